Source: an optimization exercise on an open RTL-to-GDS flow (aim: small area). Production flows keep margins and buffers that such runs may drop.
Where RTL was checked, it was by simulation tests only, not by an equivalence proof against the original.
Runs are listed by start time; runs that overlapped did not see each other's results, and the first one shown may already differ from the original design.
The series may have gaps, and a smaller design here may also do less where the tests do not look.
No functional check of the RTL was part of runs 3 to 7, 10, 11 and 18.

==> design/flow/design.v <==
`default_nettype none
package motion_pkg;
    localparam int FRAME_WIDTH  = 320;
    localparam int FRAME_HEIGHT = 240;
    localparam int P1_RED_MIN = 11;
    localparam int P1_GB_MAX  = 2;
    localparam int P2_WHITE_MIN = 13;
    localparam int DIV_CYCLES = 24;
    localparam int DIV_CNT_W  = $clog2(DIV_CYCLES);
    localparam int WINDOW_UPDATES = 8;
    localparam int WIN_CNT_W      = $clog2(WINDOW_UPDATES);
    localparam int PUNCH_DX_MIN = 'h40;
    localparam int PUNCH_DY_MAX = 'h30;
    localparam int KICK_DY_MIN  = 'h40;
    localparam int KICK_DX_MAX  = 'h30;
    localparam logic [1:0] DIV_IDLE = 2'd0;
    localparam logic [1:0] DIV_RUN  = 2'd1;
    localparam logic [1:0] DIV_DONE = 2'd2;
endpackage
`default_nettype wire
`timescale 1ns/1ps
`default_nettype none
module blob_accumulator (
    input  wire logic        clk_65mhz,
    input  wire logic        reset_8frame_delta_values,
    input  wire logic [29:0] pixel,
    input  wire logic        frame_end,
    output logic             blob_valid,
    output logic [63:0]      p1_blob,
    output logic [63:0]      p2_blob
);
    logic        pix_valid;
    logic [8:0]  pix_column;
    logic [7:0]  pix_row;
    logic [11:0] pix_rgb;
    logic [8:0]  mirror_x;
    logic        is_p1;
    logic        is_p2;
    logic [63:0] acc_p1;
    logic [63:0] acc_p2;
    function automatic logic [63:0] add_pixel(input logic [63:0] s, input logic [8:0] x,
                                              input logic [7:0] y);
        logic [63:0] r;
        r[63:48] = s[63:48] + 16'd1;
        r[47:24] = s[47:24] + {15'd0, x};
        r[23:0]  = s[23:0] + {16'd0, y};
        add_pixel = r;
    endfunction
    assign pix_valid  = pixel[29];
    assign pix_column = pixel[28:20];
    assign pix_row    = pixel[19:12];
    assign pix_rgb    = pixel[11:0];
    assign mirror_x = 9'(motion_pkg::FRAME_WIDTH - 1) - pix_column;
    assign is_p1 = pix_valid && (pix_rgb[11:8] > 4'(motion_pkg::P1_RED_MIN)) &&
                   (pix_rgb[7:4] < 4'(motion_pkg::P1_GB_MAX)) &&
                   (pix_rgb[3:0] < 4'(motion_pkg::P1_GB_MAX));
    assign is_p2 = pix_valid && !is_p1 && (pix_rgb[11:8] > 4'(motion_pkg::P2_WHITE_MIN)) &&
                   (pix_rgb[7:4] > 4'(motion_pkg::P2_WHITE_MIN)) &&
                   (pix_rgb[3:0] > 4'(motion_pkg::P2_WHITE_MIN));
    always_ff @(posedge clk_65mhz) begin
        if (reset_8frame_delta_values) begin
            blob_valid <= 1'b0;
            acc_p1     <= '0;
            acc_p2     <= '0;
        end else begin
            blob_valid <= frame_end;
            if (frame_end) begin
                p1_blob <= acc_p1;
                p2_blob <= acc_p2;
                acc_p1  <= '0;
                acc_p2  <= '0;
            end else if (is_p1) begin
                acc_p1 <= add_pixel(acc_p1, mirror_x, pix_row);
            end else if (is_p2) begin
                acc_p2 <= add_pixel(acc_p2, mirror_x, pix_row);
            end
        end
    end
endmodule
`default_nettype wire
`timescale 1ns/1ps
`default_nettype none
module centroid_divider (
    input  wire logic        clk_65mhz,
    input  wire logic        reset_8frame_delta_values,
    input  wire logic        start,
    input  wire logic [63:0] blob,
    output logic             centroid_valid,
    output logic [17:0]      centroid
);
    localparam int CW = motion_pkg::DIV_CNT_W;
    logic [1:0]    state;
    logic [CW-1:0] bit_cnt;
    logic [15:0]   divisor;
    logic          seen;
    logic [15:0]   x_rem;
    logic [15:0]   y_rem;
    logic [23:0]   x_quo;
    logic [23:0]   y_quo;
    function automatic logic [39:0] div_step(input logic [15:0] rem, input logic [23:0] quo,
                                             input logic [15:0] den);
        logic [16:0] trial;
        logic [39:0] r;
        trial = {rem, quo[23]};
        if (trial >= {1'b0, den}) begin
            trial = trial - {1'b0, den};
            r     = {trial[15:0], quo[22:0], 1'b1};
        end else begin
            r     = {trial[15:0], quo[22:0], 1'b0};
        end
        div_step = r;
    endfunction
    always_ff @(posedge clk_65mhz) begin
        if (reset_8frame_delta_values) begin
            state   <= motion_pkg::DIV_IDLE;
            bit_cnt <= '0;
        end else begin
            case (state)
                motion_pkg::DIV_IDLE: begin
                    if (start) begin
                        x_rem   <= '0;
                        y_rem   <= '0;
                        x_quo   <= blob[47:24];
                        y_quo   <= blob[23:0];
                        divisor <= blob[63:48];
                        seen    <= (blob[63:48] != 16'd0);
                        bit_cnt <= '0;
                        state   <= motion_pkg::DIV_RUN;
                    end
                end
                motion_pkg::DIV_RUN: begin
                    {x_rem, x_quo} <= div_step(x_rem, x_quo, divisor);
                    {y_rem, y_quo} <= div_step(y_rem, y_quo, divisor);
                    bit_cnt        <= bit_cnt + 1'b1;
                    if (bit_cnt == CW'(motion_pkg::DIV_CYCLES - 1)) begin
                        state <= motion_pkg::DIV_DONE;
                    end
                end
                default: begin
                    state <= motion_pkg::DIV_IDLE;
                end
            endcase
        end
    end
    assign centroid_valid = (state == motion_pkg::DIV_DONE);
    assign centroid       = {seen, x_quo[8:0], y_quo[7:0]};
endmodule
`default_nettype wire
`timescale 1ns/1ps
`default_nettype none
module motion_accumulator (
    input  wire logic        clk_65mhz,
    input  wire logic        reset_8frame_delta_values,
    input  wire logic        centroid_valid,
    input  wire logic [17:0] p1_centroid,
    input  wire logic [17:0] p2_centroid,
    output logic             window_valid,
    output logic [27:0]      p1_motion,
    output logic [27:0]      p2_motion
);
    localparam int WW = motion_pkg::WIN_CNT_W;
    logic [17:0]   cen          [2];
    logic [8:0]    last_x       [2];
    logic [7:0]    last_y       [2];
    logic          has_position [2];
    logic [27:0]   total        [2];
    logic [27:0]   next_total   [2];
    logic [WW-1:0] upd_cnt;
    logic          window_end;
    function automatic logic [13:0] axis_step(input logic [8:0] new_pos,
                                              input logic [8:0] old_pos, input logic enable);
        logic [13:0] s;
        s = '0;
        if (enable) begin
            s[13]   = (new_pos < old_pos);
            s[12:0] = s[13] ? {4'd0, 9'(old_pos - new_pos)} : {4'd0, 9'(new_pos - old_pos)};
        end
        axis_step = s;
    endfunction
    function automatic logic [13:0] fold(input logic [13:0] tot, input logic [13:0] st);
        logic [13:0] r;
        if (tot[13] == st[13]) begin
            r = {tot[13], 13'(tot[12:0] + st[12:0])};
        end else if (tot[12:0] > st[12:0]) begin
            r = {tot[13], 13'(tot[12:0] - st[12:0])};
        end else begin
            r = {st[13], 13'(st[12:0] - tot[12:0])};
        end
        fold = r;
    endfunction
    assign cen[0]     = p1_centroid;
    assign cen[1]     = p2_centroid;
    assign window_end = (upd_cnt == WW'(motion_pkg::WINDOW_UPDATES - 1));
    always_comb begin
        for (int p = 0; p < 2; p++) begin
            next_total[p][27:14] = fold(total[p][27:14], axis_step(cen[p][16:8],
                last_x[p], cen[p][17] && has_position[p]));
            next_total[p][13:0]  = fold(total[p][13:0], axis_step({1'b0, cen[p][7:0]},
                {1'b0, last_y[p]}, cen[p][17] && has_position[p]));
        end
    end
    always_ff @(posedge clk_65mhz) begin
        if (reset_8frame_delta_values) begin
            upd_cnt      <= '0;
            window_valid <= 1'b0;
            p1_motion    <= '0;
            p2_motion    <= '0;
            for (int p = 0; p < 2; p++) begin
                total[p]        <= '0;
                has_position[p] <= 1'b0;
            end
        end else begin
            window_valid <= 1'b0;
            if (centroid_valid) begin
                for (int p = 0; p < 2; p++) begin
                    if (cen[p][17]) begin
                        last_x[p]       <= cen[p][16:8];
                        last_y[p]       <= cen[p][7:0];
                        has_position[p] <= 1'b1;
                    end
                end
                if (window_end) begin
                    window_valid <= 1'b1;
                    upd_cnt      <= '0;
                    p1_motion    <= next_total[0];
                    p2_motion    <= next_total[1];
                    total[0]     <= '0;
                    total[1]     <= '0;
                end else begin
                    upd_cnt  <= upd_cnt + 1'b1;
                    total[0] <= next_total[0];
                    total[1] <= next_total[1];
                end
            end
        end
    end
endmodule
`default_nettype wire
`timescale 1ns/1ps
`default_nettype none
module gesture_classifier (
    input  wire logic        clk_65mhz,
    input  wire logic        reset_8frame_delta_values,
    input  wire logic        window_valid,
    input  wire logic [27:0] p1_motion,
    input  wire logic [27:0] p2_motion,
    output logic             gesture_valid,
    output logic [1:0]       p1_gesture,
    output logic [1:0]       p2_gesture,
    output logic [27:0]      p1_motion_out,
    output logic [27:0]      p2_motion_out
);
    function automatic logic [1:0] classify(input logic [27:0] m);
        logic [1:0] g;
        g[1] = (m[26:14] > 13'(motion_pkg::PUNCH_DX_MIN)) &&
               (m[12:0] < 13'(motion_pkg::PUNCH_DY_MAX));
        g[0] = (m[12:0] > 13'(motion_pkg::KICK_DY_MIN)) &&
               (m[26:14] < 13'(motion_pkg::KICK_DX_MAX));
        classify = g;
    endfunction
    always_ff @(posedge clk_65mhz) begin
        if (reset_8frame_delta_values) begin
            gesture_valid <= 1'b0;
            p1_gesture    <= '0;
            p2_gesture    <= '0;
            p1_motion_out <= '0;
            p2_motion_out <= '0;
        end else begin
            gesture_valid <= window_valid;
            if (window_valid) begin
                p1_gesture    <= classify(p1_motion);
                p2_gesture    <= classify(p2_motion);
                p1_motion_out <= p1_motion;
                p2_motion_out <= p2_motion;
            end
        end
    end
endmodule
`default_nettype wire
`timescale 1ns/1ps
`default_nettype none
module motion_tracker_top (
    input  wire logic       clk_65mhz,
    input  wire logic       reset_8frame_delta_values,
    input  wire logic [29:0] pixel,
    input  wire logic       frame_end,
    output logic            gesture_valid,
    output logic [1:0]      p1_gesture,
    output logic [1:0]      p2_gesture,
    output logic [27:0]     p1_motion,
    output logic [27:0]     p2_motion
);
    logic           blob_valid;
    logic [63:0]    p1_blob;
    logic [63:0]    p2_blob;
    logic           centroid_valid;
    logic [17:0]    p1_centroid;
    logic [17:0]    p2_centroid;
    logic           window_valid;
    logic [27:0]    p1_window;
    logic [27:0]    p2_window;
    blob_accumulator blob_acc (
        .clk_65mhz                 (clk_65mhz),
        .reset_8frame_delta_values (reset_8frame_delta_values),
        .pixel                     (pixel),
        .frame_end                 (frame_end),
        .blob_valid                (blob_valid),
        .p1_blob                   (p1_blob),
        .p2_blob                   (p2_blob)
    );
    centroid_divider p1_div (
        .clk_65mhz                 (clk_65mhz),
        .reset_8frame_delta_values (reset_8frame_delta_values),
        .start                     (blob_valid),
        .blob                      (p1_blob),
        .centroid_valid            (centroid_valid),
        .centroid                  (p1_centroid)
    );
    centroid_divider p2_div (
        .clk_65mhz                 (clk_65mhz),
        .reset_8frame_delta_values (reset_8frame_delta_values),
        .start                     (blob_valid),
        .blob                      (p2_blob),
        .centroid_valid            (),
        .centroid                  (p2_centroid)
    );
    motion_accumulator motion_acc (
        .clk_65mhz                 (clk_65mhz),
        .reset_8frame_delta_values (reset_8frame_delta_values),
        .centroid_valid            (centroid_valid),
        .p1_centroid               (p1_centroid),
        .p2_centroid               (p2_centroid),
        .window_valid              (window_valid),
        .p1_motion                 (p1_window),
        .p2_motion                 (p2_window)
    );
    gesture_classifier gesture_cls (
        .clk_65mhz                 (clk_65mhz),
        .reset_8frame_delta_values (reset_8frame_delta_values),
        .window_valid              (window_valid),
        .p1_motion                 (p1_window),
        .p2_motion                 (p2_window),
        .gesture_valid             (gesture_valid),
        .p1_gesture                (p1_gesture),
        .p2_gesture                (p2_gesture),
        .p1_motion_out             (p1_motion),
        .p2_motion_out             (p2_motion)
    );
endmodule
`default_nettype wire
==> design/flow/run.sh <==
#!/bin/bash
# synth_recipe.tcl (not shown) runs the flow's synth.tcl, then flattens the netlist and writes it again
# the make line also repeats each setting of config.mk as NAME=value (left out here)
make -C /OpenROAD-flow-scripts/flow DESIGN_CONFIG=/design/flow/config.mk WORK_HOME=/design/flow/orfs CLKGATE_MAP_FILE= SYNTH_SCRIPT=/design/flow/synth_recipe.tcl finish
==> design/flow/config.mk <==
export PLATFORM = sky130hd
export DESIGN_NAME = motion_tracker_top
export DESIGN_NICKNAME = motion_tracker_top
export VERILOG_FILES = /design/flow/design.v
export SDC_FILE = /design/flow/constraint.sdc
export NUM_CORES = 4
export LEC_CHECK = 0
export CAP_MARGIN = 20
export CORE_MARGIN = 2
export CORE_UTILIZATION = 40
export SLEW_MARGIN = 20
==> design/flow/constraint.sdc <==
create_clock -name core_clock -period 7.0 [get_ports {clk_65mhz}]
set_input_delay 1.4000 -clock core_clock [delete_from_list [all_inputs] [get_ports {clk_65mhz}]]
set_output_delay 1.4000 -clock core_clock [all_outputs]
set_load 0.01 [all_outputs]
==> results list, run 1 <==
- Path length in cells of the critical path: 19
* Total wirelength of the detailed-routed design: 89400 um
* Cell area after placement: 0.0406 sq mm
- Vertical die dimension: 314 um
- Leaving out fill and tap cells, the most frequent cell in the layout is nand2_1.
- Share of flip-flops with an asynchronous set or reset: 0
* Count of unique library cells instantiated by Yosys: 84
* Multi-input combinational cell area: 0.0196 sq mm
* Yosys top cell by area: edfxtp_1
- Root Buffer: clkbuf_16
- The clock passes through at most 3 buffers.
- Worst setup path endpoint: motion_acc.p1_motion[6]
* Area of all placed cells without fillers: 0.0432 sq mm
* Count of flip-flops with a built-in enable after synthesis: 356
- For the pin with the worst max-slew slack, the measured transition is 1.07 ns.
- Fraction of final layout cells sized beyond drive strength 1: 0.0552
- Hold-fix buffer count after cts: 0
- Avg Synthesized Cell Area: 9.40 sq um
- Total of flip-flops plus latches after synthesis: 678
- Timing analysis after detailed placement gives a worst setup slack of 1.00 ns.
- Buffers inserted by post-CTS timing repair: 0
- After clock tree synthesis, the clock-pin slew on the worst setup and hold paths is 0.06 ns.
- For this configuration, the core starts out at a cell density of 0.404.
- At the end of the flow, the number of nets in the layout was 4474.
* Die W: 314 um
- The largest individual stage delay along the critical path comes from the cell a211o_1.
- The region available for standard cell placement spans 0.0950 sq mm.
- After layout, the worst setup slack is 0.855 ns.
- The critical path is of the flop to flop type.
- Entering global routing, the biggest net connects 118 pins.
- Post-route DRC violation count: 0
- Arrival time at the worst endpoint: 6.71 ns
* Detail Placement HPWL: 62600 um
* CTS tree: built
- Vias per cell: 5.27
- Maximum level of the CTS H-tree: 3
- Sequential cell area fraction in the yosys report: 0.446
- Overall global routing resource usage: 0.180
* Number of cell instances on the worst register-to-register path: 19
- Subtracting the final worst setup slack from the clock period gives 6.15 ns.
* Result of the run: complete, no violations
* Startpoint of the most critical setup path: p1_div.y_quo[4]
- The tree built by TritonCTS fans out to 678 sinks.
* Cell area after synthesis: 0.0384 sq mm
- The worst setup path is launched from a flop.
- Wire length of the first global-routing pass: 145000 um
* RSZ-0062 raised after global routing: no
- The initial antenna violation count was 1.
* Synthesis-to-layout area growth: 12.4%
- Number of placed I/O pins: 94
- Area of the die: 0.0985 sq mm
* Clock latency of the later-clocked register in the worst-skew pair: 0.65 ns
- Top delay family on crit path: compound AO/OA/AOI/OAI gates
- Routed length per placed instance: 16.4 um
* Utilization after layout: 0.454
* RR Endpoint: motion_acc.p1_motion[6]
* Number of max-cap violations: 0
* Sum Neg Setup Slack: 0 ns
* Most used flip-flop cell after synthesis: edfxtp_1
* Critical path capture point type: flop
- The final count of pins violating max slew was 0.
* Number of global-route vias before repair: 27500
- Together, buffers and inverters on the worst path number 1.
- Yosys printed 10 warnings.
- Row generation in the floorplan step produced 113 rows.
- CP Max Fanout: 15
- The repair_antennas step left the layout with diodes totalling 0.
- Type of the tightest min-delay check: flop to flop
* Number of buffers inserted during clock tree synthesis: 76
- Number of search-and-repair iterations in the first detailed-routing pass: 6
- The sequential cells in the finished layout cover a total of 0.0171 sq mm.
* IO Port Bufs: 90
- Across the routed clock network, the largest skew measured is 0.0335 ns.
- Resized Gates After CTS: 0
* Initial detailed-routing violation count: 2003
* Synthesized instance count: 4087
* Total number of vias: 28700
- The worst register-to-register path has a setup slack of 0.85 ns.
- Ordered list of cells on the worst path: ha_1 -> a21oi_1 -> nand2_1 -> o211a_1 -> nor2_1 -> mux2i_1 -> o21ai_0 -> a221oi_1 -> o221ai_1 -> a31oi_1 -> ha_1 -> inv_1 -> nor3_1 -> a311oi_1 -> a211o_1 -> o311ai_0 -> o221ai_1 -> and3_1 -> nor3_1
* FMAX: 163 MHz
- Headroom to the max-slew limit came out at 0.287.
- Remaining antenna violation count after routing: 0
- The congestion estimate from routability-driven global placement came to 0.889.
- Total congestion overflow: 0
- Post-route clock period utilization: 0.878
* Filler Cells Inserted: 9143
- For the worst setup path, the data required time is 7.56 ns.
- Setup-violating endpoint count in the final report: 0
* Top post-synthesis cells by area: edfxtp_1 (28%), dfxtp_1 (17%), ha_1 (9.4%)
* Area share of the leading cell type in the synthesized netlist: 0.278
* FF-to-FF Start: p1_div.y_quo[4]
* Delay of the slowest critical-path stage: 0.57 ns
- The final hold violation count is 0.
- The top cell types in the final layout, fill and taps aside, are nand2_1 (525), edfxtp_1 (356), nor2_1 (347), dfxtp_1 (321), inv_1 (292).
registers in the layout, summed over array words and instances (netlist names), 24 cells and up:
name and flops:
blob_acc.acc_p2 64, blob_acc.acc_p1 64, motion_acc.p2_motion 28, gesture_cls.p1_motion_out 28, p1_div.y_quo 24, motion_acc.total 56, gesture_cls.p2_motion_out 28, blob_acc.p1_blob 64
blob_acc.p2_blob 64, motion_acc.p1_motion 28, p2_div.x_quo 24, p1_div.x_quo 24, p2_div.y_quo 24
metrics by stage:
step | cells | hold WS [ns]
after floorplan | 4087 | 0.417
after global placement | 5311 | 0.435
after detailed placement | 5311 | 0.436
after CTS | 5449 | 0.431
after global routing | 5451 | 0.452
final | 5451 | 0.435
cell type report:
| cell class | count | area share |
|---|---|---|
| clock buffers | 101 | 0.0486 |
| clock inverters | 37 | 0.00884 |
| inverters | 293 | 0.0255 |
| multi-input cells | 2952 | 0.455 |
| flip-flops and latches | 678 | 0.397 |
| well taps | 1265 | 0.0367 |
| repair buffers | 125 | 0.0282 |
cells in the mapped netlist (11+ instances only):
cell and n:
a21oi_1 274, o21a_1 27, o31ai_1 18, a21boi_0 14, nand3_1 83, mux2_2 15, nand4_1 38, a31oi_1 25
or2_2 19, buf_1 17, o21ai_0 215, xor2_1 48, or3_1 49, mux2i_1 138, ha_1 287, or4_1 21
nor4_1 18, nand2b_1 59, nor3_1 76, inv_1 292, edfxtp_1 356, o21bai_1 34, and3_1 39, dfxtp_1 322
fa_1 28, nand2_1 526, a22oi_1 14, xnor2_1 124, nor2_1 348, and2_1 29, a311oi_1 11, nor2b_1 51
o211ai_1 22, a21o_1 67, clkbuf_1 136, a211oi_1 69, a211o_1 12
cell families (layout without fill, tap and decap cells):
kind of cell	count (synthesis)	in the layout	synth area share
AOI/OAI and AO/OA	921	921	0.153
xor gates and xnor gates	172	172	0.0392
adders and majority gates	315	315	0.108
buffers and inverters	457	556	0.0454
DFF	678	678	0.446
muxes	153	153	0.0404
and+or+nand+nor	1391	1391	0.167
worst reg2reg max path: stages (launching register included):
cell and delay (ns):
edfxtp_1 0.41, ha_1 0.38, a21oi_1 0.21, nand2_1 0.12
o211a_1 0.27, nor2_1 0.39, mux2i_1 0.32, o21ai_0 0.11
a221oi_1 0.40, o221ai_1 0.36, a31oi_1 0.45, ha_1 0.41
inv_1 0.13, nor3_1 0.24, a311oi_1 0.14, a211o_1 0.57
o311ai_0 0.47, o221ai_1 0.29, and3_1 0.24, nor3_1 0.15
worst min-delay path by stage:
stage / from / to / cells past startpoint
2_1_floorplan: blob_acc.acc_p2[47] / blob_acc.p2_blob[47] / 0
6_report: blob_acc.p2_blob[53] / p2_div.divisor[5] / 0
5_1_grt: blob_acc.p1_blob[61] / p1_div.divisor[13] / 0
3_5_place_dp: blob_acc.p2_blob[58] / p2_div.divisor[10] / 0
3_3_place_gp: blob_acc.p1_blob[56] / p1_div.divisor[8] / 0
4_1_cts: blob_acc.p2_blob[53] / p2_div.divisor[5] / 0
metal layers:
layer	part of all wire	routed length [um]	global-route usage
met5	0	0	0
met4	0.023	2070	0.0485
met3	0.040	3620	0.0236
met2	0.44	39700	0.289
met1	0.49	44100	0.253
Power of run 1 is not shown: the default activity estimate is doubtful for this run.
==> run 2: changes to the inputs <==
==> design/flow/design.v (replaced) <==
`default_nettype none
package motion_pkg;
    localparam int FRAME_WIDTH  = 320;
    localparam int FRAME_HEIGHT = 240;
    localparam int P1_RED_MIN = 11;
    localparam int P1_GB_MAX  = 2;
    localparam int P2_WHITE_MIN = 13;
    localparam int DIV_CYCLES = 24;
    localparam int DIV_CNT_W  = $clog2(DIV_CYCLES);
    localparam int WINDOW_UPDATES = 8;
    localparam int WIN_CNT_W      = $clog2(WINDOW_UPDATES);
    localparam int PUNCH_DX_MIN = 'h40;
    localparam int PUNCH_DY_MAX = 'h30;
    localparam int KICK_DY_MIN  = 'h40;
    localparam int KICK_DX_MAX  = 'h30;
    localparam logic [1:0] DIV_IDLE = 2'd0;
    localparam logic [1:0] DIV_RUN  = 2'd1;
    localparam logic [1:0] DIV_DONE = 2'd2;
endpackage
`default_nettype wire
`timescale 1ns/1ps
`default_nettype none
module motion_tracker_top (
    input  wire logic        clk_65mhz,
    input  wire logic        reset_8frame_delta_values,
    input  wire logic [29:0] pixel,
    input  wire logic        frame_end,
    output logic             gesture_valid,
    output logic [1:0]       p1_gesture,
    output logic [1:0]       p2_gesture,
    output logic [27:0]      p1_motion,
    output logic [27:0]      p2_motion
);
    wire rst = reset_8frame_delta_values;
    wire fe  = frame_end;
    wire [3:0] pr = pixel[11:8];
    wire [3:0] pg = pixel[7:4];
    wire [3:0] pb = pixel[3:0];
    wire       take = pixel[29] & ~fe & ~rst;
    wire       is1  = take & (pr > 4'd11) & (pg < 4'd2) & (pb < 4'd2);
    wire       is2  = take & (pr > 4'd13) & (pg > 4'd13) & (pb > 4'd13);
    wire [8:0] mx   = 9'd319 - pixel[28:20];
    wire [7:0] my   = pixel[19:12];
    wire       clr  = rst | fe;
    logic [15:0] n1, n2;
    logic [23:0] sx1, sy1, sx2, sy2;
    always_ff @(posedge clk_65mhz) begin
        n1  <= (clr ? 16'd0 : n1) + {15'd0, is1};
        n2  <= (clr ? 16'd0 : n2) + {15'd0, is2};
        sx1 <= (clr ? 24'd0 : sx1) + {15'd0, is1 ? mx : 9'd0};
        sy1 <= (clr ? 24'd0 : sy1) + {16'd0, is1 ? my : 8'd0};
        sx2 <= (clr ? 24'd0 : sx2) + {15'd0, is2 ? mx : 9'd0};
        sy2 <= (clr ? 24'd0 : sy2) + {16'd0, is2 ? my : 8'd0};
    end
    logic [95:0] chain;
    logic [15:0] d1, d2;
    logic [15:0] rem;
    logic [8:0]  quo;
    logic [6:0]  k;         
    always_ff @(posedge clk_65mhz) begin
        chain <= ({chain[94:0], 1'b0} & {96{~rst}}) | ({sx1, sy1, sx2, sy2} & {96{fe}});
        if (fe) begin
            d1 <= n1;
            d2 <= n2;
        end
    end
    wire        first = (k == 7'd1) | (k == 7'd25) | (k == 7'd49) | (k == 7'd73);
    wire [15:0] den   = (k >= 7'd49) ? d2 : d1;
    wire [16:0] trial = {first ? 16'd0 : rem, chain[95]};
    wire [17:0] diff  = {1'b0, trial} - {2'b0, den};
    wire        ge    = ~diff[17];
    always_ff @(posedge clk_65mhz) begin
        rem <= ge ? diff[15:0] : trial[15:0];
        quo <= {quo[7:0], ge};
        if (rst)
            k <= '0;
        else if (fe)
            k <= 7'd1;
        else if (k == 7'd97)
            k <= '0;
        else if (k != 7'd0)
            k <= k + 7'd1;
    end
    logic [2:0] wcnt;       
    logic [8:0] lr [4];     
    logic [9:0] sr [4];     
    logic [3:0] hr;         
    logic       gv;
    logic [9:0] ox1, ox2;
    logic [8:0] oy1, oy2;
    wire       proc     = (k == 7'd25) | (k == 7'd49) | (k == 7'd73) | (k == 7'd97);
    wire       pres     = (k >= 7'd73) ? (d2 != 16'd0) : (d1 != 16'd0);
    wire       win_end  = (wcnt == 3'd0);
    wire       win_first = (wcnt == 3'd1);
    wire       h        = hr[0];
    wire [8:0] newl     = pres ? quo : lr[0];
    wire [9:0] dv       = {1'b0, newl} - {1'b0, sr[0][8:0]};
    wire       lt       = quo < lr[0];
    wire [8:0] mag      = dv[9] ? 9'(-dv[8:0]) : dv[8:0];
    wire       neg      = dv[9] | ((dv == 10'd0) & pres & lt);
    wire [9:0] res      = h ? {neg, mag} : 10'd0;
    wire [9:0] stv      = !h ? {1'b0, quo} : (win_first ? {1'b0, lr[0]} : sr[0]);
    wire [9:0] snew     = win_end ? res : stv;
    wire       out_ld   = (k == 7'd97) & win_end;
    always_ff @(posedge clk_65mhz) begin
        if (rst)
            wcnt <= '0;
        else if (fe)
            wcnt <= wcnt + 3'd1;
        if (proc) begin
            lr[0] <= lr[1];
            lr[1] <= lr[2];
            lr[2] <= lr[3];
            lr[3] <= newl;
            sr[0] <= sr[1];
            sr[1] <= sr[2];
            sr[2] <= sr[3];
            sr[3] <= snew;
        end
        if (rst)
            hr <= '0;
        else if (proc)
            hr <= {h | pres, hr[3:1]};
        gv <= out_ld & ~rst;
        if (rst) begin
            ox1 <= '0;
            oy1 <= '0;
            ox2 <= '0;
            oy2 <= '0;
        end else if (out_ld) begin
            ox1 <= sr[1];
            oy1 <= {sr[2][9], sr[2][7:0]};
            ox2 <= sr[3];
            oy2 <= {snew[9], snew[7:0]};
        end
    end
    function automatic logic [1:0] classify(input logic [8:0] mx_, input logic [7:0] my_);
        logic [1:0] g;
        g[1] = (mx_ > 9'h40) && (my_ < 8'h30);
        g[0] = (my_ > 8'h40) && (mx_ < 9'h30);
        classify = g;
    endfunction
    assign gesture_valid = gv;
    assign p1_motion     = {ox1[9], 4'd0, ox1[8:0], oy1[8], 5'd0, oy1[7:0]};
    assign p2_motion     = {ox2[9], 4'd0, ox2[8:0], oy2[8], 5'd0, oy2[7:0]};
    assign p1_gesture    = classify(ox1[8:0], oy1[7:0]);
    assign p2_gesture    = classify(ox2[8:0], oy2[7:0]);
endmodule
`default_nettype wire
==> run 2 against run 1 <==
  * Via count decreased by 54%
  * Still clean
  * Cell area decreased by 51%
  * Critical endpoint is now sy1[18]
  * Flip-flop and latch count decreased by 268
  * Worst hold slack got worse by 0.038 ns
  * Setup slack improved by 1.2 ns
  * Register-to-register slack improved by 2.0 ns
==> results list, run 2 <==
- The Yosys step of the flow raised 3 warnings.
- The first global-routing pass estimated 62500 um of wire.
- Compound-cell area share of the yosys netlist: 0.122
- Along the worst hold path, the cell count comes to 0.
- Max Clock Skew: 0.0218 ns
* Post-layout min period: 4.96 ns
- Cell area after synthesis: 0.0186 sq mm
* Filler Cells Inserted: 4247
- At the end of routability-driven placement, the weighted congestion stood at 0.838.
* Resized Gates After CTS: 0
- Dividing the detail-routed via count by the number of cells gives 4.98.
- FMAX: 202 MHz
* Number of cell rows: 78
- Total congestion overflow: 0
- Max FFs per register: 96
* Yosys top cell by area: dfxtp_1
- Yosys mapped the design onto 85 distinct sky130hd cell types.
* FF-to-FF Start: k[1]
* Number of global-route vias before repair: 12900
- Top register by number of flip-flops: chain
- For met1 alone, demand over resource in global routing was 0.209.
* RR Endpoint: sr[3][9]
- The flow ran to the end and the layout has no timing, DRC or antenna violations.
- The worst pin sits at a relative slew slack of 0.323.
* Post-route clock period utilization: 0.708
- The floorplan step set the die height to 219 um.
* Setup-violating endpoint count in the final report: 0
- Across every metal layer, demand over resource in global routing totals 0.157.
- Synthesis produced a netlist whose cell count is 1954.
- The path class of the tightest hold or removal check is flop to flop.
- Top flop regs: chain (96), sr (40), lr (36)
- Total wirelength of the detailed-routed design: 37300 um
- For the pin with the worst max-slew slack, the measured transition is 1.02 ns.
- Sum Neg Setup Slack: 0 ns
- Crit path launch type: input port
- Initial detailed-routing violation count: 583
* Remaining antenna violation count after routing: 0
- Of all nets on the critical path, the largest fanout is 12.
- In the final layout, the share of cells above drive strength 1 is 0.0676.
- Of the total synthesized cell area, the portion taken by full adders, half adders and majority gates is 0.0604.
- Most used flip-flop cell after synthesis: dfxtp_1
* Core Box Area: 0.0456 sq mm
- Setup repair after global routing left no endpoint under its margin.
* # nets final: 2125
- Buffers added to address setup during post-CTS repair amount to 0.
* Number of hold violations in the final report: 0
- Summing all multi-input logic gate instances after layout gives 0.00825 sq mm.
- Detail Placement HPWL: 25500 um
- Number of placed I/O pins: 94
- Simple-gate share of the synthesized area: 0.172
* Synthesis-to-layout area growth: 13.9%
* GR Layer Usage met3: 0.0249
- Number of cell instances on the worst register-to-register path: 16
- At the later pin of the worst-skew pair, clock insertion delay measures 0.57 ns.
- The clock tree synthesis step divided the H-tree into 2 levels.
- Hold-fix buffer count after cts: 0
- IO Port Bufs: 72
- In the post-synthesis netlist, the biggest area contributors are dfxtp_1 (33%), edfxtp_1 (17%), ha_1 (5.4%).
- The initial antenna violation count was 0.
- Effective utilization at floorplan: 0.407
- Commonest non-fill, non-tap cell in the layout: dfxtp_1
- Critical path capture point type: flop
- Across all register-to-register paths, the minimum setup slack is 2.81 ns.
- Setup CP Type: input port to flop
- Summing all flip-flop and latch instances after layout gives 0.00929 sq mm.
- Total of flip-flops plus latches after synthesis: 410
- Count of flip-flops with a built-in enable after synthesis: 108
* Most frequent cells after synthesis: dfxtp_1 (302), nand2_1 (244), inv_1 (162)
- After detailed routing, the average wire length per cell comes to 14.1 um.
- For the worst setup path, the data required time is 7.47 ns.
- Area of the die: 0.0482 sq mm
* Final Max Slew Viols: 0
- Dividing the synthesized area by the synthesized cell count gives 9.50 sq um.
- Global-route layer with the greatest usage: met2
- The share of synthesized area in the top cell type comes to 0.326.
- Clock-pin slew was measured on the worst setup and hold paths at 0.06 ns.
* Number of search-and-repair iterations in the first detailed-routing pass: 4
* Met2 track demand over resource: 0.258
- The number of clock buffers added by TritonCTS is 43.
- Leading cell type by number of instances after synthesis: dfxtp_1
* Number of sinks on the clock net: 410
- Entering global routing, the biggest net connects 87 pins.
- Counting along the longest clock path gives a buffer depth of 3.
- N_diodes: 0
- The worst hold path begins at quo[2].
* Total number of vias: 13200
* CTS tree: built
* Die W: 219 um
- Across the run, the number of max-cap violations was 0.
* Root Buffer: clkbuf_16
- Arrival time at the worst endpoint: 5.43 ns
- The most critical setup path has its startpoint at pixel[6].
- For hold timing, the worst endpoint is quo[3].
- For this run, asynchronously set or reset flops after synthesis account for 0.
- Post-route DRC violation count: 0
- Mux share of post-synthesis cell area: 0.0255
* Combinational family with the most area after synthesis: simple AND/OR/NAND/NOR gates
* Post-synthesis xor/xnor area fraction: 0.0599
- The library cells used most frequently in the layout, excluding fill and tap cells, are dfxtp_1 (302), nand2_1 (244), inv_1 (162), o21ai_0 (152), nor2_1 (142).
- The share of the Yosys chip area taken by registers is 0.500.
## run 2: worst max-delay path by stage
stage,cells past startpoint,end
after floorplan,17,sy1[22]
after global placement,15,sy1[18]
after detailed placement,15,sy1[18]
after CTS,15,sy1[18]
after global routing,15,sy1[18]
final,15,sy1[18]
## run 2: kinds of logic after synthesis
group,after synthesis
AOI/OAI and AO/OA,372
xor gates and xnor gates,127
adders and majority gates,86
buffers and inverters,257
DFF,410
muxes,44
other,1
and+or+nand+nor,657
## run 2: cell type report
class / count / area share
Multi-Input combinational cell: 1304 / 0.390
Timing Repair Buffer: 84 / 0.0381
Tap cell: 600 / 0.0355
Clock inverter: 23 / 0.0117
Sequential cell: 410 / 0.439
Inverter: 163 / 0.0289
Clock buffer: 57 / 0.0567
## run 2: stage by stage
step / worst slack [ns] / utilization / area, sq um / instances / hold WS, ns
2_1_floorplan: 2.29 / - / 18600 / 1971 / 0.358
3_3_place_gp: 1.50 / 0.432 / 19700 / 2561 / 0.390
3_5_place_dp: 1.47 / 0.432 / 19700 / 2561 / 0.392
4_1_cts: 2.04 / 0.464 / 21200 / 2641 / 0.401
5_1_grt: 1.75 / 0.464 / 21200 / 2641 / 0.410
6_report: 2.04 / 0.464 / 21200 / 2641 / 0.397
## run 2: worst max-delay path, cell delays in order
cell,delay [ns]
clkdlybuf4s50_1,0.41
or4_1,0.50
or4_1,0.54
inv_2,0.22
and2_1,0.16
ha_1,0.16
inv_1,0.06
fa_1,0.42
nor2b_1,0.14
o21ai_1,0.08
a21boi_1,0.21
o21ai_1,0.10
o2bb2ai_1,0.33
or4_1,0.55
a21oi_1,0.15
## run 2: layer usage
metal / share of wire / wire [um] / vias up
met5: 0 / 0 / -
met4: 0.027 / 1000 / 0
met3: 0.031 / 1150 / 68
met2: 0.46 / 17100 / 147
met1: 0.49 / 18100 / 6228
li1: - / - / 6709
Power of run 2 is not shown: the default activity estimate is doubtful for this run.
==> run 3: changes to the inputs <==
--- a/design/flow/design.v
+++ b/design/flow/design.v
@@ -32,4 +32,16 @@
     output logic [27:0]      p2_motion
 );
+    function automatic logic [24:0] radd24(input logic [23:0] a, input logic [23:0] b,
+                                           input logic ci);
+        logic [24:0] r;
+        logic        c;
+        c = ci;
+        for (int i = 0; i < 24; i++) begin
+            r[i] = a[i] ^ b[i] ^ c;
+            c    = (a[i] & b[i]) | (a[i] & c) | (b[i] & c);
+        end
+        r[24] = c;
+        radd24 = r;
+    endfunction
     wire rst = reset_8frame_delta_values;
     wire fe  = frame_end;
@@ -46,10 +58,10 @@
     logic [23:0] sx1, sy1, sx2, sy2;
     always_ff @(posedge clk_65mhz) begin
-        n1  <= (clr ? 16'd0 : n1) + {15'd0, is1};
-        n2  <= (clr ? 16'd0 : n2) + {15'd0, is2};
-        sx1 <= (clr ? 24'd0 : sx1) + {15'd0, is1 ? mx : 9'd0};
-        sy1 <= (clr ? 24'd0 : sy1) + {16'd0, is1 ? my : 8'd0};
-        sx2 <= (clr ? 24'd0 : sx2) + {15'd0, is2 ? mx : 9'd0};
-        sy2 <= (clr ? 24'd0 : sy2) + {16'd0, is2 ? my : 8'd0};
+        n1  <= 16'(radd24({8'd0, n1 & {16{~clr}}}, 24'd0, is1));
+        n2  <= 16'(radd24({8'd0, n2 & {16{~clr}}}, 24'd0, is2));
+        sx1 <= 24'(radd24(sx1 & {24{~clr}}, {15'd0, mx & {9{is1}}}, 1'b0));
+        sy1 <= 24'(radd24(sy1 & {24{~clr}}, {16'd0, my & {8{is1}}}, 1'b0));
+        sx2 <= 24'(radd24(sx2 & {24{~clr}}, {15'd0, mx & {9{is2}}}, 1'b0));
+        sy2 <= 24'(radd24(sy2 & {24{~clr}}, {16'd0, my & {8{is2}}}, 1'b0));
     end
     logic [95:0] chain;
@@ -68,6 +80,7 @@
     wire [15:0] den   = (k >= 7'd49) ? d2 : d1;
     wire [16:0] trial = {first ? 16'd0 : rem, chain[95]};
-    wire [17:0] diff  = {1'b0, trial} - {2'b0, den};
-    wire        ge    = ~diff[17];
+    wire [24:0] dsum  = radd24({7'd0, trial}, {8'hff, ~den}, 1'b1);
+    wire [16:0] diff  = dsum[16:0];
+    wire        ge    = dsum[24];
     always_ff @(posedge clk_65mhz) begin
         rem <= ge ? diff[15:0] : trial[15:0];
@@ -95,7 +108,10 @@
     wire       h        = hr[0];
     wire [8:0] newl     = pres ? quo : lr[0];
-    wire [9:0] dv       = {1'b0, newl} - {1'b0, sr[0][8:0]};
-    wire       lt       = quo < lr[0];
-    wire [8:0] mag      = dv[9] ? 9'(-dv[8:0]) : dv[8:0];
+    wire [24:0] dvs     = radd24({15'd0, newl}, {15'h7fff, ~sr[0][8:0]}, 1'b1);
+    wire [9:0] dv       = {~dvs[24], dvs[8:0]};
+    wire [24:0] lts     = radd24({15'd0, quo}, {15'h7fff, ~lr[0]}, 1'b1);
+    wire       lt       = ~lts[24];
+    wire [24:0] mgs     = radd24({15'd0, dv[8:0] ^ {9{dv[9]}}}, 24'd0, dv[9]);
+    wire [8:0] mag      = mgs[8:0];
     wire       neg      = dv[9] | ((dv == 10'd0) & pres & lt);
     wire [9:0] res      = h ? {neg, mag} : 10'd0;
--- a/design/flow/config.mk
+++ b/design/flow/config.mk
@@ -9,3 +9,4 @@
 export CORE_MARGIN = 2
 export CORE_UTILIZATION = 40
+export CTS_BUF_LIST = sky130_fd_sc_hd__clkbuf_4
 export SLEW_MARGIN = 20
==> run 3 against run 2 <==
  * The layout now fails its checks (setup timing)
  * Flip-flop and latch count did not move
  * Via count is 18% lower
  * Synthesized cell count shrank 21%
  * Setup slack got worse by 2.5 ns
  * Worst hold slack got worse by 0.030 ns
  * Cell count shrank 11%
  * Clock-buffer cell count up 112
  * Non-clock buffer count increased by 61
  * Clock skew rose by 0.041 ns
  * Global-route usage fell by 0.51 points
  * Register-to-register slack got worse by 3.2 ns
  * Routed wire length decreased by 15%
  * Critical endpoint is now rem[5]
  * Highest routed layer unchanged
==> results list, run 3 <==
- TritonCTS built the clock tree.
* Area of all placed cells without fillers: 0.0208 sq mm
- The congestion estimate from routability-driven global placement came to 0.782.
- Minimum setup slack after placement: -0.882 ns
* Most used flip-flop cell after synthesis: dfxtp_1
- Worst hold endpoint: quo[2]
- After clock tree synthesis, the clock-pin slew on the worst setup and hold paths is 0.07 ns.
- Of the total synthesized cell area, the portion taken by AND, OR, NAND and NOR gates is 0.136.
- Synthesized instance count: 1538
- Compound-cell area share of the yosys netlist: 0.0714
- In this run the worst hold path is classified as flop to flop.
- The via count of the first global-routing pass came to 11200.
- Counting instances in the post-synthesis netlist gives the leading cell types as dfxtp_1 (302), nand2_1 (211), inv_1 (140).
- For this run, the top clock speed supported by timing is 135 MHz.
* FF-to-FF Start: k[0]
* RSZ-0062 raised after global routing: yes
* Post-route clock period utilization: 1.06
- Together, buffers and inverters on the worst path number 4.
- Entering global routing, the biggest net connects 82 pins.
* Cell with the largest stage delay on the worst path: fa_2
- Top post-synthesis cells by area: dfxtp_1 (36%), edfxtp_1 (19%), ha_1 (8.2%)
- # nets final: 1911
- The die covers 0.0435 sq mm.
- Filler Cells Inserted: 3684
* Vertical die dimension: 208 um
- Wires add up to 31700 um.
* Vias per cell: 4.61
- Delay of the slowest critical-path stage: 0.41 ns
- In this run the cell area measured after placement is 0.0192 sq mm.
- The clock passes through at most 3 buffers.
- Total of flip-flops plus latches after synthesis: 410
- The netlist uses 54 different library cells.
* Initial antenna violation count: 2
* Critical path capture point type: flop
* Clock latency of the later-clocked register in the worst-skew pair: 0.79 ns
* Top register by number of flip-flops: chain
- After floorplanning, the core was sized to cover 0.0410 sq mm.
- Setup total negative slack on the finished layout was measured at -6.39 ns.
- At the pin with the least slew margin, the transition time is 1.03 ns.
- The tree is rooted in a clkbuf_4.
* Number of hold violations in the final report: 0
- Setup-violating endpoint count in the final report: 17
- By startpoint and endpoint, the worst setup path is classified as flop to flop.
- Of the post-synthesis cell area, the dominant cell type holds 0.361.
* Mux share of post-synthesis cell area: 0.0196
* Critical Path Most Common Cell: fa_2
- Compared with the post-synthesis result, the final layout area differs by 24.6%.
- In this run the remaining antenna-violating nets after routing total 0.
* Utilization after layout: 0.508
- Number of cell instances on the worst register-to-register path: 27
- Max FFs per register: 96
* Number of buffers inserted during clock tree synthesis: 107
- Post-route DRC violation count: 0
* Top library cells by usage in the layout, fill and taps aside: dfxtp_1 (300), nand2_1 (211), clkbuf_4 (169), and2_1 (132), inv_1 (126)
- The checks that failed: setup timing.
- Worst setup slack after layout: -0.416 ns
- Once detailed placement completed, the half-perimeter wirelength came to 20600 um.
- Number of cell rows: 74
* Top delay family on crit path: adder cells
* Number of max-cap violations: 0
* Cell area after synthesis: 0.0167 sq mm
- The worst hold path was traced through 0 stages.
- Combinational family with the most area after synthesis: adder cells
- Fraction of final layout cells sized beyond drive strength 1: 0.240
- In this run the number of cells on the critical path is 27.
- The initial utilization of the core area, before any placement, comes to 0.408.
- Maximum level of the CTS H-tree: 3
- In this run the tightest slew margin relative to its limit is 0.314.
- For the finished layout, the period the worst path requires is 7.42 ns.
- Number of warnings issued by yosys: 3
- The share of the Yosys chip area taken by registers is 0.555.
- Total congestion overflow: 0
* Overall global routing resource usage: 0.152
- Post-synthesis xor/xnor area fraction: 0.0136
* Total number of vias: 10800
* Arrival time at the worst endpoint: 8.07 ns
- Dividing the detail-routed wire length by the instance count gives 13.5 um.
* Crit path launch type: flop
- Number of sinks on the clock net: 410
- At the worst endpoint, the required time is 7.66 ns.
- Buffers placed on the I/O ports in this run total 72.
- Avg Synthesized Cell Area: 10.9 sq um
- Wire length of the first global-routing pass: 54300 um
- Worst-case register-to-register setup slack: -0.42 ns
- dfxtp_1 takes more of the synthesized area than any other cell.
* Source of the worst hold timing path: quo[1]
- The die is 208 um wide.
- Counting flops with a built-in enable in the synthesized netlist gives 108.
* Share of flip-flops with an asynchronous set or reset: 0
- For the final database, setup skew stands at 0.0629 ns.
- The final count of pins violating max slew came to 0.
* Initial detailed-routing violation count: 535
* RR Endpoint: rem[5]
* Commonest non-fill, non-tap cell in the layout: dfxtp_1
- In this run the count of I/O pins placed on the die edge is 94.
- Leading cell type by number of instances after synthesis: dfxtp_1
- The largest registers in the layout are chain (96), sr (40), lr (36).
- Adder-cell area share of the yosys netlist: 0.146
* Result of the run: finished with violations
* CP Max Fanout: 14
- Number of search-and-repair iterations in the first detailed-routing pass: 5
run 3: cell types whose count changed in the layout (fill, tap and decap cells not counted), moves of 55 or more:
| cell | previous run | this run |
|---|---|---|
| nor2_1 | 142 | 51 |
| xor2_1 | 66 | 5 |
| clkbuf_4 | 0 | 169 |
| and2_1 | 68 | 132 |
| ha_4 | 0 | 64 |
| buf_4 | 14 | 69 |
run 3: routing by layer:
metal  part of all wire  wire (um)  track usage  up-vias
met4              0.018        562       0.0585        0
met5                  0          0            0        -
met3              0.043       1360       0.0380       46
met2               0.47      14800        0.246      187
li1                   -          -            -     5453
met1               0.47      14900        0.196     5106
run 3: stage by stage:
stage | std cells | hold WS [ns]
final | 2340 | 0.367
after CTS | 2337 | 0.355
after detailed placement | 2133 | 0.371
after global routing | 2340 | 0.380
after floorplan | 1555 | 0.351
after global placement | 2133 | 0.369
run 3: cell type report:
type	instances	area (sq um)	share of cell area
sequential	410	9290	0.446
multi-input combinational	912	7580	0.364
timing repair buffer	145	1320	0.0635
clock buffer	169	1270	0.0609
tap	532	666	0.0319
inverter	140	528	0.0253
clock inverter	30	179	0.00858
antenna	2	5.00	0.000240
run 3: worst max path at each step:
stage / start / endpoint
3_3_place_gp: pixel[1] / sx2[23]
5_1_grt: k[0] / rem[5]
6_report: k[0] / rem[5]
2_1_floorplan: reset_8frame_delta_values / sx2[23]
3_5_place_dp: pixel[5] / sx2[23]
4_1_cts: k[0] / rem[4]
run 3: timing repair:
item / CTS / global route
endpoints found under the setup margin: 22 / 28
gates resized for setup: 19 / 16
setup buffers: 4 / 1
pin swaps: 4 / 14
cloned: 1 / 0
hold buffers: 0 / 0
run 3: kinds of logic (layout without fill, tap and decap cells):
family,after synthesis,after routing
AO/OA/AOI/OAI,207,207
XOR/XNOR,26,26
adder cells (fa/ha/maj),163,163
buffers and inverters,233,484
flip-flops,410,410
multiplexers,30,30
other,1,20
AND/OR/NAND/NOR,468,468
Power of run 3 is not shown: the default activity estimate is doubtful for this run.
==> run 4: changes to the inputs <==
--- a/design/flow/config.mk
+++ b/design/flow/config.mk
@@ -9,4 +9,5 @@
 export CORE_MARGIN = 2
 export CORE_UTILIZATION = 40
-export CTS_BUF_LIST = sky130_fd_sc_hd__clkbuf_4
+export CTS_BUF_LIST = sky130_fd_sc_hd__clkbuf_2 sky130_fd_sc_hd__clkbuf_4 sky130_fd_sc_hd__clkbuf_8
+export CTS_CLUSTER_SIZE = 30
 export SLEW_MARGIN = 20
==> run 4 against run 3 <==
  * The layout still fails its checks (setup timing)
  * Clock-buffer cell count shrank 64
  * Flip-flop and latch count stayed put
  * Worst hold slack gained 0.018 ns
  * Cell area hardly changed
  * Via count is 2.1% lower
  * Utilization barely moved
  * Cell count is 3.5% lower
  * Routed wire length fell by 0.25%
  * First-iteration DRC count up 4.5%
  * Critical path depth unchanged
  * Highest routed layer unchanged
==> results list, run 4 <==
- Result of the run: finished with violations
- In this run the layout check failures are setup timing.
- CTS built an H-tree with a depth of 3.
* Gpl congestion: 0.782
* Area share of the leading cell type in the synthesized netlist: 0.361
- dfxtp_1 is the most common cell in the netlist.
- Total number of vias: 10600
- Top flop regs: chain (96), sr (40), lr (36)
- Top register by number of flip-flops: chain
- For this configuration, the core starts out at a cell density of 0.408.
- Commonest non-fill, non-tap cell in the layout: dfxtp_1
- Data required time at the worst endpoint: 7.43 ns
* Max Clock Skew: 0.0216 ns
- Hold-fix buffer count after cts: 0
- Type of the tightest min-delay check: flop to flop
- For this run, the detailed router's first-pass iteration total came to 5.
- Number of sinks on the clock net: 410
- Setup-violating endpoint count in the final report: 17
- Across every metal layer, demand over resource in global routing totals 0.150.
- STA classifies the critical path endpoint as a flop.
- Initial antenna violation count: 0
- Count of flip-flops with a built-in enable after synthesis: 108
- # nets final: 1875
- Of the cells placed in the final design, the portion with a size suffix greater than 1 is 0.222.
* Yosys top cell by area: dfxtp_1
- Most used flip-flop cell after synthesis: dfxtp_1
- The slowest stage of the critical path belongs to the cell fa_2.
- RSZ-0062 raised after global routing: yes
- The first global-routing pass estimated 53800 um of wire.
- Counting I/O delays and the setup requirement, the final critical path takes 7.41 ns.
* Number of max-cap violations: 0
* N_diodes: 0
* Most frequent cells after synthesis: dfxtp_1 (302), nand2_1 (211), inv_1 (140)
* Number of cell rows: 74
- The final hold violation count came to 0.
* Worst setup slack after layout: -0.412 ns
- For this run, the top clock speed supported by timing is 135 MHz.
- Crit path launch type: flop
* Post-route DRC violation count: 0
- After clock tree synthesis, the clock-pin slew on the worst setup and hold paths is 0.06 ns.
- Total of flip-flops plus latches after synthesis: 410
- Data on the critical path arrives at its endpoint at 7.84 ns.
* Sequential cell area fraction in the yosys report: 0.555
- Root Buffer: clkbuf_8
- The via count of the first global-routing pass came to 10900.
* Area of the die: 0.0435 sq mm
- Routed length per placed instance: 14.0 um
- Top post-synthesis cells by area: dfxtp_1 (36%), edfxtp_1 (19%), ha_1 (8.2%)
* IO Port Bufs: 72
* CTS tree: built
* Detail Placement HPWL: 20600 um
- During I/O placement, the number of pins put on the boundary was 94.
- Max FFs per register: 96
* Synthesis-to-layout area growth: 24.6%
* Total wirelength of the detailed-routed design: 31600 um
* Vertical die dimension: 208 um
* Setup CP Type: flop to flop
- Initial detailed-routing violation count: 559
- In this design, the largest share of critical-path delay is due to adder cells.
- Die W: 208 um
* Relative slew slack: 0.319
- Tightest Pin Transition: 1.02 ns
- Number of buffer and inverter instances along the worst setup path: 4
- CP Max Fanout: 5
- In the final layout, the multi-input gates occupy 0.00763 sq mm.
* Number of buffers between clock root and the deepest sink: 3
* Remaining antenna violation count after routing: 0
* Avg Synthesized Cell Area: 10.9 sq um
- Number of buffers inserted during clock tree synthesis: 70
- Delay of the slowest critical-path stage: 0.41 ns
- Counting stages on the worst path, the most repeated cell is fa_2.
- Share of flip-flops with an asynchronous set or reset: 0
- Leaving out fill and tap cells, the most frequent cells in the layout are dfxtp_1 (300), nand2_1 (211), and2_1 (132), inv_1 (126), o21ai_0 (110).
- For the worst-skew pair, the clock arrives at the later sink with an insertion delay of 0.59 ns.
- Registers take 0.00929 sq mm.
- Largest net degree at the start of global routing: 82
- Core Box Area: 0.0410 sq mm
- Vias per cell: 4.68
* Number of warnings issued by yosys: 3
* Total congestion overflow: 0
- Filler Cells Inserted: 3638
- Count of unique library cells instantiated by Yosys: 54
- Counting every instance in the synthesized netlist gives 1538.
* Sum Neg Setup Slack: -5.91 ns
- Final Max Slew Viols: 0
- Summing every instance area after synthesis gives 0.0167 sq mm.
- Post-route clock period utilization: 1.06
[run 4: logic make-up (layout without fill, tap and decap cells)]
| kind of cell | count (synthesis) | count (layout) | synth area share |
|---|---|---|---|
| other cells | 1 | 18 | 0.000224 |
| xor+xnor | 26 | 26 | 0.0136 |
| simple gates | 468 | 468 | 0.136 |
| mux | 30 | 30 | 0.0196 |
| compound gates | 207 | 207 | 0.0714 |
| buf+inv | 233 | 405 | 0.0582 |
| fa+ha+maj | 163 | 163 | 0.146 |
| flops | 410 | 410 | 0.555 |
[run 4: final cells by class]
class / count / share of cell area
clock buffers: 105 / 0.0609
inverters: 140 / 0.0256
repair buffers: 146 / 0.0644
well taps: 532 / 0.0319
clock inverters: 14 / 0.00498
flip-flops and latches: 410 / 0.446
multi-input cells: 912 / 0.366
[run 4: final timing paths]
kind               start  endpoint  slack, ns  depth (start not counted)
setup / recovery    k[0]    rem[1]      -0.41                         27
hold / removal    quo[6]    quo[7]       0.38                          0
setup reg to reg    k[0]    rem[1]      -0.41                         27
hold reg to reg   quo[6]    quo[7]       0.38                          0
[run 4: layer usage]
layer / track usage / vias to the layer above / part of all wire
li1: - / 5309 / -
met1: 0.200 / 5037 / 0.48
met2: 0.242 / 155 / 0.46
met3: 0.0306 / 62 / 0.037
met4: 0.0581 / 0 / 0.024
met5: 0 / - / 0
[run 4: what timing repair did]
item | CTS | global route
cloned | 1 | 1
setup buffers | 3 | 4
resized for setup | 29 | 40
endpoints found under the setup margin | 32 | 28
pin swaps | 23 | 52
[run 4: per-stage QoR]
stage                     worst slack, ns  cells  hold WS, ns  instance area, sq um   util
after floorplan                    -0.469   1555        0.351                 17800      -
after global placement             -0.802   2133        0.369                 19200  0.468
after detailed placement           -0.882   2133        0.371                 19200  0.468
after CTS                          -0.395   2256        0.378                 20800  0.506
after global routing               -0.611   2259        0.389                 20800  0.508
final                              -0.412   2259        0.385                 20800  0.508
Power of run 4 is not shown: the default activity estimate is doubtful for this run.
==> run 5: changes to the inputs <==
--- a/design/flow/design.v
+++ b/design/flow/design.v
@@ -57,11 +57,28 @@
     logic [15:0] n1, n2;
     logic [23:0] sx1, sy1, sx2, sy2;
+    logic        cx1, cy1, cx2, cy2;
+    wire [24:0] ax1 = radd24({15'd0, sx1[8:0]}, {15'd0, mx & {9{is1}}}, 1'b0);
+    wire [24:0] ay1 = radd24({16'd0, sy1[7:0]}, {16'd0, my & {8{is1}}}, 1'b0);
+    wire [24:0] ax2 = radd24({15'd0, sx2[8:0]}, {15'd0, mx & {9{is2}}}, 1'b0);
+    wire [24:0] ay2 = radd24({16'd0, sy2[7:0]}, {16'd0, my & {8{is2}}}, 1'b0);
+    wire [24:0] hx1 = radd24({9'd0, sx1[23:9]}, 24'd0, cx1);
+    wire [24:0] hy1 = radd24({8'd0, sy1[23:8]}, 24'd0, cy1);
+    wire [24:0] hx2 = radd24({9'd0, sx2[23:9]}, 24'd0, cx2);
+    wire [24:0] hy2 = radd24({8'd0, sy2[23:8]}, 24'd0, cy2);
+    wire [23:0] fx1 = {hx1[14:0], sx1[8:0]};
+    wire [23:0] fy1 = {hy1[15:0], sy1[7:0]};
+    wire [23:0] fx2 = {hx2[14:0], sx2[8:0]};
+    wire [23:0] fy2 = {hy2[15:0], sy2[7:0]};
     always_ff @(posedge clk_65mhz) begin
         n1  <= 16'(radd24({8'd0, n1 & {16{~clr}}}, 24'd0, is1));
         n2  <= 16'(radd24({8'd0, n2 & {16{~clr}}}, 24'd0, is2));
-        sx1 <= 24'(radd24(sx1 & {24{~clr}}, {15'd0, mx & {9{is1}}}, 1'b0));
-        sy1 <= 24'(radd24(sy1 & {24{~clr}}, {16'd0, my & {8{is1}}}, 1'b0));
-        sx2 <= 24'(radd24(sx2 & {24{~clr}}, {15'd0, mx & {9{is2}}}, 1'b0));
-        sy2 <= 24'(radd24(sy2 & {24{~clr}}, {16'd0, my & {8{is2}}}, 1'b0));
+        sx1 <= {hx1[14:0], ax1[8:0]} & {24{~clr}};
+        sy1 <= {hy1[15:0], ay1[7:0]} & {24{~clr}};
+        sx2 <= {hx2[14:0], ax2[8:0]} & {24{~clr}};
+        sy2 <= {hy2[15:0], ay2[7:0]} & {24{~clr}};
+        cx1 <= ax1[9] & ~clr;
+        cy1 <= ay1[8] & ~clr;
+        cx2 <= ax2[9] & ~clr;
+        cy2 <= ay2[8] & ~clr;
     end
     logic [95:0] chain;
@@ -70,6 +87,7 @@
     logic [8:0]  quo;
     logic [6:0]  k;         
+    logic [2:0]  wcnt;      
     always_ff @(posedge clk_65mhz) begin
-        chain <= ({chain[94:0], 1'b0} & {96{~rst}}) | ({sx1, sy1, sx2, sy2} & {96{fe}});
+        chain <= ({chain[94:0], 1'b0} & {96{~rst}}) | ({fx1, fy1, fx2, fy2} & {96{fe}});
         if (fe) begin
             d1 <= n1;
@@ -77,10 +95,18 @@
         end
     end
-    wire        first = (k == 7'd1) | (k == 7'd25) | (k == 7'd49) | (k == 7'd73);
-    wire [15:0] den   = (k >= 7'd49) ? d2 : d1;
+    logic first;            
+    logic den2;             
+    logic proc;             
+    logic pres;             
+    logic out_ld;           
+    wire [15:0] den   = den2 ? d2 : d1;
     wire [16:0] trial = {first ? 16'd0 : rem, chain[95]};
-    wire [24:0] dsum  = radd24({7'd0, trial}, {8'hff, ~den}, 1'b1);
-    wire [16:0] diff  = dsum[16:0];
-    wire        ge    = dsum[24];
+    wire [24:0] dlo   = radd24({15'd0, trial[8:0]}, {15'h7fff, ~den[8:0]}, 1'b1);
+    wire [24:0] dh0   = radd24({16'd0, trial[16:9]}, {16'hffff, 1'b1, ~den[15:9]}, 1'b0);
+    wire [24:0] dh1   = radd24({16'd0, trial[16:9]}, {16'hffff, 1'b1, ~den[15:9]}, 1'b1);
+    wire        c9    = dlo[24];
+    wire [7:0]  dhi   = c9 ? dh1[7:0] : dh0[7:0];
+    wire        ge    = c9 ? dh1[24] : dh0[24];
+    wire [16:0] diff  = {dhi, dlo[8:0]};
     always_ff @(posedge clk_65mhz) begin
         rem <= ge ? diff[15:0] : trial[15:0];
@@ -94,6 +120,10 @@
         else if (k != 7'd0)
             k <= k + 7'd1;
+        first  <= fe | (k == 7'd24) | (k == 7'd48) | (k == 7'd72);
+        den2   <= ~fe & (k >= 7'd48);
+        proc   <= ~rst & ~fe & ((k == 7'd24) | (k == 7'd48) | (k == 7'd72) | (k == 7'd96));
+        pres   <= (k >= 7'd72) ? (d2 != 16'd0) : (d1 != 16'd0);
+        out_ld <= ~rst & ~fe & (k == 7'd96) & (wcnt == 3'd0);
     end
-    logic [2:0] wcnt;       
     logic [8:0] lr [4];     
     logic [9:0] sr [4];     
@@ -102,6 +132,4 @@
     logic [9:0] ox1, ox2;
     logic [8:0] oy1, oy2;
-    wire       proc     = (k == 7'd25) | (k == 7'd49) | (k == 7'd73) | (k == 7'd97);
-    wire       pres     = (k >= 7'd73) ? (d2 != 16'd0) : (d1 != 16'd0);
     wire       win_end  = (wcnt == 3'd0);
     wire       win_first = (wcnt == 3'd1);
@@ -118,5 +146,4 @@
     wire [9:0] stv      = !h ? {1'b0, quo} : (win_first ? {1'b0, lr[0]} : sr[0]);
     wire [9:0] snew     = win_end ? res : stv;
-    wire       out_ld   = (k == 7'd97) & win_end;
     always_ff @(posedge clk_65mhz) begin
         if (rst)
--- a/design/flow/config.mk
+++ b/design/flow/config.mk
@@ -9,5 +9,3 @@
 export CORE_MARGIN = 2
 export CORE_UTILIZATION = 40
-export CTS_BUF_LIST = sky130_fd_sc_hd__clkbuf_2 sky130_fd_sc_hd__clkbuf_4 sky130_fd_sc_hd__clkbuf_8
-export CTS_CLUSTER_SIZE = 30
 export SLEW_MARGIN = 20
==> run 5 against run 4 <==
  * The run now finishes clean
  * Critical endpoint is now oy2[7]
  * Cell area shrank 5.6%
  * Cell count shrank 4.5%
  * Largest cell class unchanged
  * Die area grew 1.8%
  * Non-clock buffer count shrank 62
  * Highest routed layer unchanged
  * Global-route usage shrank 0.94 points
  * Critical path type unchanged
==> results list, run 5 <==
- CTS saw 419 sinks.
- The most common cell in the synthesized netlist is dfxtp_1.
- After global routing the overflow that remains totals 0.
- The most used flip-flop cell after synthesis is dfxtp_1.
* Max Clock Skew: 0.0197 ns
- The floorplan step defined a die boundary enclosing 0.0443 sq mm.
- Derived from the worst setup path, the maximum achievable clock frequency is 157 MHz.
* Maximum level of the CTS H-tree: 2
- The clock passes through at most 3 buffers.
* Buffers inserted by post-CTS timing repair: 0
- The number of placed instances, taps included, is 2076.
* Crit path launch type: flop
* Top flop regs: chain (96), sr (40), lr (36)
- Hold timing on the final database bottoms out at a slack of 0.385 ns.
- Top post-synthesis cells by area: dfxtp_1 (37%), edfxtp_1 (19%), ha_1 (8.6%)
* # nets final: 1780
- The final count of pins violating max slew was 0.
- In this run the horizontal extent of the chip is 210 um.
* Number of search-and-repair iterations in the first detailed-routing pass: 4
- The initial utilization of the core area, before any placement, comes to 0.406.
- After legalization and detailed placement, the total HPWL measured 20200 um.
* Max FFs per register: 96
* Arrival time at the worst endpoint: 6.84 ns
- Post-route DRC violation count: 0
* Avg Synthesized Cell Area: 11.2 sq um
* Total of flip-flops plus latches after synthesis: 419
- Clock latency on the worst-skew pair, taken at its later pin, is 0.56 ns.
- Of the synthesized area, sequential elements account for 0.556.
- The flow ran to the end and the layout has no timing, DRC or antenna violations.
* CTS tree: built
* Number of buffers inserted during clock tree synthesis: 45
* Root Buffer: clkbuf_16
- Area share of the leading cell type in the synthesized netlist: 0.365
* CP Max Fanout: 6
- For this block, the routed nets add up to 30300 um of wire.
* Count of unique library cells instantiated by Yosys: 59
- Summing over every cut layer, the via total after detailed routing is 10200.
* Vias per cell: 4.72
- Post-layout min period: 6.37 ns
- Critical path capture point type: flop
- For this run, the total global-route usage over all layers was measured as 0.141.
- Cell area after synthesis: 0.0170 sq mm
- After routing, the total negative slack on setup checks comes to 0 ns.
* Fraction of final layout cells sized beyond drive strength 1: 0.0754
- Number of placed I/O pins: 94
* Core Box Area: 0.0419 sq mm
- The cell count after synthesis came out at 1520.
- At the pin with the least slew margin, the transition time is 1.06 ns.
- Type of the tightest min-delay check: flop to flop
- Initial antenna violation count: 0
* Share of flip-flops with an asynchronous set or reset: 0
- Setup violations remaining at the end of the flow were counted as 0.
* Routed length per placed instance: 14.1 um
- Clk pin slew, worst setup/hold paths: 0.06 ns
* Final non-filler cell total: 2158
* Largest net degree at the start of global routing: 104
- N_diodes: 0
* Number of cell rows: 75
* Yosys top cell by area: dfxtp_1
- Leaving out fill and tap cells, the most frequent cells in the layout are dfxtp_1 (309), inv_1 (161), nand2_1 (120), ha_1 (117), nor2_1 (109).
* Remaining antenna violation count after routing: 0
* Number of max-cap violations: 0
- STA puts the critical path data required time at 7.47 ns.
* Setup CP Type: flop to flop
* Initial detailed-routing violation count: 618
- After clock tree synthesis, the repair step resized 0 gates.
* Utilization after layout: 0.469
* Number of global-route vias before repair: 10400
- The worst pin sits at a relative slew slack of 0.296.
* Synthesis-to-layout area growth: 15.5%
- Routability-driven placement finished with a final weighted congestion of 0.774.
- Of the available clock period, the critical path in the final layout requires 0.910.
* IO Port Bufs: 72
* Most frequent cells after synthesis: dfxtp_1 (311), inv_1 (162), nand2_1 (120)
- The die is 210 um tall.
* Hold-fix buffer count after cts: 0
- Top register by number of flip-flops: chain
- The final hold violation count was 0.
- RSZ-0062 raised after global routing: no
- Commonest non-fill, non-tap cell in the layout: dfxtp_1
- The synthesized design contains 108 enable-type register cells.
* Wire length of the first global-routing pass: 50700 um
- Yosys printed 3 warnings.
[run 5: layout make-up]
class                           count  area [sq um]
Fill cell                        3780         22300
Sequential cell                   419          9470
Multi-Input combinational cell    871          6640
Clock buffer                       64          1290
Timing Repair Buffer               84           806
Tap cell                          539           674
Inverter                          163           612
Clock inverter                     18           180
[run 5: cells by family (layout without fill, tap and decap cells)]
logic type,Yosys count,count (layout),share of synthesized area
adder cells (fa/ha/maj),167,167,0.142
AO/OA/AOI/OAI,154,154,0.0538
flip-flops,419,419,0.556
XOR/XNOR,30,30,0.0154
buffers and inverters,247,329,0.0595
other,1,18,0.000220
AND/OR/NAND/NOR,419,419,0.121
multiplexers,83,83,0.0515
[run 5: critical path: stages (launching register included)]
cell and delay, ns:
dfxtp_1 0.45, mux2i_1 0.28, ha_1 0.18, inv_1 0.05, fa_1 0.38, fa_1 0.41
fa_1 0.41, fa_1 0.42, fa_1 0.41, fa_1 0.39, fa_1 0.39, fa_1 0.42
xnor2_1 0.15, ha_1 0.21, ha_1 0.18, ha_1 0.18, ha_1 0.18, ha_1 0.18
ha_1 0.19, ha_1 0.27, a21oi_1 0.05, mux2_2 0.28, a211oi_1 0.23
[run 5: worst paths after layout]
check / start / endpoint / slack, ns / cells after the start
max: pres / oy2[7] / 0.63 / 22
min reg2reg: quo[0] / quo[1] / 0.38 / 0
min: quo[0] / quo[1] / 0.38 / 0
max reg2reg: pres / oy2[7] / 0.63 / 22
[run 5: through the flow]
step                cell area (sq um)  worst slack (ns)
floorplan                       17100             0.564
global placement                18200             0.689
detailed placement              18200             0.628
CTS                             19700             0.631
global route                    19700             0.337
finish                          19700             0.627
[run 5: routing by layer]
metal,GRT usage,part of all wire,vias up
li1,-,-,5097
met1,0.176,0.46,4912
met2,0.244,0.48,121
met3,0.0231,0.030,59
met4,0.0563,0.029,0
met5,0,0,-
Power of run 5 is not shown: the default activity estimate is doubtful for this run.
==> run 6: changes to the inputs <==
--- a/design/flow/config.mk
+++ b/design/flow/config.mk
@@ -9,3 +9,5 @@
 export CORE_MARGIN = 2
 export CORE_UTILIZATION = 40
+export CTS_CLUSTER_DIAMETER = 60
+export CTS_CLUSTER_SIZE = 40
 export SLEW_MARGIN = 20
==> run 6 against run 5 <==
  * Clock skew shrank 0.0047 ns
  * Utilization shrank 0.90 points
  * Still clean on timing, DRC and antenna
  * Flip-flop and latch count is the same
  * Synthesized cell count is the same
  * Critical endpoint unchanged
  * Global-route usage shrank 0.48 points
  * Critical path depth is the same
  * Register-to-register slack is essentially flat
  * Maximum frequency is essentially flat
  * Cell area shrank 1.9%
  * Die area is the same
  * Setup slack lost 0.0052 ns
  * Synthesized area is the same
==> results list, run 6 <==
- Result of the run: complete, no violations
* Clk pin slew, worst setup/hold paths: 0.09 ns
* Synthesis-to-layout area growth: 13.3%
- Of the total synthesized cell area, the portion taken by AND, OR, NAND and NOR gates is 0.121.
- Final Max Slew Viols: 0
* Arrival time at the worst endpoint: 6.89 ns
* Remaining antenna violation count after routing: 0
* Count of flip-flops with a built-in enable after synthesis: 108
* Initial antenna violation count: 0
- Detailed routing inserted a total of 10100 vias.
- 94 I/O pins were placed.
- Counting flops per register, the top entry is chain.
- Vias per cell: 4.72
- Relative slew slack: 0.287
* Gpl congestion: 0.774
* Number of global-route vias before repair: 10100
* N_diodes: 0
- The first global-routing pass estimated 49600 um of wire.
* Avg Synthesized Cell Area: 11.2 sq um
- Crit path launch type: flop
- Compound-cell area share of the yosys netlist: 0.0538
* Post-route DRC violation count: 0
- Commonest non-fill, non-tap cell in the layout: dfxtp_1
* Number of max-cap violations: 0
- Subtracting the final worst setup slack from the clock period gives 6.38 ns.
- Entering global routing, the biggest net connects 104 pins.
- Minimum setup slack after placement: 0.628 ns
- The floorplan step defined a core boundary enclosing 0.0419 sq mm.
* IO Port Bufs: 72
- Summed over all layers, the global routing overflow is 0.
* CP Max Fanout: 6
- Synthesized instance count: 1520
- After detailed routing, the average wire length per cell comes to 13.9 um.
* Max FFs per register: 96
- Critical path capture point type: flop
- Total wirelength of the detailed-routed design: 29700 um
- In this run the number of H-tree levels came out at 1.
- Top post-synthesis cells by area: dfxtp_1 (37%), edfxtp_1 (19%), ha_1 (8.6%)
- The synthesized netlist occupies a cell area of 0.0170 sq mm.
- Setup repair after global routing left no endpoint under its margin.
- The number of gates resized after CTS was 0.
- The most used flip-flop cell after synthesis is dfxtp_1.
- Derived from the worst setup path, the maximum achievable clock frequency is 157 MHz.
- Initial detailed-routing violation count: 592
- Setup CP Type: flop to flop
- By count the netlist is led by dfxtp_1 (311), inv_1 (162), nand2_1 (120).
- Of the synthesized area, sequential elements account for 0.556.
- Counting along the longest clock path gives a buffer depth of 3.
- TritonCTS built the clock tree.
- At the pin with the least slew margin, the transition time is 1.07 ns.
- The synthesized design contains 419 register bits.
* Top flop regs: chain (96), sr (40), lr (36)
- Combinational family with the most area after synthesis: adder cells
- Detail Placement HPWL: 20200 um
- Post-synthesis xor/xnor area fraction: 0.0154
* Leading cell type by number of instances after synthesis: dfxtp_1
- In the layout the commonest cells are dfxtp_1 (309), inv_1 (161), nand2_1 (120), ha_1 (117), nor2_1 (109).
* Buffers inserted by post-CTS timing repair: 0
- The final hold violation count is 0.
* Number of sinks on the clock net: 419
- In this run, distinct cell masters in the synthesized netlist total 59.
* Overall global routing resource usage: 0.136
* Max Clock Skew: 0.0150 ns
- Vertical die dimension: 210 um
- Effective utilization at floorplan: 0.406
* Number of warnings issued by yosys: 3
* Data required time at the worst endpoint: 7.51 ns
- In the final timing run, aggregate negative setup slack is 0 ns.
* Root Buffer: clkbuf_16
- After floorplanning, the core was divided into 75 placement rows.
- The die covers 0.0443 sq mm.
- Number of search-and-repair iterations in the first detailed-routing pass: 4
- The share of synthesized area in the top cell type comes to 0.365.
* Adder-cell area share of the yosys netlist: 0.142
- The die is 210 um wide.
* Hold-fix buffer count after cts: 0
- Share of flip-flops with an asynchronous set or reset: 0
* Setup-violating endpoint count in the final report: 0
- Fraction of final layout cells sized beyond drive strength 1: 0.0679
* Number of buffers inserted during clock tree synthesis: 29
* Clock latency of the later-clocked register in the worst-skew pair: 0.60 ns
- Type of the tightest min-delay check: flop to flop
* Mux share of post-synthesis cell area: 0.0515
- Post-route clock period utilization: 0.911
* Worst setup slack after layout: 0.622 ns
- Yosys top cell by area: dfxtp_1
* # nets final: 1764
-- run 6: cell types whose count changed in the layout (fill, tap and decap cells not counted), sizes merged --
cell | previous run | this run
inv | 163 | 173
clkinvlp | 0 | 1
clkinv | 15 | 11
clkbuf | 64 | 31
bufinv | 3 | 1
-- run 6: critical path: stages (launching register included) --
cell and delay [ns]:
dfxtp_1 0.46, mux2i_1 0.28, ha_1 0.18, inv_1 0.05, fa_1 0.38, fa_1 0.41
fa_1 0.41, fa_1 0.42, fa_1 0.41, fa_1 0.39, fa_1 0.39, fa_1 0.42
xnor2_1 0.15, ha_1 0.21, ha_1 0.18, ha_1 0.17, ha_1 0.18, ha_1 0.18
ha_1 0.19, ha_1 0.27, a21oi_1 0.05, mux2_2 0.28, a211oi_1 0.23
-- run 6: kinds of logic (layout without fill, tap and decap cells) --
kind of cell,count (synthesis),in the layout
compound gates,154,154
flops,419,419
simple gates,419,419
buf+inv,247,301
fa+ha+maj,167,167
mux,83,83
other cells,1,18
xor+xnor,30,30
-- run 6: path summary, 6_finish.rpt --
path | start | endpoint | slack, ns | depth (start not counted)
setup / recovery | pres | oy2[7] | 0.62 | 22
hold / removal | quo[2] | quo[3] | 0.40 | 0
hold reg to reg | quo[2] | quo[3] | 0.40 | 0
setup reg to reg | pres | oy2[7] | 0.62 | 22
-- run 6: cell type report --
cell class | instances | area [sq um]
clock buffer | 31 | 754
clock inverter | 23 | 337
fill | 3827 | 22600
inverter | 163 | 612
multi-input combinational | 871 | 6640
sequential | 419 | 9470
tap | 539 | 674
timing repair buffer | 84 | 806
-- run 6: per-stage QoR --
| step | util | cells | hold slack [ns] | area (sq um) |
|---|---|---|---|---|
| finish | 0.460 | 2130 | 0.397 | 19300 |
| global route | 0.460 | 2130 | 0.411 | 19300 |
| CTS | 0.460 | 2130 | 0.393 | 19300 |
| detailed placement | 0.434 | 2076 | 0.382 | 18200 |
| global placement | 0.434 | 2076 | 0.373 | 18200 |
| floorplan | - | 1537 | 0.359 | 17100 |
-- run 6: per-layer routing --
| metal | share of wire | track usage | vias up | wire length, um |
|---|---|---|---|---|
| li1 | - | - | 5053 | - |
| met1 | 0.46 | 0.176 | 4852 | 13800 |
| met2 | 0.48 | 0.239 | 103 | 14300 |
| met3 | 0.029 | 0.0213 | 47 | 866 |
| met4 | 0.024 | 0.0357 | 0 | 700 |
| met5 | 0 | 0 | - | 0 |
Power of run 6 is not shown: the default activity estimate is doubtful for this run.
==> run 7: changes to the inputs <==
--- a/design/flow/config.mk
+++ b/design/flow/config.mk
@@ -9,5 +9,5 @@
 export CORE_MARGIN = 2
 export CORE_UTILIZATION = 40
-export CTS_CLUSTER_DIAMETER = 60
-export CTS_CLUSTER_SIZE = 40
+export CTS_CLUSTER_DIAMETER = 80
+export CTS_CLUSTER_SIZE = 30
 export SLEW_MARGIN = 20
==> run 7 against run 6 <==
  * Still clean on timing, DRC and antenna
  * Flip-flop and latch count unchanged
  * Maximum frequency is 0.11% lower
  * Utilization down 1.0 points
  * Synthesized area did not move
  * Cell area down 2.2%
  * Via count is 1.1% lower
  * Setup slack got worse by 0.0068 ns
  * Synthesized cell count did not move
  * Die area stayed put
  * Non-clock buffer count did not move
  * Sequential share of layout area rose by 1.1 points
  * Critical endpoint unchanged
==> results list, run 7 <==
* Most frequent cells after synthesis: dfxtp_1 (311), inv_1 (162), nand2_1 (120)
* Number of placed I/O pins: 94
* Synthesis-to-layout area growth: 10.8%
- Of the available clock period, the critical path in the final layout requires 0.912.
* Core Box Area: 0.0419 sq mm
- The first global-routing pass estimated 49300 um of wire.
* Critical path capture point type: flop
- The clock passes through at most 3 buffers.
* Worst hold path cell count: 0
- Setup violations remaining at the end of the flow were counted as 0.
- Clock tree synthesis found a total of 419 sinks.
- Routability-driven placement finished with a final weighted congestion of 0.774.
- For this configuration, the core starts out at a cell density of 0.406.
- Filler Cells Inserted: 3871
- Post-layout min period: 6.38 ns
- The final layout contains 1755 nets.
- Vias per cell: 4.71
- Number of max-cap violations: 0
* Number of buffers inserted during clock tree synthesis: 20
* Largest net degree at the start of global routing: 104
- Buffers inserted by post-CTS timing repair: 0
* IO Port Bufs: 72
- For the final database, setup skew stands at 0.0463 ns.
- Share of flip-flops with an asynchronous set or reset: 0
* Fraction of final layout cells sized beyond drive strength 1: 0.0553
- The largest registers in the layout are chain (96), sr (40), lr (36).
- TritonCTS built the clock tree.
- The worst pin sits at a relative slew slack of 0.288.
* Total wirelength of the detailed-routed design: 29400 um
- For this block, the via count after detailed routing is 9945.
- Count of unique library cells instantiated by Yosys: 59
- Detailed placement finished with a half-perimeter wire length of 20200 um.
- Source of the worst hold timing path: quo[0]
- In the routed design, unresolved DRC markers number 0.
- Overall global routing resource usage: 0.135
- The number of antenna diodes in the final layout is 0.
- Synthesized instance count: 1520
- Cell area after synthesis: 0.0170 sq mm
- Sequential cell area fraction in the yosys report: 0.556
* Clk pin slew, worst setup/hold paths: 0.11 ns
- For the pin with the worst max-slew slack, the measured transition is 1.07 ns.
- Type of the tightest min-delay check: flop to flop
- The register with the most flip-flops in the layout has 96 of them.
- Yosys top cell by area: dfxtp_1
- Top register by number of flip-flops: chain
* Leading cell type by number of instances after synthesis: dfxtp_1
* Initial detailed-routing violation count: 628
- The worst register-to-register path begins at pres.
* Area share of the leading cell type in the synthesized netlist: 0.365
* FMAX: 157 MHz
- Number of warnings issued by yosys: 3
- Avg Synthesized Cell Area: 11.2 sq um
- Dividing the detail-routed wire length by the instance count gives 13.9 um.
* Remaining antenna violation count after routing: 0
- Synthesis inferred 419 register bits.
- Setup CP Type: flop to flop
* Most used flip-flop cell after synthesis: dfxtp_1
- The final count of pins violating max slew came to 0.
- Gates resized during post-CTS repair numbered 0.
* Crit path launch type: flop
- Maximum level of the CTS H-tree: 1
- Startpoint of the most critical setup path: pres
* Count of flip-flops with a built-in enable after synthesis: 108
* Top post-synthesis cells by area: dfxtp_1 (37%), edfxtp_1 (19%), ha_1 (8.6%)
* Die W: 210 um
* Number of hold violations in the final report: 0
- Number of global-route vias before repair: 10000
* Number of cell rows: 75
- Number of cell instances on the worst register-to-register path: 22
- Area of the die: 0.0443 sq mm
- Total congestion overflow: 0
* Arrival time at the worst endpoint: 6.83 ns
- The tree is rooted in a clkbuf_16.
- The floorplan step set the die height to 210 um.
- Clock latency of the later-clocked register in the worst-skew pair: 0.56 ns
- The flow ran to the end and the layout has no timing, DRC or antenna violations.
* Hold-fix buffer count after cts: 0
* Commonest non-fill, non-tap cell in the layout: dfxtp_1
- After routing, the total negative slack on setup checks comes to 0 ns.
- For the worst setup path, the data required time is 7.45 ns.
- Number of search-and-repair iterations in the first detailed-routing pass: 4
- Of all nets on the critical path, the largest fanout is 6.
- Setup repair after global routing left no endpoint under its margin.
* Top library cells by usage in the layout, fill and taps aside: dfxtp_1 (309), inv_1 (161), nand2_1 (120), ha_1 (117), nor2_1 (109)
- The initial antenna violation count came to 0.
-- run 7: changes by cell type in the layout (fill, tap and decap cells not counted), sizes merged --
cell,previous run,this run
clkinv,11,5
inv,173,167
bufinv,1,0
clkbuf,31,25
-- run 7: metrics by stage --
stage          area [sq um]  utilization  setup slack [ns]  std cells  hold WS [ns]
3_3_place_gp          18200        0.434             0.689       2076         0.373
6_report              18900        0.450             0.615       2111         0.379
3_5_place_dp          18200        0.434             0.628       2076         0.382
2_1_floorplan         17100            -             0.564       1537         0.359
5_1_grt               18900        0.450             0.328       2111         0.383
4_1_cts               18900        0.450             0.618       2111         0.378
-- run 7: area by class of cell --
cell class | instances | area (sq um) | share of cell area
Clock buffer | 25 | 539 | 0.0286
Clock inverter | 10 | 125 | 0.00663
Inverter | 163 | 612 | 0.0324
Multi-Input combinational cell | 871 | 6640 | 0.352
Sequential cell | 419 | 9470 | 0.502
Tap cell | 539 | 674 | 0.0357
Timing Repair Buffer | 84 | 806 | 0.0427
-- run 7: cell families (layout without fill, tap and decap cells) --
group,count (synthesis),in the layout,share of synthesized area
AO/OA/AOI/OAI,154,154,0.0538
XOR/XNOR,30,30,0.0154
adder cells (fa/ha/maj),167,167,0.142
buffers and inverters,247,282,0.0595
flip-flops,419,419,0.556
multiplexers,83,83,0.0515
other,1,18,0.000220
AND/OR/NAND/NOR,419,419,0.121
-- run 7: final timing paths --
| path | endpoint | slack [ns] |
|---|---|---|
| worst max register to register | oy2[7] | 0.62 |
| worst max-delay path | oy2[7] | 0.62 |
| worst min register to register | quo[1] | 0.38 |
| worst min-delay path | quo[1] | 0.38 |
-- run 7: per-layer routing --
layer  wire length (um)  GRT usage  part of all wire  up-vias
met5                  0          0                 0        -
met4                566     0.0287             0.019        0
met3                694     0.0164             0.024       34
met2              14400      0.239              0.49       88
met1              13700      0.176              0.47     4809
li1                   -          -                 -     5014
-- run 7: critical path: stages (launching register included) --
cell and delay, ns:
dfxtp_1 0.46, mux2i_1 0.28, ha_1 0.18, inv_1 0.05
fa_1 0.38, fa_1 0.41, fa_1 0.41, fa_1 0.42
fa_1 0.41, fa_1 0.39, fa_1 0.39, fa_1 0.42
xnor2_1 0.15, ha_1 0.21, ha_1 0.18, ha_1 0.18
ha_1 0.18, ha_1 0.18, ha_1 0.19, ha_1 0.27
a21oi_1 0.05, mux2_2 0.28, a211oi_1 0.23
Power of run 7 is not shown: the default activity estimate is doubtful for this run.
==> run 8: changes to the inputs <==
--- a/design/flow/design.v
+++ b/design/flow/design.v
@@ -89,5 +89,5 @@
     logic [2:0]  wcnt;      
     always_ff @(posedge clk_65mhz) begin
-        chain <= ({chain[94:0], 1'b0} & {96{~rst}}) | ({fx1, fy1, fx2, fy2} & {96{fe}});
+        chain <= fe ? {fx1, fy1, fx2, fy2} : {chain[94:0], 1'b0};
         if (fe) begin
             d1 <= n1;
==> run 8 against run 7 <==
  * Critical path type unchanged
  * Highest routed layer unchanged
  * Synthesized area decreased by 0.89%
  * Critical path depth unchanged
  * Sequential share of layout area increased by 0.49 points
  * Synthesized cell count decreased by 11%
  * Global-route usage decreased by 1.1 points
  * Non-clock buffer count decreased by 2
  * Register-to-register slack about the same
  * Maximum frequency about the same
  * Flip-flop and latch count unchanged
==> results list, run 8 <==
* Result of the run: complete, no violations
- Top library cells by usage in the layout, fill and taps aside: dfxtp_1 (309), ha_1 (117), mux2_2 (113), edfxtp_1 (108), nor2_1 (107)
- The worst setup path is captured at a flop.
- On the final layout, the worst clock skew is 0.0195 ns.
* Number of global-route vias before repair: 9165
- Yosys mapped the design onto 58 distinct sky130hd cell types.
- Met2 routed WL: 12600 um
- Post-route DRC violation count: 0
* Most frequent cells after synthesis: dfxtp_1 (311), ha_1 (117), mux2_2 (113)
- The synthesized netlist occupies a cell area of 0.0169 sq mm.
- Number of hold violations in the final report: 0
- Total number of vias: 9222
- # nets final: 1597
- Number of cell rows: 75
- The number of antenna diodes in the final layout is 0.
* Hold-fix buffer count after cts: 0
- Root Buffer: clkbuf_16
* Fraction of final layout cells sized beyond drive strength 1: 0.118
* Initial antenna violation count: 0
- FMAX: 157 MHz
- Dividing the final minimum period by the clock period gives 0.913.
- Measured along the x axis, the die boundary spans 209 um.
* Core Box Area: 0.0418 sq mm
- Count of flip-flops with a built-in enable after synthesis: 108
* Crit path launch type: flop
- Avg Synthesized Cell Area: 12.5 sq um
- Commonest non-fill, non-tap cell in the layout: dfxtp_1
* Number of sinks on the clock net: 419
- Number of warnings issued by yosys: 3
- Filler Cells Inserted: 3831
- Largest net degree at the start of global routing: 140
* Total of flip-flops plus latches after synthesis: 419
- Wire length of the first global-routing pass: 45300 um
- For this block, the initial DRC count from the detailed router was 305.
- Clock-pin slew was measured on the worst setup and hold paths at 0.11 ns.
- Among all stages on the critical path, the largest delay is contributed by dfxtp_1.
- Of the post-synthesis cell area, the dominant cell type holds 0.369.
* CTS tree: built
* RSZ-0062 raised after global routing: no
- Maximum level of the CTS H-tree: 1
- Number of max-cap violations: 0
* IO Port Bufs: 72
* Post-layout min period: 6.39 ns
- Sorting the synthesized cells by area gives the leading types as dfxtp_1 (37%), edfxtp_1 (19%), ha_1 (8.7%).
- Dividing the detail-routed wire length by the instance count gives 13.6 um.
- Clock latency of the later-clocked register in the worst-skew pair: 0.54 ns
- In this run the deepest clock path goes through 3 buffers.
* Delay of the slowest critical-path stage: 0.48 ns
- Summed over all nets, the half-perimeter wirelength after detailed placement is 17900 um.
- Relative slew slack: 0.305
* Total congestion overflow: 0
* Worst Hold Margin: 0.390 ns
- Gpl congestion: 0.811
- Top flop regs: chain (96), sr (40), lr (36)
- Summed over all nets, wire length on met3 after detailed routing comes to 793 um.
- Buffers inserted by post-CTS timing repair: 0
* Top layer in use: met4
- The worst setup path is of the flop to flop kind.
* Overall global routing resource usage: 0.123
* Number of buffers inserted during clock tree synthesis: 19
* Synthesized instance count: 1356
* Top register by number of flip-flops: chain
- Wires add up to 26500 um.
- Yosys top cell by area: dfxtp_1
* Number of placed I/O pins: 94
- Effective utilization at floorplan: 0.404
* Synthesis-to-layout area growth: 10.7%
- Sum Neg Setup Slack: 0 ns
* Vertical die dimension: 209 um
- Sequential cell area fraction in the yosys report: 0.561
- Remaining antenna violation count after routing: 0
- For this block, wires on met1 add up to 12600 um.
- The die covers 0.0439 sq mm.
- Data required time at the worst endpoint: 7.46 ns
- By instance count, the leading cell after synthesis is dfxtp_1.
- Of all nets on the critical path, the largest fanout is 7.
- The signal on the critical path passes through mux2i_1 -> ha_1 -> inv_1 -> fa_1 -> fa_1 -> fa_1 -> fa_1 -> fa_1 -> fa_1 -> fa_1 -> fa_1 -> xnor2_1 -> ha_1 -> ha_1 -> ha_1 -> ha_1 -> ha_1 -> ha_1 -> ha_1 -> a21oi_1 -> mux2_2 -> a211oi_1.
- Vias per cell: 4.73
- Type of the tightest min-delay check: flop to flop
* Worst hold path cell count: 0
* Number of search-and-repair iterations in the first detailed-routing pass: 4
- Resized Gates After CTS: 0
- Share of flip-flops with an asynchronous set or reset: 0
* Arrival time at the worst endpoint: 6.85 ns
- Number of cell instances on the worst register-to-register path: 22
* Max FFs per register: 96
- Final Max Slew Viols: 0
- At the end of the flow the core is filled with cells to 0.448.
- For the pin with the worst max-slew slack, the measured transition is 1.04 ns.
- Among all flip-flop cells after synthesis, the most frequent one is dfxtp_1.
- Setup violations remaining at the end of the flow were counted as 0.
run 8: changes by cell type in the layout (fill, tap and decap cells not counted), sizes merged, moves of 3 or more:
cell	previous run	this run
xor2	10	7
mux2	24	115
xnor2	20	24
a21oi	20	30
nand2	120	68
mux2i	59	51
o21ai	78	9
nor2	111	108
nor3	10	6
inv	167	70
o22ai	29	1
run 8: area by class of cell:
type                    count  area [sq um]  area share
flip-flops and latches    419          9470       0.507
clock inverters             6          82.6     0.00442
inverters                  68           255      0.0137
repair buffers             82           805      0.0431
multi-input cells         811          6880       0.368
clock buffers              26           522      0.0279
well taps                 539           674      0.0361
run 8: cells by family after synthesis:
group | synth area share
mux | 0.107
flops | 0.561
buf+inv | 0.0367
compound gates | 0.0300
simple gates | 0.107
xor+xnor | 0.0161
other cells | 0.000222
fa+ha+maj | 0.142
run 8: stage by stage:
stage | cell area (sq um) | std cells | setup slack (ns)
global route | 18700 | 1951 | 0.298
global placement | 18100 | 1919 | 0.715
detailed placement | 18100 | 1919 | 0.631
floorplan | 16900 | 1373 | 0.568
finish | 18700 | 1951 | 0.611
CTS | 18700 | 1951 | 0.616
run 8: final timing paths:
check,from,to,slack (ns)
hold / removal,quo[0],quo[1],0.39
setup / recovery,pres,oy2[7],0.61
hold reg to reg,quo[0],quo[1],0.39
setup reg to reg,pres,oy2[7],0.61
run 8: critical path, delay by kind of cell, from the launching register on:
family                     cells  cell delay (ns)
AOI/OAI and AO/OA              2             0.27
xor gates and xnor gates       1             0.16
adders and majority gates     16             4.78
buffers and inverters          1             0.05
DFF                            1             0.48
muxes                          2             0.58
run 8: layer usage:
layer	vias to the layer above	global-route usage
met3	37	0.0153
met5	-	0
li1	4620	-
met4	0	0.0303
met1	4463	0.165
met2	102	0.214
Power of run 8 is not shown: the default activity estimate is doubtful for this run.
==> run 9: changes to the inputs <==
==> design/flow/flow/run.sh (new file) <==
#!/bin/bash
set -e
export CTS_ARGS="-sink_clustering_enable -repair_clock_nets -sink_clustering_size 30 -sink_clustering_max_diameter 80 -dont_use_dummy_load"
export BUFFER_PORTS_ARGS="-buffer_cell sky130_fd_sc_hd__buf_1"
bash standard.sh > standard.log 2>&1
==> design/flow/standard.sh (new file) <==
#!/bin/bash
# synth_recipe.tcl (not shown) runs the flow's synth.tcl, then flattens the netlist and writes it again
# the make line also repeats each setting of config.mk as NAME=value (left out here)
make -C /OpenROAD-flow-scripts/flow DESIGN_CONFIG=/design/flow/config.mk WORK_HOME=/design/flow/orfs CLKGATE_MAP_FILE= SYNTH_SCRIPT=/design/flow/synth_recipe.tcl "${@:-finish}"
--- a/design/flow/config.mk
+++ b/design/flow/config.mk
@@ -9,5 +9,3 @@
 export CORE_MARGIN = 2
 export CORE_UTILIZATION = 40
-export CTS_CLUSTER_DIAMETER = 80
-export CTS_CLUSTER_SIZE = 30
 export SLEW_MARGIN = 20
removed: design/flow/run.sh
==> run 9 against run 8 <==
  * Still clean on timing, DRC and antenna
  * Worst hold slack got worse by 0.011 ns
  * Synthesized cell count did not move
  * Cell area shrank 3.0%
  * Clock-buffer cell count decreased by 6
  * Global-route usage is 0.11 points higher
  * Non-clock buffer count stayed put
  * Utilization is 1.3 points lower
  * Flip-flop and latch count did not move
  * Clock skew up 0.075 ns
  * Register-to-register slack gained 0.14 ns
  * Setup slack better by 0.14 ns
  * Cell count down 0.62%
  * Largest cell class unchanged
==> results list, run 9 <==
* Number of global-route vias before repair: 9303
- For this run, the register share of the synthesized area comes to 0.561.
* Resized Gates After CTS: 0
- Most used flip-flop cell after synthesis: dfxtp_1
* Final Max Slew Viols: 0
- Grouping stages by cell kind, the critical path spends the most delay in adder cells.
- Counting along the longest clock path gives a buffer depth of 3.
- Number of warnings issued by yosys: 3
- Total congestion overflow: 0
* Ordered list of cells on the worst path: mux2i_1 -> ha_1 -> inv_1 -> fa_1 -> fa_1 -> fa_1 -> fa_1 -> fa_1 -> fa_1 -> fa_1 -> fa_1 -> buf_4 -> xnor2_1 -> ha_1 -> ha_1 -> ha_1 -> ha_1 -> ha_1 -> ha_1 -> a21oi_1 -> mux2_2 -> a211oi_1
- Post-layout min period: 6.24 ns
- The detail route stage leaves a number of antenna-violating nets equal to 0.
- RSZ-0062 raised after global routing: no
- Number of placed I/O pins: 94
- Top post-synthesis cells by area: dfxtp_1 (37%), edfxtp_1 (19%), ha_1 (8.7%)
- The initial antenna violation count is 0.
- Clock latency of the later-clocked register in the worst-skew pair: 0.56 ns
- The register with the most flip-flops in the layout has 96 of them.
- Top register by number of flip-flops: chain
- Overall global routing resource usage: 0.125
- IO Port Bufs: 72
- Result of the run: complete, no violations
- The largest individual stage delay along the critical path comes from the cell fa_1.
- Top library cells by usage in the layout, fill and taps aside: dfxtp_1 (309), ha_1 (117), mux2_2 (113), edfxtp_1 (108), nor2_1 (107)
- Maximum level of the CTS H-tree: 1
* Area share of the leading cell type in the synthesized netlist: 0.369
- The area growth from synthesis to layout is 7.37%.
- The final hold violation count was 0.
* Worst hold path cell count: 0
- The routed layout has 9140 vias.
* FMAX: 160 MHz
* Initial detailed-routing violation count: 377
- The largest registers in the layout are chain (96), sr (40), lr (36).
- For the pin with the worst max-slew slack, the measured transition is 1.02 ns.
* Most frequent cells after synthesis: dfxtp_1 (311), ha_1 (117), mux2_2 (113)
* Number of sinks on the clock net: 419
- The library cell used most frequently in the layout, excluding fill and tap cells, is dfxtp_1.
- Avg Synthesized Cell Area: 12.5 sq um
- In this run the worst path has a maximum fanout of 9.
- After routing, the total negative slack on setup checks comes to 0 ns.
- Setup violations remaining at the end of the flow were counted as 0.
* Leading cell type by number of instances after synthesis: dfxtp_1
- Core Box Area: 0.0418 sq mm
* Type of the tightest min-delay check: flop to flop
- TritonCTS built the clock tree.
* Cell area after synthesis: 0.0169 sq mm
* Data required time at the worst endpoint: 7.43 ns
- Using the TritonRoute via totals, the vias-per-cell ratio works out to 4.71.
* N_diodes: 0
* Clk pin slew, worst setup/hold paths: 0.10 ns
- Share of flip-flops with an asynchronous set or reset: 0
- The number of setup buffers added after CTS is 0.
- In the final layout, the share of cells above drive strength 1 is 0.114.
- Fill cells in the final layout number 3857.
- Vertical die dimension: 209 um
* Post-route clock period utilization: 0.892
* Count of unique library cells instantiated by Yosys: 58
* Synthesized instance count: 1356
* FF-to-FF Start: pres
- The net count of the finished layout is 1598.
- In this run the critical register-to-register path is captured at oy2[7].
* Max Clock Skew: 0.0940 ns
- For hold timing, the worst endpoint is quo[2].
- Wire length of the first global-routing pass: 45400 um
* Total of flip-flops plus latches after synthesis: 419
- Area of the die: 0.0439 sq mm
* Post-route DRC violation count: 0
- STA classifies the critical path startpoint as a flop.
* Number of buffer and inverter instances along the worst setup path: 2
* Largest net degree at the start of global routing: 101
* Number of buffers inserted during clock tree synthesis: 20
* Number of cell rows: 75
- Critical Path Most Common Cell: fa_1
- Measured against its own limit, the worst slew margin works out to 0.318.
- Delay of the slowest critical-path stage: 0.42 ns
- The cell sitting at the root of the clock tree is a clkbuf_16.
- Critical path capture point type: flop
* Detail Placement HPWL: 17900 um
- Dividing the detail-routed wire length by the instance count gives 13.6 um.
* Source of the worst hold timing path: quo[1]
- Worst-case register-to-register setup slack: 0.76 ns
* Setup CP Type: flop to flop
* Number of max-cap violations: 0
- Yosys top cell by area: dfxtp_1
* Effective utilization at floorplan: 0.404
* Number of cell instances on the worst register-to-register path: 22
- Number of search-and-repair iterations in the first detailed-routing pass: 4
- In this run, post-CTS hold repair placed 0 buffers.
- At the end of routability-driven placement, the weighted congestion stood at 0.820.
- Counting flops with a built-in enable in the synthesized netlist gives 108.
- Data arrives at the worst endpoint at 6.67 ns.
* Total wirelength of the detailed-routed design: 26500 um
* Die W: 209 um
-- run 9: cell count changes in the layout (fill, tap and decap cells not counted), sizes merged --
cell / delta
buf: +68
clkbuf: -4
clkdlybuf4s50: -70
clkinv: -3
inv: -3
-- run 9: metal layers --
metal,global-route usage,wire (um),vias up
met2,0.214,12500,107
met4,0.0289,494,0
met3,0.0190,853,27
li1,-,-,4616
met1,0.166,12600,4390
met5,0,0,-
-- run 9: logic make-up (layout without fill, tap and decap cells) --
logic type | Yosys count | after routing | synth area share
AO/OA/AOI/OAI | 74 | 74 | 0.0300
XOR/XNOR | 31 | 31 | 0.0161
adder cells (fa/ha/maj) | 165 | 165 | 0.142
buffers and inverters | 143 | 170 | 0.0367
flip-flops | 419 | 419 | 0.561
multiplexers | 166 | 166 | 0.107
other | 1 | 18 | 0.000222
AND/OR/NAND/NOR | 357 | 357 | 0.107
-- run 9: final cells by class --
type	count	area, sq um	area share
well taps	539	674	0.0372
clock buffers	20	500	0.0276
flip-flops and latches	419	9470	0.523
inverters	68	255	0.0141
multi-input cells	811	6880	0.379
repair buffers	82	350	0.0193
-- run 9: through the flow --
| step | std cells | hold WS (ns) | setup WS (ns) | utilization | cell area [sq um] |
|---|---|---|---|---|---|
| floorplan | 1373 | 0.359 | 0.568 | - | 16900 |
| global placement | 1919 | 0.373 | 0.810 | 0.422 | 17600 |
| detailed placement | 1919 | 0.379 | 0.752 | 0.422 | 17600 |
| CTS | 1939 | 0.382 | 0.740 | 0.434 | 18100 |
| global route | 1939 | 0.391 | 0.504 | 0.434 | 18100 |
| finish | 1939 | 0.379 | 0.756 | 0.434 | 18100 |
-- run 9: worst max-delay path by stage --
stage,startpoint,endpoint,slack (ns),depth (start not counted)
2_1_floorplan,pres,oy2[7],0.57,23
3_3_place_gp,pres,oy2[7],0.81,22
3_5_place_dp,pres,oy2[7],0.75,22
4_1_cts,den2,rem[12],0.74,17
5_1_grt,pres,oy2[7],0.50,22
6_report,pres,oy2[7],0.76,22
Power of run 9 is not shown: the default activity estimate is doubtful for this run.
==> run 10: changes to the inputs <==
--- a/design/flow/design.v
+++ b/design/flow/design.v
@@ -102,11 +102,11 @@
     wire [15:0] den   = den2 ? d2 : d1;
     wire [16:0] trial = {first ? 16'd0 : rem, chain[95]};
-    wire [24:0] dlo   = radd24({15'd0, trial[8:0]}, {15'h7fff, ~den[8:0]}, 1'b1);
-    wire [24:0] dh0   = radd24({16'd0, trial[16:9]}, {16'hffff, 1'b1, ~den[15:9]}, 1'b0);
-    wire [24:0] dh1   = radd24({16'd0, trial[16:9]}, {16'hffff, 1'b1, ~den[15:9]}, 1'b1);
+    wire [24:0] dlo   = radd24({12'd0, trial[11:0]}, {12'hfff, ~den[11:0]}, 1'b1);
+    wire [24:0] dh0   = radd24({19'd0, trial[16:12]}, {19'h7ffff, 1'b1, ~den[15:12]}, 1'b0);
+    wire [24:0] dh1   = radd24({19'd0, trial[16:12]}, {19'h7ffff, 1'b1, ~den[15:12]}, 1'b1);
     wire        c9    = dlo[24];
-    wire [7:0]  dhi   = c9 ? dh1[7:0] : dh0[7:0];
+    wire [4:0]  dhi   = c9 ? dh1[4:0] : dh0[4:0];
     wire        ge    = c9 ? dh1[24] : dh0[24];
-    wire [16:0] diff  = {dhi, dlo[8:0]};
+    wire [16:0] diff  = {dhi, dlo[11:0]};
     always_ff @(posedge clk_65mhz) begin
         rem <= ge ? diff[15:0] : trial[15:0];
==> design/flow/flow/run.sh (replaced) <==
#!/bin/bash
set -e
export CTS_ARGS="-sink_clustering_enable -repair_clock_nets -sink_clustering_size 20 -sink_clustering_max_diameter 60 -dont_use_dummy_load -buf_list {sky130_fd_sc_hd__clkbuf_8}"
export BUFFER_PORTS_ARGS="-buffer_cell sky130_fd_sc_hd__buf_1"
bash standard.sh > standard.log 2>&1
==> run 10 against run 9 <==
  * Routed wire length is 1.2% higher
  * Via count rose by 0.95%
  * Cell count is 0.46% lower
  * Clock-buffer cell count rose by 10
  * Critical endpoint is now rem[2]
  * Worst hold slack got worse by 0.0059 ns
  * Register-to-register slack got worse by 0.34 ns
  * Setup slack worse by 0.34 ns
  * Synthesized cell count is 1.4% lower
  * Flip-flop and latch count stayed put
  * Critical path type unchanged
  * Largest cell class unchanged
  * Still clean on timing, DRC and antenna
  * Cell area down 0.90%
  * Non-clock buffer count up 3
==> results list, run 10 <==
- By area, the combinational part of the netlist is dominated by adder cells.
- Initial detailed-routing violation count: 442
- Total wirelength of the detailed-routed design: 26800 um
* Sequential cell area fraction in the yosys report: 0.563
* Maximum level of the CTS H-tree: 1
- Total number of vias: 9227
- Setup CP Type: flop to flop
- Top post-synthesis cells by area: dfxtp_1 (37%), edfxtp_1 (19%), ha_1 (8.5%)
* Critical Path Most Common Cell: fa_1
- Tightest Pin Transition: 1.04 ns
* RSZ-0062 raised after global routing: no
- Root Buffer: clkbuf_8
- In this run the tool buffered the top-level ports with 72 buffer cells.
- Total of flip-flops plus latches after synthesis: 419
- Most frequent cells after synthesis: dfxtp_1 (311), ha_1 (114), edfxtp_1 (108), mux2_2 (108), nor2_1 (103)
- Counting I/O delays and the setup requirement, the final critical path takes 6.58 ns.
* Number of cell instances on the worst register-to-register path: 20
- The floorplan has 75 rows.
- Clock skew on the completed layout was measured at 0.0756 ns.
* Synthesis-to-layout area growth: 6.81%
* Type of the tightest min-delay check: flop to flop
- Measured along the x axis, the die boundary spans 209 um.
- Worst-case register-to-register setup slack: 0.42 ns
- After synthesis, the share of cell area in mux cells is 0.0961.
* Post-route clock period utilization: 0.940
- Count of flip-flops with a built-in enable after synthesis: 108
* Worst setup path endpoint: rem[2]
- Leaving out fill and tap cells, the most frequent cell in the layout is dfxtp_1.
* Top register by number of flip-flops: chain
- In this run the critical register-to-register path is captured at rem[2].
- A synthesized cell averages 12.6 sq um.
- Largest net degree at the start of global routing: 140
* Startpoint of the most critical setup path: den2
- FMAX: 152 MHz
- For this run, the share of the core covered by cells in the final layout is 0.430.
* Sum Neg Setup Slack: 0 ns
- On the final layout, the worst hold slack is 0.373 ns.
* Adder-cell area share of the yosys netlist: 0.144
- Cell with the largest stage delay on the worst path: fa_1
- Leading cell type by number of instances after synthesis: dfxtp_1
- The run finished with no timing, DRC or antenna violations.
- The library cells used most frequently in the layout, excluding fill and tap cells, are dfxtp_1 (309), ha_1 (114), mux2_2 (108), edfxtp_1 (108), nor2_1 (102).
- The worst setup path is captured at a flop.
- Vias per cell: 4.78
- Yosys mapped the design onto 62 distinct sky130hd cell types.
* Number of search-and-repair iterations in the first detailed-routing pass: 4
- Clock latency of the later-clocked register in the worst-skew pair: 0.63 ns
- Gpl congestion: 0.762
- Fraction of final layout cells sized beyond drive strength 1: 0.120
- Total congestion overflow: 0
* Simple-gate share of the synthesized area: 0.106
* Crit path launch type: flop
- Most used flip-flop cell after synthesis: dfxtp_1
- After detailed routing, the number of remaining DRC violations is 0.
- Number of buffers between clock root and the deepest sink: 3
* Hold-fix buffer count after cts: 0
- Number of global-route vias before repair: 9034
- Setup violations remaining at the end of the flow were counted as 0.
* Number of placed I/O pins: 94
- Counting flops with an async set or reset pin after synthesis yields a share of 0.
- On the worst path, the slowest cell contributes a delay of 0.46 ns.
- Traced cell by cell, the critical path runs through mux2_2 -> ha_1 -> fa_1 -> fa_1 -> fa_1 -> fa_1 -> fa_1 -> fa_1 -> fa_1 -> fa_1 -> fa_1 -> fa_1 -> fa_1 -> nand2_1 -> nor4b_1 -> buf_4 -> o31ai_4 -> buf_4 -> a21oi_1 -> a21oi_1.
* Buffers inserted by post-CTS timing repair: 0
- After detailed routing, the average wire length per cell comes to 13.9 um.
- The final hold violation count came to 0.
- Number of sinks on the clock net: 419
- The largest registers in the layout are chain (96), sr (40), lr (36).
- The complex-gate fraction of the synthesized area came to 0.0382.
- Core Box Area: 0.0418 sq mm
* Overall global routing resource usage: 0.124
* Clk pin slew, worst setup/hold paths: 0.11 ns
- # nets final: 1589
- Detail Placement HPWL: 17800 um
* FF-to-FF Start: den2
- CP Max Fanout: 31
- Remaining antenna violation count after routing: 0
- N_diodes: 0
- The final count of pins violating max slew came to 0.
* Vertical die dimension: 209 um
- Measured against its own limit, the worst slew margin works out to 0.304.
- Post-synthesis xor/xnor area fraction: 0.0150
- Number of warnings issued by yosys: 3
- Across the run, the number of max-cap violations was 0.
- Synthesized instance count: 1337
- Data required time at the worst endpoint: 7.48 ns
- Arrival time at the worst endpoint: 7.06 ns
* Area share of the leading cell type in the synthesized netlist: 0.370
* Max FFs per register: 96
* Yosys top cell by area: dfxtp_1
* Number of buffers inserted during clock tree synthesis: 30
- The initial utilization of the core area, before any placement, comes to 0.403.
- The die covers 0.0437 sq mm.
- The initial antenna violation count came to 0.
- The mapped netlist covers 0.0168 sq mm.
- In this run, post-CTS repair resized a total of 0 instances.
* Wire length of the first global-routing pass: 44600 um
- CTS tree: built
## run 10: changes by cell type in the layout (fill, tap and decap cells not counted), moves of 5 or more
| cell | previous run | this run |
|---|---|---|
| a211oi_1 | 8 | 3 |
| nand2_1 | 68 | 59 |
| inv_1 | 67 | 60 |
| a311oi_1 | 1 | 7 |
| mux2_2 | 113 | 108 |
| o211ai_1 | 2 | 18 |
| clkbuf_8 | 0 | 30 |
| clkbuf_16 | 20 | 0 |
| a21oi_1 | 29 | 38 |
| mux2i_1 | 51 | 40 |
| nor2_1 | 107 | 102 |
## run 10: metrics by stage
| stage | area (sq um) | setup slack [ns] | cells |
|---|---|---|---|
| floorplan | 16900 | 0.564 | 1354 |
| global placement | 17600 | 0.596 | 1900 |
| detailed placement | 17600 | 0.502 | 1900 |
| CTS | 18000 | 0.446 | 1930 |
| global route | 18000 | 0.124 | 1930 |
| finish | 18000 | 0.417 | 1930 |
## run 10: layout make-up
class | count | area (sq um)
inverter | 60 | 225
tap | 539 | 674
fill | 3870 | 23800
sequential | 419 | 9470
clock buffer | 30 | 413
multi-input combinational | 797 | 6790
timing repair buffer | 85 | 385
## run 10: worst min path at each step
stage,start,end,slack [ns],depth (start not counted)
after detailed placement,quo[3],quo[4],0.36,0
after floorplan,quo[2],quo[3],0.35,0
after global placement,quo[2],quo[3],0.36,0
after CTS,quo[4],quo[5],0.37,0
after global routing,quo[2],quo[3],0.38,0
final,quo[4],quo[5],0.37,0
## run 10: kinds of logic (layout without fill, tap and decap cells)
family	after synthesis	in the layout
other	1	18
adder cells (fa/ha/maj)	164	164
multiplexers	148	148
buffers and inverters	138	175
AND/OR/NAND/NOR	342	342
XOR/XNOR	28	28
AO/OA/AOI/OAI	97	97
flip-flops	419	419
## run 10: per-layer routing
metal	wire, um	track usage	up-vias
met2	12500	0.209	130
met1	12900	0.166	4450
met5	0	0	-
met3	841	0.0186	46
met4	598	0.0308	0
li1	-	-	4601
## run 10: worst max-delay path, delay by kind of cell, from the launching register on
family,cells,cell delay (ns)
mux,1,0.35
flops,1,0.38
fa+ha+maj,12,4.66
compound gates,3,0.29
buf+inv,2,0.42
simple gates,2,0.35
Power of run 10 is not shown: the default activity estimate is doubtful for this run.
==> run 11: changes to the inputs <==
==> design/flow/flow/run.sh (replaced) <==
#!/bin/bash
set -e
export CTS_ARGS="-sink_clustering_enable -repair_clock_nets -sink_clustering_size 10 -sink_clustering_max_diameter 40 -dont_use_dummy_load -buf_list {sky130_fd_sc_hd__clkbuf_4}"
export BUFFER_PORTS_ARGS="-buffer_cell sky130_fd_sc_hd__buf_1"
bash standard.sh > standard.log 2>&1
==> run 11 against run 10 <==
  * Still clean on timing, DRC and antenna
  * Sequential share of layout area decreased by 0.26 points
  * Utilization increased by 0.21 points
  * Setup slack improved by 0.013 ns
  * Synthesized cell count unchanged
  * Worst hold slack got worse by 0.026 ns
  * Global-route usage increased by 0.51 points
  * Cell count increased by 2.0%
  * Critical endpoint is now rem[3]
==> results list, run 11 <==
- Number of global-route vias before repair: 9329
- The die covers 0.0437 sq mm.
* Share of flip-flops with an asynchronous set or reset: 0
* Compound-cell area share of the yosys netlist: 0.0382
* Arrival time at the worst endpoint: 7.09 ns
- Ordered list of cells on the worst path: mux2_2 -> ha_1 -> fa_1 -> fa_1 -> fa_1 -> fa_1 -> fa_1 -> fa_1 -> fa_1 -> fa_1 -> fa_1 -> fa_1 -> fa_1 -> nand2_1 -> nor4b_1 -> buf_4 -> o31ai_4 -> buf_4 -> a21oi_1 -> a21oi_1
- Number of buffers inserted during clock tree synthesis: 66
* Yosys top cell by area: dfxtp_1
- At the end of routability-driven placement, the weighted congestion stood at 0.762.
- For this run, the leading register cell type out of synthesis is dfxtp_1.
- The worst setup path is of the flop to flop kind.
- The largest registers in the layout are chain (96), sr (40), lr (36).
- Initial detailed-routing violation count: 382
* Buffers inserted by post-CTS timing repair: 0
- For this run the aggregate overflow at the end of global routing stands at 0.
- Wire length of the first global-routing pass: 45600 um
- The initial antenna violation count is 1.
* Vertical die dimension: 209 um
- For this run, the post-layout net count is 1625.
* Post-synthesis xor/xnor area fraction: 0.0150
- Delay of the slowest critical-path stage: 0.45 ns
* Post-route clock period utilization: 0.939
* Final Max Slew Viols: 0
* Vias per cell: 4.77
* Synthesized instance count: 1337
- Most frequent cells after synthesis: dfxtp_1 (311), ha_1 (114), edfxtp_1 (108), mux2_2 (108), nor2_1 (103)
- Leaving out fill and tap cells, the most frequent cell in the layout is dfxtp_1.
- No sink is reached through more buffers than the 3 on the longest clock path.
- TritonCTS built the clock tree.
- The share of the Yosys chip area taken by registers is 0.563.
- Simple-gate share of the synthesized area: 0.106
- In this run the worst path has a maximum fanout of 31.
- In this design, the critical path's most frequently occurring cell is fa_1.
* Total number of vias: 9387
* IO Port Bufs: 72
- Top post-synthesis cells by area: dfxtp_1 (37%), edfxtp_1 (19%), ha_1 (8.5%)
- Setup violations remaining at the end of the flow were counted as 0.
- Core Box Area: 0.0418 sq mm
* Number of max-cap violations: 0
- Sum Neg Setup Slack: 0 ns
- The worst hold path begins at lr[2][6].
- Synthesis-to-layout area growth: 7.33%
- Area share of the leading cell type in the synthesized netlist: 0.370
- Maximum level of the CTS H-tree: 3
- Detail Placement HPWL: 17800 um
- Data required time at the worst endpoint: 7.52 ns
* Top library cells by usage in the layout, fill and taps aside: dfxtp_1 (309), ha_1 (114), mux2_2 (108), edfxtp_1 (108), nor2_1 (102)
* Post-route DRC violation count: 0
- For this run, the detailed router's first-pass iteration total came to 6.
- Post-layout min period: 6.57 ns
* Mux share of post-synthesis cell area: 0.0961
- Cell area after synthesis: 0.0168 sq mm
* Effective utilization at floorplan: 0.403
- Number of warnings issued by yosys: 3
- For the pin with the worst max-slew slack, the measured transition is 1.03 ns.
- Clk pin slew, worst setup/hold paths: 0.09 ns
- After filler insertion, the fill cell instance count of the layout stands at 3890.
- Largest net degree at the start of global routing: 140
* FMAX: 152 MHz
* Max Clock Skew: 0.0968 ns
- The number of hold buffers added after CTS was 0.
- Count of unique library cells instantiated by Yosys: 62
- Resized Gates After CTS: 0
- The synthesized design contains 108 enable-type register cells.
- The flow ran to the end and the layout has no timing, DRC or antenna violations.
- Clock latency of the later-clocked register in the worst-skew pair: 0.72 ns
- Leading cell type by number of instances after synthesis: dfxtp_1
- Die W: 209 um
- Adder-cell area share of the yosys netlist: 0.144
- Counting every sink on the clock net gives 419.
- The register with the most flip-flops in the final layout is chain.
* Type of the tightest min-delay check: flop to flop
- The largest individual stage delay along the critical path comes from the cell fa_1.
* Number of placed I/O pins: 94
- Routed length per placed instance: 13.8 um
- After detailed routing, the total wire length is 27200 um.
- After synthesis, the largest family of logic cells by area is adder cells.
- Once detail routing completed, the nets flagged for antenna violations numbered 0.
- Relative slew slack: 0.310
- Max FFs per register: 96
- Crit path launch type: flop
- Fraction of final layout cells sized beyond drive strength 1: 0.142
- The tree is rooted in a clkbuf_4.
- Number of cell rows: 75
- Setup repair after global routing left no endpoint under its margin.
- After synthesis, the mean cell area works out to 12.6 sq um.
- In this run the critical register-to-register path is launched from den2.
- Across every metal layer, demand over resource in global routing totals 0.129.
- Tracing the worst setup path back leads to its startpoint at den2.
* Number of hold violations in the final report: 0
* Total of flip-flops plus latches after synthesis: 419
- The worst setup path is captured at a flop.
-- run 11: cell count changes in the layout (fill, tap and decap cells not counted) --
| cell | delta |
|---|---|
| clkbuf_4 | +66 |
| clkbuf_8 | -30 |
| diode_2 | +2 |
-- run 11: critical path: cells and delay by family, from the launching register on --
kind	cells	cell delay [ns]
AOI/OAI and AO/OA	3	0.25
adders and majority gates	12	4.63
buffers and inverters	2	0.42
DFF	1	0.37
muxes	1	0.35
and+or+nand+nor	2	0.33
-- run 11: routing by layer --
layer,share of wire,GRT usage,up-vias,wire length [um]
li1,-,-,4703,-
met1,0.48,0.166,4474,12900
met2,0.46,0.212,152,12500
met3,0.040,0.0275,58,1090
met4,0.024,0.0510,0,663
met5,0,0,-,0
-- run 11: cell families (layout without fill, tap and decap cells) --
group                    count (synthesis)  in the layout
AO/OA/AOI/OAI                           97             97
XOR/XNOR                                28             28
adder cells (fa/ha/maj)                164            164
buffers and inverters                  138            211
flip-flops                             419            419
multiplexers                           148            148
other                                    1             20
AND/OR/NAND/NOR                        342            342
-- run 11: cell type report --
class	count	area (sq um)	area share
diodes	2	5.00	0.000277
clock buffers	66	495	0.0274
inverters	60	225	0.0125
multi-input cells	797	6790	0.376
flip-flops and latches	419	9470	0.525
well taps	539	674	0.0374
repair buffers	85	385	0.0213
-- run 11: worst paths after layout --
check,end,slack (ns),depth (start not counted)
max,rem[3],0.43,20
min,lr[1][6],0.35,0
max reg2reg,rem[3],0.43,20
min reg2reg,lr[1][6],0.35,0
-- run 11: per-stage QoR --
step	cell area [sq um]	hold WS [ns]	cells	util	setup WS, ns
2_1_floorplan	16900	0.346	1354	-	0.564
4_1_cts	18000	0.347	1966	0.432	0.414
6_report	18100	0.347	1968	0.432	0.430
5_1_grt	18100	0.347	1968	0.432	0.0853
3_5_place_dp	17600	0.358	1900	0.420	0.502
3_3_place_gp	17600	0.360	1900	0.420	0.596
Power of run 11 is not shown: the default activity estimate is doubtful for this run.
==> run 12: changes to the inputs <==
--- a/design/flow/design.v
+++ b/design/flow/design.v
@@ -82,5 +82,5 @@
         cy2 <= ay2[8] & ~clr;
     end
-    logic [95:0] chain;
+    logic [80:0] chain;
     logic [15:0] d1, d2;
     logic [15:0] rem;
@@ -89,5 +89,5 @@
     logic [2:0]  wcnt;      
     always_ff @(posedge clk_65mhz) begin
-        chain <= fe ? {fx1, fy1, fx2, fy2} : {chain[94:0], 1'b0};
+        chain <= fe ? {fx1[8:0], fy1, fx2, fy2} : {chain[79:0], 1'b0};
         if (fe) begin
             d1 <= n1;
@@ -101,5 +101,5 @@
     logic out_ld;           
     wire [15:0] den   = den2 ? d2 : d1;
-    wire [16:0] trial = {first ? 16'd0 : rem, chain[95]};
+    wire [16:0] trial = {first ? 16'd0 : rem, chain[80]};
     wire [24:0] dlo   = radd24({12'd0, trial[11:0]}, {12'hfff, ~den[11:0]}, 1'b1);
     wire [24:0] dh0   = radd24({19'd0, trial[16:12]}, {19'h7ffff, 1'b1, ~den[15:12]}, 1'b0);
@@ -110,5 +110,5 @@
     wire [16:0] diff  = {dhi, dlo[11:0]};
     always_ff @(posedge clk_65mhz) begin
-        rem <= ge ? diff[15:0] : trial[15:0];
+        rem <= fe ? {1'b0, fx1[23:9]} : (ge ? diff[15:0] : trial[15:0]);
         quo <= {quo[7:0], ge};
         if (rst)
@@ -116,13 +116,13 @@
         else if (fe)
             k <= 7'd1;
-        else if (k == 7'd97)
+        else if (k == 7'd82)
             k <= '0;
         else if (k != 7'd0)
             k <= k + 7'd1;
-        first  <= fe | (k == 7'd24) | (k == 7'd48) | (k == 7'd72);
-        den2   <= ~fe & (k >= 7'd48);
-        proc   <= ~rst & ~fe & ((k == 7'd24) | (k == 7'd48) | (k == 7'd72) | (k == 7'd96));
-        pres   <= (k >= 7'd72) ? (d2 != 16'd0) : (d1 != 16'd0);
-        out_ld <= ~rst & ~fe & (k == 7'd96) & (wcnt == 3'd0);
+        first  <= ~fe & ((k == 7'd9) | (k == 7'd33) | (k == 7'd57));
+        den2   <= ~fe & (k >= 7'd33);
+        proc   <= ~rst & ~fe & ((k == 7'd9) | (k == 7'd33) | (k == 7'd57) | (k == 7'd81));
+        pres   <= (k >= 7'd57) ? (d2 != 16'd0) : (d1 != 16'd0);
+        out_ld <= ~rst & ~fe & (k == 7'd81) & (wcnt == 3'd0);
     end
     logic [8:0] lr [4];     
==> design/flow/flow/run.sh (replaced) <==
#!/bin/bash
set -e
export CTS_ARGS="-sink_clustering_enable -repair_clock_nets -sink_clustering_size 20 -sink_clustering_max_diameter 60 -dont_use_dummy_load -buf_list {sky130_fd_sc_hd__clkbuf_8}"
export BUFFER_PORTS_ARGS="-buffer_cell sky130_fd_sc_hd__buf_1"
bash standard.sh > standard.log 2>&1
==> run 12 against run 11 <==
  * Critical path depth down 1
  * Flip-flop and latch count decreased by 15
  * Non-clock buffer count up 3
  * Register-to-register slack worse by 0.11 ns
  * Via count decreased by 0.96%
  * Global-route usage is 0.29 points higher
  * Largest cell class unchanged
==> results list, run 12 <==
* Area share of the leading cell type in the synthesized netlist: 0.357
- CTS tree: built
* Post-layout min period: 6.68 ns
- N_diodes: 0
- Ranked by flip-flop count, first place goes to chain.
- Number of global-route vias before repair: 9443
- Post-route DRC violation count: 0
- Largest net degree at the start of global routing: 82
- Most used flip-flop cell after synthesis: dfxtp_1
- Of the cells placed in the final design, the portion with a size suffix greater than 1 is 0.112.
- Along the worst path, the maximum fanout reaches 26.
- Data required time at the worst endpoint: 7.51 ns
- The final hold violation count was 0.
- Critical path capture point type: flop
- The flow ran to the end and the layout has no timing, DRC or antenna violations.
- After detailed placement, the design holds a cell count of 1894.
- Initial antenna violation count: 1
* Number of buffers between clock root and the deepest sink: 3
- Cell area after synthesis: 0.0166 sq mm
- Setup-violating endpoint count in the final report: 0
- After synthesis the netlist holds a flip-flop and latch count of 404.
* Clk pin slew, worst setup/hold paths: 0.11 ns
* Number of max-cap violations: 0
- Most frequent cells after synthesis: dfxtp_1 (296), ha_1 (115), edfxtp_1 (108)
- Die W: 208 um
* Share of flip-flops with an asynchronous set or reset: 0
* # nets final: 1592
* Remaining antenna violation count after routing: 0
- With fillers left out, the area of the finished cells amounts to 0.0178 sq mm.
- Overall global routing resource usage: 0.131
- Arrival time at the worst endpoint: 7.19 ns
- Leading cell type by number of instances after synthesis: dfxtp_1
* Setup CP Type: flop to flop
- In the routed layout, each cell is associated on average with a via count of 4.83.
- Yosys mapped the design onto 63 distinct sky130hd cell types.
- The register with the most flip-flops in the layout has 81 of them.
- Detailed placement ended at an HPWL of 19200 um.
* Number of sinks on the clock net: 404
* Count of flip-flops with a built-in enable after synthesis: 108
- Startpoint of the most critical setup path: den2
- Sum Neg Setup Slack: 0 ns
- Vertical die dimension: 208 um
- Based on the critical path, the design can be clocked at up to 150 MHz.
* Synthesis-to-layout area growth: 7.10%
- Excluding fillers, the count of instances in the completed layout stands at 1925.
- Maximum level of the CTS H-tree: 1
- The library cell used most frequently in the layout, excluding fill and tap cells, is dfxtp_1.
* Number of buffers inserted during clock tree synthesis: 29
- Number of placed I/O pins: 94
- The final count of pins violating max slew is 0.
* Source of the worst hold timing path: quo[1]
- Across all layers, the routed design uses 9297 vias.
- Of the available clock period, the critical path in the final layout requires 0.954.
* Top library cells by usage in the layout, fill and taps aside: dfxtp_1 (294), ha_1 (115), edfxtp_1 (108), nor2_1 (104), and2_1 (102)
* Clock latency of the later-clocked register in the worst-skew pair: 0.62 ns
- The share of the Yosys chip area taken by registers is 0.552.
- Routed length per placed instance: 14.8 um
- The floorplan step defined a core boundary enclosing 0.0409 sq mm.
- Gpl congestion: 0.807
* Total wirelength of the detailed-routed design: 28400 um
- Area of the die: 0.0432 sq mm
- RSZ-0062 raised after global routing: no
* Number of warnings issued by yosys: 3
* Initial detailed-routing violation count: 493
- Tightest Pin Transition: 1.05 ns
* Total congestion overflow: 0
* Top flop regs: chain (81), sr (40), lr (36)
* Relative slew slack: 0.300
* Avg Synthesized Cell Area: 12.4 sq um
- Hold is met by 0.385 ns.
* IO Port Bufs: 72
- Max Clock Skew: 0.0384 ns
- Filler Cells Inserted: 3853
- The tightest min-delay check is of the flop to flop type.
* Top post-synthesis cells by area: dfxtp_1 (36%), edfxtp_1 (20%), ha_1 (8.7%)
- In this run the cell area measured after placement is 0.0174 sq mm.
- The largest total area in the synthesized netlist belongs to dfxtp_1.
* Number of cell rows: 74
- FF-to-FF Start: den2
* Effective utilization at floorplan: 0.406
* Wire length of the first global-routing pass: 47400 um
* Number of search-and-repair iterations in the first detailed-routing pass: 4
- Synthesized instance count: 1340
- Root Buffer: clkbuf_8
- Crit path launch type: flop
[run 12: cell type report]
type,instances,area [sq um],share of cell area
timing repair buffer,88,408,0.0229
clock buffer,29,399,0.0224
tap,532,666,0.0374
inverter,63,236,0.0133
sequential,404,9170,0.516
multi-input combinational,809,6910,0.388
[run 12: worst max-delay path, cell delays in order (launching register included)]
cell	delay, ns
dfxtp_1	0.37
mux2_2	0.35
ha_1	0.19
fa_1	0.38
fa_1	0.39
fa_1	0.40
fa_1	0.40
fa_1	0.40
fa_1	0.41
fa_1	0.41
fa_1	0.41
fa_1	0.40
fa_1	0.40
fa_2	0.41
nor2_2	0.17
a211oi_2	0.09
nor4_4	0.45
buf_12	0.23
o21ai_0	0.10
a22o_1	0.21
[run 12: cells by family (layout without fill, tap and decap cells)]
logic type	after synthesis	after routing	share of synthesized area
XOR/XNOR	26	26	0.0137
AO/OA/AOI/OAI	113	113	0.0502
flip-flops	404	404	0.552
other	1	18	0.000226
adder cells (fa/ha/maj)	165	165	0.146
AND/OR/NAND/NOR	353	353	0.111
buffers and inverters	144	180	0.0378
multiplexers	134	134	0.0888
[run 12: what timing repair did]
| action | in CTS | in global routing |
|---|---|---|
| setup buffers | 0 | 2 |
| resized for setup | 0 | 2 |
| hold buffers | 0 | 0 |
| setup endpoints to repair | 0 | 2 |
[run 12: stage by stage]
step                      utilization  setup slack (ns)
final                           0.435             0.321
after global routing            0.435            0.0435
after CTS                       0.434             0.283
after detailed placement        0.424             0.312
after global placement          0.424             0.333
after floorplan                     -             0.619
[run 12: metal layers]
metal,vias to the layer above,global-route usage,part of all wire
li1,4640,-,-
met1,4503,0.173,0.48
met2,107,0.228,0.47
met3,45,0.0207,0.030
met4,2,0.0303,0.022
met5,-,0,0.00042
[run 12: worst paths after layout]
check | to | slack (ns) | cells past startpoint
setup reg to reg | rem[0] | 0.32 | 19
setup / recovery | rem[0] | 0.32 | 19
hold reg to reg | quo[2] | 0.39 | 0
hold / removal | quo[2] | 0.39 | 0
Power of run 12 is not shown: the default activity estimate is doubtful for this run.
==> run 13: changes to the inputs <==
--- a/design/flow/design.v
+++ b/design/flow/design.v
@@ -85,9 +85,9 @@
     logic [15:0] d1, d2;
     logic [15:0] rem;
-    logic [8:0]  quo;
+    wire  [8:0]  quo = chain[8:0];    
     logic [6:0]  k;         
     logic [2:0]  wcnt;      
     always_ff @(posedge clk_65mhz) begin
-        chain <= fe ? {fx1[8:0], fy1, fx2, fy2} : {chain[79:0], 1'b0};
+        chain <= fe ? {fx1[8:0], fy1, fx2, fy2} : {chain[79:0], ge};
         if (fe) begin
             d1 <= n1;
@@ -111,5 +111,4 @@
     always_ff @(posedge clk_65mhz) begin
         rem <= fe ? {1'b0, fx1[23:9]} : (ge ? diff[15:0] : trial[15:0]);
-        quo <= {quo[7:0], ge};
         if (rst)
             k <= '0;
==> run 13 against run 12 <==
  * Non-clock buffer count down 1
  * Worst hold slack better by 0.014 ns
  * Synthesized area down 1.6%
  * Flip-flop and latch count down 9
  * Critical path type unchanged
  * Cell area down 1.6%
  * Via count down 0.58%
  * Setup slack better by 0.055 ns
  * Register-to-register slack better by 0.05 ns
  * Routed wire length about the same
  * Utilization down 0.32 points
==> results list, run 13 <==
* Result of the run: complete, no violations
* Sequential cell area fraction in the yosys report: 0.550
- Crit path launch type: flop
- dfxtp_1 is the most common cell in the netlist.
- The region available for standard cell placement spans 0.0406 sq mm.
- Maximum level of the CTS H-tree: 1
- The worst register-to-register path has a depth of 17.
* Wire length of the first global-routing pass: 46900 um
- Total number of vias: 9243
- Number of placed I/O pins: 94
- The average instance in the mapped netlist occupies 12.3 sq um.
- Overall global routing resource usage: 0.136
- The worst hold path belongs to the class flop to flop.
- The floorplan step set the die width to 206 um.
* Tightest Pin Transition: 1.02 ns
- Setup violations remaining at the end of the flow were counted as 0.
- Headroom to the max-slew limit came out at 0.317.
* Top layer in use: met4
* Count of flip-flops with a built-in enable after synthesis: 108
* Top library cells by usage in the layout, fill and taps aside: dfxtp_1 (285), ha_1 (115), nor2_1 (112), edfxtp_1 (108), and2_1 (100)
- The die is 206 um tall.
- In the final layout, the share of cells above drive strength 1 is 0.105.
- After the first detailed-routing iteration, the DRC count stood at 440.
- Post-route clock period utilization: 0.946
- The detailed router put a total of 13500 um of wire on met1.
- After synthesis, the netlist uses 67 different library cells.
- CTS saw 395 sinks.
- For this run, the number of Yosys warnings is 3.
* # nets final: 1586
- For this block, the routed nets add up to 28400 um of wire.
- Area of the die: 0.0425 sq mm
- Number of cell rows: 74
- Leaving out fill and tap cells, the most frequent cell in the layout is dfxtp_1.
- Post-layout min period: 6.62 ns
- Most frequent cells after synthesis: dfxtp_1 (287), ha_1 (115), nor2_1 (112)
- Number of search-and-repair iterations in the first detailed-routing pass: 4
- Sum Neg Setup Slack: 0 ns
- Vias per cell: 4.82
- Counting the buffers created by CTS gives 29.
- Top register by number of flip-flops: chain
- Root Buffer: clkbuf_8
* Met2 routed WL: 13400 um
- CTS tree: built
* Initial antenna violation count: 0
- STA classifies the critical path endpoint as a flop.
- Among all flip-flop cells after synthesis, the most frequent one is dfxtp_1.
- For this design, the CTS-stage hold fixing added 0 buffers.
- Arrival time at the worst endpoint: 7.13 ns
- The longest clock path from root to sink contains 3 buffers.
* CP Max Fanout: 16
- After detailed routing, the average wire length per cell comes to 14.8 um.
- Wire segments on met3 add up to 929 um in the final route.
- Data required time at the worst endpoint: 7.51 ns
- Worst setup slack after layout: 0.376 ns
- Top post-synthesis cells by area: dfxtp_1 (35%), edfxtp_1 (20%), ha_1 (8.8%)
* Gpl congestion: 0.777
- Top flop regs: chain (81), sr (40), lr (36)
- Relative to the synthesized area, the layout overhead comes to 7.09%.
- Yosys top cell by area: dfxtp_1
- In the synthesized netlist the async set-or-reset flop fraction comes to 0.
* Area share of the leading cell type in the synthesized netlist: 0.352
- The register with the most flip-flops in the layout has 81 of them.
- Worst hold path cell count: 0
- Detailed placement finished with a half-perimeter wire length of 19400 um.
* Remaining antenna violation count after routing: 0
- Synthesized instance count: 1332
* Clk pin slew, worst setup/hold paths: 0.11 ns
- Effective utilization at floorplan: 0.403
* Setup CP Type: flop to flop
- After filler insertion, the fill cell instance count of the layout stands at 3829.
- Number of global-route vias before repair: 9305
- Largest net degree at the start of global routing: 134
- Final Max Slew Viols: 0
- On the final layout, the worst clock skew is 0.0691 ns.
- Post-route DRC violation count: 0
- The count of buffers added on input and output ports is 72.
- The number of setup buffers added after CTS is 0.
- Total of flip-flops plus latches after synthesis: 395
* Cell area after synthesis: 0.0163 sq mm
* Resized Gates After CTS: 0
* Number of hold violations in the final report: 0
* Total congestion overflow: 0
- Setup repair after global routing left no endpoint under its margin.
- Number of max-cap violations: 0
* FMAX: 151 MHz
- For the worst-skew pair, the clock arrives at the later sink with an insertion delay of 0.61 ns.
- Minimum setup slack after placement: 0.390 ns
- The repair_antennas step left the layout with diodes totalling 0.
==> run 13: path summary, 6_finish.rpt <==
| check | endpoint | slack [ns] | start |
|---|---|---|---|
| worst max-delay path | rem[13] | 0.38 | den2 |
| worst min register to register | d1[8] | 0.40 | n1[8] |
| worst min-delay path | d1[8] | 0.40 | n1[8] |
| worst max register to register | rem[13] | 0.38 | den2 |
==> run 13: per-layer routing <==
| metal | GRT usage | up-vias |
|---|---|---|
| met4 | 0.0304 | 0 |
| met2 | 0.235 | 132 |
| met3 | 0.0207 | 38 |
| li1 | - | 4615 |
| met5 | 0 | - |
| met1 | 0.181 | 4458 |
==> run 13: area by class of cell <==
class / instances / area (sq um) / area share
Clock buffer: 29 / 399 / 0.0228
Timing Repair Buffer: 87 / 400 / 0.0229
Multi-Input combinational cell: 808 / 6790 / 0.388
Tap cell: 532 / 666 / 0.0380
Inverter: 68 / 255 / 0.0146
Sequential cell: 395 / 8990 / 0.514
==> run 13: stage by stage <==
step	instances	area, sq um	util	hold WS (ns)
final	1919	17500	0.432	0.399
after global placement	1890	17100	0.422	0.402
after CTS	1919	17500	0.432	0.404
after floorplan	1349	16400	-	0.400
after detailed placement	1890	17100	0.422	0.405
after global routing	1919	17500	0.432	0.415
==> run 13: cell families (layout without fill, tap and decap cells) <==
| group | Yosys count | after routing | share of synthesized area |
|---|---|---|---|
| xor gates and xnor gates | 27 | 27 | 0.0145 |
| AOI/OAI and AO/OA | 97 | 97 | 0.0433 |
| adders and majority gates | 165 | 165 | 0.149 |
| DFF | 395 | 395 | 0.550 |
| buffers and inverters | 146 | 184 | 0.0392 |
| other | 1 | 18 | 0.000229 |
| muxes | 127 | 127 | 0.0847 |
| and+or+nand+nor | 374 | 374 | 0.119 |
==> run 13: critical path, cell delays in order, from the launching register on <==
cell and delay [ns]:
dfxtp_1 0.39, mux2_2 0.35, ha_1 0.19, fa_1 0.38
fa_1 0.39, fa_1 0.39, fa_1 0.39, fa_1 0.40
fa_1 0.39, fa_1 0.40, fa_1 0.39, fa_1 0.40
fa_1 0.40, fa_1 0.44, o211ai_1 0.38, nand4_4 0.30
and4_1 0.29, a221o_1 0.24
Power of run 13 is not shown: the default activity estimate is doubtful for this run.
==> run 14: changes to the inputs <==
--- a/design/flow/design.v
+++ b/design/flow/design.v
@@ -56,4 +56,10 @@
     wire       clr  = rst | fe;
     logic [15:0] n1, n2;
+    logic [6:0]  s1, s2;
+    logic [6:0]  k;         
+    wire         act  = (k != 7'd0);
+    wire         mrg  = (k == 7'd82);
+    wire [15:0]  nb1  = mrg ? {9'd0, s1} : n1;
+    wire [15:0]  nb2  = mrg ? {9'd0, s2} : n2;
     logic [23:0] sx1, sy1, sx2, sy2;
     logic        cx1, cy1, cx2, cy2;
@@ -71,6 +77,8 @@
     wire [23:0] fy2 = {hy2[15:0], sy2[7:0]};
     always_ff @(posedge clk_65mhz) begin
-        n1  <= 16'(radd24({8'd0, n1 & {16{~clr}}}, 24'd0, is1));
-        n2  <= 16'(radd24({8'd0, n2 & {16{~clr}}}, 24'd0, is2));
+        n1  <= 16'(radd24({8'd0, nb1 & {16{~rst}}}, 24'd0, is1 & (mrg | ~act)));
+        n2  <= 16'(radd24({8'd0, nb2 & {16{~rst}}}, 24'd0, is2 & (mrg | ~act)));
+        s1  <= 7'(radd24({17'd0, s1 & {7{act & ~mrg}}}, 24'd0, is1 & act & ~mrg));
+        s2  <= 7'(radd24({17'd0, s2 & {7{act & ~mrg}}}, 24'd0, is2 & act & ~mrg));
         sx1 <= {hx1[14:0], ax1[8:0]} & {24{~clr}};
         sy1 <= {hy1[15:0], ay1[7:0]} & {24{~clr}};
@@ -83,15 +91,9 @@
     end
     logic [80:0] chain;
-    logic [15:0] d1, d2;
     logic [15:0] rem;
     wire  [8:0]  quo = chain[8:0];    
-    logic [6:0]  k;         
     logic [2:0]  wcnt;      
     always_ff @(posedge clk_65mhz) begin
         chain <= fe ? {fx1[8:0], fy1, fx2, fy2} : {chain[79:0], ge};
-        if (fe) begin
-            d1 <= n1;
-            d2 <= n2;
-        end
     end
     logic first;            
@@ -100,5 +102,5 @@
     logic pres;             
     logic out_ld;           
-    wire [15:0] den   = den2 ? d2 : d1;
+    wire [15:0] den   = den2 ? n2 : n1;
     wire [16:0] trial = {first ? 16'd0 : rem, chain[80]};
     wire [24:0] dlo   = radd24({12'd0, trial[11:0]}, {12'hfff, ~den[11:0]}, 1'b1);
@@ -122,5 +124,5 @@
         den2   <= ~fe & (k >= 7'd33);
         proc   <= ~rst & ~fe & ((k == 7'd9) | (k == 7'd33) | (k == 7'd57) | (k == 7'd81));
-        pres   <= (k >= 7'd57) ? (d2 != 16'd0) : (d1 != 16'd0);
+        pres   <= (k >= 7'd57) ? (n2 != 16'd0) : (n1 != 16'd0);
         out_ld <= ~rst & ~fe & (k == 7'd81) & (wcnt == 3'd0);
     end
==> run 14 against run 13 <==
  * First-iteration DRC count is 14% higher
  * Utilization is 0.27 points higher
  * Clock-buffer cell count is 1 higher
  * Synthesized cell count is 4.0% higher
  * Critical path depth is 5 higher
  * Flip-flop and latch count is 18 lower
  * Via count is 4.3% higher
  * Setup slack better by 0.14 ns
  * Critical path type unchanged
  * Cell area is 1.4% lower
  * Synthesized area is 1.3% lower
  * Register-to-register slack better by 0.14 ns
  * Still clean
  * Routed wire length is 4.8% higher
==> results list, run 14 <==
- Total of flip-flops plus latches after synthesis: 377
- Number of buffers between clock root and the deepest sink: 3
* Most frequent cells after synthesis: dfxtp_1 (301), nor2_1 (133), ha_1 (127)
- For this design the top-level I/O count stands at 94.
- After clock tree synthesis, the clock-pin slew on the worst setup and hold paths is 0.09 ns.
- The initial utilization of the core area, before any placement, comes to 0.406.
- Vias per cell: 4.92
- Critical path capture point type: flop
- Gpl congestion: 0.802
- The worst hold path begins at lr[2][5].
- Avg Synthesized Cell Area: 11.7 sq um
- Top post-synthesis cells by area: dfxtp_1 (37%), edfxtp_1 (14%), ha_1 (9.8%)
- Type of the tightest min-delay check: flop to flop
- Global routing finished with a remaining overflow of 0.
- Across every metal layer, demand over resource in global routing totals 0.146.
- In the synthesized netlist, the number of instances is 1385.
- Based on the critical path, the design can be clocked at up to 154 MHz.
- Root Buffer: clkbuf_8
- Total wirelength of the detailed-routed design: 29800 um
* Arrival time at the worst endpoint: 6.79 ns
* Commonest non-fill, non-tap cell in the layout: dfxtp_1
- Cell area after synthesis: 0.0161 sq mm
- The later pin in the worst-skew pair is clocked with a latency of 0.61 ns.
* Number of search-and-repair iterations in the first detailed-routing pass: 4
- The via count of the first global-routing pass was 9710.
* Max FFs per register: 81
* Core Box Area: 0.0397 sq mm
- The first global-routing pass estimated 49900 um of wire.
* Area of the die: 0.0420 sq mm
- Hold-fix buffer count after cts: 0
- # nets final: 1646
- Total number of vias: 9645
- RSZ-0062 raised after global routing: no
- The initial antenna violation count came to 2.
* Top library cells by usage in the layout, fill and taps aside: dfxtp_1 (299), nor2_1 (133), ha_1 (127), mux2_2 (81), edfxtp_1 (76)
- Top register by number of flip-flops: chain
- Entering global routing, the biggest net connects 82 pins.
- The count of nets left with antenna violations once routing finished came out at 0.
* Number of max-cap violations: 0
- After synthesis, the share of flip-flops with an asynchronous set or reset is 0.
- Post-layout min period: 6.49 ns
- The tightest hold path in the finished design has a slack of 0.389 ns.
- Top flop regs: chain (81), sr (40), lr (36)
- The run finished with no timing, DRC or antenna violations.
- Tightest Pin Transition: 1.06 ns
* Register area: 0.00831 sq mm
- Among all cell types in the netlist, the one instantiated most often is dfxtp_1.
- TritonCTS built the clock tree.
- Setup CP Type: flop to flop
- Number of hold violations in the final report: 0
- Input and output buffers added on the ports amount to 72.
- Number of sinks on the clock net: 377
* RR Endpoint: sr[3][8]
- Initial detailed-routing violation count: 500
- N_diodes: 0
- Of all cell types, the one taking the most synthesized area is dfxtp_1.
- Worst-case register-to-register setup slack: 0.51 ns
- The area growth from synthesis to layout is 6.92%.
* Most used flip-flop cell after synthesis: dfxtp_1
- Multi-input combinational cell area: 0.00720 sq mm
* Worst hold path cell count: 0
* Final non-filler cell total: 1960
* Number of cell instances on the worst register-to-register path: 22
- Count of flip-flops with a built-in enable after synthesis: 76
* Area of all placed cells without fillers: 0.0173 sq mm
- Detail Placement HPWL: 20400 um
- In the final timing run, aggregate negative setup slack is 0 ns.
* Fraction of final layout cells sized beyond drive strength 1: 0.0990
- Number of buffers inserted during clock tree synthesis: 30
* FF-to-FF Start: pres
- Count of unique library cells instantiated by Yosys: 62
- Of the synthesized area, sequential elements account for 0.515.
- Dividing the detail-routed wire length by the instance count gives 15.2 um.
- Cell area after placement: 0.0168 sq mm
- Setup violations remaining at the end of the flow were counted as 0.
* Relative slew slack: 0.295
- Max Clock Skew: 0.0605 ns
- Once the clock tree was built, the setup fixing pass inserted 0 buffers.
- Data required time at the worst endpoint: 7.30 ns
- Number of warnings issued by yosys: 3
- The number of gates resized after CTS was 0.
- Post-route DRC violation count: 0
- Dividing the final minimum period by the clock period gives 0.927.
- Crit path launch type: flop
* Die W: 205 um
- CP Max Fanout: 11
* Maximum level of the CTS H-tree: 1
- The final count of pins violating max slew came to 0.
- The filler cells instantiated in the layout total 3757.
* Area share of the leading cell type in the synthesized netlist: 0.373
* Vertical die dimension: 205 um
- The worst hold path terminates at lr[1][5].
- Number of cell rows: 73
- Number of placed cells counting well taps: 1930
[run 14: worst max-delay path: stages, from the launching register on]
cell	delay [ns]
dfxtp_1	0.56
mux2i_1	0.30
ha_1	0.18
inv_1	0.05
fa_1	0.39
fa_1	0.40
fa_1	0.40
fa_1	0.40
fa_1	0.41
fa_1	0.40
fa_1	0.39
fa_1	0.43
buf_4	0.21
xnor2_1	0.14
ha_1	0.20
ha_1	0.19
ha_1	0.20
ha_1	0.19
ha_1	0.18
ha_1	0.20
xor2_1	0.15
o211ai_1	0.15
o21ai_0	0.11
[run 14: stage by stage]
| step | util | worst slack [ns] |
|---|---|---|
| 6_report | 0.434 | 0.513 |
| 5_1_grt | 0.434 | 0.262 |
| 4_1_cts | 0.434 | 0.539 |
| 3_5_place_dp | 0.424 | 0.575 |
| 3_3_place_gp | 0.424 | 0.656 |
| 2_1_floorplan | - | 0.702 |
[run 14: per-layer routing]
| metal | up-vias | wire length (um) | GRT usage |
|---|---|---|---|
| met1 | 4626 | 14200 | 0.198 |
| met4 | 4 | 791 | 0.0393 |
| met5 | - | 24 | 0 |
| met3 | 54 | 1160 | 0.0248 |
| li1 | 4793 | - | - |
| met2 | 168 | 13500 | 0.240 |
[run 14: worst max-delay path by stage]
stage,from,slack [ns],cells past startpoint,endpoint
6_report,pres,0.51,22,sr[3][8]
4_1_cts,pres,0.54,22,sr[3][8]
3_5_place_dp,pres,0.57,22,sr[3][8]
3_3_place_gp,pres,0.66,22,sr[3][8]
2_1_floorplan,pres,0.70,24,sr[3][8]
5_1_grt,pres,0.26,22,sr[3][8]
[run 14: logic make-up after synthesis]
family	synth area share
buf+inv	0.0430
xor+xnor	0.0157
other cells	0.000232
simple gates	0.124
flops	0.515
compound gates	0.0474
fa+ha+maj	0.160
mux	0.0950
[run 14: layout make-up]
type                            count  area share
Clock buffer                       30      0.0239
Tap cell                          525      0.0381
Multi-Input combinational cell    870       0.418
Timing Repair Buffer               90      0.0238
Inverter                           68      0.0148
Sequential cell                   377       0.482
Power of run 14 is not shown: the default activity estimate is doubtful for this run.
==> run 15: changes to the inputs <==
==> design/flow/flow/run.sh (replaced) <==
#!/bin/bash
set -e
export CTS_ARGS="-sink_clustering_enable -repair_clock_nets -sink_clustering_size 20 -sink_clustering_max_diameter 60 -dont_use_dummy_load -buf_list {sky130_fd_sc_hd__clkbuf_8}"
export BUFFER_PORTS_ARGS="-buffer_cell sky130_fd_sc_hd__buf_1"
export SKIP_REPAIR_TIE_FANOUT=1
bash standard.sh > standard.log 2>&1
==> run 15 against run 14 <==
  * Still clean on timing, DRC and antenna
  * Sequential share of layout area grew 0.16 points
  * Synthesized cell count is the same
  * Register-to-register slack lost 0.11 ns
  * First-iteration DRC count grew 16%
  * Clock-buffer cell count shrank 1
  * Flip-flop and latch count is the same
  * Utilization shrank 0.14 points
  * Maximum frequency shrank 1.7%
  * Global-route usage shrank 0.25 points
  * Synthesized area is the same
  * Setup slack lost 0.11 ns
  * Cell count shrank 0.92%
  * Largest cell class unchanged
==> results list, run 15 <==
* Setup CP Type: flop to flop
* Number of warnings issued by yosys: 3
* Utilization after layout: 0.433
* Count of flip-flops with a built-in enable after synthesis: 76
* Leading cell type by number of instances after synthesis: dfxtp_1
- For the final routed database, the setup TNS stands at 0 ns.
- CP Max Fanout: 11
* CTS tree: built
- The number of setup buffers added after CTS is 0.
* Fraction of final layout cells sized beyond drive strength 1: 0.0995
- For this configuration, the core starts out at a cell density of 0.406.
- Largest net degree at the start of global routing: 82
- Detail Placement HPWL: 20500 um
- Number of max-cap violations: 0
- Routed length per placed instance: 15.3 um
- In this run the vertical extent of the chip is 205 um.
- Cell area after synthesis: 0.0161 sq mm
* Area of the die: 0.0420 sq mm
- The detail route stage leaves a number of antenna-violating nets equal to 0.
* Avg Synthesized Cell Area: 11.7 sq um
* Synthesis-to-layout area growth: 6.56%
- Top post-synthesis cells by area: dfxtp_1 (37%), edfxtp_1 (14%), ha_1 (9.8%)
- For the pin with the worst max-slew slack, the measured transition is 0.980 ns.
- Area share of the leading cell type in the synthesized netlist: 0.373
* Commonest non-fill, non-tap cell in the layout: dfxtp_1
- Number of search-and-repair iterations in the first detailed-routing pass: 6
- Hold-fix buffer count after cts: 0
* Core Box Area: 0.0397 sq mm
* Number of placed I/O pins: 94
* Number of buffer and inverter instances along the worst setup path: 1
- Max Clock Skew: 0.0788 ns
* Post-layout min period: 6.60 ns
- From left edge to right edge, the die measures 205 um.
* Top register by number of flip-flops: chain
- Resized Gates After CTS: 0
- The initial antenna violation count came to 2.
- Top flop regs: chain (81), sr (40), lr (36)
- N_diodes: 0
* Delay of the slowest critical-path stage: 0.56 ns
* Cell with the largest stage delay on the worst path: dfxtp_1
* Number of global-route vias before repair: 9586
* Wire length of the first global-routing pass: 49000 um
- Clock latency of the later-clocked register in the worst-skew pair: 0.63 ns
- Data on the critical path arrives at its endpoint at 6.92 ns.
* Number of cell rows: 73
* Number of buffers between clock root and the deepest sink: 3
* Initial detailed-routing violation count: 580
- Max FFs per register: 81
* Number of hold violations in the final report: 0
- Post-route DRC violation count: 0
- Total wirelength of the detailed-routed design: 29600 um
* Number of buffers inserted during clock tree synthesis: 29
* IO Port Bufs: 72
- Setup violations remaining at the end of the flow were counted as 0.
* Data required time at the worst endpoint: 7.32 ns
- Sequential cell area fraction in the yosys report: 0.515
- Clk pin slew, worst setup/hold paths: 0.12 ns
- Vias per cell: 4.93
- In this design, the largest share of critical-path delay is due to adder cells.
- Gpl congestion: 0.805
- Relative slew slack: 0.347
* Synthesized instance count: 1385
* FMAX: 152 MHz
* Share of flip-flops with an asynchronous set or reset: 0
- # nets final: 1628
- Synthesis instantiated 62 different standard cells from the library.
- The top cell types in the final layout, fill and taps aside, are dfxtp_1 (299), nor2_1 (133), ha_1 (127), mux2_2 (81), edfxtp_1 (76).
- RSZ-0062 raised after global routing: no
- For this run, the leading register cell type out of synthesis is dfxtp_1.
- The worst setup path is launched from a flop.
- Total of flip-flops plus latches after synthesis: 377
* Maximum level of the CTS H-tree: 1
* Ordered list of cells on the worst path: mux2i_1 -> ha_1 -> inv_1 -> fa_1 -> fa_1 -> fa_1 -> fa_1 -> fa_1 -> fa_1 -> fa_1 -> fa_1 -> xnor2_1 -> ha_1 -> ha_1 -> ha_1 -> ha_1 -> ha_1 -> ha_1 -> ha_1 -> xor2_1 -> o211ai_1 -> o21ai_0
- Result of the run: complete, no violations
* Root Buffer: clkbuf_8
- Final Max Slew Viols: 0
- Total congestion overflow: 0
* Number of sinks on the clock net: 377
* Type of the tightest min-delay check: flop to flop
- In the finished design, the share of the clock period the worst path needs comes to 0.942.
* Overall global routing resource usage: 0.143
* Critical path capture point type: flop
- Total number of vias: 9576
- Yosys top cell by area: dfxtp_1
- The commonest cells after synthesis are dfxtp_1 (301), nor2_1 (133), ha_1 (127).
[run 15: final cells by class]
cell class,instances,area [sq um]
Inverter,68,255
Tap cell,525,657
Timing Repair Buffer,90,430
Sequential cell,377,8310
Multi-Input combinational cell,853,7140
Fill cell,3757,22500
Clock buffer,29,399
[run 15: per-layer routing]
metal | track usage | part of all wire
met5 | 0 | 0.00098
met4 | 0.0337 | 0.021
met3 | 0.0226 | 0.034
met2 | 0.239 | 0.46
met1 | 0.195 | 0.48
[run 15: cell families after synthesis]
kind of cell | after synthesis | share of synthesized area
flops | 377 | 0.515
simple gates | 392 | 0.124
buf+inv | 155 | 0.0430
compound gates | 111 | 0.0474
other cells | 1 | 0.000232
xor+xnor | 29 | 0.0157
mux | 143 | 0.0950
fa+ha+maj | 177 | 0.160
[run 15: worst paths after layout]
kind | slack (ns) | from | cells past startpoint | end
min reg2reg | 0.39 | chain[53] | 1 | chain[54]
max reg2reg | 0.40 | pres | 22 | sr[3][8]
max | 0.40 | pres | 22 | sr[3][8]
min | 0.39 | chain[53] | 1 | chain[54]
[run 15: metrics by stage]
step,cells,setup WS [ns],hold WS [ns],instance area [sq um]
floorplan,1385,0.702,0.400,16100
finish,1942,0.403,0.392,17200
global placement,1912,0.558,0.401,16800
CTS,1941,0.434,0.393,17200
global route,1942,0.133,0.412,17200
detailed placement,1912,0.468,0.405,16800
[run 15: worst register-to-register path, delay by kind of cell, from the launching register on]
family	cells	cell delay, ns
mux	1	0.32
xor+xnor	2	0.33
flops	1	0.56
buf+inv	1	0.05
fa+ha+maj	16	4.80
compound gates	2	0.27
Power of run 15 is not shown: the default activity estimate is doubtful for this run.
==> run 16: changes to the inputs <==
--- a/design/flow/config.mk
+++ b/design/flow/config.mk
@@ -6,4 +6,5 @@
 export NUM_CORES = 4
 export LEC_CHECK = 0
+export ABC_AREA = 1
 export CAP_MARGIN = 20
 export CORE_MARGIN = 2
==> run 16 against run 15 <==
  * Die area fell by 0.91%
  * Global-route usage fell by 0.086 points
  * Clock skew fell by 0.025 ns
  * Non-clock buffer count fell by 8
  * Cell count rose by 16%
  * Setup slack improved by 0.22 ns
  * Via count rose by 8.5%
  * Still clean
  * Critical path depth rose by 2
==> results list, run 16 <==
- For this run, the number of Yosys warnings is 3.
- Relative slew slack: 0.328
* Count of flip-flops with a built-in enable after synthesis: 76
- After routing the design area is 0.0170 sq mm.
- TritonCTS built the clock tree.
* Commonest non-fill, non-tap cell in the layout: dfxtp_1
* # nets final: 1932
- RR Endpoint: oy2[7]
* Top library cells by usage in the layout, fill and taps aside: dfxtp_1 (299), nor2_1 (255), inv_1 (220), nand2_1 (214), o21ai_0 (184)
* Critical path capture point type: flop
- RSZ-0062 raised after global routing: no
* FMAX: 157 MHz
- Resized Gates After CTS: 0
* Filler Cells Inserted: 3867
- Source of the worst hold timing path: chain[18]
- Total of flip-flops plus latches after synthesis: 377
- Between clock sinks in the finished design, the worst skew comes to 0.0541 ns.
- Number of global-route vias before repair: 10300
- Number of cell instances on the worst register-to-register path: 24
* Number of placed I/O pins: 94
* Routed length per placed instance: 12.7 um
- Each instance of the synthesized netlist takes up on average 9.43 sq um.
- Final Max Slew Viols: 0
- Setup violations remaining at the end of the flow were counted as 0.
- Core Box Area: 0.0395 sq mm
- After technology mapping, the gate count stands at 1696.
* Gpl congestion: 0.821
* Share of flip-flops with an asynchronous set or reset: 0
* Worst-case register-to-register setup slack: 0.62 ns
- Compared with the post-synthesis result, the final layout area differs by 6.11%.
- The final hold violation count came to 0.
- The worst path in the final design needs a cycle of 6.38 ns, including I/O delays and setup.
- Top register by number of flip-flops: chain
- The register with the most flip-flops in the layout has 81 of them.
- Count of unique library cells instantiated by Yosys: 43
- The floorplan has 73 rows.
- Vias per cell: 4.63
* Crit path launch type: flop
- For this run, the register share of the synthesized area comes to 0.520.
- For this run, the detailed router's first-pass iteration total came to 8.
- Tightest Pin Transition: 1.01 ns
- Total wirelength of the detailed-routed design: 28500 um
- Cell area after synthesis: 0.0160 sq mm
- Data on the critical path is required at its endpoint by 7.48 ns.
* Number of buffers inserted during clock tree synthesis: 28
- For this run the aggregate overflow at the end of global routing stands at 0.
- Area share of the leading cell type in the synthesized netlist: 0.377
- In this run the number of H-tree levels came out at 1.
- At the later pin of the worst-skew pair, clock insertion delay measures 0.60 ns.
- Arrival time at the worst endpoint: 6.86 ns
- The first routing iteration left 706 violations.
- Leading cell type by number of instances after synthesis: dfxtp_1
* Cell area after placement: 0.0166 sq mm
- CTS saw 377 sinks.
* Sum Neg Setup Slack: 0 ns
* Overall global routing resource usage: 0.142
- Top post-synthesis cells by area: dfxtp_1 (38%), edfxtp_1 (14%), ha_1 (9.9%)
- The tool flagged a number of max-cap violations equal to 0.
- The cell sitting at the root of the clock tree is a clkbuf_8.
- Total number of vias: 10400
- The first global-routing pass estimated 49000 um of wire.
* Number of placed cells counting well taps: 2218
- In this run the worst path has a maximum fanout of 20.
- The die is 204 um tall.
- In the synthesized netlist, the cells that appear most often are dfxtp_1 (301), nor2_1 (255), inv_1 (222).
- Worst hold path cell count: 2
* Type of the tightest min-delay check: flop to flop
- Detail Placement HPWL: 20000 um
- The path with the worst hold slack has its endpoint at chain[19].
- The critical path is of the flop to flop type.
* Most used flip-flop cell after synthesis: dfxtp_1
- The die covers 0.0416 sq mm.
- In this run the critical register-to-register path is launched from pres.
- Final non-filler cell total: 2246
- Number of buffers between clock root and the deepest sink: 3
- Entering global routing, the biggest net connects 137 pins.
* Worst Hold Margin: 0.410 ns
- IO Port Bufs: 72
* Post-route DRC violation count: 0
- Result of the run: complete, no violations
* Initial antenna violation count: 0
- Of the cells placed in the final design, the portion with a size suffix greater than 1 is 0.0430.
- Top flop regs: chain (81), sr (40), lr (36)
* Effective utilization at floorplan: 0.404
- The number of setup buffers added after CTS is 0.
- Clock-pin slew was measured on the worst setup and hold paths at 0.11 ns.
- N_diodes: 0
* Hold-fix buffer count after cts: 0
- Die W: 204 um
* Yosys top cell by area: dfxtp_1
* Remaining antenna violation count after routing: 0
* Post-route clock period utilization: 0.912
## run 16: cells by family (layout without fill, tap and decap cells)
kind of cell / after synthesis / in the layout / synth area share
mux: 4 / 4 / 0.00250
xor+xnor: 26 / 26 / 0.0142
flops: 377 / 377 / 0.520
compound gates: 264 / 264 / 0.0884
buf+inv: 313 / 338 / 0.0802
other cells: 1 / 1 / 0.000235
fa+ha+maj: 176 / 176 / 0.161
simple gates: 535 / 535 / 0.134
## run 16: how the worst max path moves through the flow
stage,startpoint,cells past startpoint,slack (ns),to
finish,pres,24,0.62,oy2[7]
detailed placement,pres,24,0.67,oy2[7]
global route,pres,24,0.19,oy2[7]
CTS,pres,24,0.62,oy2[7]
floorplan,pres,25,0.88,oy2[7]
global placement,pres,24,0.70,oy2[7]
## run 16: worst max-delay path: stages (launching register included)
cell	delay, ns
dfxtp_1	0.73
nand2_1	0.11
o21ai_0	0.14
ha_1	0.20
inv_1	0.05
fa_1	0.37
fa_1	0.39
fa_1	0.38
fa_1	0.39
fa_1	0.38
fa_1	0.39
fa_1	0.39
fa_1	0.43
buf_4	0.21
xnor2_1	0.13
ha_1	0.21
ha_1	0.19
ha_1	0.18
ha_1	0.18
ha_1	0.18
ha_1	0.27
nand3_1	0.08
nand2_1	0.09
o21ai_0	0.15
inv_1	0.05
## run 16: through the flow
stage / worst slack (ns) / util
after floorplan: 0.882 / -
after global placement: 0.696 / 0.419
after global routing: 0.190 / 0.429
after CTS: 0.622 / 0.429
after detailed placement: 0.671 / 0.419
final: 0.619 / 0.429
## run 16: per-layer routing
layer | wire (um) | vias to the layer above | track usage
met4 | 563 | 0 | 0.0339
met3 | 1190 | 39 | 0.0198
met1 | 13400 | 4802 | 0.188
met5 | 0 | - | 0
li1 | - | 5408 | -
met2 | 13400 | 142 | 0.247
## run 16: layout make-up
type | count | area, sq um | share of cell area
inverter | 228 | 862 | 0.0508
tap | 525 | 657 | 0.0387
multi-input combinational | 1006 | 6400 | 0.377
timing repair buffer | 82 | 350 | 0.0207
sequential | 377 | 8310 | 0.490
clock buffer | 28 | 385 | 0.0227
Power of run 16 is not shown: the default activity estimate is doubtful for this run.
==> run 17: changes to the inputs <==
--- a/design/flow/config.mk
+++ b/design/flow/config.mk
@@ -7,6 +7,6 @@
 export LEC_CHECK = 0
 export ABC_AREA = 1
-export CAP_MARGIN = 20
+export CAP_MARGIN = 0
 export CORE_MARGIN = 2
 export CORE_UTILIZATION = 40
-export SLEW_MARGIN = 20
+export SLEW_MARGIN = 0
==> run 17 against run 16 <==
  * Clock skew is 0.00070 ns higher
  * Register-to-register slack about the same
  * Highest routed layer unchanged
  * Cell area barely moved
  * Via count shrank 0.13%
  * Sequential share of layout area hardly changed
  * Global-route usage did not move
  * First-iteration DRC count fell by 0.28%
  * Flip-flop and latch count did not move
  * Die area is the same
  * Clock-buffer cell count unchanged
  * Routed wire length about the same
  * Critical path depth is the same
==> results list, run 17 <==
* Core Box Area: 0.0395 sq mm
- The flow ran to the end and the layout has no timing, DRC or antenna violations.
- For this configuration, the core starts out at a cell density of 0.404.
* Maximum level of the CTS H-tree: 1
* Post-route DRC violation count: 0
- Total number of vias: 10400
- The net count of the finished layout is 1932.
* FMAX: 157 MHz
- Yosys top cell by area: dfxtp_1
* Top post-synthesis cells by area: dfxtp_1 (38%), edfxtp_1 (14%), ha_1 (9.9%)
* Number of buffers inserted during clock tree synthesis: 28
* Number of search-and-repair iterations in the first detailed-routing pass: 6
* IO Port Bufs: 72
* Final non-filler cell total: 2246
* Initial antenna violation count: 0
* Arrival time at the worst endpoint: 6.86 ns
- Leading cell type by number of instances after synthesis: dfxtp_1
- The placed instances occupy a cell area of 0.0166 sq mm.
- STA classifies the critical path endpoint as a flop.
* Sum Neg Setup Slack: 0 ns
- Total congestion overflow: 0
* Most frequent cells after synthesis: dfxtp_1 (301), nor2_1 (255), inv_1 (222)
- CTS tree: built
- Wire length of the first global-routing pass: 49000 um
- Area share of the leading cell type in the synthesized netlist: 0.377
- In the synthesized netlist the dominant register cell turns out to be dfxtp_1.
* Crit path launch type: flop
- After detailed routing, the number of vias per cell comes to 4.62.
- From synthesis to final layout, the design area changed by 6.08%.
* Vertical die dimension: 204 um
* Largest net degree at the start of global routing: 137
- Remaining antenna violation count after routing: 0
- After detailed routing, the total wire length is 28500 um.
* Max FFs per register: 81
* Count of unique library cells instantiated by Yosys: 43
* Clk pin slew, worst setup/hold paths: 0.11 ns
* Cell area after synthesis: 0.0160 sq mm
- Buffers inserted by post-CTS timing repair: 0
- Gpl congestion: 0.821
- Area of all placed cells without fillers: 0.0170 sq mm
- Type of the tightest min-delay check: flop to flop
* RSZ-0062 raised after global routing: no
- For this run, the total global-route usage over all layers was measured as 0.142.
* Number of cell rows: 73
- Clock latency of the later-clocked register in the worst-skew pair: 0.60 ns
* Post-layout min period: 6.38 ns
* Commonest non-fill, non-tap cell in the layout: dfxtp_1
* Max Clock Skew: 0.0548 ns
- Initial detailed-routing violation count: 704
- Root Buffer: clkbuf_8
* Area of the die: 0.0416 sq mm
- N_diodes: 0
* Share of flip-flops with an asynchronous set or reset: 0
* Number of global-route vias before repair: 10300
* Count of flip-flops with a built-in enable after synthesis: 76
* Synthesized instance count: 1696
- During I/O placement, the number of pins put on the boundary was 94.
- Once the clock tree was built, the resizer swapped 0 gates to a different size.
- Top library cells by usage in the layout, fill and taps aside: dfxtp_1 (300), nor2_1 (255), inv_1 (220), nand2_1 (214), o21ai_0 (184)
- Die W: 204 um
* Top register by number of flip-flops: chain
- Setup CP Type: flop to flop
- Max-cap violations in this run came to 0.
* Detail Placement HPWL: 20000 um
* Data required time at the worst endpoint: 7.48 ns
- For the pin with the worst max-slew slack, the measured transition is 1.16 ns.
* Number of hold violations in the final report: 0
- Setup violations remaining at the end of the flow were counted as 0.
- Routed length per placed instance: 12.7 um
- The clock passes through at most 3 buffers.
* Fraction of final layout cells sized beyond drive strength 1: 0.0424
- Hold-fix buffer count after cts: 0
- CP Max Fanout: 20
- The largest registers in the layout are chain (81), sr (40), lr (36).
- Number of placed cells counting well taps: 2218
* Total of flip-flops plus latches after synthesis: 377
- Number of warnings issued by yosys: 3
- Dividing the synthesized area by the synthesized cell count gives 9.43 sq um.
* Sequential cell area fraction in the yosys report: 0.520
- Post-route clock period utilization: 0.912
- Relative slew slack: 0.223
- Final Max Slew Viols: 0
- CTS saw 377 sinks.
- At the end of the flow the core is filled with cells to 0.429.
-- run 17: cell counts after synthesis --
No cell type changed its count.
-- run 17: path summary, 6_finish.rpt --
path,from,endpoint,slack (ns),cells after the start
max,pres,oy2[7],0.62,24
min,chain[18],chain[19],0.41,2
max reg2reg,pres,oy2[7],0.62,24
min reg2reg,chain[18],chain[19],0.41,2
-- run 17: cells by family after synthesis --
logic type	after synthesis	share of synthesized area
compound gates	264	0.0884
mux	4	0.00250
buf+inv	313	0.0802
flops	377	0.520
simple gates	535	0.134
other cells	1	0.000235
fa+ha+maj	176	0.161
xor+xnor	26	0.0142
-- run 17: final cells by class --
type	instances	area (sq um)
clock buffer	28	385
fill	3868	22600
inverter	228	862
multi-input combinational	1006	6400
sequential	377	8310
tap	525	657
timing repair buffer	82	347
-- run 17: critical path: stages, from the launching register on --
cell and delay [ns]:
dfxtp_1 0.72, nand2_1 0.11, o21ai_0 0.14, ha_1 0.20, inv_1 0.05, fa_1 0.37
fa_1 0.39, fa_1 0.38, fa_1 0.39, fa_1 0.38, fa_1 0.39, fa_1 0.39
fa_1 0.43, buf_4 0.21, xnor2_1 0.13, ha_1 0.21, ha_1 0.19, ha_1 0.18
ha_1 0.18, ha_1 0.18, ha_1 0.28, nand3_1 0.08, nand2_1 0.09, o21ai_0 0.15
inv_1 0.05
-- run 17: metrics by stage --
step                hold slack [ns]  setup slack, ns
floorplan                     0.396            0.882
global placement              0.401            0.696
detailed placement            0.405            0.671
CTS                           0.409            0.622
global route                  0.401            0.190
finish                        0.410            0.617
-- run 17: routing by layer --
| layer | vias to the layer above | routed length, um | global-route usage |
|---|---|---|---|
| met5 | - | 0 | 0 |
| met4 | 0 | 562 | 0.0339 |
| met3 | 39 | 1100 | 0.0198 |
| met2 | 126 | 13400 | 0.247 |
| met1 | 4806 | 13500 | 0.188 |
| li1 | 5407 | - | - |
Power of run 17 is not shown: the default activity estimate is doubtful for this run.
==> run 18: changes to the inputs <==
--- a/design/flow/design.v
+++ b/design/flow/design.v
@@ -141,6 +141,10 @@
     wire [24:0] lts     = radd24({15'd0, quo}, {15'h7fff, ~lr[0]}, 1'b1);
     wire       lt       = ~lts[24];
-    wire [24:0] mgs     = radd24({15'd0, dv[8:0] ^ {9{dv[9]}}}, 24'd0, dv[9]);
-    wire [8:0] mag      = mgs[8:0];
+    logic [8:0] low_any;
+    always_comb begin
+        low_any[0] = 1'b0;
+        for (int i = 1; i < 9; i++) low_any[i] = low_any[i-1] | dv[i-1];
+    end
+    wire [8:0] mag      = dv[8:0] ^ ({9{dv[9]}} & low_any);
     wire       neg      = dv[9] | ((dv == 10'd0) & pres & lt);
     wire [9:0] res      = h ? {neg, mag} : 10'd0;
--- a/design/flow/config.mk
+++ b/design/flow/config.mk
@@ -7,6 +7,6 @@
 export LEC_CHECK = 0
 export ABC_AREA = 1
-export CAP_MARGIN = 0
+export CAP_MARGIN = 20
 export CORE_MARGIN = 2
 export CORE_UTILIZATION = 40
-export SLEW_MARGIN = 0
+export SLEW_MARGIN = 20
==> run 18 against run 17 <==
  * Still clean
  * Utilization rose by 0.49 points
  * Setup slack improved by 0.14 ns
  * Clock skew rose by 0.0034 ns
  * Via count rose by 0.83%
  * Die area fell by 0.80%
  * Register-to-register slack improved by 0.14 ns
  * Worst hold slack got worse by 0.0072 ns
  * Cell area fell by 0.47%
  * Highest routed layer unchanged
==> results list, run 18 <==
- CTS tree: built
* Commonest non-fill, non-tap cell in the layout: dfxtp_1
- Gpl congestion: 0.822
* Top library cells by usage in the layout, fill and taps aside: dfxtp_1 (300), nor2_1 (246), inv_1 (224), nand2_1 (219), o21ai_0 (178)
- Synthesis produced 1685 cells.
- The final hold violation count was 0.
- Avg Synthesized Cell Area: 9.41 sq um
* Source of the worst hold timing path: lr[2][2]
- Total of flip-flops plus latches after synthesis: 377
* Number of sinks on the clock net: 377
- Total congestion overflow: 0
- Critical path capture point type: flop
- Largest net degree at the start of global routing: 104
- The floorplan has 72 rows.
- After filler insertion, the fill cell instance count of the layout stands at 3845.
- Worst Hold Margin: 0.403 ns
- Initial detailed-routing violation count: 563
* GR Layer Usage met3: 0.0218
- Number of buffers between clock root and the deepest sink: 3
- Wire length of the first global-routing pass: 51000 um
* Max Clock Skew: 0.0582 ns
* RSZ-0062 raised after global routing: no
- The region available for standard cell placement spans 0.0389 sq mm.
* Leading cell type by number of instances after synthesis: dfxtp_1
* Vertical die dimension: 203 um
- Worst hold path cell count: 0
* Crit path launch type: flop
- After detailed routing, the average wire length per cell comes to 13.2 um.
* Most used flip-flop cell after synthesis: dfxtp_1
* Number of global-route vias before repair: 10600
* Total number of vias: 10500
- The register with the most flip-flops in the layout has 81 of them.
* Top register by number of flip-flops: chain
- Post-route DRC violation count: 0
* Top post-synthesis cells by area: dfxtp_1 (38%), edfxtp_1 (14%), ha_1 (9.4%)
* Sequential cell area fraction in the yosys report: 0.524
- The cell area that synthesis handed to floorplanning was 0.0159 sq mm.
- In this run the tool buffered the top-level ports with 72 buffer cells.
* Share of flip-flops with an asynchronous set or reset: 0
* Count of unique library cells instantiated by Yosys: 46
- Synthesis-to-layout area growth: 6.45%
* Top flop regs: chain (81), sr (40), lr (36)
* Most frequent cells after synthesis: dfxtp_1 (301), nor2_1 (246), inv_1 (225)
* Data required time at the worst endpoint: 7.45 ns
- Number of buffers inserted during clock tree synthesis: 31
* Tightest Pin Transition: 1.07 ns
- Buffers inserted to repair hold after CTS numbered 0.
- The setup check on the worst reg-to-reg path leaves a slack of 0.76 ns.
- Across every metal layer, demand over resource in global routing totals 0.149.
* FF-to-FF Start: n1[0]
- Number of placed I/O pins: 94
* Vias per cell: 4.68
- In this run the critical register-to-register path is captured at rem[2].
* Arrival time at the worst endpoint: 6.69 ns
* Area of the die: 0.0412 sq mm
- Clk pin slew, worst setup/hold paths: 0.09 ns
- Relative slew slack: 0.287
- In the global route stage, met2 resource usage came out at 0.253.
- The die is 203 um wide.
- Number of search-and-repair iterations in the first detailed-routing pass: 5
- Buffers added to address setup during post-CTS repair amount to 0.
* Effective utilization at floorplan: 0.407
- The critical path in this run is classified as flop to flop.
- For met1 alone, demand over resource in global routing was 0.198.
- In this run the remaining antenna-violating nets after routing total 0.
- Sum Neg Setup Slack: 0 ns
* Type of the tightest min-delay check: flop to flop
- In this run the worst setup path begins at n1[0].
- Detailed placement finished with a half-perimeter wire length of 20700 um.
- Worst setup slack after layout: 0.758 ns
- Final Max Slew Viols: 0
- Gates resized during post-CTS repair numbered 0.
- Worst hold endpoint: lr[1][2]
- For this run, the number of Yosys warnings is 3.
- The clock period could shrink to 6.24 ns.
- Number of cell instances on the worst register-to-register path: 25
* Root Buffer: clkbuf_8
- The global routing stage identified its most utilized layer as met2.
- Area share of the leading cell type in the synthesized netlist: 0.380
- Initial antenna violation count: 1
- CP Max Fanout: 19
- Of the available clock period, the critical path in the final layout requires 0.892.
- For this run, the top clock speed supported by timing is 160 MHz.
* Total wirelength of the detailed-routed design: 29600 um
- Number of max-cap violations: 0
* # nets final: 1918
- In the final layout, the share of cells above drive strength 1 is 0.0402.
* Setup-violating endpoint count in the final report: 0
- Maximum level of the CTS H-tree: 1
- Of all cell types, the one taking the most synthesized area is dfxtp_1.
- Minimum setup slack after placement: 0.816 ns
- Count of flip-flops with a built-in enable after synthesis: 76
- Clock latency of the later-clocked register in the worst-skew pair: 0.61 ns
* Result of the run: complete, no violations
-- run 18: cell count changes in the layout (fill, tap and decap cells not counted), moves of 5 or more --
cell,before,now
nand2_2,10,5
nor2_1,255,246
xnor2_1,20,12
o21ai_1,2,11
o21ai_0,184,178
nand2_1,214,219
a21oi_2,10,5
ha_1,127,119
-- run 18: kinds of logic after synthesis --
group,synth area share
other,0.000236
DFF,0.524
muxes,0.00316
buffers and inverters,0.0805
AOI/OAI and AO/OA,0.0919
and+or+nand+nor,0.133
adders and majority gates,0.156
xor gates and xnor gates,0.0116
-- run 18: worst max-delay path by stage --
stage	to	slack, ns
6_report	rem[2]	0.76
5_1_grt	rem[8]	0.40
3_5_place_dp	rem[8]	0.82
3_3_place_gp	rem[7]	0.84
2_1_floorplan	rem[5]	0.98
4_1_cts	rem[2]	0.79
-- run 18: critical path, stage by stage (launching register included) --
cell      delay, ns
dfxtp_1        0.35
inv_1          0.05
o21ai_0        0.25
ha_1           0.23
fa_1           0.19
fa_1           0.16
inv_1          0.05
fa_1           0.38
fa_1           0.39
fa_1           0.39
fa_1           0.39
fa_1           0.40
fa_1           0.40
fa_1           0.40
fa_1           0.39
fa_1           0.44
nor2_1         0.16
a21oi_2        0.07
a21oi_4        0.17
o21bai_2       0.09
o21ai_2        0.09
nand2_4        0.17
inv_4          0.21
nand2_1        0.08
nand3_1        0.07
o21ai_0        0.10
-- run 18: final cells by class --
class / instances / area (sq um) / share of cell area
diodes: 1 / 2.50 / 0.000148
clock buffers: 31 / 427 / 0.0253
inverters: 234 / 885 / 0.0524
multi-input cells: 993 / 6270 / 0.372
flip-flops and latches: 377 / 8310 / 0.492
well taps: 518 / 648 / 0.0384
repair buffers: 80 / 334 / 0.0198
-- run 18: routing by layer --
metal / vias up / wire, um
li1: 5397 / -
met1: 4852 / 14200
met2: 166 / 13500
met3: 49 / 1150
met4: 0 / 741
met5: - / 0
-- run 18: metrics by stage --
step / cells / instance area (sq um) / util
floorplan: 1685 / 15900 / -
global placement: 2202 / 16400 / 0.423
detailed placement: 2202 / 16400 / 0.423
CTS: 2233 / 16900 / 0.434
global route: 2233 / 16900 / 0.434
finish: 2234 / 16900 / 0.434
Power of run 18 is not shown: the default activity estimate is doubtful for this run.
==> run 19: changes to the inputs <==
--- a/design/flow/design.v
+++ b/design/flow/design.v
@@ -100,5 +100,4 @@
     logic den2;             
     logic proc;             
-    logic pres;             
     logic out_ld;           
     wire [15:0] den   = den2 ? n2 : n1;
@@ -124,5 +123,4 @@
         den2   <= ~fe & (k >= 7'd33);
         proc   <= ~rst & ~fe & ((k == 7'd9) | (k == 7'd33) | (k == 7'd57) | (k == 7'd81));
-        pres   <= (k >= 7'd57) ? (n2 != 16'd0) : (n1 != 16'd0);
         out_ld <= ~rst & ~fe & (k == 7'd81) & (wcnt == 3'd0);
     end
@@ -136,4 +134,5 @@
     wire       win_first = (wcnt == 3'd1);
     wire       h        = hr[0];
+    wire       pres     = ~&quo;
     wire [8:0] newl     = pres ? quo : lr[0];
     wire [24:0] dvs     = radd24({15'd0, newl}, {15'h7fff, ~sr[0][8:0]}, 1'b1);
==> design/flow/flow/run.sh (replaced) <==
#!/bin/bash
set -e
export CTS_ARGS="-sink_clustering_enable -repair_clock_nets -sink_clustering_size 14 -sink_clustering_max_diameter 45 -dont_use_dummy_load -buf_list {sky130_fd_sc_hd__clkbuf_4 sky130_fd_sc_hd__clkbuf_8}"
export BUFFER_PORTS_ARGS="-buffer_cell sky130_fd_sc_hd__buf_1"
export SKIP_REPAIR_TIE_FANOUT=1
bash standard.sh > standard.log 2>&1
==> run 19 against run 18 <==
  * Still clean on timing, DRC and antenna
  * Setup slack lost 0.19 ns
  * Die area fell by 0.37%
  * Critical path type unchanged
  * Flip-flop and latch count is 1 lower
  * Clock skew up 0.021 ns
  * Via count up 0.38%
  * Routed wire length decreased by 2.8%
  * Register-to-register slack worse by 0.19 ns
  * Utilization rose by 0.29 points
  * Highest routed layer unchanged
  * Critical endpoint unchanged
  * Clock-buffer cell count up 11
==> results list, run 19 <==
- For this design, the sink count on the clock tree is 376.
- IO Port Bufs: 72
- For this design, the CTS-stage hold fixing added 0 buffers.
- Total congestion overflow: 0
* Sequential cell area fraction in the yosys report: 0.525
- Fraction of final layout cells sized beyond drive strength 1: 0.0489
- The number of antenna diodes in the final layout is 0.
* CTS tree: built
- FMAX: 155 MHz
- Setup-violating endpoint count in the final report: 0
- After detailed routing, the average wire length per cell comes to 12.9 um.
- Die W: 203 um
- Root Buffer: clkbuf_8
* Met3 WL post-DR: 1150 um
- Synthesis-to-layout area growth: 7.33%
- Type of the tightest min-delay check: flop to flop
- Resized Gates After CTS: 0
- After layout, the minimum clock period comes to 6.44 ns.
- Number of hold violations in the final report: 0
- Max Clock Skew: 0.0792 ns
- Top post-synthesis cells by area: dfxtp_1 (38%), edfxtp_1 (14%), ha_1 (9.4%)
- The largest registers in the layout are chain (81), sr (40), lr (36).
- The final count of pins violating max slew was 0.
* Critical path capture point type: flop
* Cell area after synthesis: 0.0158 sq mm
* Total of flip-flops plus latches after synthesis: 376
- Post-route clock period utilization: 0.919
* Core Box Area: 0.0388 sq mm
- Remaining antenna violation count after routing: 0
- Count of unique library cells instantiated by Yosys: 46
- Max-cap violations in this run came to 0.
* Sum Neg Setup Slack: 0 ns
- STA classifies the critical path startpoint as a flop.
- chain holds more flip-flops than any other register.
* Worst Hold Margin: 0.379 ns
- In the synthesized netlist the dominant register cell turns out to be dfxtp_1.
- Leaving out fill and tap cells, the most frequent cells in the layout are dfxtp_1 (299), nor2_1 (250), nand2_1 (229), inv_1 (222), o21ai_0 (169).
* Setup CP Type: flop to flop
* Max FFs per register: 81
- Detail Placement HPWL: 20100 um
* Number of buffers between clock root and the deepest sink: 3
- The initial utilization of the core area, before any placement, comes to 0.407.
- Detailed routing inserted a total of 10500 vias.
- Avg Synthesized Cell Area: 9.43 sq um
* Yosys top cell by area: dfxtp_1
- Post-route DRC violation count: 0
- Multi-input combinational cell area: 0.00622 sq mm
- Area share of the leading cell type in the synthesized netlist: 0.380
- Number of placed I/O pins: 94
* Number of warnings issued by yosys: 3
* Most frequent cells after synthesis: dfxtp_1 (300), nor2_1 (250), nand2_1 (229)
- Total wirelength of the detailed-routed design: 28800 um
- The flow ran to the end and the layout has no timing, DRC or antenna violations.
- Clock latency of the later-clocked register in the worst-skew pair: 0.60 ns
- The initial antenna violation count was 0.
- Leading cell type by number of instances after synthesis: dfxtp_1
- Top layer in use: met4
- Number of search-and-repair iterations in the first detailed-routing pass: 5
- Relative slew slack: 0.307
* Wire length of the first global-routing pass: 48400 um
* Number of global-route vias before repair: 10200
- The die covers 0.0411 sq mm.
* # nets final: 1920
- Initial detailed-routing violation count: 521
- Arrival time at the worst endpoint: 6.81 ns
- Register area: 0.00829 sq mm
- TritonCTS created 42 clock buffers.
* Tightest Pin Transition: 1.04 ns
- Count of flip-flops with a built-in enable after synthesis: 76
* WL met1: 13900 um
- The floorplan step set the die height to 203 um.
- Vias per cell: 4.70
* Filler Cells Inserted: 3767
- Counting flops with an async set or reset pin after synthesis yields a share of 0.
- The initialized floorplan defines 72 standard-cell rows.
- Overall global routing resource usage: 0.144
- Clk pin slew, worst setup/hold paths: 0.08 ns
* Largest net degree at the start of global routing: 91
- The number of setup buffers added after CTS is 0.
* RSZ-0062 raised after global routing: no
- Met2 routed WL: 12900 um
* Gpl congestion: 0.814
* Commonest non-fill, non-tap cell in the layout: dfxtp_1
- At the worst endpoint, the required time is 7.38 ns.
- Maximum level of the CTS H-tree: 2
- Of all nets on the critical path, the largest fanout is 25.
* Synthesized instance count: 1675
==> run 19: worst max-delay path: stages (launching register included) <==
cell	delay, ns
dfxtp_1	0.36
buf_4	0.29
nand2_1	0.07
o21ai_0	0.12
fa_1	0.24
fa_1	0.17
inv_1	0.05
fa_1	0.39
fa_1	0.40
fa_1	0.39
fa_1	0.40
fa_1	0.40
fa_1	0.40
fa_1	0.42
fa_1	0.41
fa_1	0.45
nor2_1	0.16
a21oi_2	0.07
a21oi_4	0.18
o21bai_2	0.10
o21ai_2	0.09
nand2_4	0.16
inv_4	0.20
nand2_1	0.07
nand3_1	0.07
o21ai_0	0.10
==> run 19: final cells by class <==
| class | count | share of cell area |
|---|---|---|
| clock buffer | 42 | 0.0341 |
| inverter | 232 | 0.0517 |
| multi-input combinational | 986 | 0.367 |
| sequential | 376 | 0.489 |
| tap | 518 | 0.0382 |
| timing repair buffer | 81 | 0.0200 |
==> run 19: worst paths after layout <==
kind / startpoint / end / slack, ns / cells past startpoint
max: den2 / rem[2] / 0.56 / 25
min: lr[2][8] / lr[1][8] / 0.38 / 0
max reg2reg: den2 / rem[2] / 0.56 / 25
min reg2reg: lr[2][8] / lr[1][8] / 0.38 / 0
==> run 19: per-layer routing <==
layer / up-vias / GRT usage
met1: 4925 / 0.195
met4: 0 / 0.0550
li1: 5362 / -
met2: 156 / 0.231
met5: - / 0
met3: 61 / 0.0246
==> run 19: kinds of logic after synthesis <==
kind of cell,after synthesis,share of synthesized area
buffers and inverters,313,0.0815
multiplexers,6,0.00380
AO/OA/AOI/OAI,257,0.0878
AND/OR/NAND/NOR,532,0.133
other,1,0.000237
XOR/XNOR,22,0.0122
adder cells (fa/ha/maj),168,0.156
flip-flops,376,0.525
==> run 19: through the flow <==
stage | area (sq um) | setup slack [ns] | instances | util
final | 17000 | 0.565 | 2235 | 0.437
after floorplan | 15800 | 1.04 | 1675 | -
after global routing | 17000 | 0.122 | 2235 | 0.437
after global placement | 16400 | 0.781 | 2193 | 0.422
after CTS | 17000 | 0.541 | 2235 | 0.437
after detailed placement | 16400 | 0.735 | 2193 | 0.422
Power of run 19 is not shown: the default activity estimate is doubtful for this run.
==> run 20: changes to the inputs <==
==> design/flow/flow/run.sh (replaced) <==
#!/bin/bash
set -e
export CTS_ARGS="-sink_clustering_enable -repair_clock_nets -sink_clustering_size 20 -sink_clustering_max_diameter 60 -dont_use_dummy_load -buf_list {sky130_fd_sc_hd__clkbuf_8}"
export BUFFER_PORTS_ARGS="-buffer_cell sky130_fd_sc_hd__buf_1"
export SKIP_REPAIR_TIE_FANOUT=1
bash standard.sh > standard.log 2>&1
==> run 20 against run 19 <==
  * Cell count down 0.58%
  * Synthesized area unchanged
  * Via count down 1.2%
  * Synthesized cell count unchanged
  * Flip-flop and latch count unchanged
  * First-iteration DRC count up 17%
  * Critical path depth unchanged
  * Die area unchanged
==> results list, run 20 <==
- For the worst-skew pair, the clock arrives at the later sink with an insertion delay of 0.64 ns.
- Measured against its own limit, the worst slew margin works out to 0.312.
- Commonest non-fill, non-tap cell in the layout: dfxtp_1
- chain holds more flip-flops than any other register.
* Global-route layer with the greatest usage: met2
- After detailed routing, the average wire length per cell comes to 12.8 um.
* Core Box Area: 0.0388 sq mm
- Yosys top cell by area: dfxtp_1
- STA classifies the critical path endpoint as a flop.
- For this run, the total global-route usage over all layers was measured as 0.142.
* Synthesis-to-layout area growth: 6.20%
- Fraction of final layout cells sized beyond drive strength 1: 0.0417
- Area of the die: 0.0411 sq mm
* Die W: 203 um
- Top library cells by usage in the layout, fill and taps aside: dfxtp_1 (299), nor2_1 (250), nand2_1 (229), inv_1 (222), o21ai_0 (169)
- The final count of pins violating max slew was 0.
* Remaining antenna violation count after routing: 0
- After clock tree synthesis, the repair step resized 0 gates.
* Sum Neg Setup Slack: 0 ns
* Gpl congestion: 0.814
- The tightest hold path in the finished design has a slack of 0.359 ns.
- Final non-filler cell total: 2222
* Total congestion overflow: 0
- The most critical setup path has its startpoint at den2.
- # nets final: 1907
- Number of placed I/O pins: 94
- Sequential cell area fraction in the yosys report: 0.525
* Max Clock Skew: 0.0819 ns
* Vertical die dimension: 203 um
- N_diodes: 0
- Tightest Pin Transition: 1.03 ns
- Counting flops with a built-in enable in the synthesized netlist gives 76.
- Synthesized instance count: 1675
* Top flop regs: chain (81), sr (40), lr (36)
- Met2 track demand over resource: 0.230
- Total number of vias: 10400
- The share of synthesized area in the top cell type comes to 0.380.
* Leading cell type by number of instances after synthesis: dfxtp_1
- Setup-violating endpoint count in the final report: 0
- The number of placed instances, taps included, is 2193.
* Type of the tightest min-delay check: flop to flop
- Averaged over all synthesized cells, the footprint is 9.43 sq um.
- Vias per cell: 4.67
* Number of cell instances on the worst register-to-register path: 25
- For this run, design rule violations remaining after detail routing come to 0.
- For this run, the leading register cell type out of synthesis is dfxtp_1.
* Number of max-cap violations: 0
* Number of warnings issued by yosys: 3
- Share of flip-flops with an asynchronous set or reset: 0
- In this run, CTS created clock tree buffers numbering 29.
- CTS tree: built
- Arrival time at the worst endpoint: 6.87 ns
* CP Max Fanout: 25
- Clk pin slew, worst setup/hold paths: 0.12 ns
- Detailed placement finished with a half-perimeter wire length of 20100 um.
* Wire length of the first global-routing pass: 48200 um
- FMAX: 155 MHz
* RR Endpoint: rem[2]
- Counting every sink on the clock net gives 376.
- During placement, the flow inserted port buffers numbering 72.
- The setup check on the worst reg-to-reg path leaves a slack of 0.56 ns.
* Number of buffers between clock root and the deepest sink: 3
- The worst setup path is launched from a flop.
* RSZ-0062 raised after global routing: no
- Number of hold violations in the final report: 0
* Number of global-route vias before repair: 10000
- Hold-fix buffer count after cts: 0
* Count of unique library cells instantiated by Yosys: 46
* Number of cell rows: 72
- Effective utilization at floorplan: 0.407
- The number of setup buffers added after CTS is 0.
* Top post-synthesis cells by area: dfxtp_1 (38%), edfxtp_1 (14%), ha_1 (9.4%)
- The initial antenna violation count was 0.
* Largest net degree at the start of global routing: 91
- Initial detailed-routing violation count: 612
- Post-layout min period: 6.44 ns
- Root Buffer: clkbuf_8
- Post-route clock period utilization: 0.919
* Cell area after synthesis: 0.0158 sq mm
- In the global route stage, met3 resource usage came out at 0.0228.
* Number of search-and-repair iterations in the first detailed-routing pass: 5
* Result of the run: complete, no violations
* Met1 track demand over resource: 0.198
- Total of flip-flops plus latches after synthesis: 376
- Area of all placed cells without fillers: 0.0168 sq mm
- The startpoint identified for the worst register-to-register timing path is den2.
- Summing all placed instances gives a cell area of 0.0164 sq mm.
* Data required time at the worst endpoint: 7.43 ns
* Maximum level of the CTS H-tree: 1
- Sorting the synthesized cells by how often they occur yields dfxtp_1 (300), nor2_1 (250), nand2_1 (229).
- The worst setup path is of the flop to flop kind.
* Max FFs per register: 81
- The final layout contains routed wiring with a total length of 28500 um.
- Worst setup path endpoint: rem[2]
run 20: cells by family after synthesis:
logic type,Yosys count,synth area share
and+or+nand+nor,532,0.133
DFF,376,0.525
buffers and inverters,313,0.0815
AOI/OAI and AO/OA,257,0.0878
adders and majority gates,168,0.156
xor gates and xnor gates,22,0.0122
muxes,6,0.00380
other,1,0.000237
run 20: critical path: stages, from the launching register on:
cell	delay, ns
dfxtp_1	0.38
buf_4	0.28
nand2_1	0.07
o21ai_0	0.12
fa_1	0.24
fa_1	0.17
inv_1	0.05
fa_1	0.39
fa_1	0.40
fa_1	0.39
fa_1	0.40
fa_1	0.40
fa_1	0.40
fa_1	0.42
fa_1	0.41
fa_1	0.45
nor2_1	0.16
a21oi_2	0.07
a21oi_4	0.18
o21bai_2	0.10
o21ai_2	0.09
nand2_4	0.16
inv_4	0.20
nand2_1	0.07
nand3_1	0.07
o21ai_0	0.10
run 20: per-layer routing:
layer	vias up	share of wire
met3	37	0.035
met2	126	0.45
li1	5331	-
met4	0	0.021
met1	4884	0.49
met5	-	0
run 20: area by class of cell:
cell class,instances,area [sq um]
multi-input combinational,986,6220
tap,518,648
sequential,376,8290
inverter,232,877
fill,3785,22100
clock buffer,29,399
timing repair buffer,81,339
run 20: how the worst min path moves through the flow:
stage               startpoint   endpoint  slack [ns]  cells past startpoint
finish               chain[31]  chain[32]        0.36                      2
global route         chain[31]  chain[32]        0.39                      2
CTS                  chain[31]  chain[32]        0.36                      2
detailed placement    lr[2][8]   lr[1][8]        0.41                      0
global placement      lr[3][1]   lr[2][1]        0.40                      0
floorplan            chain[23]  chain[24]        0.40                      2
run 20: stage by stage:
stage	setup slack (ns)	util
after global placement	0.781	0.422
after global routing	0.108	0.432
after detailed placement	0.735	0.422
after floorplan	1.04	-
final	0.565	0.432
after CTS	0.558	0.432
Power of run 20 is not shown: the default activity estimate is doubtful for this run.
==> run 21: changes to the inputs <==
--- a/design/flow/design.v
+++ b/design/flow/design.v
@@ -97,10 +97,9 @@
         chain <= fe ? {fx1[8:0], fy1, fx2, fy2} : {chain[79:0], ge};
     end
-    logic first;            
     logic den2;             
     logic proc;             
     logic out_ld;           
     wire [15:0] den   = den2 ? n2 : n1;
-    wire [16:0] trial = {first ? 16'd0 : rem, chain[80]};
+    wire [16:0] trial = {proc ? 16'd0 : rem, chain[80]};    
     wire [24:0] dlo   = radd24({12'd0, trial[11:0]}, {12'hfff, ~den[11:0]}, 1'b1);
     wire [24:0] dh0   = radd24({19'd0, trial[16:12]}, {19'h7ffff, 1'b1, ~den[15:12]}, 1'b0);
@@ -120,5 +119,4 @@
         else if (k != 7'd0)
             k <= k + 7'd1;
-        first  <= ~fe & ((k == 7'd9) | (k == 7'd33) | (k == 7'd57));
         den2   <= ~fe & (k >= 7'd33);
         proc   <= ~rst & ~fe & ((k == 7'd9) | (k == 7'd33) | (k == 7'd57) | (k == 7'd81));
==> design/flow/flow/run.sh (replaced) <==
#!/bin/bash
set -e
export CTS_ARGS="-sink_clustering_enable -repair_clock_nets -sink_clustering_size 18 -sink_clustering_max_diameter 70 -dont_use_dummy_load -buf_list {sky130_fd_sc_hd__clkbuf_8}"
export BUFFER_PORTS_ARGS="-buffer_cell sky130_fd_sc_hd__buf_1"
export SKIP_REPAIR_TIE_FANOUT=1
bash standard.sh > standard.log 2>&1
==> run 21 against run 20 <==
  * Die area shrank 0.31%
  * Non-clock buffer count is the same
  * Critical path depth shrank 1
  * First-iteration DRC count shrank 8.7%
  * Cell count shrank 0.32%
  * Flip-flop and latch count shrank 1
  * Synthesized area shrank 0.32%
  * Still clean
  * Worst hold slack gained 0.017 ns
  * Clock-buffer cell count shrank 2
  * Highest routed layer unchanged
  * Utilization shrank 0.093 points
==> results list, run 21 <==
- The run finished with no timing, DRC or antenna violations.
- Number of max-cap violations: 0
* Synthesis-to-layout area growth: 6.06%
- Yosys top cell by area: dfxtp_1
- Post-route DRC violation count: 0
- The critical path in this run is classified as flop to flop.
- The critical path goes through buf_4 -> o21ai_0 -> fa_1 -> fa_1 -> inv_1 -> fa_1 -> fa_1 -> fa_1 -> fa_1 -> fa_1 -> fa_1 -> fa_1 -> fa_1 -> fa_1 -> nor2_1 -> a21oi_2 -> a21oi_4 -> o21bai_4 -> o21ai_2 -> nand2_4 -> inv_4 -> nand2_1 -> nand3_1 -> o21ai_0.
* # nets final: 1900
- Hold-fix buffer count after cts: 0
- IO Port Bufs: 72
* Top post-synthesis cells by area: dfxtp_1 (38%), edfxtp_1 (14%), ha_1 (9.5%)
* Overall global routing resource usage: 0.144
- The initialized floorplan defines 72 standard-cell rows.
- The via count of the first global-routing pass came to 9966.
- Number of warnings issued by yosys: 3
- Remaining antenna violation count after routing: 0
- Most used flip-flop cell after synthesis: dfxtp_1
* Final Max Slew Viols: 0
* Top register by number of flip-flops: chain
* Buffers inserted by post-CTS timing repair: 0
- Setup-violating endpoint count in the final report: 0
* Max Clock Skew: 0.0885 ns
* FMAX: 160 MHz
* Area of the die: 0.0410 sq mm
- Fraction of final layout cells sized beyond drive strength 1: 0.0336
- Compound-cell area share of the yosys netlist: 0.0880
- Critical Path Most Common Cell: fa_1
* Critical path capture point type: flop
* Wire length of the first global-routing pass: 48900 um
- Adder-cell area share of the yosys netlist: 0.157
- At the pin with the least slew margin, the transition time is 1.04 ns.
* Area share of the leading cell type in the synthesized netlist: 0.380
* Top delay family on crit path: adder cells
* Core Box Area: 0.0387 sq mm
- Number of buffers between clock root and the deepest sink: 3
- Root Buffer: clkbuf_8
- Sequential cell area fraction in the yosys report: 0.525
- Max FFs per register: 81
- At the worst endpoint, the required time is 7.48 ns.
- For this block, the initial DRC count from the detailed router was 559.
- Detailed placement ended at an HPWL of 20100 um.
- Share of flip-flops with an asynchronous set or reset: 0
* Worst-case register-to-register setup slack: 0.75 ns
- Count of unique library cells instantiated by Yosys: 48
- N_diodes: 0
- Number of hold violations in the final report: 0
* Crit path launch type: flop
- Number of sinks on the clock net: 375
- The commonest cells after synthesis are dfxtp_1 (299), nor2_1 (255), nand2_1 (228).
- Counting flops with a built-in enable in the synthesized netlist gives 76.
- Dividing the detail-routed via count by the number of cells gives 4.61.
- RR Endpoint: rem[8]
- Entering global routing, the biggest net connects 118 pins.
- Startpoint of the most critical setup path: den2
- Number of cell instances on the worst register-to-register path: 24
- Worst setup path endpoint: rem[8]
- Simple-gate share of the synthesized area: 0.134
- Of the post-synthesis cell area, the part taken by muxes is 0.00318.
- TritonCTS built the clock tree.
- Initial antenna violation count: 0
- In the synthesized netlist, the number of instances is 1671.
* Total congestion overflow: 0
- Post-synthesis xor/xnor area fraction: 0.0117
* Number of buffer and inverter instances along the worst setup path: 3
- Total wirelength of the detailed-routed design: 28900 um
- Data arrives at the worst endpoint at 6.73 ns.
- Top library cells by usage in the layout, fill and taps aside: dfxtp_1 (298), nor2_1 (255), nand2_1 (228), inv_1 (225), o21ai_0 (178)
- Total number of vias: 10200
- For this design the top-level I/O count stands at 94.
* Post-layout min period: 6.25 ns
- RSZ-0062 raised after global routing: no
- Cell area after synthesis: 0.0157 sq mm
- Clock latency of the later-clocked register in the worst-skew pair: 0.62 ns
- Post-CTS repair changed the size of 0 cells.
* Type of the tightest min-delay check: flop to flop
- Measured against its own limit, the worst slew margin works out to 0.308.
- Commonest non-fill, non-tap cell in the layout: dfxtp_1
- Sum Neg Setup Slack: 0 ns
- Post-route clock period utilization: 0.893
- Total of flip-flops plus latches after synthesis: 375
* Gpl congestion: 0.805
- The largest single stage delay on the critical path is 0.44 ns.
- The layout has 3760 filler cells.
- Path length in cells of the critical path: 24
- In this run, CTS created clock tree buffers numbering 27.
- Combinational family with the most area after synthesis: adder cells
- Yosys instantiated no cell more often than dfxtp_1.
* Maximum level of the CTS H-tree: 1
- The first detailed-routing pass took 5 iterations.
- Clock-pin slew was measured on the worst setup and hold paths at 0.11 ns.
* Top flop regs: chain (81), sr (40), lr (36)
- After detailed routing, the average wire length per cell comes to 13.0 um.
* Avg Synthesized Cell Area: 9.42 sq um
* CP Max Fanout: 24
- The slowest stage of the critical path is the fa_1 cell.
* Die W: 202 um
- Measured along the y axis, the die boundary spans 202 um.
* Effective utilization at floorplan: 0.406
- FF-to-FF Start: den2
-- run 21: final cells by class --
| class | instances | area [sq um] | area share |
|---|---|---|---|
| clock buffer | 27 | 372 | 0.0223 |
| inverter | 229 | 866 | 0.0518 |
| multi-input combinational | 985 | 6200 | 0.371 |
| sequential | 375 | 8270 | 0.495 |
| tap | 518 | 648 | 0.0388 |
| timing repair buffer | 81 | 342 | 0.0205 |
-- run 21: per-stage QoR --
step	area (sq um)	hold slack, ns	std cells	utilization	setup slack (ns)
floorplan	15700	0.396	1671	-	0.226
global placement	16300	0.400	2188	0.421	0.781
detailed placement	16300	0.404	2188	0.421	0.712
CTS	16700	0.373	2215	0.431	0.716
global route	16700	0.391	2215	0.431	0.340
finish	16700	0.377	2215	0.431	0.746
-- run 21: worst min-delay path by stage --
stage	cells past startpoint	from	slack (ns)	to
final	0	lr[3][6]	0.38	lr[2][6]
after global routing	0	lr[3][6]	0.39	lr[2][6]
after CTS	0	lr[3][6]	0.37	lr[2][6]
after detailed placement	2	chain[71]	0.40	chain[72]
after global placement	0	lr[3][2]	0.40	lr[2][2]
after floorplan	2	chain[23]	0.40	chain[24]
-- run 21: cell families after synthesis --
kind of cell,Yosys count
AND/OR/NAND/NOR,532
flip-flops,375
XOR/XNOR,21
multiplexers,5
buffers and inverters,311
adder cells (fa/ha/maj),168
AO/OA/AOI/OAI,258
other,1
-- run 21: metal layers --
metal | GRT usage | vias up | routed length (um)
li1 | - | 5311 | -
met1 | 0.197 | 4722 | 13900
met2 | 0.241 | 146 | 13300
met3 | 0.0218 | 39 | 1120
met4 | 0.0315 | 0 | 583
met5 | 0 | - | 0
Power of run 21 is not shown: the default activity estimate is doubtful for this run.
==> run 22: changes to the inputs <==
==> design/flow/flow/run.sh (replaced) <==
#!/bin/bash
set -e
export CTS_ARGS="-sink_clustering_enable -repair_clock_nets -sink_clustering_size 22 -sink_clustering_max_diameter 65 -dont_use_dummy_load -buf_list {sky130_fd_sc_hd__clkbuf_8}"
export BUFFER_PORTS_ARGS="-buffer_cell sky130_fd_sc_hd__buf_1"
export SKIP_REPAIR_TIE_FANOUT=1
bash standard.sh > standard.log 2>&1
==> run 22 against run 21 <==
  * Sequential share of layout area is essentially flat
  * Clock skew grew 0.024 ns
  * Setup slack gained 0.0023 ns
  * Routed wire length shrank 0.25%
  * Non-clock buffer count is the same
  * Worst hold slack gained 0.00055 ns
  * Flip-flop and latch count is the same
  * Synthesized area is the same
  * First-iteration DRC count grew 5.2%
  * Critical path type unchanged
  * Highest routed layer unchanged
==> results list, run 22 <==
- Largest net degree at the start of global routing: 118
- Sequential cell area fraction in the yosys report: 0.525
- dfxtp_1 takes more of the synthesized area than any other cell.
- CTS tree: built
- After synthesis, the share of flip-flops with an asynchronous set or reset is 0.
- STA classifies the critical path endpoint as a flop.
* Number of buffers inserted during clock tree synthesis: 28
* Area share of the leading cell type in the synthesized netlist: 0.380
- In the layout the commonest cells are dfxtp_1 (298), nor2_1 (255), nand2_1 (228), inv_1 (225), o21ai_0 (178).
- After detailed routing, the average wire length per cell comes to 13.0 um.
* Max Clock Skew: 0.112 ns
- Total wirelength of the detailed-routed design: 28800 um
- The flow ran to the end and the layout has no timing, DRC or antenna violations.
- Core Box Area: 0.0387 sq mm
* Root Buffer: clkbuf_8
- Resized Gates After CTS: 0
* Final Max Slew Viols: 0
- The initial antenna violation count came to 0.
- The via count of the first global-routing pass is 9968.
* Count of flip-flops with a built-in enable after synthesis: 76
- The final hold violation count was 0.
* Leading cell type by number of instances after synthesis: dfxtp_1
* Vertical die dimension: 202 um
- On the worst path, the slowest cell contributes a delay of 0.44 ns.
- The setup path with the least slack is of type flop to flop.
* Total of flip-flops plus latches after synthesis: 375
* Critical Path Most Common Cell: fa_1
- In this run the tightest slew margin relative to its limit is 0.304.
- The first global-routing pass estimated 48700 um of wire.
- Post-route DRC violation count: 0
* Total number of vias: 10300
- Die W: 202 um
- Routability-driven placement finished with a final weighted congestion of 0.805.
* Number of warnings issued by yosys: 3
- After floorplanning, the core was divided into 72 placement rows.
* Most used flip-flop cell after synthesis: dfxtp_1
* Max FFs per register: 81
- Maximum level of the CTS H-tree: 1
- Area of the die: 0.0410 sq mm
* Initial detailed-routing violation count: 588
* Number of buffers between clock root and the deepest sink: 3
* Fraction of final layout cells sized beyond drive strength 1: 0.0342
* Cell area after synthesis: 0.0157 sq mm
- For this run, the total global-route usage over all layers was measured as 0.144.
- The layout has 3768 filler cells.
* Arrival time at the worst endpoint: 6.70 ns
* # nets final: 1901
* Remaining antenna violation count after routing: 0
- Type of the tightest min-delay check: flop to flop
- The library cell used most frequently in the layout, excluding fill and tap cells, is dfxtp_1.
- Synthesis-to-layout area growth: 6.15%
- Top post-synthesis cells by area: dfxtp_1 (38%), edfxtp_1 (14%), ha_1 (9.5%)
- Walking the worst path, the cells encountered are buf_4 -> o21ai_0 -> fa_1 -> fa_1 -> inv_1 -> fa_1 -> fa_1 -> fa_1 -> fa_1 -> fa_1 -> fa_1 -> fa_1 -> fa_1 -> fa_1 -> nor2_1 -> a21oi_2 -> a21oi_4 -> o21bai_4 -> o21ai_2 -> nand2_4 -> inv_4 -> nand2_1 -> nand3_1 -> o21ai_0.
* Number of sinks on the clock net: 375
- Most frequent cells after synthesis: dfxtp_1 (299), nor2_1 (255), nand2_1 (228)
* Utilization after layout: 0.431
- The initial utilization of the core area, before any placement, comes to 0.406.
- IO Port Bufs: 72
- In the final layout, the registers with the most flip-flops are chain (81), sr (40), lr (36).
- RSZ-0062 raised after global routing: no
- Dividing the final minimum period by the clock period gives 0.893.
* Buffers inserted by post-CTS timing repair: 0
- N_diodes: 0
- Number of search-and-repair iterations in the first detailed-routing pass: 5
- After synthesis, the netlist uses 48 different library cells.
* Setup-violating endpoint count in the final report: 0
- FMAX: 160 MHz
* Number of max-cap violations: 0
- Top register by number of flip-flops: chain
- The cell count after synthesis came out at 1671.
* CP Max Fanout: 24
* Data required time at the worst endpoint: 7.45 ns
- At the later pin of the worst-skew pair, clock insertion delay measures 0.64 ns.
- For the pin with the worst max-slew slack, the measured transition is 1.04 ns.
- Adding up every negative setup slack in the final design gives 0 ns.
- Number of placed I/O pins: 94
- Averaged over all synthesized cells, the footprint is 9.42 sq um.
- Clk pin slew, worst setup/hold paths: 0.10 ns
* Detail Placement HPWL: 20100 um
- Post-layout min period: 6.25 ns
- Hold-fix buffer count after cts: 0
- Vias per cell: 4.63
* Crit path launch type: flop
- Among all stages on the critical path, the largest delay is contributed by fa_1.
* Total congestion overflow: 0
run 22: cell counts after synthesis:
No cell type changed its count.
run 22: cell type report:
type,count,area [sq um],area share
Clock buffer,28,385,0.0231
Timing Repair Buffer,81,342,0.0204
Inverter,229,866,0.0518
Tap cell,518,648,0.0388
Sequential cell,375,8270,0.495
Multi-Input combinational cell,985,6200,0.371
run 22: worst paths after layout:
check,from,endpoint,slack (ns),cells after the start
hold / removal,hr[3],hr[2],0.38,2
setup reg to reg,den2,rem[11],0.75,24
hold reg to reg,hr[3],hr[2],0.38,2
setup / recovery,den2,rem[11],0.75,24
run 22: cells by family (layout without fill, tap and decap cells):
kind of cell,after synthesis,after routing,share of synthesized area
flip-flops,375,375,0.525
other,1,1,0.000238
AO/OA/AOI/OAI,258,258,0.0880
multiplexers,5,5,0.00318
AND/OR/NAND/NOR,532,532,0.134
adder cells (fa/ha/maj),168,168,0.157
buffers and inverters,311,338,0.0810
XOR/XNOR,21,21,0.0117
run 22: critical path, delay by kind of cell, from the launching register on:
family	cells	cell delay (ns)
AOI/OAI and AO/OA	6	0.81
adders and majority gates	11	4.01
buffers and inverters	3	0.48
DFF	1	0.33
and+or+nand+nor	4	0.44
run 22: routing by layer:
| layer | part of all wire | track usage |
|---|---|---|
| met1 | 0.48 | 0.197 |
| met2 | 0.46 | 0.240 |
| met3 | 0.042 | 0.0239 |
| met4 | 0.017 | 0.0289 |
| met5 | 0 | 0 |
run 22: per-stage QoR:
step	setup slack [ns]	instances	hold slack, ns	area, sq um
floorplan	0.226	1671	0.396	15700
CTS	0.713	2216	0.366	16700
detailed placement	0.712	2188	0.404	16300
global route	0.322	2216	0.396	16700
global placement	0.781	2188	0.400	16300
finish	0.748	2216	0.377	16700
Power of run 22 is not shown: the default activity estimate is doubtful for this run.
==> run 23: changes to the inputs <==
==> design/flow/flow/run.sh (replaced) <==
#!/bin/bash
set -e
export CTS_ARGS="-sink_clustering_enable -repair_clock_nets -sink_clustering_size 18 -sink_clustering_max_diameter 70 -dont_use_dummy_load -buf_list {sky130_fd_sc_hd__clkbuf_8}"
export BUFFER_PORTS_ARGS="-buffer_cell sky130_fd_sc_hd__buf_1"
export SKIP_REPAIR_TIE_FANOUT=1
bash standard.sh > standard.log 2>&1
==> run 23 against run 22 <==
  * Clock skew shrank 0.024 ns
  * First-iteration DRC count shrank 4.9%
  * Setup slack lost 0.0023 ns
  * Global-route usage is essentially flat
  * Register-to-register slack is essentially flat
  * Sequential share of layout area is essentially flat
  * Synthesized cell count is the same
  * Cell count is essentially flat
  * Utilization is essentially flat
  * Die area is the same
  * Clock-buffer cell count shrank 1
  * Critical endpoint is now rem[8]
==> results list, run 23 <==
- Final non-filler cell total: 2215
- Top post-synthesis cells by area: dfxtp_1 (38%), edfxtp_1 (14%), ha_1 (9.5%)
- The path class of the tightest hold or removal check is flop to flop.
* Worst-case register-to-register setup slack: 0.75 ns
- At the pin with the least slew margin, the transition time is 1.04 ns.
- The first global-routing pass estimated 48900 um of wire.
- Overall global routing resource usage: 0.144
- Post-route clock period utilization: 0.893
* RSZ-0062 raised after global routing: no
- Largest net degree at the start of global routing: 118
- Summed over all layers, the global routing overflow is 0.
- Counting tap cells, the placed design contains a total of 2188 instances.
* Sequential cell area fraction in the yosys report: 0.525
- The register with the most flip-flops in the layout has 81 of them.
- Clock latency of the later-clocked register in the worst-skew pair: 0.62 ns
* Vias per cell: 4.61
- chain holds more flip-flops than any other register.
* Number of max-cap violations: 0
* Count of unique library cells instantiated by Yosys: 48
* Number of placed I/O pins: 94
* Sum Neg Setup Slack: 0 ns
* Count of flip-flops with a built-in enable after synthesis: 76
- Yosys top cell by area: dfxtp_1
- Gpl congestion: 0.805
- Number of search-and-repair iterations in the first detailed-routing pass: 5
* Result of the run: complete, no violations
* Routed length per placed instance: 13.0 um
- Core Box Area: 0.0387 sq mm
* Setup-violating endpoint count in the final report: 0
- Delay of the slowest critical-path stage: 0.44 ns
- Area of all placed cells without fillers: 0.0167 sq mm
* Area share of the leading cell type in the synthesized netlist: 0.380
- In this run the cell area of the synthesized design comes to 0.0157 sq mm.
- For this configuration, the core starts out at a cell density of 0.406.
- Vertical die dimension: 202 um
- After floorplanning, the core was divided into 72 placement rows.
- CTS tree: built
- STA classifies the critical path startpoint as a flop.
* Cell area after placement: 0.0163 sq mm
* Relative slew slack: 0.308
- Avg Synthesized Cell Area: 9.42 sq um
* Post-route DRC violation count: 0
* Total wirelength of the detailed-routed design: 28900 um
- # nets final: 1900
- Filler Cells Inserted: 3760
* Leading cell type by number of instances after synthesis: dfxtp_1
* Critical Path Most Common Cell: fa_1
* Number of buffers between clock root and the deepest sink: 3
- 0 antenna diodes ended up in the layout.
* FMAX: 160 MHz
- Area of the die: 0.0410 sq mm
* Resized Gates After CTS: 0
* Setup CP Type: flop to flop
* Detail Placement HPWL: 20100 um
- Ordered list of cells on the worst path: buf_4 -> o21ai_0 -> fa_1 -> fa_1 -> inv_1 -> fa_1 -> fa_1 -> fa_1 -> fa_1 -> fa_1 -> fa_1 -> fa_1 -> fa_1 -> fa_1 -> nor2_1 -> a21oi_2 -> a21oi_4 -> o21bai_4 -> o21ai_2 -> nand2_4 -> inv_4 -> nand2_1 -> nand3_1 -> o21ai_0
* Root Buffer: clkbuf_8
* Synthesized instance count: 1671
* Data required time at the worst endpoint: 7.48 ns
* Total of flip-flops plus latches after synthesis: 375
- Die W: 202 um
* Number of hold violations in the final report: 0
- Buffers inserted by post-CTS timing repair: 0
- The routed design could run at a clock period as short as 6.25 ns.
- Yosys printed 3 warnings.
* Number of buffers inserted during clock tree synthesis: 27
* Fraction of final layout cells sized beyond drive strength 1: 0.0336
- Initial antenna violation count: 0
* Commonest non-fill, non-tap cell in the layout: dfxtp_1
- Input and output buffers added on the ports amount to 72.
- Compared with the post-synthesis result, the final layout area differs by 6.06%.
- The final count of pins violating max slew came to 0.
* Remaining antenna violation count after routing: 0
- Maximum level of the CTS H-tree: 1
- For the worst setup path, the data arrival time is 6.73 ns.
- In this run, the number of DRC markers left after iteration 0 of detailed routing was 559.
* Cell with the largest stage delay on the worst path: fa_1
- Most frequent cells after synthesis: dfxtp_1 (299), nor2_1 (255), nand2_1 (228)
- Number of global-route vias before repair: 9966
- CP Max Fanout: 24
* Number of sinks on the clock net: 375
- Detailed routing inserted a total of 10200 vias.
- For this run, asynchronously set or reset flops after synthesis account for 0.
- Top library cells by usage in the layout, fill and taps aside: dfxtp_1 (298), nor2_1 (255), nand2_1 (228), inv_1 (225), o21ai_0 (178)
- Among all flip-flop cells after synthesis, the most frequent one is dfxtp_1.
- In this run, post-CTS hold repair placed 0 buffers.
* Critical path capture point type: flop
- Max Clock Skew: 0.0885 ns
* Top flop regs: chain (81), sr (40), lr (36)
- After clock tree synthesis, the clock-pin slew on the worst setup and hold paths is 0.11 ns.
## run 23: cell counts after synthesis
Identical to the previous run, type by type.
## run 23: kinds of logic (layout without fill, tap and decap cells)
kind of cell,Yosys count,after routing,share of synthesized area
fa+ha+maj,168,168,0.157
compound gates,258,258,0.0880
mux,5,5,0.00318
simple gates,532,532,0.134
flops,375,375,0.525
other cells,1,1,0.000238
xor+xnor,21,21,0.0117
buf+inv,311,337,0.0810
## run 23: critical path: cells and delay by family, from the launching register on
kind	cells	cell delay [ns]
AND/OR/NAND/NOR	4	0.46
adder cells (fa/ha/maj)	11	4.01
buffers and inverters	3	0.48
flip-flops	1	0.34
AO/OA/AOI/OAI	6	0.82
## run 23: path summary, 6_finish.rpt
path / from / to / depth (start not counted)
worst min register to register: lr[3][6] / lr[2][6] / 0
worst max register to register: den2 / rem[8] / 24
worst min-delay path: lr[3][6] / lr[2][6] / 0
worst max-delay path: den2 / rem[8] / 24
## run 23: stage by stage
step                       util  hold WS [ns]  setup WS, ns
after floorplan               -         0.396         0.226
after global placement    0.421         0.400         0.781
after detailed placement  0.421         0.404         0.712
after CTS                 0.431         0.373         0.716
after global routing      0.431         0.391         0.340
final                     0.431         0.377         0.746
## run 23: final cells by class
class	instances	area, sq um	area share
Inverter	229	866	0.0518
Sequential cell	375	8270	0.495
Multi-Input combinational cell	985	6200	0.371
Timing Repair Buffer	81	342	0.0205
Clock buffer	27	372	0.0223
Tap cell	518	648	0.0388
## run 23: layer usage
metal	up-vias	wire length (um)	track usage
met3	39	1120	0.0218
met5	-	0	0
met1	4722	13900	0.197
li1	5311	-	-
met4	0	583	0.0315
met2	146	13300	0.241
Power of run 23 is not shown: the default activity estimate is doubtful for this run.
==> run 24: changes to the inputs <==
--- a/design/flow/config.mk
+++ b/design/flow/config.mk
@@ -10,3 +10,4 @@
 export CORE_MARGIN = 2
 export CORE_UTILIZATION = 40
+export GPL_TIMING_DRIVEN = 0
 export SLEW_MARGIN = 20
==> run 24 against run 23 <==
  * Clock skew fell by 0.028 ns
  * Via count increased by 5.7%
  * Die area is the same
  * Setup slack got worse by 0.34 ns
  * First-iteration DRC count grew 8.9%
  * Flip-flop and latch count unchanged
  * Register-to-register slack got worse by 0.34 ns
  * Synthesized cell count is the same
  * Cell count increased by 3.4%
==> results list, run 24 <==
* Max Clock Skew: 0.0600 ns
- Worst hold path cell count: 0
- For the pin with the worst max-slew slack, the measured transition is 0.775 ns.
- Dividing the detail-routed via count by the number of cells gives 4.72.
- The final hold violation count came to 0.
* Multi-input combinational cell area: 0.00620 sq mm
- N_diodes: 0
- In the final layout, the registers with the most flip-flops are chain (81), sr (40), lr (36).
- Input and output buffers added on the ports amount to 72.
- Effective utilization at floorplan: 0.406
- Entering global routing, the biggest net connects 47 pins.
* FF-to-FF Start: den2
* Post-layout min period: 6.59 ns
- The die covers 0.0410 sq mm.
* CP Max Fanout: 10
- Count of unique library cells instantiated by Yosys: 48
- Counting tap cells, the placed design contains a total of 2262 instances.
- The share of the Yosys chip area taken by registers is 0.525.
- Counting flops with a built-in enable in the synthesized netlist gives 76.
* Post-route DRC violation count: 0
- Total congestion overflow: 0
- Utilization after layout: 0.441
* Number of cell instances on the worst register-to-register path: 25
* Wire length of the first global-routing pass: 52600 um
* Total of flip-flops plus latches after synthesis: 375
* Overall global routing resource usage: 0.158
- Top delay family on crit path: adder cells
- The worst hold path terminates at sr[0][8].
- Number of buffers between clock root and the deepest sink: 3
* Number of placed I/O pins: 94
* Cell area after synthesis: 0.0157 sq mm
* Synthesized instance count: 1671
* Met2 track demand over resource: 0.266
- Together, buffers and inverters on the worst path number 4.
* Clk pin slew, worst setup/hold paths: 0.12 ns
- Die W: 202 um
* GR Layer Usage met3: 0.0232
- Detail Placement HPWL: 23900 um
- Number of search-and-repair iterations in the first detailed-routing pass: 5
- Clock latency of the later-clocked register in the worst-skew pair: 0.60 ns
* Most used flip-flop cell after synthesis: dfxtp_1
- Data required time at the worst endpoint: 7.48 ns
* Cell with the largest stage delay on the worst path: fa_1
* Number of max-cap violations: 0
- The commonest cells after synthesis are dfxtp_1 (299), nor2_1 (255), nand2_1 (228).
- Critical Path Most Common Cell: fa_1
* Type of the tightest min-delay check: flop to flop
- Global-route layer with the greatest usage: met2
* Total wirelength of the detailed-routed design: 31900 um
- Hold is met by 0.418 ns.
- RR Endpoint: rem[10]
- In the final layout, flip-flops and latches occupy 0.00827 sq mm.
* Yosys top cell by area: dfxtp_1
- Commonest non-fill, non-tap cell in the layout: dfxtp_1
* Number of cell rows: 72
- Hold-fix buffer count after cts: 0
- Max FFs per register: 81
- Critical path capture point type: flop
* Arrival time at the worst endpoint: 7.07 ns
* Maximum level of the CTS H-tree: 1
- FMAX: 152 MHz
- Filler Cells Inserted: 3802
- The worst pin sits at a relative slew slack of 0.483.
* Initial detailed-routing violation count: 609
* Gpl congestion: 0.843
- The via count of the first global-routing pass came to 10500.
- The library cells used most frequently in the layout, excluding fill and tap cells, are dfxtp_1 (298), nor2_1 (255), nand2_1 (228), inv_1 (226), o21ai_0 (178).
- The worst hold path begins at sr[1][8].
- Setup repair after global routing left no endpoint under its margin.
- Area share of the leading cell type in the synthesized netlist: 0.380
- Clock tree synthesis inserted a total of 27 buffers.
- Final Max Slew Viols: 0
- Leading cell type by number of instances after synthesis: dfxtp_1
- Setup-violating endpoint count in the final report: 0
* Number of warnings issued by yosys: 3
- The largest single stage delay on the critical path is 0.45 ns.
- Dividing the synthesized area by the synthesized cell count gives 9.42 sq um.
* CTS tree: built
- For flop-to-flop paths, the worst setup slack is 0.41 ns.
- Setup CP Type: flop to flop
- Remaining antenna violation count after routing: 0
- For this run, the post-layout net count is 1975.
- Met1 track demand over resource: 0.214
- From synthesis to final layout, the design area changed by 8.52%.
* Startpoint of the most critical setup path: den2
* Sum Neg Setup Slack: 0 ns
- The count of cells in the finished layout, fillers not included, comes to 2290.
- The routed layout has 10800 vias.
- Result of the run: complete, no violations
- The region available for standard cell placement spans 0.0387 sq mm.
- Post-route clock period utilization: 0.942
- Fraction of final layout cells sized beyond drive strength 1: 0.0446
- Counting flops per register, the top entry is chain.
* Root Buffer: clkbuf_8
- Initial antenna violation count: 1
* Routed length per placed instance: 13.9 um
* Crit path launch type: flop
- Top post-synthesis cells by area: dfxtp_1 (38%), edfxtp_1 (14%), ha_1 (9.5%)
- The clock net in this run drives a total of 375 sinks.
* Vertical die dimension: 202 um
- Share of flip-flops with an asynchronous set or reset: 0
## run 24: cell counts after synthesis
No cell type changed its count.
## run 24: what timing repair did
item                                    in CTS  in global routing
resized for setup                            0                  2
setup buffers                                0                  2
endpoints found under the setup margin       0                 17
## run 24: cell families after synthesis
group           count (synthesis)  share of synthesized area
compound gates                258                     0.0880
xor+xnor                       21                     0.0117
fa+ha+maj                     168                      0.157
buf+inv                       311                     0.0810
flops                         375                      0.525
mux                             5                    0.00318
other cells                     1                   0.000238
simple gates                  532                      0.134
## run 24: cell type report
type,count,area share
sequential,375,0.484
multi-input combinational,985,0.363
inverter,229,0.0505
tap,518,0.0379
buffer,81,0.0241
clock buffer,27,0.0217
timing repair buffer,75,0.0187
## run 24: per-stage QoR
| step | setup slack (ns) | instance area (sq um) |
|---|---|---|
| after CTS | 0.00990 | 17100 |
| after global routing | 0.0354 | 17100 |
| after detailed placement | 0.0690 | 16700 |
| final | 0.409 | 17100 |
| after floorplan | 0.226 | 15700 |
| after global placement | -0.849 | 16700 |
## run 24: how the worst max path moves through the flow
| stage | endpoint | slack (ns) | depth (start not counted) |
|---|---|---|---|
| after floorplan | rem[13] | 0.23 | 26 |
| after global placement | rem[13] | -0.85 | 26 |
| after detailed placement | rem[10] | 0.07 | 25 |
| after CTS | rem[10] | 0.01 | 25 |
| after global routing | rem[13] | 0.04 | 27 |
| final | rem[10] | 0.41 | 25 |
## run 24: per-layer routing
metal	share of wire	routed length, um	up-vias
met2	0.47	14900	182
met1	0.47	15100	5117
met3	0.037	1200	42
met4	0.022	695	0
met5	0	0	-
li1	-	-	5461
Power of run 24 is not shown: the default activity estimate is doubtful for this run.
==> run 25: changes to the inputs <==
--- a/design/flow/config.mk
+++ b/design/flow/config.mk
@@ -9,5 +9,4 @@
 export CAP_MARGIN = 20
 export CORE_MARGIN = 2
-export CORE_UTILIZATION = 40
-export GPL_TIMING_DRIVEN = 0
+export CORE_UTILIZATION = 60
 export SLEW_MARGIN = 20
==> run 25 against run 24 <==
  * Still clean
  * Critical path depth unchanged
  * Utilization grew 19 points
  * Cell count shrank 11%
  * Synthesized cell count stayed put
  * Cell area shrank 3.7%
  * Non-clock buffer count down 74
  * Clock skew grew 0.013 ns
  * Register-to-register slack improved by 0.23 ns
  * Setup slack better by 0.23 ns
  * Clock-buffer cell count shrank 2
  * Critical endpoint is now rem[2]
  * Largest cell class unchanged
==> results list, run 25 <==
* Worst hold endpoint: lr[2][2]
- Buffers inserted by post-CTS timing repair: 0
- Hold repair after CTS inserted 0 buffers.
* Avg Synthesized Cell Area: 9.42 sq um
- Effective utilization at floorplan: 0.608
- The tightest min-delay check is of the flop to flop type.
* Critical path capture point type: flop
- Tightest Pin Transition: 1.05 ns
- Measured in cells, the most critical reg-to-reg path has a length of 25.
* Most frequent cells after synthesis: dfxtp_1 (299), nor2_1 (255), nand2_1 (228)
- IO Port Bufs: 72
* Arrival time at the worst endpoint: 6.83 ns
* Utilization after layout: 0.635
* Yosys top cell by area: dfxtp_1
- In this run, synthesis produced a sequential element count of 375.
* Clock latency of the later-clocked register in the worst-skew pair: 0.59 ns
- Dividing the detail-routed wire length by the instance count gives 13.8 um.
* Post-route DRC violation count: 0
- For this run, the post-layout net count is 1899.
- Worst hold path cell count: 0
- The floorplan step defined a core boundary enclosing 0.0259 sq mm.
- Relative slew slack: 0.300
- Of the cells placed in the final design, the portion with a size suffix greater than 1 is 0.0330.
* N_diodes: 0
- TritonCTS built the clock tree.
* Data required time at the worst endpoint: 7.47 ns
- In this run the remaining antenna-violating nets after routing total 0.
- Including well taps, the total number of placed cells is 2006.
* Number of placed I/O pins: 94
* Max FFs per register: 81
* Number of hold violations in the final report: 0
- Top post-synthesis cells by area: dfxtp_1 (38%), edfxtp_1 (14%), ha_1 (9.5%)
* Total wirelength of the detailed-routed design: 27900 um
- After synthesis, the share of flip-flops with an asynchronous set or reset is 0.
- The clock drives 375 sinks.
- Crit path launch type: flop
* Top register by number of flip-flops: chain
* Vertical die dimension: 166 um
- After routing, the total negative slack on setup checks comes to 0 ns.
- Gpl congestion: 0.807
- Counting the buffers created by CTS gives 25.
- Based on the critical path, the design can be clocked at up to 157 MHz.
* Max Clock Skew: 0.0733 ns
* Final non-filler cell total: 2031
* Top flop regs: chain (81), sr (40), lr (36)
- Total number of vias: 10400
- After synthesis the cells add up to 0.0157 sq mm.
- The floorplan has 59 rows.
- Global routing finished with a remaining overflow of 0.
- Detail Placement HPWL: 19200 um
- For this run, the total global-route usage over all layers was measured as 0.205.
* Wire length of the first global-routing pass: 47600 um
- Top library cells by usage in the layout, fill and taps aside: dfxtp_1 (298), nor2_1 (255), nand2_1 (228), inv_1 (225), o21ai_0 (178)
- Source of the worst hold timing path: lr[3][2]
- The share of synthesized area in the top cell type comes to 0.380.
* Number of search-and-repair iterations in the first detailed-routing pass: 5
* Number of buffers between clock root and the deepest sink: 3
- Count of unique library cells instantiated by Yosys: 48
- RSZ-0062 raised after global routing: no
* Setup CP Type: flop to flop
- Sequential cell area fraction in the yosys report: 0.525
- RR Endpoint: rem[2]
* Number of global-route vias before repair: 9891
- Die W: 166 um
- Commonest non-fill, non-tap cell in the layout: dfxtp_1
- Across all register-to-register paths, the minimum setup slack is 0.63 ns.
- The flow ran to the end and the layout has no timing, DRC or antenna violations.
* Vias per cell: 5.13
- CTS built an H-tree with a depth of 1.
- Initial antenna violation count: 0
- CP Max Fanout: 24
- Yosys mapped a number of flops with a built-in enable equal to 76.
- In the finished design, the share of the clock period the worst path needs comes to 0.909.
- Setup violations remaining at the end of the flow were counted as 0.
- Hold timing on the final database bottoms out at a slack of 0.398 ns.
* Number of max-cap violations: 0
- Clock-pin slew was measured on the worst setup and hold paths at 0.11 ns.
* Initial detailed-routing violation count: 688
- Synthesized instance count: 1671
- Resized Gates After CTS: 0
- Number of warnings issued by yosys: 3
- FF-to-FF Start: den2
- Area of the die: 0.0276 sq mm
- In this run the clock root is driven by a clkbuf_8.
* Post-layout min period: 6.37 ns
* Most used flip-flop cell after synthesis: dfxtp_1
- Largest net degree at the start of global routing: 102
- Synthesis-to-layout area growth: 4.48%
- Final Max Slew Viols: 0
* Leading cell type by number of instances after synthesis: dfxtp_1
[run 25: cell count changes in the layout (fill, tap and decap cells not counted), sizes merged]
cell / previous run / this run
buf: 104 / 82
clkbuf: 79 / 25
[run 25: area by class of cell]
class	instances	area (sq um)
multi-input cells	985	6200
fillers	2276	9460
inverters	229	866
flip-flops and latches	375	8270
repair buffers	82	349
clock buffers	25	344
well taps	335	419
[run 25: cell families after synthesis]
kind of cell / count (synthesis) / synth area share
AOI/OAI and AO/OA: 258 / 0.0880
xor gates and xnor gates: 21 / 0.0117
adders and majority gates: 168 / 0.157
buffers and inverters: 311 / 0.0810
DFF: 375 / 0.525
muxes: 5 / 0.00318
other: 1 / 0.000238
and+or+nand+nor: 532 / 0.134
[run 25: per-stage QoR]
step                area (sq um)  setup WS [ns]
floorplan                  15700          0.226
global placement           16100          0.769
detailed placement         16100          0.717
CTS                        16400          0.627
global route               16500          0.226
finish                     16500          0.635
[run 25: worst max-delay path by stage]
stage / start / endpoint / slack (ns) / cells after the start
3_5_place_dp: den2 / rem[8] / 0.72 / 25
6_report: den2 / rem[2] / 0.63 / 25
2_1_floorplan: proc / rem[13] / 0.23 / 26
4_1_cts: den2 / rem[8] / 0.63 / 25
3_3_place_gp: den2 / rem[1] / 0.77 / 25
5_1_grt: den2 / rem[11] / 0.23 / 25
[run 25: routing by layer]
metal	track usage	up-vias	share of wire
met3	0.0217	29	0.038
met2	0.338	177	0.45
met5	0	-	0
met1	0.298	4898	0.50
li1	-	5313	-
met4	0.0431	0	0.013
[run 25: critical path, cell delays in order, from the launching register on]
cell	delay [ns]
dfxtp_1	0.38
buf_4	0.30
nand2_1	0.08
o21ai_0	0.14
fa_1	0.26
fa_1	0.17
inv_1	0.05
fa_1	0.39
fa_1	0.39
fa_1	0.41
fa_1	0.40
fa_1	0.40
fa_1	0.40
fa_1	0.41
fa_1	0.41
fa_1	0.45
nor2_1	0.16
a21oi_2	0.08
a21oi_4	0.20
o21bai_4	0.08
o21ai_2	0.08
nand2_4	0.17
inv_4	0.21
nand2_1	0.07
nand3_1	0.06
o21ai_0	0.07
Power of run 25 is not shown: the default activity estimate is doubtful for this run.
==> run 26: changes to the inputs <==
--- a/design/flow/config.mk
+++ b/design/flow/config.mk
@@ -9,4 +9,4 @@
 export CAP_MARGIN = 20
 export CORE_MARGIN = 2
-export CORE_UTILIZATION = 60
+export CORE_UTILIZATION = 75
 export SLEW_MARGIN = 20
==> run 26 against run 25 <==
  * Utilization grew 15 points
  * Synthesized area did not move
  * Register-to-register slack improved by 0.15 ns
  * Sequential share of layout area is 0.26 points higher
  * Clock skew is 0.049 ns lower
  * Critical endpoint is now rem[1]
  * Highest routed layer unchanged
==> results list, run 26 <==
* Critical Path Most Common Cell: fa_1
- For this design, the slowest cell found on the critical path is fa_1.
- Cell area after synthesis: 0.0157 sq mm
* Cell area after placement: 0.0160 sq mm
- For this design, the CTS-stage hold fixing added 0 buffers.
* Met2 track demand over resource: 0.437
- In this run the tool buffered the top-level ports with 72 buffer cells.
- The critical path contains buffers and inverters numbering 3 combined.
* Routed length per placed instance: 14.1 um
- The run finished with no timing, DRC or antenna violations.
* Total congestion overflow: 0
- At the pin with the least slew margin, the transition time is 1.09 ns.
* Remaining antenna violation count after routing: 0
- Final Max Slew Viols: 0
- Number of sinks on the clock net: 375
- Counting flops with a built-in enable in the synthesized netlist gives 76.
* Area of all placed cells without fillers: 0.0164 sq mm
- CP Max Fanout: 24
- For this run, the total global-route usage over all layers was measured as 0.257.
- For this run, global-route usage on met3 was measured as 0.0315.
- The kind of cell with the highest combined delay along the critical path is adder cells.
- Synthesis produced 1671 cells.
* Critical path capture point type: flop
- Startpoint of the most critical setup path: den2
- Post-route DRC violation count: 0
- The multi-input combinational cells in the finished layout cover a total of 0.00620 sq mm.
* Vias per cell: 5.27
- The share of synthesized area in the top cell type comes to 0.380.
- The clock period could shrink to 6.21 ns.
- Clk pin slew, worst setup/hold paths: 0.12 ns
* Number of hold violations in the final report: 0
- Initial antenna violation count: 0
- N_diodes: 0
- Max Clock Skew: 0.0241 ns
- Relative slew slack: 0.271
* FMAX: 161 MHz
* Yosys top cell by area: dfxtp_1
- Dividing the synthesized area by the synthesized cell count gives 9.42 sq um.
* Number of max-cap violations: 0
* Top flop regs: chain (81), sr (40), lr (36)
- Ranked by total cell area, the synthesized netlist is headed by dfxtp_1 (38%), edfxtp_1 (14%), ha_1 (9.5%).
- STA puts the critical path data arrival time at 6.62 ns.
- At the worst endpoint, the required time is 7.41 ns.
* Sequential cell area fraction in the yosys report: 0.525
* Effective utilization at floorplan: 0.756
- Wire length of the first global-routing pass: 46500 um
- Core Box Area: 0.0208 sq mm
- Entering global routing, the biggest net connects 100 pins.
- Walking the worst path, the cells encountered are buf_4 -> o21ai_0 -> fa_1 -> fa_1 -> inv_1 -> fa_1 -> fa_1 -> fa_1 -> fa_1 -> fa_1 -> fa_1 -> fa_1 -> fa_1 -> fa_1 -> nor2_1 -> a21oi_2 -> a21oi_4 -> o21bai_4 -> o21ai_2 -> nand2_4 -> inv_4 -> nand2_1 -> nand3_1 -> o21ai_0.
- The die covers 0.0222 sq mm.
* FF-to-FF Start: den2
- Relative to the synthesized area, the layout overhead comes to 3.94%.
- The cell sitting at the root of the clock tree is a clkbuf_8.
- Buffers inserted by post-CTS timing repair: 0
- TritonCTS built the clock tree.
- In the synthesized netlist the async set-or-reset flop fraction comes to 0.
- Die W: 149 um
* Number of cell rows: 53
- Detail Placement HPWL: 19300 um
* Most frequent cells after synthesis: dfxtp_1 (299), nor2_1 (255), nand2_1 (228)
* Global-route layer with the greatest usage: met2
- Number of buffers between clock root and the deepest sink: 3
* Maximum level of the CTS H-tree: 1
- In this run, synthesis produced a sequential element count of 375.
- Sum Neg Setup Slack: 0 ns
- Resized Gates After CTS: 0
- Top library cells by usage in the layout, fill and taps aside: dfxtp_1 (298), nor2_1 (255), nand2_1 (228), inv_1 (225), o21ai_0 (178)
* Top register by number of flip-flops: chain
- Gpl congestion: 0.874
- The worst setup path is launched from a flop.
- In this run, CTS created clock tree buffers numbering 24.
- Max FFs per register: 81
* Total wirelength of the detailed-routed design: 27800 um
* Number of placed I/O pins: 94
* Delay of the slowest critical-path stage: 0.44 ns
* Most used flip-flop cell after synthesis: dfxtp_1
* Total number of vias: 10400
- The die is 149 um tall.
* Worst Hold Margin: 0.420 ns
* Type of the tightest min-delay check: flop to flop
* Register area: 0.00827 sq mm
- Setup CP Type: flop to flop
- RSZ-0062 raised after global routing: no
- In the final layout, the share of cells above drive strength 1 is 0.0330.
- The via count of the first global-routing pass came to 9811.
* Post-route clock period utilization: 0.888
* Utilization after layout: 0.786
- The Yosys step of the flow raised 3 warnings.
- Number of search-and-repair iterations in the first detailed-routing pass: 6
- # nets final: 1899
- Setup violations remaining at the end of the flow were counted as 0.
- Leading cell type by number of instances after synthesis: dfxtp_1
- Clock latency of the later-clocked register in the worst-skew pair: 0.58 ns
- In this run the most critical hold path is launched from lr[1][7].
- Filler Cells Inserted: 1438
* Initial detailed-routing violation count: 770
- Yosys mapped the design onto 48 distinct sky130hd cell types.
- The library cell used most frequently in the layout, excluding fill and tap cells, is dfxtp_1.
* Met1 track demand over resource: 0.361
run 26: logic make-up after synthesis:
group | count (synthesis) | synth area share
buffers and inverters | 311 | 0.0810
AO/OA/AOI/OAI | 258 | 0.0880
other | 1 | 0.000238
XOR/XNOR | 21 | 0.0117
multiplexers | 5 | 0.00318
adder cells (fa/ha/maj) | 168 | 0.157
flip-flops | 375 | 0.525
AND/OR/NAND/NOR | 532 | 0.134
run 26: path summary, 6_finish.rpt:
| kind | slack (ns) | to | depth (start not counted) |
|---|---|---|---|
| worst min register to register | 0.42 | lr[0][7] | 0 |
| worst max-delay path | 0.79 | rem[1] | 24 |
| worst min-delay path | 0.42 | lr[0][7] | 0 |
| worst max register to register | 0.79 | rem[1] | 24 |
run 26: stage by stage:
stage	setup WS [ns]	std cells
after floorplan	0.226	1671
after global placement	0.881	1947
after detailed placement	0.797	1947
after CTS	0.767	1971
after global routing	0.386	1971
final	0.785	1971
run 26: cell type report:
cell class / count / area share
Clock buffer: 24 / 0.0202
Inverter: 229 / 0.0529
Multi-Input combinational cell: 985 / 0.379
Sequential cell: 375 / 0.505
Tap cell: 275 / 0.0210
Timing Repair Buffer: 83 / 0.0216
run 26: routing by layer:
layer,part of all wire,routed length [um]
met4,0.018,500
met3,0.043,1180
met1,0.46,12900
met5,0,0
met2,0.48,13200
Power of run 26 is not shown: the default activity estimate is doubtful for this run.

[re-timing with driven ports]
How much do the figures lean on ideal ports? The routed layouts below were timed once more, with nothing changed but the port constraints. Step 1 (the two cells are an assumption about what drives the block):
set clk [get_ports {clk_65mhz}]
set_driving_cell -lib_cell sky130_fd_sc_hd__clkbuf_16 $clk
set_driving_cell -lib_cell sky130_fd_sc_hd__buf_2 [delete_from_list [all_inputs] $clk]
Step 2 also shifts input and output timing later by t, the mid clock arrival at the registers, as if the neighbouring blocks saw the same clock. Three values: ideal ports, drivers, drivers and shift; two values: the first two.
run	t (ns)	setup slack, ns	worst slew at a driven data input, ns
run 1	0.698	0.855 / 0.855 / 0.855	0.10
run 2	0.611	2.043 / 2.074 / 1.463	0.04
run 3	0.804	-0.416 / -0.416 / -0.686	0.06
run 4	0.629	-0.412 / -0.412 / -0.612	0.06
run 5	0.603	0.627 / 0.627 / 0.594	0.05
run 6	0.644	0.622 / 0.622 / 0.622	0.05
run 7	0.589	0.615 / 0.615 / 0.615	0.06
run 8	0.584	0.611 / 0.611 / 0.611	0.04
run 9	0.570	0.756 / 0.756 / 0.756	0.04
run 10	0.643	0.417 / 0.417 / 0.417	0.05
run 11	0.732	0.430 / 0.430 / 0.430	0.05
run 12	0.649	0.321 / 0.321 / 0.321	0.06
run 13	0.625	0.376 / 0.376 / 0.376	0.04
run 14	0.644	0.513 / 0.513 / 0.513	0.08
run 15	0.643	0.403 / 0.403 / 0.403	0.07
run 16	0.615	0.619 / 0.619 / 0.619	0.03
run 17	0.615	0.617 / 0.617 / 0.617	0.03
run 18	0.637	0.758 / 0.758 / 0.758	0.06
run 19	0.610	0.565 / 0.565 / 0.565	0.05
run 20	0.648	0.565 / 0.565 / 0.565	0.05
run 21	0.623	0.746 / 0.746 / 0.746	0.04
run 22	0.629	0.748 / 0.748 / 0.748	0.04
run 23	0.623	0.746 / 0.746 / 0.746	0.04
run 24	0.627	0.409 / 0.409 / 0.409	0.04
run 25	0.599	0.635 / 0.635 / 0.635	0.06
run 26	0.609	0.785 / 0.785 / 0.785	0.05
For run 2, which loses most, drivers alone change the setup slack by +0.031 ns; drivers and shift together by -0.580 ns.
